Context: an optimization exercise on an open-source flow, tuned for small area and a short achievable clock period. The choices shown serve that exercise and are no tape-out recipe.
Where RTL was checked, it was by simulation tests only, not by an equivalence proof against the original.
The runs stand in the order in which they began. Some may have run side by side, so a run need not build on the results above it, and the first need not be the original design.
The series may have gaps, and a smaller design here may also do less where the tests do not look.
Only the layout flow was run in runs 5 to 9, 11, 12, 24, 27 and 28; the RTL was not checked for function there.

--- config.mk ---
export PLATFORM = sky130hd
export DESIGN_NAME = cordic_rotator
export DESIGN_NICKNAME = cordic_rotator
export VERILOG_FILES = /design/flow/design.v
export SDC_FILE = /design/flow/constraint.sdc
export NUM_CORES = 4
export LEC_CHECK = 0
export CAP_MARGIN = 20
export CORE_MARGIN = 2
export CORE_UTILIZATION = 40
export SLEW_MARGIN = 20
--- constraint.sdc ---
create_clock -name core_clock -period 10.5 [get_ports {clk}]
set_input_delay 2.1000 -clock core_clock [delete_from_list [all_inputs] [get_ports {clk}]]
set_output_delay 2.1000 -clock core_clock [all_outputs]
set_load 0.01 [all_outputs]
--- design.v ---
package cordic_pkg;
    typedef struct packed {
        logic                            valid;
        logic signed [9-1:0]  x;
        logic signed [9-1:0]  y;
        logic signed [9-1:0]  angle;
    } sample_t;
    typedef struct packed {
        logic                            valid;
        logic signed [32-1:0]     x;
        logic signed [32-1:0]     y;
        logic signed [32-1:0]     z;
        logic signed [9-1:0]  angle;
    } vec_t;
    typedef struct packed {
        logic                            valid;
        logic signed [32-1:0]     x;
        logic signed [32-1:0]     y;
    } result_t;
endpackage
`timescale 1ns/1ps
module cordic_quadrant_stage (
    input  logic                 clk,
    input  logic                 rst_n,
    input  cordic_pkg::sample_t  in_sample,
    output cordic_pkg::vec_t     out_vec
);
    logic signed [32-1:0] x_s;
    logic signed [32-1:0] y_s;
    logic signed [32-1:0] z_s;
    cordic_pkg::vec_t            next_vec;
    assign x_s = in_sample.x * 10000;
    assign y_s = in_sample.y * 10000;
    assign z_s = in_sample.angle * 10000;
    always_comb
    begin
        next_vec.valid = in_sample.valid;
        next_vec.angle = in_sample.angle;
        if (in_sample.angle < -135)
        begin
            next_vec.x = -x_s;
            next_vec.y = -y_s;
            next_vec.z = z_s + 1800000;
        end
        else if (in_sample.angle < -45)
        begin
            next_vec.x = -y_s;
            next_vec.y = x_s;
            next_vec.z = z_s + 900000;
        end
        else if (in_sample.angle < 45)
        begin
            next_vec.x = x_s;
            next_vec.y = y_s;
            next_vec.z = z_s;
        end
        else if (in_sample.angle < 135)
        begin
            next_vec.x = y_s;
            next_vec.y = -x_s;
            next_vec.z = z_s - 900000;
        end
        else
        begin
            next_vec.x = -x_s;
            next_vec.y = -y_s;
            next_vec.z = z_s - 1800000;
        end
    end
    always_ff @(posedge clk)
    begin
        if (!rst_n)
        begin
            out_vec <= '0;
        end
        else
        begin
            out_vec <= next_vec;
        end
    end
endmodule
`timescale 1ns/1ps
module cordic_friendly_stage (
    input  logic              clk,
    input  logic              rst_n,
    input  cordic_pkg::vec_t  in_vec,
    output cordic_pkg::vec_t  out_vec
);
    logic signed [32-1:0] coef_a;
    logic signed [32-1:0] coef_b;
    logic signed [32-1:0] atan;
    cordic_pkg::vec_t            next_vec;
    always_comb
    begin
        if (in_vec.z < -265650 || in_vec.z >= 265650)
        begin
            coef_a = 20;
            coef_b = 15;
            atan   = 368700;
        end
        else if (in_vec.z < -103050 || in_vec.z >= 103050)
        begin
            coef_a = 24;
            coef_b = 7;
            atan   = 162600;
        end
        else
        begin
            coef_a = 25;
            coef_b = 0;
            atan   = 0;
        end
    end
    always_comb
    begin
        next_vec.valid = in_vec.valid;
        next_vec.angle = in_vec.angle;
        if (in_vec.z < 0)
        begin
            next_vec.x = coef_a * in_vec.x - coef_b * in_vec.y;
            next_vec.y = coef_a * in_vec.y + coef_b * in_vec.x;
            next_vec.z = in_vec.z + atan;
        end
        else
        begin
            next_vec.x = coef_a * in_vec.x + coef_b * in_vec.y;
            next_vec.y = coef_a * in_vec.y - coef_b * in_vec.x;
            next_vec.z = in_vec.z - atan;
        end
    end
    always_ff @(posedge clk)
    begin
        if (!rst_n)
        begin
            out_vec <= '0;
        end
        else
        begin
            out_vec <= next_vec;
        end
    end
endmodule
`timescale 1ns/1ps
module cordic_usr_stage (
    input  logic              clk,
    input  logic              rst_n,
    input  cordic_pkg::vec_t  in_vec,
    output cordic_pkg::vec_t  out_vec
);
    function automatic logic signed [32-1:0] pre_trim(
        input logic signed [32-1:0] v
    );
        pre_trim = (v >>> 5) + (v >>> 6) - (v >>> 8) - (v >>> 9) - (v >>> 10);
    endfunction
    logic signed [32-1:0] x_t;
    logic signed [32-1:0] y_t;
    logic signed [32-1:0] x_r;
    logic signed [32-1:0] y_r;
    cordic_pkg::vec_t            next_vec;
    assign x_t = pre_trim(in_vec.x);
    assign y_t = pre_trim(in_vec.y);
    always_comb
    begin
        next_vec.valid = in_vec.valid;
        next_vec.angle = in_vec.angle;
        if (in_vec.z < -35630)
        begin
            x_r        = 128 * x_t - 16 * y_t;
            y_r        = 128 * y_t + 16 * x_t;
            next_vec.z = in_vec.z + 71250;
        end
        else if (in_vec.z > 35630)
        begin
            x_r        = 128 * x_t + 16 * y_t;
            y_r        = 128 * y_t - 16 * x_t;
            next_vec.z = in_vec.z - 71250;
        end
        else
        begin
            x_r        = 129 * x_t;
            y_r        = 129 * y_t;
            next_vec.z = in_vec.z;
        end
        next_vec.x = (x_r >>> 7) - (x_r >>> 14);
        next_vec.y = (y_r >>> 7) + (y_r >>> 14);
    end
    always_ff @(posedge clk)
    begin
        if (!rst_n)
        begin
            out_vec <= '0;
        end
        else
        begin
            out_vec <= next_vec;
        end
    end
endmodule
`timescale 1ns/1ps
module cordic_nominal_stage #(
    parameter int SHIFT = 5,
    parameter int ATAN  = 17900
) (
    input  logic              clk,
    input  logic              rst_n,
    input  cordic_pkg::vec_t  in_vec,
    output cordic_pkg::vec_t  out_vec
);
    cordic_pkg::vec_t next_vec;
    always_comb
    begin
        next_vec.valid = in_vec.valid;
        next_vec.angle = in_vec.angle;
        if (in_vec.z < 0)
        begin
            next_vec.x = in_vec.x - (in_vec.y >>> SHIFT);
            next_vec.y = in_vec.y + (in_vec.x >>> SHIFT);
            next_vec.z = in_vec.z + ATAN;
        end
        else
        begin
            next_vec.x = in_vec.x + (in_vec.y >>> SHIFT);
            next_vec.y = in_vec.y - (in_vec.x >>> SHIFT);
            next_vec.z = in_vec.z - ATAN;
        end
    end
    always_ff @(posedge clk)
    begin
        if (!rst_n)
        begin
            out_vec <= '0;
        end
        else
        begin
            out_vec <= next_vec;
        end
    end
endmodule
`timescale 1ns/1ps
module cordic_micro_stage #(
    parameter int SHIFT = 10,
    parameter int ATAN  = 560
) (
    input  logic              clk,
    input  logic              rst_n,
    input  cordic_pkg::vec_t  in_vec,
    output cordic_pkg::vec_t  out_vec
);
    logic [32:0] z_abs2;
    logic [3:0]         m_mag;
    logic signed [4:0]  m;
    cordic_pkg::vec_t   next_vec;
    always_comb
    begin
        z_abs2 = in_vec.z[32-1] ? {-in_vec.z, 1'b0} : {in_vec.z, 1'b0};
        m_mag  = '0;
        for (int k = 1; k <= 8; k++)
        begin
            if (z_abs2 >= (2 * k - 1) * ATAN)
            begin
                m_mag = 4'(k);
            end
        end
        m = in_vec.z[32-1] ? -$signed({1'b0, m_mag}) : $signed({1'b0, m_mag});
    end
    always_comb
    begin
        next_vec.valid = in_vec.valid;
        next_vec.angle = in_vec.angle;
        next_vec.x     = in_vec.x + m * (in_vec.y >>> SHIFT);
        next_vec.y     = in_vec.y - m * (in_vec.x >>> SHIFT);
        next_vec.z     = in_vec.z - m * ATAN;
    end
    always_ff @(posedge clk)
    begin
        if (!rst_n)
        begin
            out_vec <= '0;
        end
        else
        begin
            out_vec <= next_vec;
        end
    end
endmodule
`timescale 1ns/1ps
module cordic_sign_fix (
    input  logic                 clk,
    input  logic                 rst_n,
    input  cordic_pkg::vec_t     in_vec,
    output cordic_pkg::result_t  out_result
);
    logic signed [32-1:0] x_pos;
    logic signed [32-1:0] x_neg;
    logic signed [32-1:0] y_pos;
    logic signed [32-1:0] y_neg;
    cordic_pkg::result_t         next_result;
    assign x_pos = (in_vec.x < 0) ? -in_vec.x : in_vec.x;
    assign x_neg = (in_vec.x > 0) ? -in_vec.x : in_vec.x;
    assign y_pos = (in_vec.y < 0) ? -in_vec.y : in_vec.y;
    assign y_neg = (in_vec.y > 0) ? -in_vec.y : in_vec.y;
    always_comb
    begin
        next_result.valid = in_vec.valid;
        if (in_vec.angle <= -90)
        begin
            next_result.x = x_neg;
            next_result.y = y_neg;
        end
        else if (in_vec.angle <= 0)
        begin
            next_result.x = x_pos;
            next_result.y = y_neg;
        end
        else if (in_vec.angle <= 90)
        begin
            next_result.x = x_pos;
            next_result.y = y_pos;
        end
        else
        begin
            next_result.x = x_neg;
            next_result.y = y_pos;
        end
    end
    always_ff @(posedge clk)
    begin
        if (!rst_n)
        begin
            out_result <= '0;
        end
        else
        begin
            out_result <= next_result;
        end
    end
endmodule
`timescale 1ns/1ps
module cordic_rotator (
    input  logic                    clk,
    input  logic                    rst_n,
    input  logic                    in_valid,
    input  logic [9-1:0] in_x,
    input  logic [9-1:0] in_y,
    input  logic [9-1:0] in_angle,
    output logic                    out_valid,
    output logic [32-1:0]    out_x,
    output logic [32-1:0]    out_y
);
    cordic_pkg::sample_t in_sample;
    cordic_pkg::result_t out_result;
    assign in_sample.valid = in_valid;
    assign in_sample.x     = in_x;
    assign in_sample.y     = in_y;
    assign in_sample.angle = in_angle;
    assign out_valid       = out_result.valid;
    assign out_x           = out_result.x;
    assign out_y           = out_result.y;
    cordic_pkg::vec_t s_quad;
    cordic_pkg::vec_t s_friendly;
    cordic_pkg::vec_t s_usr;
    cordic_pkg::vec_t s_nom5;
    cordic_pkg::vec_t s_nom6;
    cordic_pkg::vec_t s_nom7;
    cordic_pkg::vec_t s_micro;
    cordic_quadrant_stage u_quadrant (
        .clk       (clk),
        .rst_n     (rst_n),
        .in_sample (in_sample),
        .out_vec   (s_quad)
    );
    cordic_friendly_stage u_friendly (
        .clk     (clk),
        .rst_n   (rst_n),
        .in_vec  (s_quad),
        .out_vec (s_friendly)
    );
    cordic_usr_stage u_usr (
        .clk     (clk),
        .rst_n   (rst_n),
        .in_vec  (s_friendly),
        .out_vec (s_usr)
    );
    cordic_nominal_stage #(.SHIFT(5), .ATAN(17900)) u_nom5 (
        .clk     (clk),
        .rst_n   (rst_n),
        .in_vec  (s_usr),
        .out_vec (s_nom5)
    );
    cordic_nominal_stage #(.SHIFT(6), .ATAN(8950)) u_nom6 (
        .clk     (clk),
        .rst_n   (rst_n),
        .in_vec  (s_nom5),
        .out_vec (s_nom6)
    );
    cordic_nominal_stage #(.SHIFT(7), .ATAN(4480)) u_nom7 (
        .clk     (clk),
        .rst_n   (rst_n),
        .in_vec  (s_nom6),
        .out_vec (s_nom7)
    );
    cordic_micro_stage #(
        .SHIFT (10),
        .ATAN  (560)
    ) u_micro (
        .clk     (clk),
        .rst_n   (rst_n),
        .in_vec  (s_nom7),
        .out_vec (s_micro)
    );
    cordic_sign_fix u_sign (
        .clk        (clk),
        .rst_n      (rst_n),
        .in_vec     (s_micro),
        .out_result (out_result)
    );
endmodule
--- run.sh ---
#!/bin/bash
# synth_recipe.tcl (not shown) runs the flow's synth.tcl, then flattens the netlist and writes it again
# the make line also repeats each setting of config.mk as NAME=value (left out here)
make -C /OpenROAD-flow-scripts/flow DESIGN_CONFIG=/design/flow/config.mk WORK_HOME=/design/flow/orfs CLKGATE_MAP_FILE= SYNTH_SCRIPT=/design/flow/synth_recipe.tcl finish
==> out/results.txt, run 1 <==
status - timing/DRC/antenna clean
final period utilization - 0.955
max-cap violations - 0
ANT nets after route - 0
Post-Synthesis Cell Area - 94900 µm²
critical path type - reg -> reg
final WL - 261000 µm
prevailing post-synth register cell - dfxtp_1
Clock Skew - 68.3 ps
worst min-delay path startpoint - u_nom7.out_vec[0]
Post-Synthesis Cells - 11.5k
dpl hpwl - 215000 µm
1st-iter DRT viols - 4527
antenna violations before repair - 2
GRT Util Overall - 0.212
minimum clock period - 10030 ps
Final Max Slew Viols - 0
std cell rows - 178
async set-or-reset flop fraction in the synthesized netlist - 0
Die ar. - 241000 µm²
Synth Warn # - 8
Synth-to-Final Area Change - 9.25%
CTS tree - built
I/O pin count - 95
#FFs+latches synth - 734
final hold vios - 0
number of I/O port buffers - 94
Worst EP required - 11110 ps
CP arrival - 10640 ps
Setup crit end kind - flop
ranking of synthesized cells by area - ha_1 (23%), dfxtp_1 (15%), fa_1 (12%)
Die Ht - 491 µm
Setup crit start - u_quadrant.out_vec[16]
RSZ-0062 raised after global routing - false
CTS HTree Levels - 3
Synth Area per Inst - 8.25 µm²
# clock sinks - 734
Final nets - 14.0k
Synth cell types - 107
setup_tns - 0 ps
share of cells above drive strength 1 - 0.0443
drt pass-1 iters - 7
Chip Width - 491 µm
core region area - 236000 µm²
cts bufs inserted - 89
Synth top area share - 0.234
slowest CP cell - fa_1
Final setup viols - 0
grt total ovfl - 0
CP Launch Type - flop
sequential fraction of the synthesis area - 0.155
DRC - 0
Reg area - 14700 µm²
Clk Latency, worst-skew pair - 760 ps
Max Clk Rate - 0.0997 GHz
fillers - 23.4k
Worst Hold Class - reg -> reg
Clock Path Buffers - 3
RePlAce Congestion - 0.928
R2R Path Start - u_quadrant.out_vec[16]
clock-pin slew on the worst setup and hold paths - 60 ps
routed length per instance - 17.6 µm
EDFF count, synth - 0
first-pass GRT wire length - 422000 µm
Worst path max stage delay - 530 ps
largest fanout on the critical path - 32
via/cell ratio - 5.38
area occupied by multi-input gates - 74400 µm²
root buffer cell - clkbuf_16
number of global-route vias before repair - 79.3k
CP most frequent cell - ha_1
Slew headroom - 0.252
largest net degree at the start of global routing - 137
DR vias - 79.8k
slew of the pin with the lowest slew margin - 1120 ps
Initial Util - 0.403
leading area contributor after synthesis - ha_1
==> per-layer routing <==
layer,up-vias,track usage,share of wire
li1,39800,-,-
met1,37900,0.275,0.45
met2,1745,0.365,0.47
met3,429,0.0191,0.037
met4,0,0.0792,0.038
met5,-,0,0
==> critical path, delay by kind of cell (launching register included) <==
kind,cells,cell delay (ps)
buffers and inverters,7,950
AND/OR/NAND/NOR,8,1060
adder cells (fa/ha/maj),10,3200
AO/OA/AOI/OAI,15,3300
multiplexers,1,130
XOR/XNOR,2,760
flip-flops,1,410
==> timing repair <==
| item | CTS | global route |
|---|---|---|
| endpoints found under the hold margin | 0 | 0 |
| setup buffers | 0 | 7 |
| hold buffers | 0 | 0 |
| setup endpoints to repair | 0 | 25 |
| gates resized for setup | 0 | 41 |
==> cell usage after synthesis, types with 29 or more instances <==
cell type,instances
o21ai_0,525
nand3_1,167
inv_1,1328
a21boi_0,31
a21oi_1,718
a221oi_1,30
dfxtp_1,734
a211oi_1,112
xnor2_1,511
o211ai_1,49
clkbuf_1,257
or4_1,29
nor2b_1,179
a31oi_1,116
nor4_1,64
or2_2,56
o22ai_1,43
ha_1,1773
mux2i_1,35
o21a_1,161
nand2b_1,145
o31ai_1,53
fa_1,556
a21o_1,238
and3_1,122
or3_1,87
nor3b_1,44
nor2_1,1231
o21bai_1,77
xor2_1,399
nor3_1,285
nand4_1,43
and2_1,247
nand2_1,589
==> per-stage QoR <==
| stage | worst slack [ps] | instance area (µm²) | hold WS [ps] | instances | util |
|---|---|---|---|---|---|
| 6_report | 471 | 104000 | 432 | 14800 | 0.440 |
| 5_1_grt | 3.73 | 104000 | 444 | 14800 | 0.440 |
| 4_1_cts | 137 | 103000 | 433 | 14800 | 0.439 |
| 3_5_place_dp | 151 | 100000 | 414 | 14700 | 0.426 |
| 3_3_place_gp | 118 | 100000 | 416 | 14700 | 0.426 |
| 2_1_floorplan | 943 | 95000 | 406 | 11500 | - |
==> logic make-up after synthesis <==
group | share of synthesized area
AO/OA/AOI/OAI | 0.169
multiplexers | 0.00488
other | 0.0000791
buffers and inverters | 0.0647
AND/OR/NAND/NOR | 0.171
adder cells (fa/ha/maj) | 0.351
flip-flops | 0.155
XOR/XNOR | 0.0850
==> cell usage in the layout, fill, tap and decap left out, types with 113 or more instances in the layout <==
cell type,count
nor3_1,281
nand3_1,165
inv_1,1326
fa_1,556
o21a_1,161
a21oi_1,710
xnor2_1,505
and2_1,247
buf_4,192
dfxtp_1,730
nor2b_1,176
ha_1,1772
nor2_1,1230
xor2_1,399
nand2b_1,145
nand2_1,589
a31oi_1,113
and3_1,122
o21ai_0,520
a21o_1,238
==> final cells by class <==
type	count	share of cell area
inverter	1333	0.0484
clock buffer	106	0.0229
timing repair buffer	291	0.0239
sequential	734	0.142
antenna	2	0.0000483
tap	3150	0.0380
clock inverter	57	0.00771
multi-input combinational	9162	0.717
==> registers in the layout (all words and copies together) (netlist names) <==
signal,flops
u_nom7.out_vec,105
u_micro.out_vec,74
u_nom6.out_vec,105
u_quadrant.out_vec,93
u_sign.out_result,65
u_friendly.out_vec,94
u_usr.out_vec,93
u_nom5.out_vec,105
==> worst paths after layout <==
path,end,slack (ps),cells after the start
setup / recovery,u_friendly.out_vec[72],470,43
hold / removal,u_micro.out_vec[0],430,1
setup reg to reg,u_friendly.out_vec[72],470,43
hold reg to reg,u_micro.out_vec[0],430,1
Power of run 1 is left out: the tool's default activity adds up to more than one toggle a clock period on the data nets, which glitch-free logic cannot reach.
==> run 2: changes to the inputs <==
==> design.v (replaced) <==
package cordic_pkg;
    localparam logic [512*13-1:0] CTRL_TAB = 6656'h65221909c801c2ce2571bb913c63e2bf1cdaaed202821468a7c5592be95dcaa1d34e89747ba73d5debdf5e1ce4e56718b895c06e2f72c19f0d0c661322988cc0e628f2679abd03e65f472995486a2750008b049426e14489cc4ae220d0268ab47da59d3ee9df4e895249b244523a93b4afa5e02e4156098845420612f0ac65f32b086c443218508a823403a0a009806a047019488642720070b3895c6ee44f18f8afc736abb480a0851a29f1564afa5772a874d3a25d1ee9cf577af7d787393959c62e25701b8bdcb067c3431984c8a62330398a3c99e6af40f997d1ca65521a89d40022c12509b851227312b8883409a2ad1f69674fba77d3a254926c91148ea4ed2be9780b9055826211508184bc2b197ccac21b110c861422a08d00e82802601a811c0000000000000000000000000000000000000000000000000000000000000000000000000000000000000000000000000000000000000000000000000000000000000000000000000000000000000000000000000000000000000000000000000000000000000000000000000000000000000000000000000000000000000000000000000000000000000000000000000000000000000000000000000000000000000000000000000000000000000000000000000000000000000000000000000000000000000000000000000000000000000000000000000000000000000000000000000000000000000000000000000000000000011c065221909c801c2ce2571bb913c63e2bf1cdaaed202821468a7c5592be95dcaa1d34e89747ba73d5debdf5e1ce4e56718b895c06e2f72c19f0d0c661322988cc0e628f2679abd03e65f472995486a2750008b049426e14489cc4ae220d0268ab47da59d3ee9df4e895249b244523a93b4afa5e02e4156098845420612f0ac65f32b086c443218508a823403a0a009806a047019488642720070b3895c6ee44f18f8afc736abb480a0851a29f1564afa5772a874d3a25d1ee9cf577af7d787393959c62e25701b8bdcb067c3431984c8a62330398a3c99e6af40f997d1ca65521a89d40022c12509b851227312b8883409a2ad1f69674fba77d3a254926c91148ea4ed2be9780b9055826211508184bc2b197ccac21b110c861422a08d00e82802601a811c0;
    function automatic logic [12:0] ctrl_word(input logic [8:0] angle);
        ctrl_word = CTRL_TAB[13 * angle +: 13];
    endfunction
endpackage
`timescale 1ns/1ps
module cordic_rotator (
    input  logic                    clk,
    input  logic                    rst_n,
    input  logic                    in_valid,
    input  logic [9-1:0] in_x,
    input  logic [9-1:0] in_y,
    input  logic [9-1:0] in_angle,
    output logic                    out_valid,
    output logic [32-1:0]    out_x,
    output logic [32-1:0]    out_y
);
    localparam logic [10:0] PIPE = 11'b11111111111;
    localparam int CW = 15;    
    function automatic logic [22:0] add_ci(
        input logic [22:0] a,
        input logic [22:0] b,
        input logic        ci
    );
        logic [23:0] s;
        s      = {a, 1'b1} + {b, ci};
        add_ci = s[23:1];
    endfunction
    logic              v0;
    logic signed [8:0] x0, y0, a0;
    cordic_pipe #(.W(27), .EN(PIPE[0])) p0 (.clk(clk),
        .d({in_x, in_y, in_angle}), .q({x0, y0, a0}));
    cordic_valid #(.EN(PIPE[0])) pv0 (.clk(clk), .rst_n(rst_n), .d(in_valid), .q(v0));
    logic signed [9:0] xq, yq;
    always_comb
    begin
        if (a0 < -135 || a0 >= 135)
        begin
            xq = -x0;
            yq = -y0;
        end
        else if (a0 < -45)
        begin
            xq = -y0;
            yq = x0;
        end
        else if (a0 < 45)
        begin
            xq = x0;
            yq = y0;
        end
        else
        begin
            xq = y0;
            yq = -x0;
        end
    end
    logic xneg, yneg;
    assign xneg = (a0 <= -90) || (a0 > 90);
    assign yneg = (a0 <= 0);
    logic signed [9:0] x1, y1;
    logic [CW-1:0]     c1;
    logic              v1;
    cordic_pipe #(.W(20 + CW), .EN(PIPE[1])) p1 (.clk(clk),
        .d({xq, yq, yneg, xneg, cordic_pkg::ctrl_word(a0)}), .q({x1, y1, c1}));
    cordic_valid #(.EN(PIPE[1])) pv1 (.clk(clk), .rst_n(rst_n), .d(v0), .q(v1));
    function automatic logic signed [14:0] triple(
        input logic signed [9:0] p,
        input logic signed [9:0] q,
        input logic [1:0]        band,
        input logic              sub
    );
        logic signed [14:0] pe, qe, t1, t2, t3, b1, b2;
        pe = p;
        qe = q;
        t1 = (pe <<< 4) | 15'sd1;                         
        t2 = (band == 2'd2) ? (pe <<< 2) : (pe <<< 3);     
        t3 = (band == 2'd0) ? pe : '0;                     
        case (band)
            2'd1:    b1 = qe <<< 3;                        
            2'd2:    b1 = qe <<< 4;                        
            default: b1 = '0;
        endcase
        b2 = (band == 2'd0) ? '0 : qe;
        triple = t1 + t2 + t3 + (b1 ^ {15{sub}}) + (b2 ^ {15{!sub}});
    endfunction
    logic signed [14:0] u2, w2;
    logic [CW-1:0]      c2;
    logic               v2;
    cordic_pipe #(.W(30 + CW), .EN(PIPE[2])) p2 (.clk(clk),
        .d({triple(x1, y1, c1[1:0], c1[2]), triple(y1, x1, c1[1:0], !c1[2]), c1}),
        .q({u2, w2, c2}));
    cordic_valid #(.EN(PIPE[2])) pv2 (.clk(clk), .rst_n(rst_n), .d(v1), .q(v2));
    function automatic logic signed [18:0] times25(input logic signed [14:0] u);
        logic signed [18:0] e;
        e = u;
        times25 = (e <<< 4) + (e <<< 3) + e;
    endfunction
    logic signed [18:0] u3, w3;
    logic [CW-1:0]      c3;
    logic               v3;
    cordic_pipe #(.W(38 + CW), .EN(PIPE[3])) p3 (.clk(clk),
        .d({times25(u2), times25(w2), c2}), .q({u3, w3, c3}));
    cordic_valid #(.EN(PIPE[3])) pv3 (.clk(clk), .rst_n(rst_n), .d(v2), .q(v3));
    function automatic logic [1:0] trim_fix(input logic [5:0] t);
        logic [127:0] tab;
        tab = 128'h6b279a96766269592716964562215914;
        trim_fix = tab[2 * t +: 2];
    endfunction
    function automatic logic signed [22:0] gain_trim(input logic signed [18:0] t);
        logic signed [22:0] hi, lo;
        hi = t;
        lo = t >>> 6;
        gain_trim = add_ci({hi[18:0], 2'b00, trim_fix(t[5:0])}, lo, 1'b0);
    endfunction
    logic signed [22:0] u4, w4;
    logic [CW-1:0]      c4;
    logic               v4;
    cordic_pipe #(.W(46 + CW), .EN(PIPE[4])) p4 (.clk(clk),
        .d({gain_trim(u3), gain_trim(w3), c3}), .q({u4, w4, c4}));
    cordic_valid #(.EN(PIPE[4])) pv4 (.clk(clk), .rst_n(rst_n), .d(v3), .q(v4));
    function automatic logic signed [22:0] scaled(
        input logic signed [22:0] a,
        input logic signed [22:0] b,
        input logic               act,
        input logic               neg
    );
        logic signed [22:0] d;
        logic               ci;
        if (act)
        begin
            d  = neg ? ~(b >>> 3) : (b >>> 3);
            ci = neg && (b[2:0] == 3'd0);
        end
        else
        begin
            d  = a >>> 7;
            ci = 1'b0;
        end
        scaled = add_ci(a, d, ci);
    endfunction
    logic signed [22:0] u5, w5;
    logic [CW-1:0]      c5;
    logic               v5;
    cordic_pipe #(.W(46 + CW), .EN(PIPE[5])) p5 (.clk(clk),
        .d({scaled(u4, w4, c4[3], c4[4]), scaled(w4, u4, c4[3], !c4[4]), c4}),
        .q({u5, w5, c5}));
    cordic_valid #(.EN(PIPE[5])) pv5 (.clk(clk), .rst_n(rst_n), .d(v4), .q(v5));
    logic signed [22:0] u5s, w5s;
    assign u5s = u5 >>> 7;
    assign w5s = w5 >>> 7;
    logic signed [22:0] u6, w6;
    logic [CW-1:0]      c6;
    logic               v6;
    cordic_pipe #(.W(46 + CW), .EN(PIPE[6])) p6 (.clk(clk),
        .d({add_ci(u5, ~u5s, 1'b1), add_ci(w5, w5s, 1'b0), c5}),
        .q({u6, w6, c6}));
    cordic_valid #(.EN(PIPE[6])) pv6 (.clk(clk), .rst_n(rst_n), .d(v5), .q(v6));
    function automatic logic signed [22:0] addsub(
        input logic signed [22:0] a,
        input logic signed [22:0] b,
        input logic               sub
    );
        addsub = add_ci(a, b ^ {23{sub}}, sub);
    endfunction
    logic signed [22:0] u7, w7, u8, w8, u9, w9;
    logic [CW-1:0]      c7, c8, c9;
    logic               v7, v8, v9;
    cordic_pipe #(.W(46 + CW), .EN(PIPE[7])) p7 (.clk(clk),
        .d({addsub(u6, w6 >>> 5, c6[5]), addsub(w6, u6 >>> 5, !c6[5]), c6}),
        .q({u7, w7, c7}));
    cordic_valid #(.EN(PIPE[7])) pv7 (.clk(clk), .rst_n(rst_n), .d(v6), .q(v7));
    cordic_pipe #(.W(46 + CW), .EN(PIPE[8])) p8 (.clk(clk),
        .d({addsub(u7, w7 >>> 6, c7[6]), addsub(w7, u7 >>> 6, !c7[6]), c7}),
        .q({u8, w8, c8}));
    cordic_valid #(.EN(PIPE[8])) pv8 (.clk(clk), .rst_n(rst_n), .d(v7), .q(v8));
    cordic_pipe #(.W(46 + CW), .EN(PIPE[9])) p9 (.clk(clk),
        .d({addsub(u8, w8 >>> 7, c8[7]), addsub(w8, u8 >>> 7, !c8[7]), c8}),
        .q({u9, w9, c9}));
    cordic_valid #(.EN(PIPE[9])) pv9 (.clk(clk), .rst_n(rst_n), .d(v8), .q(v9));
    function automatic logic signed [22:0] micro(
        input logic signed [22:0] a,
        input logic signed [22:0] b,
        input logic [3:0]         mag,
        input logic               neg
    );
        logic signed [22:0] q, p1, p2, s, c;
        logic               n1, n2;
        q  = b >>> 10;
        p1 = '0;
        p2 = '0;
        n2 = 1'b0;
        case (mag)
            4'd1: p1 = q;
            4'd2: p1 = q <<< 1;
            4'd3: begin p1 = q <<< 1; p2 = q; end
            4'd4: p1 = q <<< 2;
            4'd5: begin p1 = q <<< 2; p2 = q; end
            4'd6: begin p1 = q <<< 2; p2 = q <<< 1; end
            4'd7: begin p1 = q <<< 3; p2 = q; n2 = 1'b1; end
            4'd8: p1 = q <<< 3;
            default: ;
        endcase
        n1 = neg;
        n2 = n2 ^ neg;
        p1 = p1 ^ {23{n1}};
        p2 = p2 ^ {23{n2}};
        s = a ^ p1 ^ p2;
        c = {((a & p1) | (a & p2) | (p1 & p2)), n1};
        micro = add_ci(s, c, n2);
    endfunction
    logic signed [22:0] u10, w10;
    logic [CW-1:0]      c10;
    logic               v10;
    cordic_pipe #(.W(46 + CW), .EN(PIPE[10])) p10 (.clk(clk),
        .d({micro(u9, w9, c9[12:9], c9[8]), micro(w9, u9, c9[12:9], !c9[8]), c9}),
        .q({u10, w10, c10}));
    cordic_valid #(.EN(PIPE[10])) pv10 (.clk(clk), .rst_n(rst_n), .d(v9), .q(v10));
    function automatic logic signed [22:0] force_sign(
        input logic signed [22:0] a,
        input logic               neg
    );
        logic s;
        s = a[22] ^ neg;
        force_sign = add_ci(a ^ {23{s}}, 23'd0, s);
    endfunction
    logic signed [22:0] xo, yo;
    logic               vo;
    always_ff @(posedge clk)
    begin
        xo <= force_sign(u10, c10[13]);
        yo <= force_sign(w10, c10[14]);
        vo <= rst_n && v10;
    end
    assign out_valid = vo;
    assign out_x     = {{(32 - 23){xo[22]}}, xo};
    assign out_y     = {{(32 - 23){yo[22]}}, yo};
endmodule
module cordic_pipe #(
    parameter int W  = 1,
    parameter bit EN = 1'b1
) (
    input  logic         clk,
    input  logic [W-1:0] d,
    output logic [W-1:0] q
);
    if (EN)
    begin : g_reg
        always_ff @(posedge clk)
        begin
            q <= d;
        end
    end
    else
    begin : g_wire
        assign q = d;
    end
endmodule
module cordic_valid #(
    parameter bit EN = 1'b1
) (
    input  logic clk,
    input  logic rst_n,
    input  logic d,
    output logic q
);
    if (EN)
    begin : g_reg
        always_ff @(posedge clk)
        begin
            q <= rst_n && d;
        end
    end
    else
    begin : g_wire
        assign q = d;
    end
endmodule
--- a/config.mk
+++ b/config.mk
@@ -8,4 +8,5 @@
 export CAP_MARGIN = 20
 export CORE_MARGIN = 2
 export CORE_UTILIZATION = 40
+export SETUP_SLACK_MARGIN = 5
 export SLEW_MARGIN = 20
==> run 2 against run 1 <==
Net effect:
- final cell count fell by 57%
- flip-flop and latch count decreased by 142
- routed wire length fell by 58%
- critical path depth down 26
- die area is 55% lower
- via count shrank 56%
- maximum frequency rose by 100%
- global-route usage is 1.7 points lower
- largest cell class unchanged
==> out/results.txt, run 2 <==
1st-iter DRT viols - 2985
final period utilization - 0.477
ANT cells - 0
grt total ovfl - 0
Synth-to-Final Area Change - 10.7%
Initial Util - 0.405
DR vias - 35.1k
RePlAce Congestion - 0.947
status - timing/DRC/antenna clean
post-layout util - 0.448
Post-Synthesis Cells - 4936
ANT nets after route - 0
post-route cell area - 47300 µm²
Max Clk Rate - 0.200 GHz
dpl hpwl - 83100 µm
core region area - 106000 µm²
#FFs+latches synth - 592
sequential fraction of the synthesis area - 0.277
R2R Path Start - p9.q[11]
prevailing post-synth register cell - dfxtp_1
clock-pin slew on the worst setup and hold paths - 60 ps
Synth Area per Inst - 8.66 µm²
CP arrival - 5510 ps
number of I/O port buffers - 94
async set-or-reset flop fraction in the synthesized netlist - 0
cts bufs inserted - 71
cell chain of the critical path - and4b_1 > a21o_1 > nand2_1 > nand2_1 > xnor2_1 > fa_1 > inv_1 > ha_1 > a21o_1 > a21oi_1 > nor2_1 > o41ai_4 > o41ai_1 > o41a_1 > a41o_1 > a31oi_1 > xnor2_1
most common cell after layout, fill and taps aside - dfxtp_1
Hold Path Stages - 0
largest registers - p4.q: 58 flops, p5.q: 56 flops, p6.q: 56 flops
Clock Skew - 21.8 ps
slowest CP cell - a21o_1
via/cell ratio - 5.49
Final setup viols - 0
leading area contributor after synthesis - dfxtp_1
Final Max Slew Viols - 0
WL met2 - 50200 µm
Synth cell types - 83
Clk Latency, worst-skew pair - 630 ps
Clock Path Buffers - 3
Setup crit end kind - flop
Post-CTS Setup Inserts - 0
slew of the pin with the lowest slew margin - 1040 ps
Synth top area share - 0.277
Chip Width - 331 µm
final WL - 109000 µm
r2r worst-path depth - 17
largest fanout on the critical path - 24
Slew headroom - 0.289
routed length per instance - 17.1 µm
root buffer cell - clkbuf_16
Worst path max stage delay - 680 ps
antenna violations before repair - 1
final hold vios - 0
Setup crit start - p9.q[11]
RSZ-0062 raised after global routing - false
Die ar. - 109000 µm²
r2r setup slk - 5490 ps
Post-Synthesis Cell Area - 42700 µm²
Resized cells post-CTS - 0
CTS tree - built
Area after DPL - 44900 µm²
largest net degree at the start of global routing - 82
CTS HTree Levels - 3
highest metal used - met4
Biggest register - p4.q
GRT Util Overall - 0.195
max FFs per register - 58
number of global-route vias before repair - 33.0k
pre-CTS setup slack - 5550 ps
DR WL met3 - 7030 µm
drt pass-1 iters - 9
std cell rows - 119
Hold Path End - p4.q[9]
DRC - 0
Worst EP required - 11010 ps
met1 wire length - 48500 µm
CP Launch Type - flop
worst min-delay path startpoint - p3.q[9]
Synth Warn # - 7
most frequent cells in the layout - dfxtp_1 (582), xnor2_1 (448), ha_1 (416)
top post-synthesis cells by count - dfxtp_1 (592), xnor2_1 (450), ha_1 (416)
fillers - 10.3k
critical path type - reg -> reg
share of cells above drive strength 1 - 0.0436
EDFF count, synth - 0
ranking of synthesized cells by area - dfxtp_1 (28%), ha_1 (12%), xnor2_1 (9.2%)
I/O pin count - 95
setup_tns - 0 ps
max-cap violations - 0
first-pass GRT wire length - 174000 µm
Reg area - 11900 µm²
most frequent cell after synthesis - dfxtp_1
CTS Hold Bufs - 0
minimum clock period - 5010 ps
Final WS setup - 5490 ps
area occupied by multi-input gates - 28900 µm²
Die Ht - 331 µm
# clock sinks - 592
reg-to-reg endpoint - p10.q[35]
Final nets - 5531
Worst Hold Class - reg -> reg
## run 2: final cells by class
class                   instances  area share
multi-input cells            3832       0.612
repair buffers                130      0.0256
flip-flops and latches        592       0.251
clock inverters                31     0.00719
inverters                     315      0.0250
clock buffers                  96      0.0430
well taps                    1391      0.0368
## run 2: worst max-delay path by stage
stage,depth (start not counted),slack [ps],to
6_report,17,5490,p10.q[35]
4_1_cts,17,5520,p10.q[35]
3_3_place_gp,19,5610,p2.q[29]
3_5_place_dp,19,5550,p2.q[29]
2_1_floorplan,19,5340,p2.q[44]
5_1_grt,17,5100,p10.q[35]
## run 2: metrics by stage
step	hold slack, ps	std cells
floorplan	310	4936
global placement	310	6260
detailed placement	312	6260
CTS	312	6387
global route	307	6387
finish	310	6387
## run 2: logic make-up after synthesis
kind of cell,after synthesis,share of synthesized area
adder cells (fa/ha/maj),559,0.189
AND/OR/NAND/NOR,1189,0.129
multiplexers,57,0.0155
flip-flops,592,0.277
buffers and inverters,512,0.0467
XOR/XNOR,650,0.133
AO/OA/AOI/OAI,1377,0.210
## run 2: critical path, delay by kind of cell (launching register included)
family,cells,cell delay [ps]
flops,1,430
buf+inv,1,40
compound gates,8,2330
xor+xnor,2,220
fa+ha+maj,2,840
simple gates,4,1010
## run 2: layer usage
| layer | global-route usage | up-vias |
|---|---|---|
| li1 | - | 17400 |
| met1 | 0.257 | 16300 |
| met2 | 0.323 | 1145 |
| met3 | 0.0330 | 225 |
| met4 | 0.0654 | 0 |
| met5 | 0 | - |
Power of run 2 is left out for the same reason.
==> run 3: changes to the inputs <==
--- a/config.mk
+++ b/config.mk
@@ -8,5 +8,4 @@
 export CAP_MARGIN = 20
 export CORE_MARGIN = 2
 export CORE_UTILIZATION = 40
-export SETUP_SLACK_MARGIN = 5
 export SLEW_MARGIN = 20
==> run 3 against run 2 <==
Net effect:
- final cell count unchanged
- non-clock buffer count is the same
- worst hold slack is the same
- cell area is the same
- global-route usage is the same
- sequential share of layout area stayed put
- critical path depth did not move
==> out/results.txt, run 3 <==
dpl hpwl - 83100 µm
Worst Hold Class - reg -> reg
Non-Filler Instances - 6387
adder-cell share of the synthesized area - 0.189
# clock sinks - 592
most frequent cells in the layout - dfxtp_1 (582), xnor2_1 (448), ha_1 (416)
max-cap violations - 0
leading area contributor after synthesis - dfxtp_1
CP Launch Type - flop
CTS HTree Levels - 3
I/O pin count - 95
area occupied by multi-input gates - 28900 µm²
max FFs per register - 58
top post-synthesis cells by count - dfxtp_1 (592), xnor2_1 (450), ha_1 (416)
ANT cells - 0
Post-Synthesis Cells - 4936
placed cells - 6260
minimum clock period - 5010 ps
Clock Skew - 21.8 ps
Worst path max stage delay - 680 ps
simple-gate share of the synthesized area - 0.129
critical path type - reg -> reg
Clock Path Buffers - 3
compound-cell area share of the yosys netlist - 0.210
1st-iter DRT viols - 2985
first-pass GRT wire length - 174000 µm
RePlAce Congestion - 0.947
CTS Hold Bufs - 0
Clk Latency, worst-skew pair - 630 ps
largest family of logic cells by synthesized area - compound AO/OA/AOI/OAI gates
core region area - 106000 µm²
DRC - 0
Final Max Slew Viols - 0
RSZ-0062 raised after global routing - false
Chip Width - 331 µm
antenna violations before repair - 1
Synth Area per Inst - 8.66 µm²
cell chain of the critical path - and4b_1 > a21o_1 > nand2_1 > nand2_1 > xnor2_1 > fa_1 > inv_1 > ha_1 > a21o_1 > a21oi_1 > nor2_1 > o41ai_4 > o41ai_1 > o41a_1 > a41o_1 > a31oi_1 > xnor2_1
Biggest register - p4.q
DR vias - 35.1k
Worst EP required - 11010 ps
Post-CTS Setup Inserts - 0
clock-pin slew on the worst setup and hold paths - 60 ps
via/cell ratio - 5.49
async set-or-reset flop fraction in the synthesized netlist - 0
Synth Warn # - 7
cts bufs inserted - 71
final WL - 109000 µm
ANT nets after route - 0
grt total ovfl - 0
most common cell after layout, fill and taps aside - dfxtp_1
largest registers - p4.q: 58 flops, p5.q: 56 flops, p6.q: 56 flops
Slew headroom - 0.289
fillers - 10.3k
CP arrival - 5510 ps
slowest CP cell - a21o_1
most frequent cell after synthesis - dfxtp_1
#FFs+latches synth - 592
slew of the pin with the lowest slew margin - 1040 ps
setup_tns - 0 ps
xor and xnor fraction of the mapped netlist area - 0.133
Max Clk Rate - 0.200 GHz
GRT Util Overall - 0.195
largest fanout on the critical path - 24
ranking of synthesized cells by area - dfxtp_1 (28%), ha_1 (12%), xnor2_1 (9.2%)
Synth cell types - 83
number of global-route vias before repair - 33.0k
Initial Util - 0.405
post-synthesis mux area share - 0.0155
EDFF count, synth - 0
routed length per instance - 17.1 µm
root buffer cell - clkbuf_16
Final setup viols - 0
final period utilization - 0.477
Synth-to-Final Area Change - 10.7%
Post-Synthesis Cell Area - 42700 µm²
number of I/O port buffers - 94
sequential fraction of the synthesis area - 0.277
std cell rows - 119
drt pass-1 iters - 9
Die ar. - 109000 µm²
prevailing post-synth register cell - dfxtp_1
Reg area - 11900 µm²
CTS tree - built
Die Ht - 331 µm
Resized cells post-CTS - 0
share of cells above drive strength 1 - 0.0436
Synth top area share - 0.277
status - timing/DRC/antenna clean
Final nets - 5531
Setup crit end kind - flop
final hold vios - 0
largest net degree at the start of global routing - 82
[run 3: cell counts after synthesis]
Identical to the previous run, type by type.
[run 3: worst max-delay path: cells and delay by family (launching register included)]
kind | cells | cell delay, ps
AND/OR/NAND/NOR | 4 | 1010
adder cells (fa/ha/maj) | 2 | 840
XOR/XNOR | 2 | 220
flip-flops | 1 | 430
buffers and inverters | 1 | 40
AO/OA/AOI/OAI | 8 | 2330
[run 3: metrics by stage]
step	util	hold slack [ps]	worst slack, ps	area [µm²]
after floorplan	-	310	5340	42700
after global placement	0.426	310	5610	44900
after detailed placement	0.426	312	5550	44900
after CTS	0.448	312	5520	47300
after global routing	0.448	307	5100	47300
final	0.448	310	5490	47300
[run 3: kinds of logic (layout without fill, tap and decap cells)]
logic type	count (synthesis)	count (layout)
muxes	57	57
adders and majority gates	559	559
and+or+nand+nor	1189	1189
AOI/OAI and AO/OA	1377	1377
buffers and inverters	512	572
xor gates and xnor gates	650	650
DFF	592	592
[run 3: path summary, 6_finish.rpt]
kind	start	endpoint	slack (ps)	cells past startpoint
setup / recovery	p9.q[11]	p10.q[35]	5490	17
hold reg to reg	p3.q[9]	p4.q[9]	310	0
setup reg to reg	p9.q[11]	p10.q[35]	5490	17
hold / removal	p3.q[9]	p4.q[9]	310	0
[run 3: final cells by class]
| cell class | instances | share of cell area |
|---|---|---|
| Clock inverter | 31 | 0.00719 |
| Clock buffer | 96 | 0.0430 |
| Multi-Input combinational cell | 3832 | 0.612 |
| Sequential cell | 592 | 0.251 |
| Inverter | 315 | 0.0250 |
| Timing Repair Buffer | 130 | 0.0256 |
| Tap cell | 1391 | 0.0368 |
[run 3: layer usage]
metal	track usage	part of all wire	up-vias
met1	0.257	0.44	16300
met4	0.0654	0.032	0
met3	0.0330	0.064	225
li1	-	-	17400
met2	0.323	0.46	1145
met5	0	0	-
Power of run 3 is left out for the same reason.
==> run 4: changes to the inputs <==
--- a/config.mk
+++ b/config.mk
@@ -5,6 +5,7 @@
 export SDC_FILE = /design/flow/constraint.sdc
 export NUM_CORES = 4
 export LEC_CHECK = 0
+export ABC_AREA = 1
 export CAP_MARGIN = 20
 export CORE_MARGIN = 2
 export CORE_UTILIZATION = 40
==> run 4 against run 3 <==
Net effect:
- core utilization fell by 0.52 points
- largest cell class unchanged
- still clean on timing, DRC and antenna
- first-iteration DRC count is 33% higher
- sequential share of layout area is 2.4 points lower
- highest routed layer unchanged
==> out/results.txt, run 4 <==
status - timing/DRC/antenna clean
slew of the pin with the lowest slew margin - 1000 ps
most common cell after layout, fill and taps aside - nand2_1
root buffer cell - clkbuf_16
grt total ovfl - 0
Final nets - 7345
max-cap violations - 0
#FFs+latches synth - 592
CP arrival - 5830 ps
DRC - 0
Setup crit start - p1.q[0]
slowest CP cell - clkinv_1
ANT nets after route - 0
Worst EP required - 11040 ps
std cell rows - 126
via/cell ratio - 5.37
Resized cells post-CTS - 0
met3 usage - 0.0285
GR Layer Usage met2 - 0.413
routed length per instance - 18.1 µm
Synth cell types - 58
Post-CTS Setup Inserts - 0
# clock sinks - 592
CP Launch Type - flop
CTS HTree Levels - 3
Slew headroom - 0.325
r2r worst-path depth - 21
EDFF count, synth - 0
reg-to-reg endpoint - p2.q[27]
Synth top area share - 0.249
Area after DPL - 49800 µm²
ranking of synthesized cells by area - dfxtp_1 (25%), nand2_1 (12%), ha_1 (11%)
DR vias - 44.8k
Synth Warn # - 7
Post-Synthesis Cell Area - 47500 µm²
GRT Util Overall - 0.242
dpl hpwl - 123000 µm
WP depth - 21
CTS Hold Bufs - 0
drt pass-1 iters - 7
Die Ht - 349 µm
worst path bufs/invs - 6
Final setup viols - 0
Max Clk Rate - 0.189 GHz
pre-CTS setup slack - 5310 ps
Worst Hold Class - reg -> reg
cell family with most CP delay - adder cells
top post-synthesis cells by count - nand2_1 (1526), inv_1 (796), dfxtp_1 (592)
async set-or-reset flop fraction in the synthesized netlist - 0
busiest grt layer - met2
largest net degree at the start of global routing - 48
number of global-route vias before repair - 43.1k
Die ar. - 122000 µm²
max FFs per register - 58
Worst path max stage delay - 730 ps
I/O pin count - 95
first-pass GRT wire length - 236000 µm
worst setup path end - p2.q[27]
R2R Path Start - p1.q[0]
Biggest register - p4.q
GRT met1 Usage - 0.307
largest registers - p4.q: 58 flops, p5.q: 56 flops, p6.q: 56 flops
most frequent cells in the layout - nand2_1 (1526), inv_1 (796), dfxtp_1 (588)
share of cells above drive strength 1 - 0.0355
1st-iter DRT viols - 3967
Post-Synthesis Cells - 6708
sequential fraction of the synthesis area - 0.249
setup_tns - 0 ps
number of I/O port buffers - 94
most frequent cell after synthesis - nand2_1
final period utilization - 0.504
Synth-to-Final Area Change - 9.96%
Setup crit end kind - flop
prevailing post-synth register cell - dfxtp_1
Initial Util - 0.403
post-route cell area - 52200 µm²
clock-pin slew on the worst setup and hold paths - 60 ps
cell chain of the critical path - inv_1 > ha_1 > clkinv_1 > nand2_1 > xor2_1 > inv_1 > fa_1 > inv_1 > fa_1 > inv_1 > fa_1 > inv_1 > ha_1 > a21oi_1 > nand2_1 > a21boi_0 > o21ai_0 > nand3_1 > nand2_1 > nand2_1 > nand2_1
Clock Path Buffers - 3
Synth Area per Inst - 7.08 µm²
Clock Skew - 36.8 ps
core region area - 118000 µm²
final WL - 151000 µm
Clk Latency, worst-skew pair - 650 ps
RSZ-0062 raised after global routing - false
cts bufs inserted - 68
minimum clock period - 5290 ps
leading area contributor after synthesis - dfxtp_1
critical path type - reg -> reg
Final Max Slew Viols - 0
antenna violations before repair - 3
Final WS setup - 5210 ps
r2r setup slk - 5210 ps
RePlAce Congestion - 0.993
final hold vios - 0
Chip Width - 349 µm
largest fanout on the critical path - 24
CTS tree - built
run 4: changes by cell type after synthesis, sizes merged, moves of 41 or more:
cell	before	now
a21o	154	45
a21oi	401	534
clkbuf	144	45
inv	315	811
nand2	355	1547
nand2b	69	3
nand3	101	413
nand4	20	115
nor2	350	580
nor2b	41	0
o21ai	266	375
o22ai	24	95
xnor2	450	156
xor2	200	401
run 4: final cells by class:
| type | count | area [µm²] |
|---|---|---|
| Timing Repair Buffer | 114 | 1090 |
| Tap cell | 1536 | 1920 |
| Antenna cell | 1 | 2.50 |
| Clock inverter | 39 | 561 |
| Fill cell | 12200 | 65700 |
| Multi-Input combinational cell | 5164 | 31800 |
| Inverter | 816 | 3070 |
| Sequential cell | 592 | 11900 |
| Clock buffer | 83 | 1890 |
run 4: through the flow:
stage / hold WS (ps) / utilization / cells
floorplan: 310 / - / 6708
global placement: 310 / 0.422 / 8222
detailed placement: 312 / 0.422 / 8222
CTS: 306 / 0.443 / 8344
global route: 326 / 0.443 / 8344
finish: 300 / 0.443 / 8345
run 4: cells by family (layout without fill, tap and decap cells):
logic type / Yosys count / after routing / share of synthesized area
and+or+nand+nor: 2803 / 2803 / 0.249
AOI/OAI and AO/OA: 1245 / 1245 / 0.147
buffers and inverters: 952 / 1052 / 0.0802
DFF: 592 / 592 / 0.249
adders and majority gates: 559 / 559 / 0.170
xor gates and xnor gates: 557 / 557 / 0.105
other: 0 / 1 / 0
run 4: layer usage:
metal | routed length (µm) | share of wire
met1 | 64800 | 0.43
met5 | 0 | 0
met4 | 6310 | 0.042
met2 | 70700 | 0.47
met3 | 9250 | 0.061
run 4: worst min-delay path by stage:
stage          startpoint         to  cells after the start
2_1_floorplan    p9.q[13]  p10.q[13]                      0
3_3_place_gp      p6.q[6]    p7.q[6]                      0
3_5_place_dp     p1.q[14]   p2.q[14]                      0
4_1_cts          p9.q[14]  p10.q[14]                      0
5_1_grt          p5.q[14]   p6.q[14]                      0
6_report         p9.q[14]  p10.q[14]                      0
Power of run 4 is left out for the same reason.
==> run 5: changes to the inputs <==
==> design.v (replaced) <==
package cordic_pkg;
    localparam logic [512*13-1:0] CTRL_TAB = 6656'h65221909c801c2ce2571bb913c63e2bf1cdaaed202821468a7c5592be95dcaa1d34e89747ba73d5debdf5e1ce4e56718b895c06e2f72c19f0d0c661322988cc0e628f2679abd03e65f472995486a2750008b049426e14489cc4ae220d0268ab47da59d3ee9df4e895249b244523a93b4afa5e02e4156098845420612f0ac65f32b086c443218508a823403a0a009806a047019488642720070b3895c6ee44f18f8afc736abb480a0851a29f1564afa5772a874d3a25d1ee9cf577af7d787393959c62e25701b8bdcb067c3431984c8a62330398a3c99e6af40f997d1ca65521a89d40022c12509b851227312b8883409a2ad1f69674fba77d3a254926c91148ea4ed2be9780b9055826211508184bc2b197ccac21b110c861422a08d00e82802601a811c0000000000000000000000000000000000000000000000000000000000000000000000000000000000000000000000000000000000000000000000000000000000000000000000000000000000000000000000000000000000000000000000000000000000000000000000000000000000000000000000000000000000000000000000000000000000000000000000000000000000000000000000000000000000000000000000000000000000000000000000000000000000000000000000000000000000000000000000000000000000000000000000000000000000000000000000000000000000000000000000000000000000011c065221909c801c2ce2571bb913c63e2bf1cdaaed202821468a7c5592be95dcaa1d34e89747ba73d5debdf5e1ce4e56718b895c06e2f72c19f0d0c661322988cc0e628f2679abd03e65f472995486a2750008b049426e14489cc4ae220d0268ab47da59d3ee9df4e895249b244523a93b4afa5e02e4156098845420612f0ac65f32b086c443218508a823403a0a009806a047019488642720070b3895c6ee44f18f8afc736abb480a0851a29f1564afa5772a874d3a25d1ee9cf577af7d787393959c62e25701b8bdcb067c3431984c8a62330398a3c99e6af40f997d1ca65521a89d40022c12509b851227312b8883409a2ad1f69674fba77d3a254926c91148ea4ed2be9780b9055826211508184bc2b197ccac21b110c861422a08d00e82802601a811c0;
    function automatic logic [12:0] ctrl_word(input logic [8:0] angle);
        ctrl_word = CTRL_TAB[13 * angle +: 13];
    endfunction
endpackage
`timescale 1ns/1ps
module cordic_rotator (
    input  logic                    clk,
    input  logic                    rst_n,
    input  logic                    in_valid,
    input  logic [9-1:0] in_x,
    input  logic [9-1:0] in_y,
    input  logic [9-1:0] in_angle,
    output logic                    out_valid,
    output logic [32-1:0]    out_x,
    output logic [32-1:0]    out_y
);
    localparam logic [10:0] PIPE = 11'b11111111111;
    function automatic logic [22:0] add_ci(
        input logic [22:0] a,
        input logic [22:0] b,
        input logic        ci
    );
        logic [23:0] s;
        s      = {a, 1'b1} + {b, ci};
        add_ci = s[23:1];
    endfunction
    function automatic logic signed [22:0] addsub(
        input logic signed [22:0] a,
        input logic signed [22:0] b,
        input logic               sub
    );
        addsub = add_ci(a, b ^ {23{sub}}, sub);
    endfunction
    logic signed [8:0] ain;
    logic [3:0]        qs;
    assign ain   = in_angle;
    assign qs[0] = ain < -135 || ain >= 135;
    assign qs[1] = ain >= -135 && ain < -45;
    assign qs[2] = ain >= -45 && ain < 45;
    assign qs[3] = ain >= 45 && ain < 135;
    logic              v0;
    logic signed [8:0] x0, y0, a0;
    logic [7:0]        q0;
    cordic_pipe #(.W(35), .EN(PIPE[0])) p0 (.clk(clk),
        .d({in_x, in_y, in_angle, ~qs, qs}), .q({x0, y0, a0, q0}));
    cordic_valid #(.EN(PIPE[0])) pv0 (.clk(clk), .rst_n(rst_n), .d(in_valid), .q(v0));
    logic signed [9:0] xe, ye, xn, yn, xq, yq;
    logic [3:0]        qy;
    assign xe = x0;
    assign ye = y0;
    assign xn = -xe;
    assign yn = -ye;
    assign qy = ~q0[7:4];
    assign xq = ({10{q0[0]}} & xn) | ({10{q0[1]}} & yn) | ({10{q0[2]}} & xe) | ({10{q0[3]}} & ye);
    assign yq = ({10{qy[0]}} & yn) | ({10{qy[1]}} & xe) | ({10{qy[2]}} & ye) | ({10{qy[3]}} & xn);
    logic xneg, yneg;
    assign xneg = (a0 <= -90) || (a0 > 90);
    assign yneg = (a0 <= 0);
    logic [12:0] cw;
    assign cw = cordic_pkg::ctrl_word(a0);
    logic [2:0] band;
    assign band = {cw[1:0] == 2'd2, cw[1:0] == 2'd1, cw[1:0] == 2'd0};
    logic signed [9:0] x1, y1;
    logic [7:0]        t1;
    logic [11:0]       c1;
    logic              v1;
    cordic_pipe #(.W(20 + 8 + 12), .EN(PIPE[1])) p1 (.clk(clk),
        .d({xq, yq,
            !cw[2] && !band[0], cw[2] && !band[0], ~band, band,
            yneg, xneg, cw[12:3]}),
        .q({x1, y1, t1, c1}));
    cordic_valid #(.EN(PIPE[1])) pv1 (.clk(clk), .rst_n(rst_n), .d(v0), .q(v1));
    function automatic logic signed [14:0] triple(
        input logic signed [9:0] p,
        input logic signed [9:0] q,
        input logic [2:0]        band,
        input logic              sub
    );
        logic signed [14:0] pe, qe, ta, tb, tc, td, s1, c1;
        pe = p;
        qe = q;
        ta = (pe <<< 4) | {14'd0, !band[0]};
        tb = band[2] ? (pe <<< 2) : (pe <<< 3);
        tc = ((pe & {15{band[0]}}) | ((qe <<< 3) & {15{band[1]}})
              | ((qe <<< 4) & {15{band[2]}})) ^ {15{sub}};
        td = (qe & {15{!band[0]}}) ^ {15{!sub && !band[0]}};
        s1 = ta ^ tb ^ tc;
        c1 = {((ta & tb) | (ta & tc) | (tb & tc)), 1'b0};
        triple = (s1 ^ c1 ^ td) + {((s1 & c1) | (s1 & td) | (c1 & td)), 1'b0};
    endfunction
    logic signed [14:0] u2, w2;
    logic [11:0]        c2;
    logic               v2;
    cordic_pipe #(.W(30 + 12), .EN(PIPE[2])) p2 (.clk(clk),
        .d({triple(x1, y1, t1[2:0], t1[6]), triple(y1, x1, ~t1[5:3], t1[7]), c1}),
        .q({u2, w2, c2}));
    cordic_valid #(.EN(PIPE[2])) pv2 (.clk(clk), .rst_n(rst_n), .d(v1), .q(v2));
    function automatic logic signed [18:0] times25(input logic signed [14:0] u);
        logic signed [18:0] e;
        e = u;
        times25 = (e <<< 4) + (e <<< 3) + e;
    endfunction
    logic signed [18:0] u3, w3;
    logic [11:0]        c3;
    logic               v3;
    cordic_pipe #(.W(38 + 12), .EN(PIPE[3])) p3 (.clk(clk),
        .d({times25(u2), times25(w2), c2}), .q({u3, w3, c3}));
    cordic_valid #(.EN(PIPE[3])) pv3 (.clk(clk), .rst_n(rst_n), .d(v2), .q(v3));
    function automatic logic [1:0] trim_fix(input logic [5:0] t);
        logic [127:0] tab;
        tab = 128'h6b279a96766269592716964562215914;
        trim_fix = tab[2 * t +: 2];
    endfunction
    function automatic logic signed [22:0] gain_trim(input logic signed [18:0] t);
        logic signed [22:0] lo;
        lo = t >>> 6;
        gain_trim = add_ci({t, 2'b00, trim_fix(t[5:0])}, lo, 1'b0);
    endfunction
    logic signed [22:0] u4, w4;
    logic [5:0]         s4;
    logic [9:0]         c4;
    logic               v4;
    cordic_pipe #(.W(46 + 6 + 10), .EN(PIPE[4])) p4 (.clk(clk),
        .d({gain_trim(u3), gain_trim(w3),
            c3[0], !(c3[0] && !c3[1]), !(c3[0] && c3[1]),
            !c3[0], c3[0] && c3[1], c3[0] && !c3[1],
            c3[11:2]}),
        .q({u4, w4, s4, c4}));
    cordic_valid #(.EN(PIPE[4])) pv4 (.clk(clk), .rst_n(rst_n), .d(v3), .q(v4));
    function automatic logic signed [22:0] scaled(
        input logic signed [22:0] a,
        input logic signed [22:0] b,
        input logic [2:0]         sel
    );
        logic signed [22:0] bs, as, d;
        logic               ci;
        bs = b >>> 3;
        as = a >>> 7;
        d  = ({23{sel[0]}} & bs) | ({23{sel[1]}} & ~bs) | ({23{sel[2]}} & as);
        ci = sel[1] && (b[2:0] == 3'd0);
        scaled = add_ci(a, d, ci);
    endfunction
    logic signed [22:0] u5, w5;
    logic [9:0]         c5;
    logic               v5;
    cordic_pipe #(.W(46 + 10), .EN(PIPE[5])) p5 (.clk(clk),
        .d({scaled(u4, w4, s4[2:0]), scaled(w4, u4, ~s4[5:3]), c4}),
        .q({u5, w5, c5}));
    cordic_valid #(.EN(PIPE[5])) pv5 (.clk(clk), .rst_n(rst_n), .d(v4), .q(v5));
    logic signed [22:0] u5s, w5s;
    assign u5s = u5 >>> 7;
    assign w5s = w5 >>> 7;
    logic signed [22:0] u6, w6;
    logic [1:0]         s6;
    logic [8:0]         c6;
    logic               v6;
    cordic_pipe #(.W(46 + 2 + 9), .EN(PIPE[6])) p6 (.clk(clk),
        .d({add_ci(u5, ~u5s, 1'b1), add_ci(w5, w5s, 1'b0), !c5[0], c5[0], c5[9:1]}),
        .q({u6, w6, s6, c6}));
    cordic_valid #(.EN(PIPE[6])) pv6 (.clk(clk), .rst_n(rst_n), .d(v5), .q(v6));
    logic signed [22:0] u7, w7, u8, w8, u9, w9;
    logic [1:0]         s7, s8;
    logic [7:0]         c7;
    logic [6:0]         c8;
    logic               v7, v8, v9;
    cordic_pipe #(.W(46 + 2 + 8), .EN(PIPE[7])) p7 (.clk(clk),
        .d({addsub(u6, w6 >>> 5, s6[0]), addsub(w6, u6 >>> 5, s6[1]), !c6[0], c6[0], c6[8:1]}),
        .q({u7, w7, s7, c7}));
    cordic_valid #(.EN(PIPE[7])) pv7 (.clk(clk), .rst_n(rst_n), .d(v6), .q(v7));
    cordic_pipe #(.W(46 + 2 + 7), .EN(PIPE[8])) p8 (.clk(clk),
        .d({addsub(u7, w7 >>> 6, s7[0]), addsub(w7, u7 >>> 6, s7[1]), !c7[0], c7[0], c7[7:1]}),
        .q({u8, w8, s8, c8}));
    cordic_valid #(.EN(PIPE[8])) pv8 (.clk(clk), .rst_n(rst_n), .d(v7), .q(v8));
    function automatic logic [7:0] micro_sel(input logic [3:0] mag, input logic neg,
                                             input logic y);
        logic [3:0] s1;
        logic [1:0] s2;
        logic       n2;
        s1 = '0;
        s2 = '0;
        n2 = 1'b0;
        case (mag)
            4'd1: s1 = 4'b0001;
            4'd2: s1 = 4'b0010;
            4'd3: begin s1 = 4'b0010; s2 = 2'b01; end
            4'd4: s1 = 4'b0100;
            4'd5: begin s1 = 4'b0100; s2 = 2'b01; end
            4'd6: begin s1 = 4'b0100; s2 = 2'b10; end
            4'd7: begin s1 = 4'b1000; s2 = 2'b01; n2 = 1'b1; end
            4'd8: s1 = 4'b1000;
            default: ;
        endcase
        if (y)
            micro_sel = {!(n2 ^ neg), !neg, ~s2, ~s1};
        else
            micro_sel = {n2 ^ neg, neg, s2, s1};
    endfunction
    logic [7:0] mx9, my9;
    logic [1:0] c9;
    cordic_pipe #(.W(46 + 16 + 2), .EN(PIPE[9])) p9 (.clk(clk),
        .d({addsub(u8, w8 >>> 7, s8[0]), addsub(w8, u8 >>> 7, s8[1]),
            micro_sel(c8[4:1], c8[0], 1'b0), micro_sel(c8[4:1], c8[0], 1'b1), c8[6:5]}),
        .q({u9, w9, mx9, my9, c9}));
    cordic_valid #(.EN(PIPE[9])) pv9 (.clk(clk), .rst_n(rst_n), .d(v8), .q(v9));
    function automatic logic signed [22:0] micro(
        input logic signed [22:0] a,
        input logic signed [22:0] b,
        input logic [5:0]         sel,
        input logic [1:0]         inv
    );
        logic signed [22:0] q, p1, p2, s, c;
        q  = b >>> 10;
        p1 = ((q & {23{sel[0]}}) | ((q <<< 1) & {23{sel[1]}})
              | ((q <<< 2) & {23{sel[2]}}) | ((q <<< 3) & {23{sel[3]}})) ^ {23{inv[0]}};
        p2 = ((q & {23{sel[4]}}) | ((q <<< 1) & {23{sel[5]}})) ^ {23{inv[1]}};
        s = a ^ p1 ^ p2;
        c = {((a & p1) | (a & p2) | (p1 & p2)), inv[0]};
        micro = add_ci(s, c, inv[1]);
    endfunction
    logic signed [22:0] u10, w10;
    logic [1:0]         c10;
    logic               v10;
    cordic_pipe #(.W(46 + 2), .EN(PIPE[10])) p10 (.clk(clk),
        .d({micro(u9, w9, mx9[5:0], mx9[7:6]), micro(w9, u9, ~my9[5:0], my9[7:6]), c9}),
        .q({u10, w10, c10}));
    cordic_valid #(.EN(PIPE[10])) pv10 (.clk(clk), .rst_n(rst_n), .d(v9), .q(v10));
    function automatic logic signed [22:0] force_sign(
        input logic signed [22:0] a,
        input logic               neg
    );
        logic s;
        s = a[22] ^ neg;
        force_sign = add_ci(a ^ {23{s}}, 23'd0, s);
    endfunction
    logic signed [22:0] xo, yo;
    logic               xs, ys;
    logic               vo;
    always_ff @(posedge clk)
    begin
        xo <= force_sign(u10, c10[0]);
        yo <= force_sign(w10, c10[1]);
        xs <= c10[0] && (u10 != 23'd0);
        ys <= c10[1] && (w10 != 23'd0);
        vo <= rst_n && v10;
    end
    assign out_valid = vo;
    assign out_x     = {{5{xs}}, {5{xo[22]}}, xo[21:0]};
    assign out_y     = {{5{ys}}, {5{yo[22]}}, yo[21:0]};
endmodule
module cordic_pipe #(
    parameter int W  = 1,
    parameter bit EN = 1'b1
) (
    input  logic         clk,
    input  logic [W-1:0] d,
    output logic [W-1:0] q
);
    if (EN)
    begin : g_reg
        always_ff @(posedge clk)
        begin
            q <= d;
        end
    end
    else
    begin : g_wire
        assign q = d;
    end
endmodule
module cordic_valid #(
    parameter bit EN = 1'b1
) (
    input  logic clk,
    input  logic rst_n,
    input  logic d,
    output logic q
);
    if (EN)
    begin : g_reg
        always_ff @(posedge clk)
        begin
            q <= rst_n && d;
        end
    end
    else
    begin : g_wire
        assign q = d;
    end
endmodule
==> run 5 against run 4 <==
Net effect:
- worst setup slack gained 1300 ps
- cell area grew 0.31%
- global-route usage grew 0.24 points
- die area is essentially flat
- sequential share of layout area grew 1.3 points
- critical endpoint is now p2.q[23]
==> out/results.txt, run 5 <==
status - timing/DRC/antenna clean
Final setup viols - 0
CTS HTree Levels - 3
Area after DPL - 49800 µm²
CTS tree - built
via/cell ratio - 5.31
ANT cells - 0
antenna violations before repair - 2
# clock sinks - 628
dpl hpwl - 124000 µm
busiest grt layer - met2
final hold vios - 0
share of cells above drive strength 1 - 0.0308
Synth cell types - 54
fillers - 12.1k
Final WS setup - 6470 ps
max FFs per register - 64
setup_tns - 0 ps
max-cap violations - 0
number of global-route vias before repair - 42.9k
ANT nets after route - 0
largest fanout on the critical path - 20
std cell rows - 126
post-synthesis mux area share - 0
Initial Util - 0.403
GRT met1 Usage - 0.301
number of I/O port buffers - 94
clock-pin slew on the worst setup and hold paths - 60 ps
most frequent cells in the layout - nand2_1 (1621), inv_1 (786), dfxtp_1 (626)
DR vias - 44.2k
sequential fraction of the synthesis area - 0.265
Synth top area share - 0.265
Synth Area per Inst - 7.12 µm²
pre-CTS setup slack - 6540 ps
slew of the pin with the lowest slew margin - 1080 ps
I/O pin count - 95
minimum clock period - 4030 ps
critical path type - reg -> reg
Clock Skew - 25.4 ps
Final nets - 7286
Post-Synthesis Cell Area - 47500 µm²
GRT Util Overall - 0.244
Clock Path Buffers - 3
1st-iter DRT viols - 3521
cts bufs inserted - 74
Synth Warn # - 12
r2r setup slk - 6470 ps
top post-synthesis cells by count - nand2_1 (1621), inv_1 (786), dfxtp_1 (628)
leading area contributor after synthesis - dfxtp_1
final WL - 152000 µm
#FFs+latches synth - 628
most common cell after layout, fill and taps aside - nand2_1
prevailing post-synth register cell - dfxtp_1
Post-Synthesis Cells - 6668
xor and xnor fraction of the mapped netlist area - 0.104
RSZ-0062 raised after global routing - false
drt pass-1 iters - 8
EDFF count, synth - 0
largest registers - p9.q: 64 flops, p4.q: 62 flops, p6.q: 57 flops
adder-cell share of the synthesized area - 0.159
post-route cell area - 52400 µm²
largest net degree at the start of global routing - 49
root buffer cell - clkbuf_16
Die ar. - 121000 µm²
DRC - 0
Setup crit end kind - flop
CP arrival - 4620 ps
ranking of synthesized cells by area - dfxtp_1 (26%), nand2_1 (13%), ha_1 (11%)
Die Ht - 349 µm
Chip Width - 349 µm
core region area - 118000 µm²
Clk Latency, worst-skew pair - 660 ps
Biggest register - p9.q
first-pass GRT wire length - 237000 µm
CP Launch Type - flop
grt total ovfl - 0
Max Clk Rate - 0.248 GHz
CTS Hold Bufs - 0
compound-cell area share of the yosys netlist - 0.145
GR Layer Usage met2 - 0.422
routed length per instance - 18.2 µm
Slew headroom - 0.280
async set-or-reset flop fraction in the synthesized netlist - 0
Final Max Slew Viols - 0
most frequent cell after synthesis - nand2_1
Worst Hold Class - reg -> reg
Worst EP required - 11090 ps
Post-CTS Setup Inserts - 0
post-layout util - 0.444
final period utilization - 0.384
RePlAce Congestion - 0.993
largest family of logic cells by synthesized area - simple AND/OR/NAND/NOR gates
simple-gate share of the synthesized area - 0.250
met3 usage - 0.0327
Synth-to-Final Area Change - 10.4%
Resized cells post-CTS - 0
==> run 5: through the flow <==
stage / cells / hold slack [ps]
floorplan: 6668 / 310
global placement: 8186 / 310
detailed placement: 8186 / 312
CTS: 8323 / 325
global route: 8323 / 330
finish: 8323 / 323
==> run 5: logic make-up after synthesis <==
family	Yosys count
AOI/OAI and AO/OA	1194
xor gates and xnor gates	554
adders and majority gates	530
buffers and inverters	935
DFF	628
and+or+nand+nor	2827
==> run 5: final timing paths <==
check            from        to  cells after the start
min           p4.q[1]   p5.q[1]                      0
min reg2reg   p4.q[1]   p5.q[1]                      0
max          p1.q[19]  p2.q[23]                     11
max reg2reg  p1.q[19]  p2.q[23]                     11
==> run 5: routing by layer <==
layer,share of wire,wire length (µm),vias to the layer above
met4,0.048,7340,2
li1,-,-,22100
met5,0.000099,15,-
met2,0.47,71600,1522
met1,0.42,64100,20100
met3,0.056,8540,417
==> run 5: critical path: stages, from the launching register on <==
cell	delay, ps
dfxtp_1	820
inv_1	500
xor2_1	290
fa_1	530
inv_1	50
fa_1	440
ha_1	360
nand2_1	80
o21ai_0	360
a21oi_1	170
o21bai_1	200
xor2_1	170
==> run 5: layout make-up <==
| cell class | instances | area, µm² | area share |
|---|---|---|---|
| Multi-Input combinational cell | 5105 | 31200 | 0.596 |
| Tap cell | 1536 | 1920 | 0.0367 |
| Inverter | 804 | 3020 | 0.0576 |
| Clock inverter | 40 | 524 | 0.0100 |
| Timing Repair Buffer | 113 | 1080 | 0.0207 |
| Clock buffer | 97 | 2060 | 0.0393 |
| Sequential cell | 628 | 12600 | 0.240 |
Power of run 5 is left out for the same reason.
==> run 6: changes to the inputs <==
--- a/config.mk
+++ b/config.mk
@@ -5,7 +5,6 @@
 export SDC_FILE = /design/flow/constraint.sdc
 export NUM_CORES = 4
 export LEC_CHECK = 0
-export ABC_AREA = 1
 export CAP_MARGIN = 20
 export CORE_MARGIN = 2
 export CORE_UTILIZATION = 40
==> run 6 against run 5 <==
Net effect:
- critical path depth is 4 higher
- cell area is 9.1% lower
- core utilization up 0.16 points
- clock skew grew 17 ps
- synthesized area down 9.5%
- sequential share of layout area grew 2.4 points
- flip-flop and latch count unchanged
- worst hold slack lost 18 ps
- maximum frequency decreased by 6.6%
- worst setup slack worse by 280 ps
- count of clock-buffer cells in the layout decreased by 1
==> out/results.txt, run 6 <==
status - timing/DRC/antenna clean
pre-CTS setup slack - 6220 ps
Die ar. - 110000 µm²
Synth Area per Inst - 8.71 µm²
max-cap violations - 0
number of I/O port buffers - 94
slowest CP cell - dfxtp_1
largest net degree at the start of global routing - 75
GRT Util Overall - 0.193
top post-synthesis cells by count - dfxtp_1 (628), ha_1 (406), a21oi_1 (364)
# clock sinks - 628
CP Launch Type - flop
setup_tns - 0 ps
R2R Path Start - p1.q[17]
core region area - 107000 µm²
Clock Path Buffers - 3
share of cells above drive strength 1 - 0.0423
Hold Path End - p2.q[10]
via/cell ratio - 5.51
Hold Path Stages - 0
Synth-to-Final Area Change - 10.8%
largest fanout on the critical path - 18
Initial Util - 0.402
reg-to-reg endpoint - p2.q[25]
DRC - 0
largest registers - p9.q: 64 flops, p4.q: 62 flops, p6.q: 57 flops
Post-Synthesis Cell Area - 43000 µm²
CP arrival - 4890 ps
async set-or-reset flop fraction in the synthesized netlist - 0
placed cells - 6255
max FFs per register - 64
r2r setup slk - 6190 ps
Synth Warn # - 12
most frequent cells in the layout - dfxtp_1 (624), ha_1 (406), a21oi_1 (364)
cell chain of the critical path - inv_1 > a222oi_1 > xor2_1 > fa_1 > inv_1 > fa_1 > ha_1 > o21ai_0 > a21boi_0 > o21ai_0 > nand2b_1 > a21o_1 > a41o_1 > o41ai_1 > xnor2_1
final period utilization - 0.411
final hold slack - 306 ps
sequential fraction of the synthesis area - 0.293
prevailing post-synth register cell - dfxtp_1
cts bufs inserted - 72
clock-pin slew on the worst setup and hold paths - 60 ps
ANT cells - 0
DR vias - 35.2k
Setup crit start - p1.q[17]
CTS tree - built
fillers - 10.4k
Clk Latency, worst-skew pair - 660 ps
final hold vios - 0
first-pass GRT wire length - 175000 µm
Max Clk Rate - 0.232 GHz
ANT nets after route - 0
minimum clock period - 4310 ps
worst path bufs/invs - 2
Die Ht - 332 µm
Slew headroom - 0.253
Clock Skew - 42.9 ps
Final setup viols - 0
root buffer cell - clkbuf_16
most frequent cell after synthesis - dfxtp_1
grt total ovfl - 0
slew of the pin with the lowest slew margin - 1120 ps
most common cell after layout, fill and taps aside - dfxtp_1
Worst EP required - 11080 ps
dpl hpwl - 83900 µm
std cell rows - 120
Worst Hold Class - reg -> reg
critical path type - reg -> reg
Setup crit end kind - flop
Synth top area share - 0.293
drt pass-1 iters - 8
CTS HTree Levels - 3
cell family with most CP delay - compound AO/OA/AOI/OAI gates
#FFs+latches synth - 628
leading area contributor after synthesis - dfxtp_1
Non-Filler Instances - 6386
RePlAce Congestion - 0.935
final WL - 109000 µm
Post-CTS Setup Inserts - 0
Worst path max stage delay - 750 ps
Post-Synthesis Cells - 4934
routed length per instance - 17.1 µm
ranking of synthesized cells by area - dfxtp_1 (29%), ha_1 (12%), xnor2_1 (7.1%)
CTS Hold Bufs - 0
Final WS setup - 6190 ps
1st-iter DRT viols - 3212
I/O pin count - 95
Synth cell types - 86
number of global-route vias before repair - 33.2k
RSZ-0062 raised after global routing - false
Resized cells post-CTS - 0
Chip Width - 332 µm
Biggest register - p9.q
EDFF count, synth - 0
Final Max Slew Viols - 0
antenna violations before repair - 3
worst min-delay path startpoint - p1.q[10]
r2r worst-path depth - 15
Final nets - 5486
-- run 6: kinds of logic (layout without fill, tap and decap cells) --
logic type / count (synthesis) / in the layout / share of synthesized area
fa+ha+maj: 530 / 530 / 0.176
mux: 42 / 42 / 0.0114
compound gates: 1413 / 1413 / 0.216
flops: 628 / 628 / 0.293
simple gates: 1149 / 1149 / 0.127
xor+xnor: 623 / 623 / 0.127
buf+inv: 549 / 598 / 0.0497
-- run 6: metrics by stage --
| stage | utilization | cell area, µm² |
|---|---|---|
| floorplan | - | 43000 |
| global placement | 0.422 | 45000 |
| detailed placement | 0.422 | 45000 |
| CTS | 0.446 | 47600 |
| global route | 0.446 | 47600 |
| finish | 0.446 | 47600 |
-- run 6: layer usage --
layer / vias to the layer above / part of all wire / global-route usage
met3: 251 / 0.057 / 0.0308
met1: 16300 / 0.44 / 0.246
met4: 4 / 0.033 / 0.0677
li1: 17500 / - / -
met2: 1098 / 0.47 / 0.328
met5: - / 0.00032 / 0
-- run 6: final cells by class --
type / instances / area [µm²] / area share
inverter: 343 / 1290 / 0.0270
multi-input combinational: 3757 / 28300 / 0.594
clock buffer: 96 / 1990 / 0.0418
clock inverter: 35 / 571 / 0.0120
timing repair buffer: 124 / 1170 / 0.0245
tap: 1403 / 1760 / 0.0369
sequential: 628 / 12600 / 0.264
-- run 6: worst max-delay path by stage --
stage / to / cells past startpoint / slack, ps
2_1_floorplan: p10.q[23] / 15 / 6440
3_3_place_gp: p2.q[25] / 15 / 6220
3_5_place_dp: p2.q[25] / 15 / 6220
4_1_cts: p2.q[25] / 15 / 6190
5_1_grt: p4.q[59] / 20 / 5690
6_report: p2.q[25] / 15 / 6190
Power of run 6 is left out for the same reason.
==> run 7: changes to the inputs <==
==> flow/run.sh (new file) <==
#!/bin/bash
# Standard layout, with timing repair aimed at a tighter period than the
# constraint (setup margin), so that repair keeps improving the paths that
# set the achieved period. The SDC and the clock period are unchanged.
set -euo pipefail
bash standard.sh SETUP_SLACK_MARGIN=6.9 finish > standard_flow.log 2>&1
==> standard.sh (new file) <==
#!/bin/bash
# synth_recipe.tcl (not shown) runs the flow's synth.tcl, then flattens the netlist and writes it again
# the make line also repeats each setting of config.mk as NAME=value (left out here)
make -C /OpenROAD-flow-scripts/flow DESIGN_CONFIG=/design/flow/config.mk WORK_HOME=/design/flow/orfs CLKGATE_MAP_FILE= SYNTH_SCRIPT=/design/flow/synth_recipe.tcl "${@:-finish}"
--- a/config.mk
+++ b/config.mk
@@ -5,6 +5,7 @@
 export SDC_FILE = /design/flow/constraint.sdc
 export NUM_CORES = 4
 export LEC_CHECK = 0
+export ABC_AREA = 1
 export CAP_MARGIN = 20
 export CORE_MARGIN = 2
 export CORE_UTILIZATION = 40
removed: run.sh
==> run 7 against run 6 <==
Net effect:
- synthesized area up 10%
- still clean on timing, DRC and antenna
- critical endpoint is now out_x[25]
- critical path type is now reg -> out
- die area increased by 10%
- core utilization barely moved
- largest cell class unchanged
==> out/results.txt, run 7 <==
status - timing/DRC/antenna clean
RSZ-0062 raised after global routing - true
cell family with most CP delay - flip-flops
#FFs+latches synth - 628
routed length per instance - 18.2 µm
ANT nets after route - 0
leading area contributor after synthesis - dfxtp_1
most common cell after layout, fill and taps aside - nand2_1
ANT cells - 0
largest net degree at the start of global routing - 49
Die Ht - 349 µm
CTS Hold Bufs - 0
prevailing post-synth register cell - dfxtp_1
Clock Skew - 26.7 ps
antenna violations before repair - 2
final WL - 152000 µm
async set-or-reset flop fraction in the synthesized netlist - 0
I/O pin count - 95
EDFF count, synth - 0
CTS HTree Levels - 3
busiest grt layer - met2
Area after DPL - 49800 µm²
sequential fraction of the synthesis area - 0.265
max FFs per register - 64
Clock Path Buffers - 3
Synth cell types - 54
final hold vios - 0
RePlAce Congestion - 0.993
max-cap violations - 0
Post-Synthesis Cell Area - 47500 µm²
number of I/O port buffers - 94
Final Max Slew Viols - 0
Setup crit end kind - output port
Slew headroom - 0.275
Die ar. - 121000 µm²
GR Layer Usage met2 - 0.422
DR vias - 44.4k
minimum clock period - 3420 ps
cell chain of the critical path - dlygate4sd2_1
setup_tns - 0 ps
grt total ovfl - 0
Max Clk Rate - 0.293 GHz
Synth Area per Inst - 7.12 µm²
critical path type - reg -> out
via/cell ratio - 5.33
CP Launch Type - flop
root buffer cell - clkbuf_16
dpl hpwl - 124000 µm
cts bufs inserted - 74
worst path bufs/invs - 1
slowest CP cell - dfxtp_1
Final nets - 7300
clock-pin slew on the worst setup and hold paths - 60 ps
GRT met1 Usage - 0.302
Initial Util - 0.403
slew of the pin with the lowest slew margin - 1090 ps
most frequent cell after synthesis - nand2_1
ranking of synthesized cells by area - dfxtp_1 (26%), nand2_1 (13%), ha_1 (11%)
Synth-to-Final Area Change - 10.8%
Chip Width - 349 µm
most frequent cells in the layout - nand2_1 (1620), inv_1 (780), dfxtp_1 (602)
CP arrival - 1320 ps
number of global-route vias before repair - 42.9k
largest registers - p9.q: 64 flops, p4.q: 62 flops, p6.q: 57 flops
Synth Warn # - 12
Synth top area share - 0.265
Final WS setup - 7080 ps
Worst path max stage delay - 380 ps
Biggest register - p9.q
Final setup viols - 0
post-route cell area - 52600 µm²
final period utilization - 0.326
Clk Latency, worst-skew pair - 660 ps
first-pass GRT wire length - 237000 µm
1st-iter DRT viols - 3484
largest fanout on the critical path - 5
CTS tree - built
Worst EP required - 8400 ps
pre-CTS setup slack - 6540 ps
Worst Hold Class - reg -> reg
std cell rows - 126
met3 usage - 0.0327
top post-synthesis cells by count - nand2_1 (1621), inv_1 (786), dfxtp_1 (628)
DRC - 0
core region area - 118000 µm²
share of cells above drive strength 1 - 0.0412
drt pass-1 iters - 6
Post-Synthesis Cells - 6668
# clock sinks - 628
GRT Util Overall - 0.244
==> run 7: changes by cell type after synthesis, moves of 72 or more <==
cell | previous run | this run
nand3_1 | 94 | 418
inv_1 | 339 | 786
clkbuf_1 | 151 | 53
xnor2_1 | 347 | 112
a21o_1 | 133 | 39
xor2_1 | 274 | 438
nand2_1 | 321 | 1621
nor2_1 | 312 | 491
a21oi_1 | 364 | 476
nand4_1 | 37 | 109
==> run 7: final timing paths <==
check / cells past startpoint / startpoint / slack, ps / to
worst min register to register: 0 / p4.q[1] / 320 / p5.q[1]
worst max register to register: 12 / p1.q[13] / 7090 / p2.q[38]
worst min-delay path: 0 / p4.q[1] / 320 / p5.q[1]
worst max-delay path: 1 / xo[22] / 7080 / out_x[25]
==> run 7: logic make-up (layout without fill, tap and decap cells) <==
family,after synthesis,after routing,synth area share
AND/OR/NAND/NOR,2827,2827,0.250
AO/OA/AOI/OAI,1194,1194,0.145
buffers and inverters,935,1068,0.0777
flip-flops,628,628,0.265
XOR/XNOR,554,554,0.104
adder cells (fa/ha/maj),530,530,0.159
==> run 7: layout make-up <==
class / count / area, µm²
sequential: 628 / 12600
tap: 1536 / 1920
fill: 12100 / 65300
multi-input combinational: 5105 / 31300
clock buffer: 97 / 2060
timing repair buffer: 126 / 1100
timing repair inverter: 1 / 5.00
clock inverter: 40 / 524
inverter: 804 / 3050
==> run 7: worst reg2reg max path, delay by kind of cell (launching register included) <==
kind / cells / cell delay (ps)
AO/OA/AOI/OAI: 5 / 870
XOR/XNOR: 2 / 370
adder cells (fa/ha/maj): 3 / 1300
buffers and inverters: 2 / 390
flip-flops: 1 / 380
==> run 7: through the flow <==
stage	instances	util	hold slack (ps)
2_1_floorplan	6668	-	310
3_3_place_gp	8186	0.422	310
3_5_place_dp	8186	0.422	312
4_1_cts	8325	0.444	325
5_1_grt	8337	0.446	330
6_report	8337	0.446	323
==> run 7: timing repair <==
item / in CTS / in global routing
gates resized for setup: 79 / 63
setup buffers: 2 / 11
setup endpoints to repair: 97 / 55
cloned: 0 / 1
pin swaps: 1 / 9
==> run 7: routing by layer <==
metal	wire (µm)	up-vias
met1	64400	20200
met2	71500	1563
li1	-	22200
met5	15	-
met3	8570	426
met4	7470	2
Power of run 7 is left out for the same reason.
==> run 8: changes to the inputs <==
--- a/design.v
+++ b/design.v
@@ -1,7 +1,19 @@
 package cordic_pkg;
-    localparam logic [512*13-1:0] CTRL_TAB = 6656'h65221909c801c2ce2571bb913c63e2bf1cdaaed202821468a7c5592be95dcaa1d34e89747ba73d5debdf5e1ce4e56718b895c06e2f72c19f0d0c661322988cc0e628f2679abd03e65f472995486a2750008b049426e14489cc4ae220d0268ab47da59d3ee9df4e895249b244523a93b4afa5e02e4156098845420612f0ac65f32b086c443218508a823403a0a009806a047019488642720070b3895c6ee44f18f8afc736abb480a0851a29f1564afa5772a874d3a25d1ee9cf577af7d787393959c62e25701b8bdcb067c3431984c8a62330398a3c99e6af40f997d1ca65521a89d40022c12509b851227312b8883409a2ad1f69674fba77d3a254926c91148ea4ed2be9780b9055826211508184bc2b197ccac21b110c861422a08d00e82802601a811c0000000000000000000000000000000000000000000000000000000000000000000000000000000000000000000000000000000000000000000000000000000000000000000000000000000000000000000000000000000000000000000000000000000000000000000000000000000000000000000000000000000000000000000000000000000000000000000000000000000000000000000000000000000000000000000000000000000000000000000000000000000000000000000000000000000000000000000000000000000000000000000000000000000000000000000000000000000000000000000000000000000000011c065221909c801c2ce2571bb913c63e2bf1cdaaed202821468a7c5592be95dcaa1d34e89747ba73d5debdf5e1ce4e56718b895c06e2f72c19f0d0c661322988cc0e628f2679abd03e65f472995486a2750008b049426e14489cc4ae220d0268ab47da59d3ee9df4e895249b244523a93b4afa5e02e4156098845420612f0ac65f32b086c443218508a823403a0a009806a047019488642720070b3895c6ee44f18f8afc736abb480a0851a29f1564afa5772a874d3a25d1ee9cf577af7d787393959c62e25701b8bdcb067c3431984c8a62330398a3c99e6af40f997d1ca65521a89d40022c12509b851227312b8883409a2ad1f69674fba77d3a254926c91148ea4ed2be9780b9055826211508184bc2b197ccac21b110c861422a08d00e82802601a811c0;
+    localparam logic [511:0] CTRL_B0 = 512'h003fffc000000001fffe00000ffff0000000007fff800003fffc000000001ffffff0000000007fff800003fffc000000001fffe00000ffff0000000007fff800;
+    localparam logic [511:0] CTRL_B1 = 512'h0000003ffffffffe0000000000000fffffffff80000000000003ffffffffe000000fffffffff80000000000003ffffffffe0000000000000fffffffff8000000;
+    localparam logic [511:0] CTRL_B2 = 512'hfffffffffff800000000003ffffffffffe00000000000fffffffffff80000000fffffffe00000000000fffffffffff800000000003ffffffffffe00000000000;
+    localparam logic [511:0] CTRL_B3 = 512'h1ff01fff80ff80fffc07fc07fc07ffe03fe03fff01ff01ff01fff80ff80fffc007ffe03fe03fff01ff01ff01fff80ff80fffc07fc07fc07ffe03fe03fff01ff0;
+    localparam logic [511:0] CTRL_B4 = 512'h1fc01fc000f800fe00060007f007f0003e003f80018001fc01fc000f800fe00007f0003e003f80018001fc01fc000f800fe00060007f007f0003e003f8001800;
+    localparam logic [511:0] CTRL_B5 = 512'he1f0e1c78f1b870e3c783c387c3871e3c6e1c38f1e0f0e1f0e1c78f1b870e3c73871e3c6e1c38f1e0f0e1f0e1c78f1b870e3c783c387c3871e3c6e1c38f1e0f0;
+    localparam logic [511:0] CTRL_B6 = 512'h66f3265993259b32cd984cd9bcc99664c966ccb36613366f3265993259b32cd9c99664c966ccb36613366f3265993259b32cd984cd9bcc99664c966ccb366133;
+    localparam logic [511:0] CTRL_B7 = 512'haa556a8ab54ea95754aad56a955aa2ad53aa55d52ab55aa556a8ab54ea95754a5aa2ad53aa55d52ab55aa556a8ab54ea95754aad56a955aa2ad53aa55d52ab55;
+    localparam logic [511:0] CTRL_B8 = 512'h0f03c3e0e0e43c3c1e0f83c3c0f0f838390f0f0783e0f0f03c3e0e0e43c3c1e0f0f838390f0f0783e0f0f03c3e0e0e43c3c1e0f83c3c0f0f838390f0f0783e0f;
+    localparam logic [511:0] CTRL_B9 = 512'h0073fffc6000031fffe700001cffff180000c7fff9c000073fffc6000031fffeffff180000c7fff9c000073fffc6000031fffe700001cffff180000c7fff9c00;
+    localparam logic [511:0] CTRL_B10 = 512'haaa96976aaaaaab74b4aaaaaaa5a5daaaaaaadd2d2aaaaaa96976aaaaaab74b45a5daaaaaaadd2d2aaaaaa96976aaaaaab74b4aaaaaaa5a5daaaaaaadd2d2aaa;
+    localparam logic [511:0] CTRL_B11 = 512'hc6f0f0f86c6b1b0f8787b1b1bc3c3e1b1ac6c3e1e1ec6c6f0f0f86c6b1b0f8783c3e1b1ac6c3e1e1ec6c6f0f0f86c6b1b0f8787b1b1bc3c3e1b1ac6c3e1e1ec6;
+    localparam logic [511:0] CTRL_B12 = 512'h01000000101404000000404040000004050100000010101000000101404000000000040501000000101010000001014040000004040400000040501000000101;
     function automatic logic [12:0] ctrl_word(input logic [8:0] angle);
-        ctrl_word = CTRL_TAB[13 * angle +: 13];
+        ctrl_word = {CTRL_B12[angle], CTRL_B11[angle], CTRL_B10[angle], CTRL_B9[angle], CTRL_B8[angle], CTRL_B7[angle], CTRL_B6[angle], CTRL_B5[angle], CTRL_B4[angle], CTRL_B3[angle], CTRL_B2[angle], CTRL_B1[angle], CTRL_B0[angle]};
     endfunction
 endpackage
 `timescale 1ns/1ps
@@ -63,11 +75,12 @@
     logic [2:0] band;
     assign band = {cw[1:0] == 2'd2, cw[1:0] == 2'd1, cw[1:0] == 2'd0};
     logic signed [9:0] x1, y1;
-    logic [7:0]        t1;
+    logic [9:0]        t1;
     logic [11:0]       c1;
     logic              v1;
-    cordic_pipe #(.W(20 + 8 + 12), .EN(PIPE[1])) p1 (.clk(clk),
+    cordic_pipe #(.W(20 + 10 + 12), .EN(PIPE[1])) p1 (.clk(clk),
         .d({xq, yq,
+            !cw[2] || band[0], cw[2] || band[0],
             !cw[2] && !band[0], cw[2] && !band[0], ~band, band,
             yneg, xneg, cw[12:3]}),
         .q({x1, y1, t1, c1}));
@@ -76,7 +89,8 @@
         input logic signed [9:0] p,
         input logic signed [9:0] q,
         input logic [2:0]        band,
-        input logic              sub
+        input logic              sub,
+        input logic              tdinv
     );
         logic signed [14:0] pe, qe, ta, tb, tc, td, s1, c1;
         pe = p;
@@ -85,7 +99,7 @@
         tb = band[2] ? (pe <<< 2) : (pe <<< 3);
         tc = ((pe & {15{band[0]}}) | ((qe <<< 3) & {15{band[1]}})
               | ((qe <<< 4) & {15{band[2]}})) ^ {15{sub}};
-        td = (qe & {15{!band[0]}}) ^ {15{!sub && !band[0]}};
+        td = (qe & {15{!band[0]}}) ^ {15{tdinv}};
         s1 = ta ^ tb ^ tc;
         c1 = {((ta & tb) | (ta & tc) | (tb & tc)), 1'b0};
         triple = (s1 ^ c1 ^ td) + {((s1 & c1) | (s1 & td) | (c1 & td)), 1'b0};
@@ -94,7 +108,7 @@
     logic [11:0]        c2;
     logic               v2;
     cordic_pipe #(.W(30 + 12), .EN(PIPE[2])) p2 (.clk(clk),
-        .d({triple(x1, y1, t1[2:0], t1[6]), triple(y1, x1, ~t1[5:3], t1[7]), c1}),
+        .d({triple(x1, y1, t1[2:0], t1[6], !t1[8]), triple(y1, x1, ~t1[5:3], t1[7], !t1[9]), c1}),
         .q({u2, w2, c2}));
     cordic_valid #(.EN(PIPE[2])) pv2 (.clk(clk), .rst_n(rst_n), .d(v1), .q(v2));
     function automatic logic signed [18:0] times25(input logic signed [14:0] u);
@@ -102,28 +116,33 @@
         e = u;
         times25 = (e <<< 4) + (e <<< 3) + e;
     endfunction
+    function automatic logic [1:0] trim_fix(input logic [5:0] u);
+        logic [127:0] tab;
+        tab = 128'h6b271612aa96554577666211aa695914;
+        trim_fix = tab[2 * u +: 2];
+    endfunction
     logic signed [18:0] u3, w3;
+    logic [1:0]         fu3, fw3;
     logic [11:0]        c3;
     logic               v3;
-    cordic_pipe #(.W(38 + 12), .EN(PIPE[3])) p3 (.clk(clk),
-        .d({times25(u2), times25(w2), c2}), .q({u3, w3, c3}));
+    cordic_pipe #(.W(38 + 4 + 12), .EN(PIPE[3])) p3 (.clk(clk),
+        .d({times25(u2), times25(w2), trim_fix(u2[5:0]), trim_fix(w2[5:0]), c2}),
+        .q({u3, w3, fu3, fw3, c3}));
     cordic_valid #(.EN(PIPE[3])) pv3 (.clk(clk), .rst_n(rst_n), .d(v2), .q(v3));
-    function automatic logic [1:0] trim_fix(input logic [5:0] t);
-        logic [127:0] tab;
-        tab = 128'h6b279a96766269592716964562215914;
-        trim_fix = tab[2 * t +: 2];
-    endfunction
-    function automatic logic signed [22:0] gain_trim(input logic signed [18:0] t);
+    function automatic logic signed [22:0] gain_trim(
+        input logic signed [18:0] t,
+        input logic [1:0]         fix
+    );
         logic signed [22:0] lo;
         lo = t >>> 6;
-        gain_trim = add_ci({t, 2'b00, trim_fix(t[5:0])}, lo, 1'b0);
+        gain_trim = add_ci({t, 2'b00, fix}, lo, 1'b0);
     endfunction
     logic signed [22:0] u4, w4;
     logic [5:0]         s4;
     logic [9:0]         c4;
     logic               v4;
     cordic_pipe #(.W(46 + 6 + 10), .EN(PIPE[4])) p4 (.clk(clk),
-        .d({gain_trim(u3), gain_trim(w3),
+        .d({gain_trim(u3, fu3), gain_trim(w3, fw3),
             c3[0], !(c3[0] && !c3[1]), !(c3[0] && c3[1]),
             !c3[0], c3[0] && c3[1], c3[0] && !c3[1],
             c3[11:2]}),
==> flow/run.sh (replaced) <==
#!/bin/bash
# Standard layout, with timing repair aimed at a tighter period than the
# constraint (setup margin), so that repair keeps improving the paths that
# set the achieved period. The SDC and the clock period are unchanged.
set -euo pipefail
bash standard.sh SETUP_SLACK_MARGIN=7.2 finish > standard_flow.log 2>&1
==> run 8 against run 7 <==
Net effect:
- register-to-register slack improved by 160 ps
- final cell count increased by 2.4%
- highest routed layer unchanged
- maximum frequency grew 4.2%
- routed wire length up 3.0%
- cell area is 2.6% higher
- clock skew shrank 2.8 ps
- worst setup slack improved by 140 ps
==> out/results.txt, run 8 <==
number of global-route vias before repair - 43.4k
DRC - 0
RePlAce Congestion - 0.998
grt total ovfl - 0
Biggest register - p9.q
Final setup viols - 0
max-cap violations - 0
minimum clock period - 3280 ps
CP Launch Type - flop
std cell rows - 127
# clock sinks - 634
GRT Util Overall - 0.247
CTS HTree Levels - 3
final hold vios - 0
Setup crit end kind - output port
largest fanout on the critical path - 5
max FFs per register - 64
largest net degree at the start of global routing - 54
leading area contributor after synthesis - dfxtp_1
Max Clk Rate - 0.305 GHz
status - timing/DRC/antenna clean
final period utilization - 0.312
1st-iter DRT viols - 4617
via/cell ratio - 5.37
Synth Warn # - 11
cts bufs inserted - 75
setup_tns - 0 ps
most frequent cells in the layout - nand2_1 (1608), inv_1 (774), dfxtp_1 (577)
Clock Skew - 23.9 ps
DR vias - 45.8k
EDFF count, synth - 0
critical path type - reg -> out
async set-or-reset flop fraction in the synthesized netlist - 0
slowest CP cell - dfxtp_4
routed length per instance - 18.3 µm
root buffer cell - clkbuf_16
r2r worst-path depth - 13
Die Ht - 352 µm
final WL - 157000 µm
Clock Path Buffers - 3
Final WS setup - 7220 ps
slew of the pin with the lowest slew margin - 1060 ps
WP depth - 1
worst setup path end - out_y[29]
reg-to-reg endpoint - p1.q[6]
share of cells above drive strength 1 - 0.0677
largest registers - p9.q: 64 flops, p4.q: 62 flops, p6.q: 57 flops
ANT nets after route - 0
first-pass GRT wire length - 242000 µm
Synth-to-Final Area Change - 11.7%
worst path bufs/invs - 1
cell family with most CP delay - flip-flops
I/O pin count - 95
Initial Util - 0.403
CTS Hold Bufs - 0
Die ar. - 124000 µm²
final hold slack - 316 ps
placed cells - 8370
r2r setup slk - 7250 ps
Slew headroom - 0.295
Worst path max stage delay - 390 ps
ranking of synthesized cells by area - dfxtp_1 (26%), nand2_1 (13%), ha_1 (10%)
pre-CTS setup slack - 6380 ps
Worst EP required - 8400 ps
Non-Filler Instances - 8537
CTS tree - built
RSZ-0062 raised after global routing - true
core region area - 120000 µm²
number of I/O port buffers - 94
Setup crit start - ys
Chip Width - 352 µm
Synth Area per Inst - 7.13 µm²
most common cell after layout, fill and taps aside - nand2_1
Final nets - 7422
Synth top area share - 0.263
sequential fraction of the synthesis area - 0.263
Post-Synthesis Cells - 6780
cell chain of the critical path - buf_6
most frequent cell after synthesis - nand2_1
R2R Path Start - p0.q[10]
#FFs+latches synth - 634
Worst Hold Class - reg -> reg
CP arrival - 1180 ps
Synth cell types - 58
Post-Synthesis Cell Area - 48300 µm²
dpl hpwl - 125000 µm
top post-synthesis cells by count - nand2_1 (1615), inv_1 (791), dfxtp_1 (634)
Final Max Slew Viols - 0
antenna violations before repair - 1
drt pass-1 iters - 8
prevailing post-synth register cell - dfxtp_1
Clk Latency, worst-skew pair - 680 ps
clock-pin slew on the worst setup and hold paths - 60 ps
Hold Path Stages - 0
==> run 8: cell count changes after synthesis, moves of 13 or more <==
cell / change
nand4_1: -13
xnor2_1: +24
o21ai_0: -20
nor2_1: +44
a21oi_1: +14
xor2_1: +33
==> run 8: cell families (layout without fill, tap and decap cells) <==
group	Yosys count	after routing	share of synthesized area
AOI/OAI and AO/OA	1223	1223	0.148
buffers and inverters	947	1090	0.0774
other	0	2	0
DFF	634	634	0.263
xor gates and xnor gates	615	615	0.113
and+or+nand+nor	2834	2834	0.243
adders and majority gates	527	527	0.156
==> run 8: metal layers <==
metal,track usage,up-vias,part of all wire
met5,0,-,0.000051
met4,0.0940,2,0.039
met3,0.0456,409,0.077
met2,0.381,1848,0.43
met1,0.340,21000,0.46
li1,-,22500,-
==> run 8: cell type report <==
cell class                 count  area [µm²]
inverter                     807        3080
multi-input combinational   5199       32400
sequential                   634       12800
clock inverter                37         435
clock buffer                  98        2100
antenna                        2        5.00
tap                         1612        2020
timing repair buffer         147        1150
fill                       12300       66000
timing repair inverter         1        5.00
==> run 8: through the flow <==
step	utilization	area [µm²]
finish	0.450	54000
floorplan	-	48300
CTS	0.444	53300
global route	0.450	54000
global placement	0.423	50800
detailed placement	0.423	50800
==> run 8: worst min-delay path by stage <==
stage                        from       end  slack [ps]
after CTS                 p3.q[4]   p4.q[2]         310
after global placement    p8.q[6]   p9.q[1]         310
after floorplan           p9.q[0]  p10.q[0]         310
after global routing      p3.q[4]   p4.q[2]         320
after detailed placement  p2.q[4]   p3.q[4]         310
final                     p3.q[4]   p4.q[2]         320
==> run 8: repair_timing <==
| action | 4_1_cts | 5_1_grt |
|---|---|---|
| pin swaps | 3 | 17 |
| setup buffers | 8 | 21 |
| cloned | 0 | 1 |
| resized for setup | 328 | 153 |
| setup endpoints to repair | 124 | 75 |
Power of run 8 is left out for the same reason.
==> run 9: changes to the inputs <==
--- a/config.mk
+++ b/config.mk
@@ -5,7 +5,6 @@
 export SDC_FILE = /design/flow/constraint.sdc
 export NUM_CORES = 4
 export LEC_CHECK = 0
-export ABC_AREA = 1
 export CAP_MARGIN = 20
 export CORE_MARGIN = 2
 export CORE_UTILIZATION = 40
==> run 9 against run 8 <==
Net effect:
- global-route usage is 3.5 points lower
- routed wire length is 18% lower
- count of clock-buffer cells in the layout decreased by 4
- core utilization is 1.1 points higher
- cell area is 4.1% lower
- worst setup slack got worse by 350 ps
- register-to-register slack worse by 380 ps
- sequential share of layout area up 1.2 points
- critical endpoint is now p10.q[22]
- die area fell by 6.7%
- worst hold slack improved by 3.9 ps
- critical path depth up 14
- critical path type is now reg -> reg
- still clean
==> out/results.txt, run 9 <==
std cell rows - 123
1st-iter DRT viols - 3691
number of global-route vias before repair - 37.1k
Setup crit start - p9.q[3]
root buffer cell - clkbuf_16
Final WS setup - 6870 ps
Biggest register - p9.q
final WL - 128000 µm
post-route cell area - 51700 µm²
Synth Area per Inst - 8.53 µm²
final period utilization - 0.345
Initial Util - 0.402
Synth-to-Final Area Change - 14.8%
RSZ-0062 raised after global routing - true
Clock Path Buffers - 3
drt pass-1 iters - 8
Die ar. - 115000 µm²
RePlAce Congestion - 0.993
# clock sinks - 634
Worst Hold Class - reg -> reg
pre-CTS setup slack - 6310 ps
Area after DPL - 47400 µm²
Clk Latency, worst-skew pair - 650 ps
CTS tree - built
Max Clk Rate - 0.276 GHz
critical path type - reg -> reg
slew of the pin with the lowest slew margin - 1150 ps
Post-Synthesis Cells - 5283
worst setup path end - p10.q[22]
Synth top area share - 0.282
number of I/O port buffers - 94
Chip Width - 340 µm
Synth cell types - 100
core region area - 112000 µm²
prevailing post-synth register cell - dfxtp_1
cts bufs inserted - 71
CTS HTree Levels - 3
first-pass GRT wire length - 200000 µm
async set-or-reset flop fraction in the synthesized netlist - 0
max FFs per register - 64
Post-Synthesis Cell Area - 45100 µm²
dpl hpwl - 94800 µm
Final Max Slew Viols - 0
setup_tns - 0 ps
status - timing/DRC/antenna clean
Clock Skew - 19.6 ps
ranking of synthesized cells by area - dfxtp_1 (28%), ha_1 (11%), xnor2_1 (7.1%)
reg-to-reg endpoint - p10.q[22]
Worst EP required - 11020 ps
r2r worst-path depth - 15
Slew headroom - 0.234
routed length per instance - 18.5 µm
final hold vios - 0
clock-pin slew on the worst setup and hold paths - 60 ps
most common cell after layout, fill and taps aside - dfxtp_1
most frequent cells in the layout - dfxtp_1 (550), a21oi_1 (415), ha_1 (370)
minimum clock period - 3630 ps
r2r setup slk - 6870 ps
DRC - 0
via/cell ratio - 5.66
antenna violations before repair - 0
DR vias - 39.0k
#FFs+latches synth - 634
ANT nets after route - 0
leading area contributor after synthesis - dfxtp_1
Setup crit end kind - flop
most frequent cell after synthesis - dfxtp_1
largest registers - p9.q: 64 flops, p4.q: 62 flops, p6.q: 57 flops
Final setup viols - 0
Die Ht - 340 µm
grt total ovfl - 0
Synth Warn # - 11
top post-synthesis cells by count - dfxtp_1 (634), a21oi_1 (440), ha_1 (403)
EDFF count, synth - 0
sequential fraction of the synthesis area - 0.282
largest net degree at the start of global routing - 80
CP Launch Type - flop
share of cells above drive strength 1 - 0.124
GRT Util Overall - 0.212
max-cap violations - 0
I/O pin count - 95
CP arrival - 4150 ps
Final nets - 5894
R2R Path Start - p9.q[3]
largest fanout on the critical path - 8
-- run 9: cell count changes after synthesis, sizes merged, moves of 47 or more --
cell and delta:
a211oi +58, a21o +64, a21oi -47, a22oi +51
clkbuf +79, inv -442, nand2 -1293, nand2b +78
nand3 -319, nand4 -66, nor2 -195, nor2b +70
xnor2 +232, xor2 -226
-- run 9: kinds of logic after synthesis --
logic type / after synthesis / share of synthesized area
XOR/XNOR: 621 / 0.121
AND/OR/NAND/NOR: 1242 / 0.130
flip-flops: 634 / 0.282
AO/OA/AOI/OAI: 1614 / 0.235
multiplexers: 44 / 0.0124
buffers and inverters: 601 / 0.0534
adder cells (fa/ha/maj): 527 / 0.167
-- run 9: critical path, stage by stage (launching register included) --
cell and delay, ps:
dfxtp_2 350, clkinvlp_4 130, buf_4 200, a221oi_4 320
xor2_2 200, fa_1 430, inv_1 70, ha_2 310
nand3_1 100, nor2_1 40, a211oi_1 220, o21ai_1 160
or4_4 530, a31o_1 240, a21oi_2 130, xnor2_1 80
-- run 9: final cells by class --
cell class | count | area [µm²]
Antenna cell | 1 | 2.50
Clock buffer | 94 | 2040
Clock inverter | 36 | 548
Fill cell | 10800 | 60400
Inverter | 360 | 1400
Multi-Input combinational cell | 4048 | 31100
Sequential cell | 634 | 12900
Tap cell | 1500 | 1880
Timing Repair Buffer | 222 | 1860
-- run 9: timing repair --
action	CTS	global route
gates cloned	0	1
gates resized for setup	461	160
endpoints found under the setup margin	185	105
pin swaps	70	113
setup buffers	62	35
hold buffers	0	0
hold endpoints to repair	0	0
-- run 9: how the worst min path moves through the flow --
stage          startpoint        to  slack (ps)  depth (start not counted)
6_report          p3.q[5]   p4.q[3]         320                          0
5_1_grt           p2.q[7]   p3.q[7]         330                          0
4_1_cts           p3.q[5]   p4.q[3]         320                          0
3_5_place_dp      p9.q[0]  p10.q[0]         310                          0
3_3_place_gp      p4.q[7]   p5.q[7]         310                          0
2_1_floorplan     p9.q[0]  p10.q[0]         310                          0
-- run 9: per-stage QoR --
stage / utilization / hold slack, ps / instances
3_3_place_gp: 0.422 / 311 / 6666
5_1_grt: 0.461 / 327 / 6894
4_1_cts: 0.453 / 322 / 6858
2_1_floorplan: - / 310 / 5283
6_report: 0.461 / 320 / 6895
3_5_place_dp: 0.422 / 312 / 6666
-- run 9: layer usage --
layer | vias to the layer above | global-route usage | wire [µm]
li1 | 19000 | - | -
met1 | 18300 | 0.269 | 54300
met5 | - | 0 | 0
met3 | 342 | 0.0349 | 8910
met4 | 0 | 0.0816 | 5010
met2 | 1407 | 0.358 | 59600
Power of run 9 is left out for the same reason.
==> run 10: changes to the inputs <==
--- a/design.v
+++ b/design.v
@@ -1,19 +1,19 @@
 package cordic_pkg;
-    localparam logic [511:0] CTRL_B0 = 512'h003fffc000000001fffe00000ffff0000000007fff800003fffc000000001ffffff0000000007fff800003fffc000000001fffe00000ffff0000000007fff800;
-    localparam logic [511:0] CTRL_B1 = 512'h0000003ffffffffe0000000000000fffffffff80000000000003ffffffffe000000fffffffff80000000000003ffffffffe0000000000000fffffffff8000000;
-    localparam logic [511:0] CTRL_B2 = 512'hfffffffffff800000000003ffffffffffe00000000000fffffffffff80000000fffffffe00000000000fffffffffff800000000003ffffffffffe00000000000;
-    localparam logic [511:0] CTRL_B3 = 512'h1ff01fff80ff80fffc07fc07fc07ffe03fe03fff01ff01ff01fff80ff80fffc007ffe03fe03fff01ff01ff01fff80ff80fffc07fc07fc07ffe03fe03fff01ff0;
-    localparam logic [511:0] CTRL_B4 = 512'h1fc01fc000f800fe00060007f007f0003e003f80018001fc01fc000f800fe00007f0003e003f80018001fc01fc000f800fe00060007f007f0003e003f8001800;
-    localparam logic [511:0] CTRL_B5 = 512'he1f0e1c78f1b870e3c783c387c3871e3c6e1c38f1e0f0e1f0e1c78f1b870e3c73871e3c6e1c38f1e0f0e1f0e1c78f1b870e3c783c387c3871e3c6e1c38f1e0f0;
-    localparam logic [511:0] CTRL_B6 = 512'h66f3265993259b32cd984cd9bcc99664c966ccb36613366f3265993259b32cd9c99664c966ccb36613366f3265993259b32cd984cd9bcc99664c966ccb366133;
-    localparam logic [511:0] CTRL_B7 = 512'haa556a8ab54ea95754aad56a955aa2ad53aa55d52ab55aa556a8ab54ea95754a5aa2ad53aa55d52ab55aa556a8ab54ea95754aad56a955aa2ad53aa55d52ab55;
-    localparam logic [511:0] CTRL_B8 = 512'h0f03c3e0e0e43c3c1e0f83c3c0f0f838390f0f0783e0f0f03c3e0e0e43c3c1e0f0f838390f0f0783e0f0f03c3e0e0e43c3c1e0f83c3c0f0f838390f0f0783e0f;
-    localparam logic [511:0] CTRL_B9 = 512'h0073fffc6000031fffe700001cffff180000c7fff9c000073fffc6000031fffeffff180000c7fff9c000073fffc6000031fffe700001cffff180000c7fff9c00;
-    localparam logic [511:0] CTRL_B10 = 512'haaa96976aaaaaab74b4aaaaaaa5a5daaaaaaadd2d2aaaaaa96976aaaaaab74b45a5daaaaaaadd2d2aaaaaa96976aaaaaab74b4aaaaaaa5a5daaaaaaadd2d2aaa;
-    localparam logic [511:0] CTRL_B11 = 512'hc6f0f0f86c6b1b0f8787b1b1bc3c3e1b1ac6c3e1e1ec6c6f0f0f86c6b1b0f8783c3e1b1ac6c3e1e1ec6c6f0f0f86c6b1b0f8787b1b1bc3c3e1b1ac6c3e1e1ec6;
-    localparam logic [511:0] CTRL_B12 = 512'h01000000101404000000404040000004050100000010101000000101404000000000040501000000101010000001014040000004040400000040501000000101;
-    function automatic logic [12:0] ctrl_word(input logic [8:0] angle);
-        ctrl_word = {CTRL_B12[angle], CTRL_B11[angle], CTRL_B10[angle], CTRL_B9[angle], CTRL_B8[angle], CTRL_B7[angle], CTRL_B6[angle], CTRL_B5[angle], CTRL_B4[angle], CTRL_B3[angle], CTRL_B2[angle], CTRL_B1[angle], CTRL_B0[angle]};
+    localparam logic [127:0] CTRL_B0 = 128'h003fffc0000000010000000007fff800;
+    localparam logic [127:0] CTRL_B1 = 128'h0000003ffffffffefffffffff8000000;
+    localparam logic [127:0] CTRL_B2 = 128'hfffffffffff80000ffffe00000000000;
+    localparam logic [127:0] CTRL_B3 = 128'h1ff01fff80ff80fffe03fe03fff01ff0;
+    localparam logic [127:0] CTRL_B4 = 128'h1fc01fc000f800fe0003e003f8001800;
+    localparam logic [127:0] CTRL_B5 = 128'he1f0e1c78f1b870e1e3c6e1c38f1e0f0;
+    localparam logic [127:0] CTRL_B6 = 128'h66f3265993259b32664c966ccb366133;
+    localparam logic [127:0] CTRL_B7 = 128'haa556a8ab54ea9572ad53aa55d52ab55;
+    localparam logic [127:0] CTRL_B8 = 128'h0f03c3e0e0e43c3c838390f0f0783e0f;
+    localparam logic [127:0] CTRL_B9 = 128'h0073fffc6000031ff180000c7fff9c00;
+    localparam logic [127:0] CTRL_B10 = 128'haaa96976aaaaaab7daaaaaaadd2d2aaa;
+    localparam logic [127:0] CTRL_B11 = 128'hc6f0f0f86c6b1b0fe1b1ac6c3e1e1ec6;
+    localparam logic [127:0] CTRL_B12 = 128'h01000000101404000040501000000101;
+    function automatic logic [12:0] ctrl_word(input logic [6:0] r);
+        ctrl_word = {CTRL_B12[r], CTRL_B11[r], CTRL_B10[r], CTRL_B9[r], CTRL_B8[r], CTRL_B7[r], CTRL_B6[r], CTRL_B5[r], CTRL_B4[r], CTRL_B3[r], CTRL_B2[r], CTRL_B1[r], CTRL_B0[r]};
     endfunction
 endpackage
 `timescale 1ns/1ps
@@ -70,8 +70,11 @@
     logic xneg, yneg;
     assign xneg = (a0 <= -90) || (a0 > 90);
     assign yneg = (a0 <= 0);
+    logic signed [8:0] res;
+    assign res = a0 + (({9{q0[0]}} & (a0[8] ? 9'sd180 : -9'sd180))
+                     | ({9{q0[1]}} & 9'sd90) | ({9{q0[3]}} & -9'sd90));
     logic [12:0] cw;
-    assign cw = cordic_pkg::ctrl_word(a0);
+    assign cw = cordic_pkg::ctrl_word(res[6:0]);
     logic [2:0] band;
     assign band = {cw[1:0] == 2'd2, cw[1:0] == 2'd1, cw[1:0] == 2'd0};
     logic signed [9:0] x1, y1;
--- a/config.mk
+++ b/config.mk
@@ -5,7 +5,10 @@
 export SDC_FILE = /design/flow/constraint.sdc
 export NUM_CORES = 4
 export LEC_CHECK = 0
+export ABC_AREA = 1
 export CAP_MARGIN = 20
 export CORE_MARGIN = 2
 export CORE_UTILIZATION = 40
+export CTS_BUF_LIST = sky130_fd_sc_hd__clkbuf_8
+export CTS_CLUSTER_SIZE = 30
 export SLEW_MARGIN = 20
==> run 10 against run 9 <==
Net effect:
- critical path depth down 14
- clock skew up 33 ps
- non-clock buffer count down 94
- critical path type is now reg -> out
- worst setup slack better by 240 ps
- still clean on timing, DRC and antenna
- core utilization down 0.74 points
- register-to-register slack better by 410 ps
==> out/results.txt, run 10 <==
Slew headroom - 0.320
r2r worst-path depth - 16
ranking of synthesized cells by area - dfxtp_1 (28%), nand2_1 (12%), ha_1 (11%)
cell chain of the critical path - buf_2
number of global-route vias before repair - 38.6k
Hold Path Stages - 0
max FFs per register - 64
drt pass-1 iters - 6
slowest CP cell - dfxtp_4
DR vias - 40.4k
post-layout util - 0.454
CTS HTree Levels - 3
Clock Path Buffers - 3
final period utilization - 0.322
most frequent cells in the layout - nand2_1 (1442), inv_1 (796), dfxtp_1 (570)
routed length per instance - 16.3 µm
RSZ-0062 raised after global routing - true
Die ar. - 117000 µm²
prevailing post-synth register cell - dfxtp_1
EDFF count, synth - 0
Initial Util - 0.404
std cell rows - 123
GRT Util Overall - 0.216
final WL - 129000 µm
1st-iter DRT viols - 3016
root buffer cell - clkbuf_8
Final WS setup - 7120 ps
Clk Latency, worst-skew pair - 800 ps
pre-CTS setup slack - 6520 ps
Synth top area share - 0.279
cts bufs inserted - 107
WP depth - 1
most common cell after layout, fill and taps aside - nand2_1
Clock Skew - 52.5 ps
Worst Hold Class - reg -> reg
clock-pin slew on the worst setup and hold paths - 60 ps
first-pass GRT wire length - 205000 µm
Die Ht - 342 µm
Chip Width - 342 µm
DRC - 0
I/O pin count - 95
Setup crit end kind - output port
# clock sinks - 634
slew of the pin with the lowest slew margin - 1020 ps
CP arrival - 1280 ps
setup_tns - 0 ps
status - timing/DRC/antenna clean
critical path type - reg -> out
Synth cell types - 56
leading area contributor after synthesis - dfxtp_1
final hold slack - 308 ps
largest net degree at the start of global routing - 49
Final Max Slew Viols - 0
Worst EP required - 8400 ps
Worst path max stage delay - 350 ps
final hold vios - 0
Final nets - 6911
Synth Area per Inst - 7.34 µm²
Setup crit start - xs
antenna violations before repair - 4
Synth-to-Final Area Change - 12.4%
Biggest register - p9.q
fillers - 11.4k
share of cells above drive strength 1 - 0.0807
Max Clk Rate - 0.295 GHz
sequential fraction of the synthesis area - 0.279
via/cell ratio - 5.09
async set-or-reset flop fraction in the synthesized netlist - 0
Post-Synthesis Cell Area - 45600 µm²
largest fanout on the critical path - 5
CTS tree - built
top post-synthesis cells by count - nand2_1 (1448), inv_1 (790), dfxtp_1 (634)
R2R Path Start - p1.q[15]
Final setup viols - 0
core region area - 113000 µm²
number of I/O port buffers - 94
worst path bufs/invs - 1
#FFs+latches synth - 634
grt total ovfl - 0
minimum clock period - 3380 ps
RePlAce Congestion - 0.945
CTS Hold Bufs - 0
largest registers - p9.q: 64 flops, p4.q: 62 flops, p6.q: 57 flops
most frequent cell after synthesis - nand2_1
Post-Synthesis Cells - 6209
CP Launch Type - flop
ANT nets after route - 0
dpl hpwl - 104000 µm
cell family with most CP delay - flip-flops
Synth Warn # - 11
worst min-delay path startpoint - p9.q[0]
max-cap violations - 0
[run 10: path summary, 6_finish.rpt]
| kind | endpoint | slack (ps) |
|---|---|---|
| max | out_x[28] | 7120 |
| min | p10.q[0] | 310 |
| max reg2reg | p2.q[26] | 7280 |
| min reg2reg | p10.q[0] | 310 |
[run 10: cell type report]
| cell class | count | area, µm² | share of cell area |
|---|---|---|---|
| Timing Repair Buffer | 128 | 1060 | 0.0207 |
| Multi-Input combinational cell | 4671 | 29800 | 0.582 |
| Clock inverter | 62 | 748 | 0.0146 |
| Inverter | 803 | 3050 | 0.0596 |
| Tap cell | 1500 | 1880 | 0.0367 |
| Antenna cell | 5 | 12.5 | 0.000244 |
| Sequential cell | 634 | 12800 | 0.250 |
| Clock buffer | 130 | 1790 | 0.0349 |
| Timing Repair inverter | 6 | 42.5 | 0.000831 |
[run 10: layer usage]
metal  share of wire  track usage
met1            0.46        0.292
met2            0.46        0.357
met3           0.049       0.0276
met4           0.027       0.0650
met5         0.00021            0
[run 10: per-stage QoR]
stage | std cells | instance area (µm²)
CTS | 7919 | 50400
detailed placement | 7711 | 47900
finish | 7939 | 51200
floorplan | 6209 | 45600
global placement | 7711 | 47900
global route | 7935 | 51200
[run 10: kinds of logic after synthesis]
family / synth area share
simple gates: 0.231
compound gates: 0.135
buf+inv: 0.0784
flops: 0.279
xor+xnor: 0.111
fa+ha+maj: 0.166
[run 10: timing repair]
action,4_1_cts,5_1_grt
endpoints found under the setup margin,133,131
pin swaps,2,29
setup buffers,12,13
resized for setup,325,186
gates cloned,4,2
Power of run 10 is left out for the same reason.
==> run 11: changes to the inputs <==
--- a/design.v
+++ b/design.v
@@ -28,7 +28,7 @@
     output logic [32-1:0]    out_x,
     output logic [32-1:0]    out_y
 );
-    localparam logic [10:0] PIPE = 11'b11111111111;
+    localparam logic [10:0] PIPE = 11'b11110111111;
     function automatic logic [22:0] add_ci(
         input logic [22:0] a,
         input logic [22:0] b,
@@ -165,32 +165,64 @@
         scaled = add_ci(a, d, ci);
     endfunction
     logic signed [22:0] u5, w5;
-    logic [9:0]         c5;
+    logic [1:0]         s5;
+    logic [8:0]         c5;
     logic               v5;
-    cordic_pipe #(.W(46 + 10), .EN(PIPE[5])) p5 (.clk(clk),
-        .d({scaled(u4, w4, s4[2:0]), scaled(w4, u4, ~s4[5:3]), c4}),
-        .q({u5, w5, c5}));
+    cordic_pipe #(.W(46 + 2 + 9), .EN(PIPE[5])) p5 (.clk(clk),
+        .d({scaled(u4, w4, s4[2:0]), scaled(w4, u4, ~s4[5:3]), !c4[0], c4[0], c4[9:1]}),
+        .q({u5, w5, s5, c5}));
     cordic_valid #(.EN(PIPE[5])) pv5 (.clk(clk), .rst_n(rst_n), .d(v4), .q(v5));
-    logic signed [22:0] u5s, w5s;
-    assign u5s = u5 >>> 7;
-    assign w5s = w5 >>> 7;
-    logic signed [22:0] u6, w6;
-    logic [1:0]         s6;
-    logic [8:0]         c6;
-    logic               v6;
-    cordic_pipe #(.W(46 + 2 + 9), .EN(PIPE[6])) p6 (.clk(clk),
-        .d({add_ci(u5, ~u5s, 1'b1), add_ci(w5, w5s, 1'b0), !c5[0], c5[0], c5[9:1]}),
-        .q({u6, w6, s6, c6}));
-    cordic_valid #(.EN(PIPE[6])) pv6 (.clk(clk), .rst_n(rst_n), .d(v5), .q(v6));
+    function automatic logic [22:0] add4(
+        input logic [22:0] a,
+        input logic [22:0] b,
+        input logic [22:0] c,
+        input logic [22:0] d,
+        input logic [2:0]  e
+    );
+        logic [22:0] s1, c1, s2, c2;
+        s1   = a ^ b ^ c;
+        c1   = {((a & b) | (a & c) | (b & c)), e[0]};
+        s2   = s1 ^ c1 ^ d;
+        c2   = {((s1 & c1) | (s1 & d) | (c1 & d)), e[1]};
+        add4 = add_ci(s2, c2, e[2]);
+    endfunction
+    function automatic logic signed [22:0] trim_step_x(
+        input logic signed [22:0] h,
+        input logic signed [22:0] g,
+        input logic               sub
+    );
+        logic signed [22:0] h7, g5, g12;
+        logic               ky;
+        h7 = h >>> 7;
+        g5 = g >>> 5;
+        g12 = g >>> 12;
+        ky = ({1'b0, g[4:0]} + {1'b0, g[11:7]}) >= 6'd32;
+        trim_step_x = add4(h, ~h7, g5 ^ {23{sub}}, g12 ^ {23{sub}},
+                           {sub && !ky, sub || ky, 1'b1});
+    endfunction
+    function automatic logic signed [22:0] trim_step_y(
+        input logic signed [22:0] g,
+        input logic signed [22:0] h,
+        input logic               sub
+    );
+        logic signed [22:0] g7, h5, h12;
+        logic               kx;
+        g7 = g >>> 7;
+        h5 = h >>> 5;
+        h12 = h >>> 12;
+        kx = h[4:0] >= h[11:7];
+        trim_step_y = add4(g, g7, h5 ^ {23{sub}}, ~h12 ^ {23{sub}},
+                           {1'b0, sub && !kx, sub || kx});
+    endfunction
     logic signed [22:0] u7, w7, u8, w8, u9, w9;
     logic [1:0]         s7, s8;
     logic [7:0]         c7;
     logic [6:0]         c8;
     logic               v7, v8, v9;
     cordic_pipe #(.W(46 + 2 + 8), .EN(PIPE[7])) p7 (.clk(clk),
-        .d({addsub(u6, w6 >>> 5, s6[0]), addsub(w6, u6 >>> 5, s6[1]), !c6[0], c6[0], c6[8:1]}),
+        .d({trim_step_x(u5, w5, s5[0]), trim_step_y(w5, u5, s5[1]), !c5[0], c5[0], c5[8:1]}),
         .q({u7, w7, s7, c7}));
-    cordic_valid #(.EN(PIPE[7])) pv7 (.clk(clk), .rst_n(rst_n), .d(v6), .q(v7));
+    cordic_valid #(.EN(PIPE[7])) pv7 (.clk(clk), .rst_n(rst_n), .d(v5), .q(v7));
     cordic_pipe #(.W(46 + 2 + 7), .EN(PIPE[8])) p8 (.clk(clk),
         .d({addsub(u7, w7 >>> 6, s7[0]), addsub(w7, u7 >>> 6, s7[1]), !c7[0], c7[0], c7[7:1]}),
         .q({u8, w8, s8, c8}));
--- a/config.mk
+++ b/config.mk
@@ -9,6 +9,4 @@
 export CAP_MARGIN = 20
 export CORE_MARGIN = 2
 export CORE_UTILIZATION = 40
-export CTS_BUF_LIST = sky130_fd_sc_hd__clkbuf_8
-export CTS_CLUSTER_SIZE = 30
 export SLEW_MARGIN = 20
==> run 11 against run 10 <==
Net effect:
- global-route usage up 0.97 points
- worst setup slack better by 48 ps
- highest routed layer is now met4
- count of clock-buffer cells in the layout down 42
- routed wire length up 0.16%
- maximum frequency up 1.4%
- via count down 6.3%
- first-iteration DRC count down 19%
- final cell count down 8.1%
- flip-flop and latch count down 57
- worst hold slack worse by 4.0 ps
- sequential share of layout area down 1.9 points
- core utilization up 1.3 points
==> out/results.txt, run 11 <==
sequential fraction of the synthesis area - 0.264
Synth Area per Inst - 7.71 µm²
I/O pin count - 95
Final Max Slew Viols - 0
number of global-route vias before repair - 37.2k
final hold slack - 304 ps
Post-Synthesis Cells - 5668
Biggest register - p9.q
Final WS setup - 7160 ps
Synth-to-Final Area Change - 16.0%
max-cap violations - 0
final WL - 129000 µm
RePlAce Congestion - 0.946
core region area - 109000 µm²
most frequent cell after synthesis - nand2_1
final hold vios - 0
largest family of logic cells by synthesized area - adder cells
area occupied by multi-input gates - 30300 µm²
final period utilization - 0.318
Clock Skew - 45.7 ps
largest fanout on the critical path - 2
minimum clock period - 3340 ps
Chip Width - 335 µm
top post-synthesis cells by count - nand2_1 (1099), inv_1 (762), dfxtp_1 (577)
Die Ht - 335 µm
routed length per instance - 17.7 µm
async set-or-reset flop fraction in the synthesized netlist - 0
DRC - 0
post-synthesis mux area share - 0.000944
dpl hpwl - 104000 µm
largest net degree at the start of global routing - 48
Slew headroom - 0.443
Clock Path Buffers - 3
RSZ-0062 raised after global routing - true
via/cell ratio - 5.20
max FFs per register - 64
Synth top area share - 0.264
largest registers - p9.q: 64 flops, p4.q: 62 flops, p5.q: 57 flops
Worst EP required - 11050 ps
1st-iter DRT viols - 2432
critical path type - reg -> reg
status - timing/DRC/antenna clean
DR vias - 37.9k
xor and xnor fraction of the mapped netlist area - 0.126
first-pass GRT wire length - 202000 µm
clock-pin slew on the worst setup and hold paths - 60 ps
# clock sinks - 577
pre-CTS setup slack - 6210 ps
Worst Hold Class - reg -> reg
setup_tns - 0 ps
EDFF count, synth - 0
Synth cell types - 60
Max Clk Rate - 0.300 GHz
CP arrival - 3890 ps
ANT nets after route - 0
Final setup viols - 0
leading area contributor after synthesis - dfxtp_1
Die ar. - 112000 µm²
GRT Util Overall - 0.225
CP Launch Type - flop
antenna violations before repair - 1
fillers - 10.7k
simple-gate share of the synthesized area - 0.190
slew of the pin with the lowest slew margin - 833 ps
CTS tree - built
grt total ovfl - 0
Initial Util - 0.402
most common cell after layout, fill and taps aside - nand2_1
Reg area - 11700 µm²
number of I/O port buffers - 94
#FFs+latches synth - 577
most frequent cells in the layout - nand2_1 (1073), inv_1 (736), dfxtp_1 (496)
compound-cell area share of the yosys netlist - 0.136
CTS Hold Bufs - 0
cts bufs inserted - 70
ranking of synthesized cells by area - dfxtp_1 (26%), ha_1 (11%), xor2_1 (9.7%)
Post-Synthesis Cell Area - 43700 µm²
Setup crit end kind - flop
root buffer cell - clkbuf_16
std cell rows - 121
Final nets - 6439
Synth Warn # - 11
Clk Latency, worst-skew pair - 650 ps
share of cells above drive strength 1 - 0.118
drt pass-1 iters - 6
CTS HTree Levels - 3
adder-cell share of the synthesized area - 0.202
prevailing post-synth register cell - dfxtp_1
run 11: changes by cell type in the layout (fill, tap and decap cells not counted), sizes merged, moves of 27 or more:
cell    previous run  this run
a21oi            411       377
buf               99       144
clkbuf           130        89
dfxtp            634       577
fa               125       206
ha               405       378
inv              817       779
nand2           1467      1113
nand3            337       258
nor2             485       405
o21ai            292       322
run 11: cell type report:
cell class	count	area share
clock inverter	36	0.00750
sequential	577	0.231
inverter	778	0.0588
antenna	1	0.0000493
timing repair inverter	1	0.000148
tap	1414	0.0349
clock buffer	88	0.0389
timing repair buffer	187	0.0308
multi-input combinational	4210	0.598
run 11: logic make-up after synthesis:
kind of cell / Yosys count
AO/OA/AOI/OAI: 1028
adder cells (fa/ha/maj): 584
flip-flops: 577
XOR/XNOR: 622
multiplexers: 4
AND/OR/NAND/NOR: 1972
buffers and inverters: 881
run 11: path summary, 6_finish.rpt:
check	startpoint	endpoint	slack, ps	cells past startpoint
hold / removal	p2.q[2]	p3.q[2]	300	0
setup reg to reg	p5.q[34]	p7.q[28]	7160	22
hold reg to reg	p2.q[2]	p3.q[2]	300	0
setup / recovery	p5.q[34]	p7.q[28]	7160	22
run 11: critical path, cell delays in order, from the launching register on:
cell and delay (ps):
dfxtp_2 340, inv_2 50, ha_4 260, inv_2 30, nand2_2 60, a21oi_2 60
o21bai_1 140, a21oi_1 90, o21bai_1 210, nor2_1 80, fa_1 430, inv_1 70
ha_2 200, inv_2 60, fa_2 390, inv_2 70, buf_4 90, buf_4 90
buf_4 100, buf_6 90, nand3_2 70, nand3_2 90, xor2_1 160
run 11: repair_timing:
action	CTS	global route
pin swaps	24	75
setup buffers	40	43
endpoints found under the hold margin	0	0
setup endpoints to repair	176	95
gates cloned	2	1
resized for setup	443	282
run 11: metal layers:
metal	track usage	wire, µm	part of all wire	up-vias
met5	0	0	0	-
met4	0.105	6350	0.049	0
met3	0.0315	6050	0.047	290
met2	0.388	62100	0.48	1048
met1	0.278	54900	0.42	17700
li1	-	-	-	18900
run 11: through the flow:
| step | utilization | std cells | instance area, µm² |
|---|---|---|---|
| final | 0.467 | 7292 | 50700 |
| after global routing | 0.467 | 7291 | 50700 |
| after CTS | 0.453 | 7247 | 49200 |
| after detailed placement | 0.423 | 7081 | 46000 |
| after global placement | 0.423 | 7081 | 46000 |
| after floorplan | - | 5668 | 43800 |
Power of run 11 is left out for the same reason.
==> run 12: changes to the inputs <==
--- a/design.v
+++ b/design.v
@@ -28,7 +28,7 @@
     output logic [32-1:0]    out_x,
     output logic [32-1:0]    out_y
 );
-    localparam logic [10:0] PIPE = 11'b11110111111;
+    localparam logic [10:0] PIPE = 11'b11010111111;
     function automatic logic [22:0] add_ci(
         input logic [22:0] a,
         input logic [22:0] b,
@@ -214,19 +214,33 @@
         trim_step_y = add4(g, g7, h5 ^ {23{sub}}, ~h12 ^ {23{sub}},
                            {1'b0, sub && !kx, sub || kx});
     endfunction
-    logic signed [22:0] u7, w7, u8, w8, u9, w9;
-    logic [1:0]         s7, s8;
-    logic [7:0]         c7;
-    logic [6:0]         c8;
-    logic               v7, v8, v9;
-    cordic_pipe #(.W(46 + 2 + 8), .EN(PIPE[7])) p7 (.clk(clk),
-        .d({trim_step_x(u5, w5, s5[0]), trim_step_y(w5, u5, s5[1]), !c5[0], c5[0], c5[8:1]}),
+    logic signed [22:0] u7, w7, u9, w9;
+    logic [3:0]         s7;
+    logic [6:0]         c7;
+    logic               v7, v9;
+    cordic_pipe #(.W(46 + 4 + 7), .EN(PIPE[7])) p7 (.clk(clk),
+        .d({trim_step_x(u5, w5, s5[0]), trim_step_y(w5, u5, s5[1]),
+            !c5[1], c5[1], !c5[0], c5[0], c5[8:2]}),
         .q({u7, w7, s7, c7}));
     cordic_valid #(.EN(PIPE[7])) pv7 (.clk(clk), .rst_n(rst_n), .d(v5), .q(v7));
-    cordic_pipe #(.W(46 + 2 + 7), .EN(PIPE[8])) p8 (.clk(clk),
-        .d({addsub(u7, w7 >>> 6, s7[0]), addsub(w7, u7 >>> 6, s7[1]), !c7[0], c7[0], c7[7:1]}),
-        .q({u8, w8, s8, c8}));
-    cordic_valid #(.EN(PIPE[8])) pv8 (.clk(clk), .rst_n(rst_n), .d(v7), .q(v8));
+    function automatic logic signed [22:0] step67(
+        input logic signed [22:0] a,
+        input logic signed [22:0] b,
+        input logic               n6,
+        input logic               n7
+    );
+        logic signed [22:0] b6, b7, a13;
+        logic [6:0]         bl, al;
+        logic               k;
+        b6  = b >>> 6;
+        b7  = b >>> 7;
+        a13 = a >>> 13;
+        bl  = b[6:0];
+        al  = a[12:6];
+        k = n6 ? ({1'b0, bl} + {1'b0, al} >= 8'd128) : (bl >= al);
+        step67 = add4(a, b6 ^ {23{n6}}, b7 ^ {23{n7}}, a13 ^ {23{!n6 ^ n7}},
+                      {n7 && !k, n7 ? n6 : k, n7 || n6});
+    endfunction
     function automatic logic [7:0] micro_sel(input logic [3:0] mag, input logic neg,
                                              input logic y);
         logic [3:0] s1;
@@ -254,10 +268,10 @@
     logic [7:0] mx9, my9;
     logic [1:0] c9;
     cordic_pipe #(.W(46 + 16 + 2), .EN(PIPE[9])) p9 (.clk(clk),
-        .d({addsub(u8, w8 >>> 7, s8[0]), addsub(w8, u8 >>> 7, s8[1]),
-            micro_sel(c8[4:1], c8[0], 1'b0), micro_sel(c8[4:1], c8[0], 1'b1), c8[6:5]}),
+        .d({step67(u7, w7, s7[0], s7[2]), step67(w7, u7, s7[1], s7[3]),
+            micro_sel(c7[4:1], c7[0], 1'b0), micro_sel(c7[4:1], c7[0], 1'b1), c7[6:5]}),
         .q({u9, w9, mx9, my9, c9}));
-    cordic_valid #(.EN(PIPE[9])) pv9 (.clk(clk), .rst_n(rst_n), .d(v8), .q(v9));
+    cordic_valid #(.EN(PIPE[9])) pv9 (.clk(clk), .rst_n(rst_n), .d(v7), .q(v9));
     function automatic logic signed [22:0] micro(
         input logic signed [22:0] a,
         input logic signed [22:0] b,
==> run 12 against run 11 <==
Net effect:
- still clean
- die area decreased by 2.4%
- global-route usage shrank 1.6 points
- non-clock buffer count up 48
- sequential share of layout area is 2.0 points lower
- routed wire length is 9.0% lower
- register-to-register slack about the same
- first-iteration DRC count down 4.1%
- critical endpoint is now p7.q[33]
==> out/results.txt, run 12 <==
CP Launch Type - flop
Post-Synthesis Cell Area - 42600 µm²
most frequent cell after synthesis - nand2_1
Final Max Slew Viols - 0
clock-pin slew on the worst setup and hold paths - 60 ps
Worst Hold Class - reg -> reg
Synth cell types - 60
Die ar. - 109000 µm²
slew of the pin with the lowest slew margin - 858 ps
final period utilization - 0.318
Slew headroom - 0.427
prevailing post-synth register cell - dfxtp_1
I/O pin count - 95
largest fanout on the critical path - 4
Die Ht - 331 µm
Synth-to-Final Area Change - 18.7%
cts bufs inserted - 57
ANT cells - 0
largest net degree at the start of global routing - 45
Max Clk Rate - 0.300 GHz
sequential fraction of the synthesis area - 0.245
CTS HTree Levels - 2
top post-synthesis cells by count - nand2_1 (986), inv_1 (812), dfxtp_1 (522)
number of I/O port buffers - 94
Clk Latency, worst-skew pair - 670 ps
cell chain of the critical path - inv_2 > ha_4 > o21a_1 > o21a_1 > o21a_1 > o21ai_2 > nand3_2 > fa_2 > ha_4 > fa_2 > a21oi_4 > inv_2 > nand3_2 > nand3_2 > xnor2_2
leading area contributor after synthesis - dfxtp_1
DR vias - 36.2k
max-cap violations - 0
Synth top area share - 0.245
EDFF count, synth - 0
Worst path max stage delay - 500 ps
number of global-route vias before repair - 35.5k
slowest CP cell - fa_2
largest registers - p9.q: 64 flops, p4.q: 62 flops, p5.q: 57 flops
Initial Util - 0.404
core region area - 106000 µm²
status - timing/DRC/antenna clean
routed length per instance - 16.8 µm
root buffer cell - clkbuf_16
# clock sinks - 522
GRT met1 Usage - 0.264
most frequent cells in the layout - nand2_1 (945), inv_1 (766), xor2_1 (439)
std cell rows - 119
first-pass GRT wire length - 185000 µm
reg-to-reg endpoint - p7.q[33]
DRC - 0
setup_tns - 0 ps
via/cell ratio - 5.17
async set-or-reset flop fraction in the synthesized netlist - 0
ranking of synthesized cells by area - dfxtp_1 (25%), fa_1 (14%), ha_1 (11%)
CTS Hold Bufs - 0
R2R Path Start - p5.q[34]
Post-Synthesis Cells - 5367
Setup crit start - p5.q[34]
#FFs+latches synth - 522
Clock Path Buffers - 3
CTS tree - built
drt pass-1 iters - 9
Clock Skew - 28.5 ps
antenna violations before repair - 1
Setup crit end kind - flop
r2r setup slk - 7160 ps
max FFs per register - 64
Worst EP required - 11060 ps
share of cells above drive strength 1 - 0.152
Final nets - 6251
GR Layer Usage met2 - 0.368
grt total ovfl - 0
CP arrival - 3890 ps
Biggest register - p9.q
minimum clock period - 3340 ps
final WL - 118000 µm
Synth Warn # - 9
Chip Width - 331 µm
GRT Util Overall - 0.210
busiest grt layer - met2
Synth Area per Inst - 7.95 µm²
1st-iter DRT viols - 2332
Final setup viols - 0
dpl hpwl - 92400 µm
RSZ-0062 raised after global routing - true
met3 usage - 0.0241
most common cell after layout, fill and taps aside - nand2_1
RePlAce Congestion - 0.938
final hold vios - 0
critical path type - reg -> reg
r2r worst-path depth - 15
worst setup path end - p7.q[33]
ANT nets after route - 0
==> run 12: metrics by stage <==
step	util	cells	hold WS [ps]	setup slack, ps	cell area [µm²]
final	0.480	6996	325	7160	50600
after floorplan	-	5367	310	7200	42800
after global routing	0.480	6996	328	7040	50600
after detailed placement	0.427	6757	312	6440	45000
after global placement	0.427	6757	311	6430	45000
after CTS	0.455	6925	326	7120	48000
==> run 12: logic make-up after synthesis <==
kind of cell | share of synthesized area
flip-flops | 0.245
multiplexers | 0.000968
AO/OA/AOI/OAI | 0.129
XOR/XNOR | 0.125
adder cells (fa/ha/maj) | 0.246
buffers and inverters | 0.0847
AND/OR/NAND/NOR | 0.168
==> run 12: worst min path at each step <==
stage,from,to,slack [ps],depth (start not counted)
finish,p1.q[1],p2.q[1],320,0
global route,p3.q[4],p4.q[2],330,0
floorplan,p9.q[0],p10.q[0],310,0
global placement,p3.q[10],p4.q[8],310,0
CTS,p3.q[4],p4.q[2],330,0
detailed placement,p1.q[9],p2.q[9],310,0
==> run 12: area by class of cell <==
type | instances | area, µm²
clock buffer | 74 | 1590
sequential | 522 | 10600
clock inverter | 31 | 439
inverter | 825 | 3160
fill | 10200 | 54900
tap | 1391 | 1740
multi-input combinational | 3915 | 30900
timing repair inverter | 3 | 22.5
timing repair buffer | 235 | 2110
==> run 12: worst max-delay path: cells and delay by family, from the launching register on <==
family | cells | cell delay, ps
compound gates | 5 | 920
xor+xnor | 1 | 240
flops | 1 | 330
fa+ha+maj | 4 | 1340
simple gates | 3 | 290
buf+inv | 2 | 130
==> run 12: repair_timing <==
item / CTS / global route
endpoints found under the hold margin: 0 / 0
setup buffers: 60 / 65
pin swaps: 26 / 129
gates cloned: 3 / 6
setup endpoints to repair: 205 / 137
gates resized for setup: 466 / 498
==> run 12: per-layer routing <==
metal  vias up  wire [µm]
met3       257       5650
met1     17100      50300
met2      1028      57300
li1      17800          -
met5         -          0
met4         0       4460
Power of run 12 is left out for the same reason.
==> run 13: changes to the inputs <==
==> design.v: back to that of run 10 <==
--- a/config.mk
+++ b/config.mk
@@ -8,5 +8,6 @@
 export ABC_AREA = 1
 export CAP_MARGIN = 20
 export CORE_MARGIN = 2
-export CORE_UTILIZATION = 40
+export CORE_UTILIZATION = 60
+export PLACE_DENSITY = 0.7
 export SLEW_MARGIN = 20
==> run 13 against run 12 <==
Net effect:
- global-route usage up 10 points
- cell area about the same
- routed wire length increased by 6.6%
- worst hold slack lost 7.1 ps
- non-clock buffer count down 94
- first-iteration DRC count rose by 27%
- count of clock-buffer cells in the layout grew 17
- register-to-register slack improved by 80 ps
- final cell count grew 5.1%
- critical path depth down 13
- synthesized cell count rose by 16%
- die area fell by 28%
- critical endpoint is now out_x[24]
==> out/results.txt, run 13 <==
cell family with most CP delay - flip-flops
DR vias - 41.3k
Synth Area per Inst - 7.34 µm²
share of cells above drive strength 1 - 0.0670
Biggest register - p9.q
Worst path max stage delay - 350 ps
GR Layer Usage met2 - 0.505
antenna violations before repair - 2
sequential fraction of the synthesis area - 0.279
root buffer cell - clkbuf_16
compound-cell area share of the yosys netlist - 0.135
# clock sinks - 634
simple-gate share of the synthesized area - 0.231
largest net degree at the start of global routing - 49
final hold slack - 318 ps
Synth-to-Final Area Change - 11.0%
core region area - 75600 µm²
busiest grt layer - met2
largest family of logic cells by synthesized area - simple AND/OR/NAND/NOR gates
adder-cell share of the synthesized area - 0.166
I/O pin count - 95
final WL - 126000 µm
RePlAce Congestion - 0.987
via/cell ratio - 5.62
std cell rows - 101
ANT nets after route - 0
largest registers - p9.q: 64 flops, p4.q: 62 flops, p6.q: 57 flops
CTS tree - built
most common cell after layout, fill and taps aside - nand2_1
Max Clk Rate - 0.305 GHz
CP arrival - 1180 ps
Final WS setup - 7220 ps
largest fanout on the critical path - 4
slew of the pin with the lowest slew margin - 1030 ps
CTS HTree Levels - 3
max FFs per register - 64
GRT Util Overall - 0.313
leading area contributor after synthesis - dfxtp_1
#FFs+latches synth - 634
grt total ovfl - 0
ANT cells - 0
met3 usage - 0.0424
Clock Skew - 37.2 ps
final hold vios - 0
pre-CTS setup slack - 6520 ps
worst path bufs/invs - 2
Synth Warn # - 11
number of global-route vias before repair - 38.1k
1st-iter DRT viols - 2961
Synth cell types - 56
dpl hpwl - 101000 µm
CP most frequent cell - buf_6
EDFF count, synth - 0
most frequent cells in the layout - nand2_1 (1441), inv_1 (775), dfxtp_1 (590)
async set-or-reset flop fraction in the synthesized netlist - 0
Setup crit end kind - output port
ranking of synthesized cells by area - dfxtp_1 (28%), nand2_1 (12%), ha_1 (11%)
cts bufs inserted - 68
slowest CP cell - dfxtp_4
Synth top area share - 0.279
routed length per instance - 17.1 µm
most frequent cell after synthesis - nand2_1
Final setup viols - 0
critical path type - reg -> out
max-cap violations - 0
setup_tns - 0 ps
top post-synthesis cells by count - nand2_1 (1448), inv_1 (790), dfxtp_1 (634)
Clock Path Buffers - 3
status - timing/DRC/antenna clean
number of I/O port buffers - 94
cell chain of the critical path - buf_6 > buf_6
DRC - 0
prevailing post-synth register cell - dfxtp_1
first-pass GRT wire length - 199000 µm
Worst EP required - 8400 ps
GRT met1 Usage - 0.440
xor and xnor fraction of the mapped netlist area - 0.111
Clk Latency, worst-skew pair - 630 ps
Final Max Slew Viols - 0
minimum clock period - 3280 ps
CP Launch Type - flop
drt pass-1 iters - 8
post-synthesis mux area share - 0
Slew headroom - 0.314
Final nets - 6882
Worst Hold Class - reg -> reg
clock-pin slew on the worst setup and hold paths - 60 ps
Post-Synthesis Cells - 6209
Chip Width - 280 µm
RSZ-0062 raised after global routing - true
Die Ht - 280 µm
final period utilization - 0.312
Post-Synthesis Cell Area - 45600 µm²
Initial Util - 0.603
Die ar. - 78200 µm²
==> run 13: cell families (layout without fill, tap and decap cells) <==
family / Yosys count / after routing
AO/OA/AOI/OAI: 1054 / 1054
flip-flops: 634 / 634
AND/OR/NAND/NOR: 2516 / 2516
XOR/XNOR: 571 / 571
buffers and inverters: 904 / 1070
adder cells (fa/ha/maj): 530 / 530
==> run 13: layout make-up <==
class,count,area (µm²)
Multi-Input combinational cell,4671,29900
Fill cell,6772,25000
Sequential cell,634,12800
Inverter,803,3050
Clock buffer,91,1930
Timing Repair Buffer,141,1240
Tap cell,978,1220
Clock inverter,32,460
Timing Repair inverter,3,22.5
==> run 13: through the flow <==
step	instance area, µm²	cells	utilization
CTS	49800	7331	0.659
global placement	47200	7190	0.625
global route	50600	7353	0.669
detailed placement	47200	7190	0.625
floorplan	45600	6209	-
finish	50600	7353	0.669
==> run 13: path summary, 6_finish.rpt <==
path / to / startpoint / slack, ps / cells past startpoint
setup / recovery: out_x[24] / xo[22] / 7220 / 2
hold / removal: p9.q[0] / p8.q[5] / 320 / 0
setup reg to reg: p2.q[41] / p1.q[14] / 7240 / 14
hold reg to reg: p9.q[0] / p8.q[5] / 320 / 0
==> run 13: timing repair <==
item                                    4_1_cts  5_1_grt
setup buffers                                16       21
resized for setup                           217      184
pin swaps                                     4       23
endpoints found under the setup margin      131       98
hold buffers                                  0        0
cloned                                        2        1
==> run 13: layer usage <==
metal	up-vias	wire length, µm	share of wire
li1	20600	-	-
met1	19000	57100	0.45
met2	1406	55900	0.45
met3	242	8910	0.071
met4	0	3650	0.029
met5	-	0	0
Power of run 13 is left out for the same reason.
==> run 14: changes to the inputs <==
--- a/config.mk
+++ b/config.mk
@@ -8,6 +8,6 @@
 export ABC_AREA = 1
 export CAP_MARGIN = 20
 export CORE_MARGIN = 2
-export CORE_UTILIZATION = 60
-export PLACE_DENSITY = 0.7
+export CORE_UTILIZATION = 70
+export PLACE_DENSITY = 0.85
 export SLEW_MARGIN = 20
==> run 14 against run 13 <==
Net effect:
- critical path type is now reg -> reg
- non-clock buffer count is 20 higher
- clock skew is 14 ps lower
- first-iteration DRC count is 56% higher
- synthesized cell count stayed put
- synthesized area stayed put
- critical endpoint is now p2.q[41]
- sequential share of layout area is 0.16 points lower
==> out/results.txt, run 14 <==
root buffer cell - clkbuf_16
routed length per instance - 19.0 µm
max-cap violations - 0
RePlAce Congestion - 1.05
Initial Util - 0.708
RSZ-0062 raised after global routing - true
drt pass-1 iters - 10
GRT Util Overall - 0.384
Max Clk Rate - 0.289 GHz
Final WS setup - 7030 ps
cell chain of the critical path - clkinvlp_4 > o221ai_4 > xor2_2 > fa_1 > fa_1 > inv_1 > ha_2 > nand2_2 > nor2_1 > nand2_1 > nor2_1 > nor2_2 > nand3b_1 > nand2_1
Hold Path Stages - 0
Final nets - 6906
max FFs per register - 64
DRC - 0
final period utilization - 0.330
ranking of synthesized cells by area - dfxtp_1 (28%), nand2_1 (12%), ha_1 (11%)
share of cells above drive strength 1 - 0.0790
cts bufs inserted - 70
critical path type - reg -> reg
final hold vios - 0
reg-to-reg endpoint - p2.q[41]
Setup crit start - p1.q[14]
Synth Area per Inst - 7.34 µm²
Final setup viols - 0
R2R Path Start - p1.q[14]
std cell rows - 93
area occupied by multi-input gates - 30100 µm²
most frequent cells in the layout - nand2_1 (1438), inv_1 (770), dfxtp_1 (583)
1st-iter DRT viols - 4608
Slew headroom - 0.394
CTS Hold Bufs - 0
Clock Skew - 23.4 ps
slew of the pin with the lowest slew margin - 906 ps
CP Launch Type - flop
largest registers - p9.q: 64 flops, p4.q: 62 flops, p6.q: 57 flops
pre-CTS setup slack - 6500 ps
dpl hpwl - 102000 µm
fillers - 4538
#FFs+latches synth - 634
antenna violations before repair - 2
ANT nets after route - 0
top post-synthesis cells by count - nand2_1 (1448), inv_1 (790), dfxtp_1 (634)
EDFF count, synth - 0
Setup crit end kind - flop
Chip Width - 259 µm
DR vias - 43.8k
Worst Hold Class - reg -> reg
most frequent cell after synthesis - nand2_1
Synth top area share - 0.279
leading area contributor after synthesis - dfxtp_1
Synth Warn # - 11
Clock Path Buffers - 3
Final Max Slew Viols - 0
clock-pin slew on the worst setup and hold paths - 70 ps
first-pass GRT wire length - 210000 µm
async set-or-reset flop fraction in the synthesized netlist - 0
CTS tree - built
via/cell ratio - 6.04
final WL - 138000 µm
core region area - 64300 µm²
number of global-route vias before repair - 41.2k
Clk Latency, worst-skew pair - 630 ps
r2r worst-path depth - 14
Post-Synthesis Cells - 6209
CP arrival - 4040 ps
minimum clock period - 3470 ps
Worst path max stage delay - 530 ps
worst setup path end - p2.q[41]
status - timing/DRC/antenna clean
setup_tns - 0 ps
Die Ht - 259 µm
CTS HTree Levels - 3
largest net degree at the start of global routing - 49
largest fanout on the critical path - 8
r2r setup slk - 7030 ps
sequential fraction of the synthesis area - 0.279
Synth cell types - 56
Post-Synthesis Cell Area - 45600 µm²
prevailing post-synth register cell - dfxtp_1
Die ar. - 67100 µm²
grt total ovfl - 0
# clock sinks - 634
number of I/O port buffers - 94
most common cell after layout, fill and taps aside - nand2_1
Reg area - 12800 µm²
Synth-to-Final Area Change - 11.8%
I/O pin count - 95
Worst EP required - 11080 ps
Biggest register - p9.q
slowest CP cell - fa_1
[run 14: changes by cell type in the layout (fill, tap and decap cells not counted), moves of 6 or more]
cell      change
dfxtp_1       -7
xor2_1        -6
ha_1          -6
a21oi_1       -6
clkinv_2      +7
dfxtp_2       +8
buf_4        +21
a21oi_2       +6
xor2_2        +6
[run 14: timing repair]
item / CTS / global route
hold endpoints to repair: 0 / 0
gates cloned: 2 / 3
setup buffers: 27 / 33
pin swaps: 8 / 49
endpoints found under the setup margin: 135 / 103
gates resized for setup: 229 / 236
[run 14: cell families (layout without fill, tap and decap cells)]
family / after synthesis / after routing / synth area share
and+or+nand+nor: 2516 / 2516 / 0.231
AOI/OAI and AO/OA: 1054 / 1054 / 0.135
buffers and inverters: 904 / 1098 / 0.0784
DFF: 634 / 634 / 0.279
xor gates and xnor gates: 571 / 571 / 0.111
adders and majority gates: 530 / 530 / 0.166
other: 0 / 1 / 0
[run 14: worst min path at each step]
stage / from / endpoint / slack [ps]
after floorplan: p9.q[0] / p10.q[0] / 310
final: p1.q[8] / p2.q[8] / 320
after global routing: p6.q[5] / p7.q[4] / 320
after global placement: p8.q[5] / p9.q[0] / 310
after detailed placement: p4.q[5] / p5.q[5] / 310
after CTS: p9.q[1] / p10.q[1] / 320
[run 14: metrics by stage]
stage          utilization  area [µm²]  std cells  hold WS, ps
4_1_cts              0.775       49800       7222          321
2_1_floorplan            -       45600       6209          310
6_report             0.792       50900       7259          321
5_1_grt              0.792       50900       7258          325
3_5_place_dp         0.731       47100       7064          312
3_3_place_gp         0.731       47100       7064          310
[run 14: critical path: cells and delay by family, from the launching register on]
kind,cells,cell delay (ps)
AOI/OAI and AO/OA,1,280
xor gates and xnor gates,1,290
adders and majority gates,3,1410
buffers and inverters,2,300
DFF,1,380
and+or+nand+nor,7,750
[run 14: layer usage]
metal	wire length, µm	GRT usage	vias up
li1	-	-	20700
met1	56000	0.501	20200
met2	63400	0.632	2414
met3	11800	0.0638	546
met4	6620	0.157	0
met5	0	0	-
[run 14: final cells by class]
class	instances	share of cell area
Sequential cell	634	0.251
Tap cell	855	0.0210
Multi-Input combinational cell	4671	0.592
Inverter	803	0.0601
Clock inverter	35	0.00761
Antenna cell	1	0.0000491
Timing Repair Buffer	161	0.0274
Clock buffer	94	0.0404
Timing Repair inverter	5	0.000590
Power of run 14 is left out for the same reason.
==> run 15: changes to the inputs <==
--- a/config.mk
+++ b/config.mk
@@ -8,6 +8,5 @@
 export ABC_AREA = 1
 export CAP_MARGIN = 20
 export CORE_MARGIN = 2
-export CORE_UTILIZATION = 70
-export PLACE_DENSITY = 0.85
+export CORE_UTILIZATION = 40
 export SLEW_MARGIN = 20
==> run 15 against run 14 <==
Net effect:
- still clean on timing, DRC and antenna
- first-iteration DRC count shrank 32%
- sequential share of layout area shrank 0.057 points
- final cell count increased by 8.4%
- cell area grew 0.22%
- register-to-register slack better by 250 ps
- routed wire length fell by 6.3%
- clock skew about the same
- critical path depth is 12 lower
- core utilization down 34 points
- maximum frequency increased by 4.2%
- worst hold slack lost 8.9 ps
- non-clock buffer count shrank 34
- critical endpoint is now out_y[29]
- largest cell class unchanged
- highest routed layer is now met5
==> out/results.txt, run 15 <==
Chip Width - 342 µm
largest registers - p9.q: 64 flops, p4.q: 62 flops, p6.q: 57 flops
CTS Hold Bufs - 0
status - timing/DRC/antenna clean
core region area - 113000 µm²
Synth-to-Final Area Change - 12.0%
via/cell ratio - 5.11
slew of the pin with the lowest slew margin - 1000 ps
drt pass-1 iters - 6
dpl hpwl - 104000 µm
Final nets - 6874
Final Max Slew Viols - 0
post-route cell area - 51000 µm²
max-cap violations - 0
minimum clock period - 3330 ps
largest net degree at the start of global routing - 49
highest metal used - met5
Area after DPL - 47900 µm²
Initial Util - 0.404
top post-synthesis cells by count - nand2_1 (1448), inv_1 (790), dfxtp_1 (634)
Worst EP required - 8400 ps
#FFs+latches synth - 634
setup_tns - 0 ps
met1 wire length - 60000 µm
prevailing post-synth register cell - dfxtp_1
most common cell after layout, fill and taps aside - nand2_1
CTS tree - built
number of I/O port buffers - 94
leading area contributor after synthesis - dfxtp_1
CP Launch Type - flop
Hold Path End - p7.q[5]
critical path type - reg -> out
Hold Path Stages - 0
R2R Path Start - p1.q[15]
number of global-route vias before repair - 38.3k
r2r setup slk - 7280 ps
CTS HTree Levels - 3
Biggest register - p9.q
clock-pin slew on the worst setup and hold paths - 60 ps
Synth Warn # - 11
EDFF count, synth - 0
DR vias - 40.2k
Die ar. - 117000 µm²
Clock Skew - 23.1 ps
reg-to-reg endpoint - p2.q[23]
Synth Area per Inst - 7.34 µm²
Non-Filler Instances - 7868
Worst Hold Class - reg -> reg
final period utilization - 0.317
Synth cell types - 56
std cell rows - 123
ANT cells - 0
I/O pin count - 95
worst min-delay path startpoint - p6.q[6]
RePlAce Congestion - 0.945
Post-Synthesis Cell Area - 45600 µm²
WL met2 - 59300 µm
# clock sinks - 634
root buffer cell - clkbuf_16
final WL - 129000 µm
RSZ-0062 raised after global routing - true
routed length per instance - 16.4 µm
DRC - 0
1st-iter DRT viols - 3118
grt total ovfl - 0
Synth top area share - 0.279
Setup crit start - ys
final hold vios - 0
Slew headroom - 0.333
placed cells - 7711
Post-Synthesis Cells - 6209
sequential fraction of the synthesis area - 0.279
first-pass GRT wire length - 205000 µm
Max Clk Rate - 0.301 GHz
max FFs per register - 64
Setup crit end kind - output port
most frequent cells in the layout - nand2_1 (1441), inv_1 (776), dfxtp_1 (584)
DR WL met3 - 6410 µm
ANT nets after route - 0
share of cells above drive strength 1 - 0.0713
antenna violations before repair - 2
CP arrival - 1230 ps
Final setup viols - 0
largest fanout on the critical path - 3
cts bufs inserted - 72
Die Ht - 342 µm
r2r worst-path depth - 13
ranking of synthesized cells by area - dfxtp_1 (28%), nand2_1 (12%), ha_1 (11%)
async set-or-reset flop fraction in the synthesized netlist - 0
Clock Path Buffers - 3
most frequent cell after synthesis - nand2_1
Clk Latency, worst-skew pair - 660 ps
GRT Util Overall - 0.216
-- run 15: cell counts after synthesis --
Identical to the previous run, type by type.
-- run 15: per-stage QoR --
step	hold WS, ps	setup slack (ps)	utilization
finish	312	7170	0.453
global route	330	7120	0.453
CTS	316	7090	0.447
detailed placement	312	6520	0.425
global placement	311	6540	0.425
floorplan	310	7250	-
-- run 15: critical path, cell delays in order, from the launching register on --
cell     delay, ps
dfxtp_4        350
buf_6          110
buf_6          110
-- run 15: worst max path at each step --
stage,slack (ps),depth (start not counted),end
detailed placement,6520,13,p10.q[47]
floorplan,7250,16,p2.q[26]
finish,7170,2,out_y[29]
CTS,7090,2,out_y[30]
global route,7120,2,out_y[29]
global placement,6540,13,p10.q[47]
-- run 15: layer usage --
metal | GRT usage | up-vias
met5 | 0 | -
met4 | 0.0639 | 4
met3 | 0.0280 | 215
met2 | 0.358 | 1035
met1 | 0.293 | 18400
li1 | - | 20600
-- run 15: timing repair --
item	4_1_cts	5_1_grt
gates cloned	4	1
setup endpoints to repair	132	77
gates resized for setup	323	154
setup buffers	13	11
pin swaps	2	35
-- run 15: logic make-up (layout without fill, tap and decap cells) --
logic type,Yosys count,in the layout,synth area share
and+or+nand+nor,2516,2516,0.231
AOI/OAI and AO/OA,1054,1054,0.135
buffers and inverters,904,1063,0.0784
DFF,634,634,0.279
xor gates and xnor gates,571,571,0.111
adders and majority gates,530,530,0.166
-- run 15: cell type report --
type | instances | area [µm²]
clock buffer | 90 | 1990
clock inverter | 38 | 522
fill | 11400 | 61800
inverter | 803 | 3050
multi-input combinational | 4671 | 29800
sequential | 634 | 12800
tap | 1500 | 1880
timing repair buffer | 127 | 978
timing repair inverter | 5 | 35.0
Power of run 15 is left out for the same reason.
==> run 16: changes to the inputs <==
--- a/config.mk
+++ b/config.mk
@@ -9,4 +9,6 @@
 export CAP_MARGIN = 20
 export CORE_MARGIN = 2
 export CORE_UTILIZATION = 40
+export CTS_CLUSTER_DIAMETER = 100
+export CTS_CLUSTER_SIZE = 30
 export SLEW_MARGIN = 20
==> run 16 against run 15 <==
Net effect:
- cell area down 2.5%
- count of clock-buffer cells in the layout fell by 51
- worst hold slack gained 16 ps
- register-to-register slack barely moved
- critical path depth is 1 lower
- global-route usage fell by 0.34 points
- via count is 0.83% lower
- final cell count fell by 0.83%
- worst setup slack improved by 78 ps
- clock skew grew 12 ps
- highest routed layer unchanged
==> out/results.txt, run 16 <==
status - timing/DRC/antenna clean
cts bufs inserted - 35
cell chain of the critical path - clkdlybuf4s15_2
slowest CP cell - dfxtp_1
Synth-to-Final Area Change - 9.23%
sequential fraction of the synthesis area - 0.279
ANT nets after route - 0
core region area - 113000 µm²
cell family with most CP delay - flip-flops
Final WS setup - 7250 ps
Initial Util - 0.404
most frequent cells in the layout - nand2_1 (1441), inv_1 (776), dfxtp_1 (572)
RePlAce Congestion - 0.945
Post-Synthesis Cells - 6209
largest fanout on the critical path - 1
Max Clk Rate - 0.308 GHz
DRC - 0
xor and xnor fraction of the mapped netlist area - 0.111
WP depth - 1
Post-Synthesis Cell Area - 45600 µm²
post-synthesis mux area share - 0
compound-cell area share of the yosys netlist - 0.135
Slew headroom - 0.307
Setup crit end kind - output port
clock-pin slew on the worst setup and hold paths - 100 ps
CTS HTree Levels - 2
DR vias - 39.9k
most frequent cell after synthesis - nand2_1
routed length per instance - 16.4 µm
antenna violations before repair - 2
critical path type - reg -> out
largest net degree at the start of global routing - 49
Die ar. - 117000 µm²
number of global-route vias before repair - 37.8k
Synth cell types - 56
first-pass GRT wire length - 202000 µm
simple-gate share of the synthesized area - 0.231
r2r worst-path depth - 16
final hold vios - 0
adder-cell share of the synthesized area - 0.166
leading area contributor after synthesis - dfxtp_1
number of I/O port buffers - 94
Clk Latency, worst-skew pair - 610 ps
CP arrival - 1150 ps
Worst Hold Class - reg -> reg
Clock Skew - 35.3 ps
worst path bufs/invs - 1
async set-or-reset flop fraction in the synthesized netlist - 0
via/cell ratio - 5.11
max-cap violations - 0
root buffer cell - clkbuf_16
Final Max Slew Viols - 0
Chip Width - 342 µm
CP Launch Type - flop
CTS Hold Bufs - 0
Synth Area per Inst - 7.34 µm²
drt pass-1 iters - 6
CTS tree - built
Hold Path Stages - 0
Area after DPL - 47900 µm²
Reg area - 12800 µm²
ranking of synthesized cells by area - dfxtp_1 (28%), nand2_1 (12%), ha_1 (11%)
Die Ht - 342 µm
I/O pin count - 95
EDFF count, synth - 0
grt total ovfl - 0
# clock sinks - 634
Synth Warn # - 11
pre-CTS setup slack - 6520 ps
area occupied by multi-input gates - 29800 µm²
Final setup viols - 0
largest registers - p9.q: 64 flops, p4.q: 62 flops, p6.q: 57 flops
dpl hpwl - 104000 µm
slew of the pin with the lowest slew margin - 1040 ps
Worst EP required - 8400 ps
minimum clock period - 3250 ps
ANT cells - 0
most common cell after layout, fill and taps aside - nand2_1
std cell rows - 123
final hold slack - 328 ps
max FFs per register - 64
1st-iter DRT viols - 2830
post-route cell area - 49800 µm²
RSZ-0062 raised after global routing - true
setup_tns - 0 ps
Final nets - 6840
largest family of logic cells by synthesized area - simple AND/OR/NAND/NOR gates
prevailing post-synth register cell - dfxtp_1
Biggest register - p9.q
#FFs+latches synth - 634
fillers - 11.5k
Clock Path Buffers - 3
Synth top area share - 0.279
final WL - 128000 µm
Worst path max stage delay - 320 ps
GRT Util Overall - 0.213
share of cells above drive strength 1 - 0.0636
top post-synthesis cells by count - nand2_1 (1448), inv_1 (790), dfxtp_1 (634)
final period utilization - 0.310
-- run 16: layout make-up --
cell class	instances	area share
inverters	803	0.0613
multi-input cells	4671	0.598
repair inverters	5	0.000704
well taps	1500	0.0377
flip-flops and latches	634	0.257
clock buffers	39	0.0192
clock inverters	21	0.00596
repair buffers	130	0.0197
-- run 16: through the flow --
step / utilization / std cells
floorplan: - / 6209
CTS: 0.435 / 7783
finish: 0.441 / 7803
detailed placement: 0.425 / 7711
global route: 0.441 / 7803
global placement: 0.425 / 7711
-- run 16: worst register-to-register path, delay by kind of cell (launching register included) --
| family | cells | cell delay, ps |
|---|---|---|
| fa+ha+maj | 3 | 1270 |
| simple gates | 5 | 530 |
| compound gates | 3 | 410 |
| flops | 1 | 390 |
| buf+inv | 4 | 340 |
| xor+xnor | 1 | 200 |
-- run 16: worst paths after layout --
path	from	to	slack, ps
max	xo[21]	out_x[21]	7250
min	p7.q[7]	p8.q[6]	330
max reg2reg	p1.q[15]	p2.q[26]	7270
min reg2reg	p7.q[7]	p8.q[6]	330
-- run 16: cell families (layout without fill, tap and decap cells) --
kind of cell	after synthesis	count (layout)
AND/OR/NAND/NOR	2516	2516
AO/OA/AOI/OAI	1054	1054
buffers and inverters	904	998
flip-flops	634	634
XOR/XNOR	571	571
adder cells (fa/ha/maj)	530	530
-- run 16: repair_timing --
action | 4_1_cts | 5_1_grt
resized for setup | 311 | 155
setup buffers | 9 | 18
setup endpoints to repair | 134 | 71
gates cloned | 3 | 2
pin swaps | 2 | 26
-- run 16: metal layers --
layer / GRT usage / up-vias / part of all wire
li1: - / 20500 / -
met3: 0.0176 / 184 / 0.043
met2: 0.354 / 961 / 0.46
met1: 0.293 / 18300 / 0.47
met5: 0 / - / 0.00010
met4: 0.0632 / 2 / 0.027
Power of run 16 is left out for the same reason.
==> run 17: changes to the inputs <==
--- a/config.mk
+++ b/config.mk
@@ -10,5 +10,5 @@
 export CORE_MARGIN = 2
 export CORE_UTILIZATION = 40
 export CTS_CLUSTER_DIAMETER = 100
-export CTS_CLUSTER_SIZE = 30
+export CTS_CLUSTER_SIZE = 22
 export SLEW_MARGIN = 20
==> run 17 against run 16 <==
Net effect:
- still clean
- flip-flop and latch count did not move
- worst setup slack improved by 4.1 ps
- sequential share of layout area hardly changed
- core utilization is 0.062 points higher
==> out/results.txt, run 17 <==
number of global-route vias before repair - 37.8k
Biggest register - p9.q
WP depth - 1
most frequent cells in the layout - nand2_1 (1442), inv_1 (774), dfxtp_1 (576)
CTS HTree Levels - 2
Max Clk Rate - 0.308 GHz
cts bufs inserted - 39
DR vias - 40.0k
CP Launch Type - flop
largest registers - p9.q: 64 flops, p4.q: 62 flops, p6.q: 57 flops
routed length per instance - 16.4 µm
core region area - 113000 µm²
CTS Hold Bufs - 0
worst path bufs/invs - 1
r2r worst-path depth - 15
antenna violations before repair - 2
Synth cell types - 56
Final nets - 6849
largest net degree at the start of global routing - 49
grt total ovfl - 0
async set-or-reset flop fraction in the synthesized netlist - 0
Synth Warn # - 11
largest fanout on the critical path - 5
final WL - 128000 µm
DRC - 0
share of cells above drive strength 1 - 0.0644
slew of the pin with the lowest slew margin - 1050 ps
Clock Skew - 37.3 ps
Slew headroom - 0.297
EDFF count, synth - 0
Synth Area per Inst - 7.34 µm²
top post-synthesis cells by count - nand2_1 (1448), inv_1 (790), dfxtp_1 (634)
first-pass GRT wire length - 203000 µm
final period utilization - 0.309
Initial Util - 0.404
dpl hpwl - 104000 µm
clock-pin slew on the worst setup and hold paths - 80 ps
status - timing/DRC/antenna clean
Final setup viols - 0
via/cell ratio - 5.12
slowest CP cell - dfxtp_2
Post-Synthesis Cell Area - 45600 µm²
critical path type - reg -> out
I/O pin count - 95
Synth-to-Final Area Change - 9.39%
max FFs per register - 64
Final Max Slew Viols - 0
max-cap violations - 0
ranking of synthesized cells by area - dfxtp_1 (28%), nand2_1 (12%), ha_1 (11%)
Die ar. - 117000 µm²
fillers - 11.5k
most frequent cell after synthesis - nand2_1
Setup crit start - xs
cell family with most CP delay - flip-flops
setup_tns - 0 ps
drt pass-1 iters - 6
R2R Path Start - p1.q[14]
# clock sinks - 634
sequential fraction of the synthesis area - 0.279
final hold vios - 0
Clk Latency, worst-skew pair - 640 ps
Hold Path Stages - 0
CP arrival - 1150 ps
Worst EP required - 8400 ps
RePlAce Congestion - 0.945
worst min-delay path startpoint - p3.q[10]
number of I/O port buffers - 94
Worst Hold Class - reg -> reg
Clock Path Buffers - 3
ANT cells - 0
CTS tree - built
most common cell after layout, fill and taps aside - nand2_1
Die Ht - 342 µm
GRT Util Overall - 0.213
Synth top area share - 0.279
1st-iter DRT viols - 3014
root buffer cell - clkbuf_16
ANT nets after route - 0
minimum clock period - 3250 ps
Post-Synthesis Cells - 6209
cell chain of the critical path - buf_2
#FFs+latches synth - 634
Setup crit end kind - output port
leading area contributor after synthesis - dfxtp_1
Worst path max stage delay - 370 ps
std cell rows - 123
prevailing post-synth register cell - dfxtp_1
RSZ-0062 raised after global routing - true
Chip Width - 342 µm
==> run 17: cell types whose count changed in the layout (fill, tap and decap cells not counted), sizes merged <==
cell | before | now
clkinv | 15 | 10
clkinvlp | 16 | 17
clkdlybuf4s15 | 7 | 4
buf | 93 | 101
bufinv | 1 | 2
inv | 797 | 794
clkbuf | 40 | 41
==> run 17: final cells by class <==
| type | instances | area [µm²] | area share |
|---|---|---|---|
| clock buffers | 40 | 1000 | 0.0201 |
| multi-input cells | 4671 | 29800 | 0.598 |
| clock inverters | 15 | 220 | 0.00442 |
| inverters | 803 | 3060 | 0.0613 |
| well taps | 1500 | 1880 | 0.0377 |
| flip-flops and latches | 634 | 12800 | 0.257 |
| repair buffers | 135 | 1020 | 0.0206 |
| repair inverters | 5 | 35.0 | 0.000703 |
==> run 17: routing by layer <==
layer,GRT usage,part of all wire
met2,0.354,0.46
met4,0.0546,0.025
met5,0,0.00013
met1,0.293,0.47
met3,0.0222,0.043
==> run 17: per-stage QoR <==
stage          worst slack [ps]   util  area, µm²  hold WS [ps]  std cells
6_report                   7250  0.442      49800           314       7803
5_1_grt                    7140  0.442      49800           331       7803
4_1_cts                    7200  0.435      49100           318       7780
2_1_floorplan              7250      -      45600           310       6209
3_3_place_gp               6540  0.425      47900           311       7711
3_5_place_dp               6520  0.425      47900           312       7711
==> run 17: what timing repair did <==
item,CTS,global route
setup endpoints to repair,132,75
gates resized for setup,317,167
cloned,4,1
setup buffers,10,22
pin swaps,2,25
endpoints found under the hold margin,0,0
==> run 17: final timing paths <==
kind,to,slack (ps)
worst max-delay path,out_x[28],7250
worst max register to register,p2.q[41],7270
worst min register to register,p4.q[8],310
worst min-delay path,p4.q[8],310
==> run 17: kinds of logic (layout without fill, tap and decap cells) <==
family,Yosys count,count (layout),synth area share
buffers and inverters,904,998,0.0784
AO/OA/AOI/OAI,1054,1054,0.135
flip-flops,634,634,0.279
adder cells (fa/ha/maj),530,530,0.166
AND/OR/NAND/NOR,2516,2516,0.231
XOR/XNOR,571,571,0.111
==> run 17: worst register-to-register path, stage by stage (launching register included) <==
cell,delay (ps)
dfxtp_4,380
clkinvlp_4,220
buf_6,190
o221ai_4,160
xor2_2,190
fa_1,440
fa_1,550
inv_1,60
ha_4,240
a21oi_4,160
o21bai_1,80
a21oi_1,150
nand2_1,80
nor2_2,120
nand3b_1,110
nand2_1,50
Power of run 17 is left out for the same reason.
==> run 18: changes to the inputs <==
--- a/config.mk
+++ b/config.mk
@@ -6,9 +6,9 @@
 export NUM_CORES = 4
 export LEC_CHECK = 0
 export ABC_AREA = 1
-export CAP_MARGIN = 20
+export CAP_MARGIN = 10
 export CORE_MARGIN = 2
 export CORE_UTILIZATION = 40
 export CTS_CLUSTER_DIAMETER = 100
 export CTS_CLUSTER_SIZE = 22
-export SLEW_MARGIN = 20
+export SLEW_MARGIN = 10
==> run 18 against run 17 <==
Net effect:
- via count unchanged
- count of clock-buffer cells in the layout unchanged
- clock skew unchanged
- routed wire length unchanged
- final cell count unchanged
- cell area unchanged
- critical path type unchanged
==> out/results.txt, run 18 <==
RSZ-0062 raised after global routing - true
max FFs per register - 64
Slew headroom - 0.297
DR vias - 40.0k
largest registers - p9.q: 64 flops, p4.q: 62 flops, p6.q: 57 flops
Worst Hold Class - reg -> reg
drt pass-1 iters - 6
CP arrival - 1150 ps
routed length per instance - 16.4 µm
Chip Width - 342 µm
EDFF count, synth - 0
Worst EP required - 8400 ps
Synth top area share - 0.279
Clock Skew - 37.3 ps
Synth cell types - 56
Final setup viols - 0
fillers - 11.5k
most frequent cells in the layout - nand2_1 (1442), inv_1 (774), dfxtp_1 (576)
slowest CP cell - dfxtp_2
CTS HTree Levels - 2
r2r worst-path depth - 15
RePlAce Congestion - 0.945
grt total ovfl - 0
setup_tns - 0 ps
top post-synthesis cells by count - nand2_1 (1448), inv_1 (790), dfxtp_1 (634)
minimum clock period - 3250 ps
antenna violations before repair - 2
cell family with most CP delay - flip-flops
status - timing/DRC/antenna clean
dpl hpwl - 104000 µm
core region area - 113000 µm²
I/O pin count - 95
clock-pin slew on the worst setup and hold paths - 80 ps
ANT nets after route - 0
cts bufs inserted - 39
Setup crit end kind - output port
first-pass GRT wire length - 203000 µm
GRT Util Overall - 0.213
slew of the pin with the lowest slew margin - 1050 ps
CTS tree - built
most frequent cell after synthesis - nand2_1
Hold Path Stages - 0
Synth Area per Inst - 7.34 µm²
CP Launch Type - flop
DRC - 0
final hold vios - 0
Worst path max stage delay - 370 ps
Max Clk Rate - 0.308 GHz
critical path type - reg -> out
number of global-route vias before repair - 37.8k
Post-Synthesis Cell Area - 45600 µm²
Biggest register - p9.q
max-cap violations - 0
leading area contributor after synthesis - dfxtp_1
Final Max Slew Viols - 0
final period utilization - 0.309
WP depth - 1
ANT cells - 0
std cell rows - 123
Synth-to-Final Area Change - 9.39%
largest net degree at the start of global routing - 49
ranking of synthesized cells by area - dfxtp_1 (28%), nand2_1 (12%), ha_1 (11%)
number of I/O port buffers - 94
# clock sinks - 634
async set-or-reset flop fraction in the synthesized netlist - 0
cell chain of the critical path - buf_2
via/cell ratio - 5.12
final WL - 128000 µm
#FFs+latches synth - 634
Die Ht - 342 µm
Final nets - 6849
1st-iter DRT viols - 3014
worst path bufs/invs - 1
Initial Util - 0.404
prevailing post-synth register cell - dfxtp_1
Post-Synthesis Cells - 6209
sequential fraction of the synthesis area - 0.279
Clock Path Buffers - 3
Synth Warn # - 11
share of cells above drive strength 1 - 0.0644
largest fanout on the critical path - 5
Clk Latency, worst-skew pair - 640 ps
most common cell after layout, fill and taps aside - nand2_1
Die ar. - 117000 µm²
root buffer cell - clkbuf_16
## run 18: cell counts after synthesis
Identical to the previous run, type by type.
## run 18: through the flow
stage / util / cell area, µm² / hold slack [ps] / std cells / setup WS (ps)
6_report: 0.442 / 49800 / 314 / 7803 / 7250
5_1_grt: 0.442 / 49800 / 331 / 7803 / 7140
4_1_cts: 0.435 / 49100 / 318 / 7780 / 7200
3_5_place_dp: 0.425 / 47900 / 312 / 7711 / 6520
3_3_place_gp: 0.425 / 47900 / 311 / 7711 / 6540
2_1_floorplan: - / 45600 / 310 / 6209 / 7250
## run 18: cells by family (layout without fill, tap and decap cells)
logic type | Yosys count | count (layout) | synth area share
AND/OR/NAND/NOR | 2516 | 2516 | 0.231
AO/OA/AOI/OAI | 1054 | 1054 | 0.135
buffers and inverters | 904 | 998 | 0.0784
flip-flops | 634 | 634 | 0.279
XOR/XNOR | 571 | 571 | 0.111
adder cells (fa/ha/maj) | 530 | 530 | 0.166
## run 18: cell type report
type	count	area, µm²	share of cell area
multi-input cells	4671	29800	0.598
flip-flops and latches	634	12800	0.257
inverters	803	3060	0.0613
well taps	1500	1880	0.0377
repair buffers	135	1020	0.0206
clock buffers	40	1000	0.0201
clock inverters	15	220	0.00442
repair inverters	5	35.0	0.000703
## run 18: path summary, 6_finish.rpt
kind,startpoint,slack (ps),to
setup / recovery,xs,7250,out_x[28]
hold / removal,p3.q[10],310,p4.q[8]
setup reg to reg,p1.q[14],7270,p2.q[41]
hold reg to reg,p3.q[10],310,p4.q[8]
## run 18: what timing repair did
action                     in CTS  in global routing
hold buffers                    0                  0
setup endpoints to repair     132                 75
pin swaps                       2                 25
gates cloned                    4                  1
gates resized for setup       317                167
setup buffers                  10                 22
## run 18: metal layers
layer	global-route usage	vias to the layer above	routed length [µm]
li1	-	20500	-
met1	0.293	18300	60300
met2	0.354	967	58800
met3	0.0222	188	5450
met4	0.0546	2	3240
met5	0	-	17
Power of run 18 is left out for the same reason.
==> run 19: changes to the inputs <==
==> flow/run.sh (replaced) <==
#!/bin/bash
# Standard layout, with timing repair aimed at a tighter period than the
# constraint (setup margin), so that repair keeps improving the paths that
# set the achieved period. The SDC and the clock period are unchanged.
set -euo pipefail
bash standard.sh SETUP_SLACK_MARGIN=7.35 finish > standard_flow.log 2>&1
--- a/config.mk
+++ b/config.mk
@@ -6,9 +6,9 @@
 export NUM_CORES = 4
 export LEC_CHECK = 0
 export ABC_AREA = 1
-export CAP_MARGIN = 10
+export CAP_MARGIN = 20
 export CORE_MARGIN = 2
 export CORE_UTILIZATION = 40
 export CTS_CLUSTER_DIAMETER = 100
 export CTS_CLUSTER_SIZE = 22
-export SLEW_MARGIN = 10
+export SLEW_MARGIN = 20
==> run 19 against run 18 <==
Net effect:
- clock skew is 13 ps lower
- die area did not move
- critical path depth stayed put
- critical path type unchanged
- highest routed layer is now met4
==> out/results.txt, run 19 <==
Setup crit end kind - output port
setup_tns - 0 ps
Clock Path Buffers - 3
prevailing post-synth register cell - dfxtp_1
DRC - 0
GRT met1 Usage - 0.295
CTS HTree Levels - 2
r2r worst-path depth - 14
GR Layer Usage met2 - 0.364
root buffer cell - clkbuf_16
cell chain of the critical path - buf_2
max FFs per register - 64
most common cell after layout, fill and taps aside - nand2_1
Biggest register - p9.q
ANT cells - 0
antenna violations before repair - 0
Worst EP required - 8400 ps
WP depth - 1
RePlAce Congestion - 0.928
most frequent cells in the layout - nand2_1 (1421), inv_1 (758), dfxtp_1 (548)
ANT nets after route - 0
I/O pin count - 95
CP Launch Type - flop
worst path bufs/invs - 1
most frequent cell after synthesis - nand2_1
Synth top area share - 0.279
top post-synthesis cells by count - nand2_1 (1448), inv_1 (790), dfxtp_1 (634)
Slew headroom - 0.495
status - timing/DRC/antenna clean
Final nets - 6893
number of global-route vias before repair - 38.4k
# clock sinks - 634
routed length per instance - 16.5 µm
CP arrival - 1140 ps
Initial Util - 0.404
ranking of synthesized cells by area - dfxtp_1 (28%), nand2_1 (12%), ha_1 (11%)
Synth Warn # - 11
Synth cell types - 56
Worst Hold Class - reg -> reg
slowest CP cell - dfxtp_4
Post-Synthesis Cell Area - 45600 µm²
std cell rows - 123
share of cells above drive strength 1 - 0.0936
largest net degree at the start of global routing - 49
Clock Skew - 24.1 ps
clock-pin slew on the worst setup and hold paths - 90 ps
GRT Util Overall - 0.216
Die Ht - 342 µm
drt pass-1 iters - 5
first-pass GRT wire length - 206000 µm
core region area - 113000 µm²
CTS Hold Bufs - 0
1st-iter DRT viols - 2858
Final setup viols - 0
cell family with most CP delay - flip-flops
DR vias - 40.3k
sequential fraction of the synthesis area - 0.279
number of I/O port buffers - 94
largest registers - p9.q: 64 flops, p4.q: 62 flops, p6.q: 57 flops
RSZ-0062 raised after global routing - true
Final Max Slew Viols - 0
Worst path max stage delay - 380 ps
cts bufs inserted - 40
final period utilization - 0.309
#FFs+latches synth - 634
leading area contributor after synthesis - dfxtp_1
Post-Synthesis Cells - 6209
critical path type - reg -> out
Die ar. - 117000 µm²
Synth Area per Inst - 7.34 µm²
final WL - 130000 µm
Max Clk Rate - 0.308 GHz
minimum clock period - 3240 ps
Hold Path Stages - 0
busiest grt layer - met2
Clk Latency, worst-skew pair - 640 ps
via/cell ratio - 5.14
dpl hpwl - 104000 µm
CTS tree - built
grt total ovfl - 0
Chip Width - 342 µm
Synth-to-Final Area Change - 12.6%
max-cap violations - 0
final hold vios - 0
largest fanout on the critical path - 5
async set-or-reset flop fraction in the synthesized netlist - 0
slew of the pin with the lowest slew margin - 756 ps
met3 usage - 0.0216
EDFF count, synth - 0
-- run 19: kinds of logic (layout without fill, tap and decap cells) --
family                   Yosys count  in the layout  synth area share
AO/OA/AOI/OAI                   1054           1054             0.135
adder cells (fa/ha/maj)          530            530             0.166
AND/OR/NAND/NOR                 2516           2516             0.231
flip-flops                       634            634             0.279
buffers and inverters            904           1049            0.0784
XOR/XNOR                         571            571             0.111
-- run 19: worst register-to-register path: stages, from the launching register on --
cell        delay (ps)
dfxtp_4            370
clkinvlp_4         140
buf_12             170
o221ai_2           170
xor2_1             120
fa_1               560
inv_2               40
fa_1               570
ha_4               240
a21oi_4            150
o21ai_4             80
a21o_1             220
nand3_1             90
nand2_1             60
xor2_1             160
-- run 19: timing repair --
item,4_1_cts,5_1_grt
endpoints found under the setup margin,140,145
pin swaps,37,91
resized for setup,427,291
setup buffers,22,54
cloned,3,4
-- run 19: area by class of cell --
| type | count | area (µm²) |
|---|---|---|
| clock buffers | 46 | 1080 |
| clock inverters | 17 | 248 |
| fillers | 11400 | 61500 |
| inverters | 803 | 3090 |
| multi-input cells | 4671 | 30500 |
| flip-flops and latches | 634 | 12900 |
| well taps | 1500 | 1880 |
| repair buffers | 177 | 1560 |
| repair inverters | 6 | 42.5 |
-- run 19: path summary, 6_finish.rpt --
kind,start,end,slack (ps)
setup / recovery,xs,out_x[31],7260
hold / removal,p6.q[8],p7.q[7],320
setup reg to reg,p1.q[14],p2.q[38],7280
hold reg to reg,p6.q[8],p7.q[7],320
-- run 19: metal layers --
layer	wire, µm	up-vias
met1	60600	18600
li1	-	20600
met4	3400	0
met5	0	-
met3	5770	190
met2	60100	995
-- run 19: through the flow --
stage	instances	hold WS, ps	setup slack [ps]	util	instance area [µm²]
3_3_place_gp	7708	310	6610	0.424	47900
6_report	7854	323	7260	0.455	51300
5_1_grt	7854	331	7140	0.455	51300
2_1_floorplan	6209	310	7370	-	45600
4_1_cts	7796	325	7200	0.440	49600
3_5_place_dp	7708	312	6570	0.424	47900
Power of run 19 is left out for the same reason.
==> run 20: changes to the inputs <==
==> flow/run.sh (replaced) <==
#!/bin/bash
# Standard layout, with timing repair aimed at a tighter period than the
# constraint (setup margin), so that repair keeps improving the paths that
# set the achieved period. The SDC and the clock period are unchanged.
set -euo pipefail
bash standard.sh SETUP_SLACK_MARGIN=7.0 finish > standard_flow.log 2>&1
--- a/config.mk
+++ b/config.mk
@@ -10,5 +10,5 @@
 export CORE_MARGIN = 2
 export CORE_UTILIZATION = 40
 export CTS_CLUSTER_DIAMETER = 100
-export CTS_CLUSTER_SIZE = 22
+export CTS_CLUSTER_SIZE = 25
 export SLEW_MARGIN = 20
==> run 20 against run 19 <==
Net effect:
- still clean
- core utilization down 1.7 points
- routed wire length down 2.6%
- worst hold slack improved by 7.6 ps
- register-to-register slack worse by 60 ps
- worst setup slack got worse by 120 ps
- via count shrank 1.1%
- sequential share of layout area is 0.74 points higher
- non-clock buffer count shrank 62
- synthesized cell count is the same
- critical path type unchanged
- critical endpoint unchanged
==> out/results.txt, run 20 <==
status - timing/DRC/antenna clean
Setup crit end kind - output port
# clock sinks - 634
CTS tree - built
Clock Path Buffers - 3
worst path bufs/invs - 1
Post-Synthesis Cells - 6209
DRC - 0
Die ar. - 117000 µm²
CTS Hold Bufs - 0
Hold Path Stages - 0
number of global-route vias before repair - 37.8k
largest registers - p9.q: 64 flops, p4.q: 62 flops, p6.q: 57 flops
ANT nets after route - 0
drt pass-1 iters - 6
EDFF count, synth - 0
minimum clock period - 3370 ps
Slew headroom - 0.300
Synth-to-Final Area Change - 8.43%
RePlAce Congestion - 0.940
Final Max Slew Viols - 0
Max Clk Rate - 0.297 GHz
cell chain of the critical path - dlygate4sd2_1
std cell rows - 123
cts bufs inserted - 37
root buffer cell - clkbuf_16
Initial Util - 0.404
CP Launch Type - flop
antenna violations before repair - 1
setup_tns - 0 ps
CP arrival - 1270 ps
DR vias - 39.9k
Worst EP required - 8400 ps
share of cells above drive strength 1 - 0.0355
Post-Synthesis Cell Area - 45600 µm²
1st-iter DRT viols - 2968
Hold Path End - p5.q[2]
slowest CP cell - dfxtp_1
Clk Latency, worst-skew pair - 640 ps
RSZ-0062 raised after global routing - true
Worst Hold Class - reg -> reg
grt total ovfl - 0
Final nets - 6825
first-pass GRT wire length - 202000 µm
async set-or-reset flop fraction in the synthesized netlist - 0
GRT Util Overall - 0.213
leading area contributor after synthesis - dfxtp_1
largest net degree at the start of global routing - 49
via/cell ratio - 5.13
sequential fraction of the synthesis area - 0.279
largest fanout on the critical path - 5
most common cell after layout, fill and taps aside - nand2_1
Chip Width - 342 µm
number of I/O port buffers - 94
ANT cells - 0
final WL - 126000 µm
slew of the pin with the lowest slew margin - 1050 ps
Synth Area per Inst - 7.34 µm²
max FFs per register - 64
most frequent cell after synthesis - nand2_1
most frequent cells in the layout - nand2_1 (1446), inv_1 (784), dfxtp_1 (600)
final period utilization - 0.321
r2r worst-path depth - 14
worst min-delay path startpoint - p4.q[2]
Die Ht - 342 µm
I/O pin count - 95
Biggest register - p9.q
prevailing post-synth register cell - dfxtp_1
#FFs+latches synth - 634
R2R Path Start - p1.q[13]
clock-pin slew on the worst setup and hold paths - 90 ps
cell family with most CP delay - flip-flops
critical path type - reg -> out
ranking of synthesized cells by area - dfxtp_1 (28%), nand2_1 (12%), ha_1 (11%)
r2r setup slk - 7220 ps
dpl hpwl - 104000 µm
routed length per instance - 16.2 µm
Final setup viols - 0
core region area - 113000 µm²
Synth top area share - 0.279
Synth cell types - 56
Setup crit start - xs
Worst path max stage delay - 370 ps
reg-to-reg endpoint - p2.q[41]
Synth Warn # - 11
top post-synthesis cells by count - nand2_1 (1448), inv_1 (790), dfxtp_1 (634)
Clock Skew - 45.7 ps
max-cap violations - 0
CTS HTree Levels - 2
final hold vios - 0
## run 20: cell counts after synthesis
Identical to the previous run, type by type.
## run 20: cell type report
type / count / area [µm²]
clock buffers: 38 / 930
clock inverters: 20 / 295
fillers: 11500 / 63400
inverters: 803 / 3050
multi-input cells: 4671 / 29400
flip-flops and latches: 634 / 12800
well taps: 1500 / 1880
repair buffers: 115 / 1050
repair inverters: 3 / 20.0
## run 20: logic make-up after synthesis
group / after synthesis / share of synthesized area
AOI/OAI and AO/OA: 1054 / 0.135
xor gates and xnor gates: 571 / 0.111
DFF: 634 / 0.279
and+or+nand+nor: 2516 / 0.231
adders and majority gates: 530 / 0.166
buffers and inverters: 904 / 0.0784
## run 20: what timing repair did
item                                    4_1_cts  5_1_grt
hold endpoints to repair                      0        0
gates cloned                                  2        1
pin swaps                                     1        2
gates resized for setup                      85       72
endpoints found under the setup margin      118       59
setup buffers                                 8        4
## run 20: worst max path at each step
stage | cells past startpoint | slack [ps] | endpoint
floorplan | 12 | 7120 | p2.q[23]
global placement | 15 | 6620 | p10.q[47]
detailed placement | 13 | 6550 | p10.q[47]
CTS | 15 | 6980 | p10.q[47]
global route | 16 | 6940 | p2.q[26]
finish | 1 | 7130 | out_x[31]
## run 20: stage by stage
step,cell area [µm²],setup WS (ps),hold slack (ps),utilization,std cells
6_report,49400,7130,331,0.438,7784
3_3_place_gp,47900,6620,310,0.425,7711
2_1_floorplan,45600,7120,310,-,6209
3_5_place_dp,47900,6550,312,0.425,7711
4_1_cts,49200,6980,331,0.436,7779
5_1_grt,49400,6940,336,0.438,7784
## run 20: per-layer routing
| metal | routed length (µm) | global-route usage | vias to the layer above | part of all wire |
|---|---|---|---|---|
| met5 | 0 | 0 | - | 0 |
| met4 | 3350 | 0.0572 | 0 | 0.026 |
| met3 | 5770 | 0.0214 | 159 | 0.046 |
| met2 | 58100 | 0.354 | 1002 | 0.46 |
| met1 | 59200 | 0.292 | 18300 | 0.47 |
| li1 | - | - | 20500 | - |
Power of run 20 is left out for the same reason.
==> run 21: changes to the inputs <==
==> flow/run.sh (replaced) <==
#!/bin/bash
# Standard layout, with timing repair aimed at a tighter period than the
# constraint (setup margin), so that repair keeps improving the paths that
# set the achieved period. The SDC and the clock period are unchanged.
set -euo pipefail
bash standard.sh SETUP_SLACK_MARGIN=7.1 finish > standard_flow.log 2>&1
==> run 21 against run 20 <==
Net effect:
- synthesized cell count unchanged
- routed wire length up 0.52%
- count of clock-buffer cells in the layout unchanged
- maximum frequency up 0.93%
- non-clock buffer count up 7
- critical endpoint is now out_x[30]
==> out/results.txt, run 21 <==
CTS tree - built
slew of the pin with the lowest slew margin - 1050 ps
Final WS setup - 7170 ps
cts bufs inserted - 37
slowest CP cell - dfxtp_2
I/O pin count - 95
DRC - 0
Synth Warn # - 11
std cell rows - 123
Post-Synthesis Cell Area - 45600 µm²
Slew headroom - 0.301
critical path type - reg -> out
Clock Skew - 44.1 ps
max FFs per register - 64
Final nets - 6834
final period utilization - 0.318
Die ar. - 117000 µm²
drt pass-1 iters - 7
placed cells - 7711
via/cell ratio - 5.14
CP arrival - 1230 ps
async set-or-reset flop fraction in the synthesized netlist - 0
Non-Filler Instances - 7793
EDFF count, synth - 0
CTS HTree Levels - 2
root buffer cell - clkbuf_16
ranking of synthesized cells by area - dfxtp_1 (28%), nand2_1 (12%), ha_1 (11%)
final WL - 127000 µm
busiest grt layer - met2
GR Layer Usage met2 - 0.354
largest fanout on the critical path - 5
met3 usage - 0.0214
ANT cells - 0
# clock sinks - 634
Clk Latency, worst-skew pair - 640 ps
status - timing/DRC/antenna clean
Synth Area per Inst - 7.34 µm²
clock-pin slew on the worst setup and hold paths - 90 ps
Post-Synthesis Cells - 6209
Die Ht - 342 µm
minimum clock period - 3330 ps
most frequent cells in the layout - nand2_1 (1443), inv_1 (780), dfxtp_1 (587)
number of global-route vias before repair - 37.8k
prevailing post-synth register cell - dfxtp_1
routed length per instance - 16.3 µm
number of I/O port buffers - 94
pre-CTS setup slack - 6550 ps
Worst EP required - 8400 ps
#FFs+latches synth - 634
DR vias - 40.0k
1st-iter DRT viols - 2964
top post-synthesis cells by count - nand2_1 (1448), inv_1 (790), dfxtp_1 (634)
CP Launch Type - flop
grt total ovfl - 0
fillers - 11.4k
Initial Util - 0.404
worst path bufs/invs - 1
first-pass GRT wire length - 203000 µm
most common cell after layout, fill and taps aside - nand2_1
RePlAce Congestion - 0.940
Chip Width - 342 µm
Final Max Slew Viols - 0
setup_tns - 0 ps
cell chain of the critical path - dlygate4sd2_1
largest registers - p9.q: 64 flops, p4.q: 62 flops, p6.q: 57 flops
Final setup viols - 0
Worst path max stage delay - 360 ps
most frequent cell after synthesis - nand2_1
Clock Path Buffers - 3
RSZ-0062 raised after global routing - true
ANT nets after route - 0
leading area contributor after synthesis - dfxtp_1
Worst Hold Class - reg -> reg
final hold vios - 0
core region area - 113000 µm²
antenna violations before repair - 1
Biggest register - p9.q
Setup crit end kind - output port
cell family with most CP delay - flip-flops
GRT met1 Usage - 0.293
Synth-to-Final Area Change - 9.15%
Synth top area share - 0.279
largest net degree at the start of global routing - 49
dpl hpwl - 104000 µm
share of cells above drive strength 1 - 0.0447
GRT Util Overall - 0.213
max-cap violations - 0
Max Clk Rate - 0.300 GHz
sequential fraction of the synthesis area - 0.279
Synth cell types - 56
==> run 21: final cells by class <==
cell class	count	area [µm²]	share of cell area
clock buffer	38	930	0.0187
clock inverter	20	295	0.00594
inverter	803	3060	0.0615
multi-input combinational	4671	29600	0.596
sequential	634	12800	0.257
tap	1500	1880	0.0377
timing repair buffer	122	1120	0.0225
timing repair inverter	5	32.5	0.000654
==> run 21: stage by stage <==
step / util / hold slack [ps] / area, µm²
6_report: 0.441 / 331 / 49700
4_1_cts: 0.436 / 331 / 49200
3_5_place_dp: 0.425 / 312 / 47900
2_1_floorplan: - / 310 / 45600
3_3_place_gp: 0.425 / 310 / 47900
5_1_grt: 0.441 / 337 / 49700
==> run 21: layer usage <==
| layer | up-vias | part of all wire |
|---|---|---|
| met4 | 0 | 0.026 |
| li1 | 20500 | - |
| met3 | 158 | 0.048 |
| met5 | - | 0 |
| met2 | 1067 | 0.46 |
| met1 | 18300 | 0.46 |
==> run 21: final timing paths <==
kind         cells past startpoint      from  slack [ps]   endpoint
min                              0   p3.q[9]         330    p4.q[7]
max reg2reg                     16  p1.q[13]        7280   p2.q[41]
min reg2reg                      0   p3.q[9]         330    p4.q[7]
max                              1        xs        7170  out_x[30]
==> run 21: logic make-up after synthesis <==
kind of cell,count (synthesis),synth area share
buffers and inverters,904,0.0784
XOR/XNOR,571,0.111
adder cells (fa/ha/maj),530,0.166
AO/OA/AOI/OAI,1054,0.135
flip-flops,634,0.279
AND/OR/NAND/NOR,2516,0.231
==> run 21: what timing repair did <==
item,in CTS,in global routing
setup endpoints to repair,125,65
hold buffers,0,0
gates cloned,2,3
pin swaps,2,20
resized for setup,105,125
setup buffers,12,7
Power of run 21 is left out for the same reason.
==> run 22: changes to the inputs <==
==> flow/run.sh (replaced) <==
#!/bin/bash
# Standard layout, with timing repair aimed at a tighter period than the
# constraint (setup margin), so that repair keeps improving the paths that
# set the achieved period. The SDC and the clock period are unchanged.
set -euo pipefail
bash standard.sh SETUP_SLACK_MARGIN=7.2 finish > standard_flow.log 2>&1
==> run 22 against run 21 <==
Net effect:
- still clean
- flip-flop and latch count unchanged
- via count shrank 0.35%
- clock skew down 9.8 ps
- sequential share of layout area about the same
- non-clock buffer count rose by 16
- cell area is 0.24% higher
- worst hold slack got worse by 19 ps
- register-to-register slack about the same
- synthesized cell count did not move
- worst setup slack better by 30 ps
- critical path type unchanged
- critical endpoint is now out_x[27]
- largest cell class unchanged
==> out/results.txt, run 22 <==
Setup crit end kind - output port
Chip Width - 342 µm
Final nets - 6849
routed length per instance - 16.4 µm
r2r worst-path depth - 15
minimum clock period - 3300 ps
Hold Path Stages - 0
cts bufs inserted - 36
most frequent cells in the layout - nand2_1 (1442), inv_1 (775), dfxtp_1 (573)
prevailing post-synth register cell - dfxtp_1
share of cells above drive strength 1 - 0.0641
clock-pin slew on the worst setup and hold paths - 90 ps
first-pass GRT wire length - 202000 µm
grt total ovfl - 0
max FFs per register - 64
CTS tree - built
dpl hpwl - 104000 µm
Synth cell types - 56
#FFs+latches synth - 634
I/O pin count - 95
final WL - 128000 µm
most frequent cell after synthesis - nand2_1
CP most frequent cell - buf_6
Slew headroom - 0.318
Worst Hold Class - reg -> reg
sequential fraction of the synthesis area - 0.279
number of I/O port buffers - 94
CTS HTree Levels - 2
DR vias - 39.9k
Die ar. - 117000 µm²
largest fanout on the critical path - 4
async set-or-reset flop fraction in the synthesized netlist - 0
Synth Warn # - 11
Max Clk Rate - 0.303 GHz
GRT Util Overall - 0.213
Synth Area per Inst - 7.34 µm²
ANT nets after route - 0
slew of the pin with the lowest slew margin - 1020 ps
largest registers - p9.q: 64 flops, p4.q: 62 flops, p6.q: 57 flops
number of global-route vias before repair - 37.8k
Hold Path End - p8.q[6]
WP depth - 2
most common cell after layout, fill and taps aside - nand2_1
fillers - 11.5k
Biggest register - p9.q
worst path bufs/invs - 2
core region area - 113000 µm²
Worst EP required - 8400 ps
CP arrival - 1200 ps
RePlAce Congestion - 0.945
ANT cells - 0
RSZ-0062 raised after global routing - true
Post-Synthesis Cell Area - 45600 µm²
largest net degree at the start of global routing - 49
root buffer cell - clkbuf_16
Final setup viols - 0
Worst path max stage delay - 350 ps
Initial Util - 0.404
DRC - 0
Synth top area share - 0.279
critical path type - reg -> out
EDFF count, synth - 0
slowest CP cell - dfxtp_2
antenna violations before repair - 2
# clock sinks - 634
cell chain of the critical path - buf_6 > buf_6
worst min-delay path startpoint - p7.q[7]
top post-synthesis cells by count - nand2_1 (1448), inv_1 (790), dfxtp_1 (634)
Final Max Slew Viols - 0
CP Launch Type - flop
Final WS setup - 7200 ps
Post-Synthesis Cells - 6209
r2r setup slk - 7270 ps
leading area contributor after synthesis - dfxtp_1
max-cap violations - 0
drt pass-1 iters - 6
pre-CTS setup slack - 6520 ps
ranking of synthesized cells by area - dfxtp_1 (28%), nand2_1 (12%), ha_1 (11%)
final hold vios - 0
status - timing/DRC/antenna clean
reg-to-reg endpoint - p2.q[41]
1st-iter DRT viols - 3102
Synth-to-Final Area Change - 9.41%
setup_tns - 0 ps
Clock Skew - 34.3 ps
cell family with most CP delay - flip-flops
via/cell ratio - 5.11
Die Ht - 342 µm
final period utilization - 0.315
Clock Path Buffers - 3
std cell rows - 123
Clk Latency, worst-skew pair - 640 ps
R2R Path Start - p1.q[14]
==> run 22: cell counts after synthesis <==
No cell type changed its count.
==> run 22: metrics by stage <==
| stage | instances | area (µm²) | utilization | hold WS [ps] |
|---|---|---|---|---|
| floorplan | 6209 | 45600 | - | 310 |
| finish | 7807 | 49800 | 0.442 | 312 |
| global route | 7807 | 49800 | 0.442 | 324 |
| CTS | 7782 | 49100 | 0.435 | 316 |
| detailed placement | 7711 | 47900 | 0.425 | 312 |
| global placement | 7711 | 47900 | 0.425 | 311 |
==> run 22: worst max path at each step <==
stage | startpoint | to
after floorplan | p1.q[17] | p2.q[26]
after global placement | p9.q[16] | p10.q[47]
after detailed placement | p9.q[16] | p10.q[47]
after CTS | xs | out_x[30]
after global routing | p1.q[15] | p2.q[26]
final | xs | out_x[27]
==> run 22: kinds of logic after synthesis <==
| logic type | share of synthesized area |
|---|---|
| DFF | 0.279 |
| AOI/OAI and AO/OA | 0.135 |
| xor gates and xnor gates | 0.111 |
| buffers and inverters | 0.0784 |
| and+or+nand+nor | 0.231 |
| adders and majority gates | 0.166 |
==> run 22: layout make-up <==
type	count	area, µm²	share of cell area
multi-input cells	4671	29800	0.598
clock inverters	14	219	0.00439
repair buffers	138	1050	0.0211
clock buffers	42	996	0.0200
well taps	1500	1880	0.0377
flip-flops and latches	634	12800	0.257
repair inverters	5	35.0	0.000703
inverters	803	3060	0.0613
==> run 22: layer usage <==
layer  vias up  wire, µm  global-route usage
met5         -        27                   0
met4         4      3420              0.0592
met3       185      6070              0.0221
met2      1039     58700               0.353
met1     18200     59500               0.293
li1      20500         -                   -
==> run 22: what timing repair did <==
item	in CTS	in global routing
cloned	3	2
hold endpoints to repair	0	0
hold buffers	0	0
pin swaps	2	28
gates resized for setup	317	172
endpoints found under the setup margin	134	81
setup buffers	12	23
Power of run 22 is left out for the same reason.
==> run 23: changes to the inputs <==
--- a/design.v
+++ b/design.v
@@ -29,14 +29,90 @@
     output logic [32-1:0]    out_y
 );
     localparam logic [10:0] PIPE = 11'b11111111111;
-    function automatic logic [22:0] add_ci(
+    function automatic logic [15-1:0] bk_add15( 
+        input logic [15-1:0] a, 
+        input logic [15-1:0] b, 
+        input logic         ci 
+    ); 
+        logic [15-1:0] p, g; 
+        p = a ^ b; 
+        g = a & b; 
+        g[0] = g[0] | (p[0] & ci); 
+        for (int d = 1; d < 15; d = d * 2) 
+            for (int i = 2 * d - 1; i < 15; i += 2 * d) 
+            begin 
+                g[i] = g[i] | (p[i] & g[i - d]); 
+                p[i] = p[i] & p[i - d]; 
+            end 
+        for (int d = 16; d >= 1; d = d / 2) 
+            for (int i = 3 * d - 1; i < 15; i += 2 * d) 
+            begin 
+                g[i] = g[i] | (p[i] & g[i - d]); 
+                p[i] = p[i] & p[i - d]; 
+            end 
+        bk_add15 = (a ^ b) ^ {g[15-2:0], ci}; 
+    endfunction
+    function automatic logic [19-1:0] bk_add19( 
+        input logic [19-1:0] a, 
+        input logic [19-1:0] b, 
+        input logic         ci 
+    ); 
+        logic [19-1:0] p, g; 
+        p = a ^ b; 
+        g = a & b; 
+        g[0] = g[0] | (p[0] & ci); 
+        for (int d = 1; d < 19; d = d * 2) 
+            for (int i = 2 * d - 1; i < 19; i += 2 * d) 
+            begin 
+                g[i] = g[i] | (p[i] & g[i - d]); 
+                p[i] = p[i] & p[i - d]; 
+            end 
+        for (int d = 16; d >= 1; d = d / 2) 
+            for (int i = 3 * d - 1; i < 19; i += 2 * d) 
+            begin 
+                g[i] = g[i] | (p[i] & g[i - d]); 
+                p[i] = p[i] & p[i - d]; 
+            end 
+        bk_add19 = (a ^ b) ^ {g[19-2:0], ci}; 
+    endfunction
+    function automatic logic [23-1:0] bk_add23( 
+        input logic [23-1:0] a, 
+        input logic [23-1:0] b, 
+        input logic         ci 
+    ); 
+        logic [23-1:0] p, g; 
+        p = a ^ b; 
+        g = a & b; 
+        g[0] = g[0] | (p[0] & ci); 
+        for (int d = 1; d < 23; d = d * 2) 
+            for (int i = 2 * d - 1; i < 23; i += 2 * d) 
+            begin 
+                g[i] = g[i] | (p[i] & g[i - d]); 
+                p[i] = p[i] & p[i - d]; 
+            end 
+        for (int d = 16; d >= 1; d = d / 2) 
+            for (int i = 3 * d - 1; i < 23; i += 2 * d) 
+            begin 
+                g[i] = g[i] | (p[i] & g[i - d]); 
+                p[i] = p[i] & p[i - d]; 
+            end 
+        bk_add23 = (a ^ b) ^ {g[23-2:0], ci}; 
+    endfunction
+    function automatic logic [22:0] add_fast(
         input logic [22:0] a,
         input logic [22:0] b,
         input logic        ci
     );
         logic [23:0] s;
-        s      = {a, 1'b1} + {b, ci};
-        add_ci = s[23:1];
+        s        = {a, 1'b1} + {b, ci};
+        add_fast = s[23:1];
+    endfunction
+    function automatic logic [22:0] add_ci(
+        input logic [22:0] a,
+        input logic [22:0] b,
+        input logic        ci
+    );
+        add_ci = bk_add23(a, b, ci);
     endfunction
     function automatic logic signed [22:0] addsub(
         input logic signed [22:0] a,
@@ -115,9 +191,11 @@
         .q({u2, w2, c2}));
     cordic_valid #(.EN(PIPE[2])) pv2 (.clk(clk), .rst_n(rst_n), .d(v1), .q(v2));
     function automatic logic signed [18:0] times25(input logic signed [14:0] u);
-        logic signed [18:0] e;
+        logic signed [18:0] e, a, b;
         e = u;
-        times25 = (e <<< 4) + (e <<< 3) + e;
+        a = e <<< 4;
+        b = e <<< 3;
+        times25 = bk_add19(a ^ b ^ e, {((a & b) | (a & e) | (b & e)), 1'b0}, 1'b0);
     endfunction
     function automatic logic [1:0] trim_fix(input logic [5:0] u);
         logic [127:0] tab;
@@ -239,7 +317,7 @@
         p2 = ((q & {23{sel[4]}}) | ((q <<< 1) & {23{sel[5]}})) ^ {23{inv[1]}};
         s = a ^ p1 ^ p2;
         c = {((a & p1) | (a & p2) | (p1 & p2)), inv[0]};
-        micro = add_ci(s, c, inv[1]);
+        micro = add_fast(s, c, inv[1]);
     endfunction
     logic signed [22:0] u10, w10;
     logic [1:0]         c10;
==> run 23 against run 22 <==
Net effect:
- synthesized area decreased by 9.5%
- core utilization increased by 0.53 points
- flip-flop and latch count unchanged
- clock skew about the same
- register-to-register slack got worse by 30 ps
- critical path depth unchanged
- worst hold slack about the same
- synthesized cell count decreased by 20%
- critical path type unchanged
- still clean on timing, DRC and antenna
- routed wire length decreased by 26%
- highest routed layer is now met4
- via count decreased by 22%
- first-iteration DRC count decreased by 50%
==> out/results.txt, run 23 <==
status - timing/DRC/antenna clean
Biggest register - p9.q
sequential fraction of the synthesis area - 0.308
CP arrival - 1190 ps
compound-cell area share of the yosys netlist - 0.0907
Final Max Slew Viols - 0
most frequent cells in the layout - nand2_1 (984), inv_1 (870), dfxtp_1 (570)
Die Ht - 325 µm
DR vias - 30.9k
DRC - 0
dpl hpwl - 76600 µm
CTS tree - built
RePlAce Congestion - 0.908
Worst EP required - 8400 ps
simple-gate share of the synthesized area - 0.156
top post-synthesis cells by count - nand2_1 (993), inv_1 (893), dfxtp_1 (634)
std cell rows - 117
number of global-route vias before repair - 30.8k
most common cell after layout, fill and taps aside - nand2_1
CTS Hold Bufs - 0
largest net degree at the start of global routing - 51
critical path type - reg -> out
Synth-to-Final Area Change - 10.7%
Reg area - 12800 µm²
first-pass GRT wire length - 157000 µm
routed length per instance - 14.8 µm
minimum clock period - 3290 ps
Clk Latency, worst-skew pair - 610 ps
slowest CP cell - dfxtp_4
#FFs+latches synth - 634
CP Launch Type - flop
final WL - 95000 µm
ANT nets after route - 0
Worst Hold Class - reg -> reg
share of cells above drive strength 1 - 0.0763
max-cap violations - 0
setup_tns - 0 ps
I/O pin count - 95
largest fanout on the critical path - 4
leading area contributor after synthesis - dfxtp_1
Synth top area share - 0.308
fillers - 10.1k
Worst path max stage delay - 370 ps
Die ar. - 106000 µm²
Final setup viols - 0
final hold vios - 0
Synth Warn # - 11
xor and xnor fraction of the mapped netlist area - 0.0966
area occupied by multi-input gates - 25100 µm²
largest family of logic cells by synthesized area - adder cells
most frequent cell after synthesis - nand2_1
slew of the pin with the lowest slew margin - 709 ps
GRT Util Overall - 0.180
antenna violations before repair - 0
number of I/O port buffers - 94
Setup crit end kind - output port
Post-Synthesis Cells - 4968
Initial Util - 0.404
Max Clk Rate - 0.304 GHz
ANT cells - 0
prevailing post-synth register cell - dfxtp_1
adder-cell share of the synthesized area - 0.252
EDFF count, synth - 0
worst path bufs/invs - 2
Clock Path Buffers - 3
Non-Filler Instances - 6437
largest registers - p9.q: 64 flops, p4.q: 62 flops, p6.q: 57 flops
root buffer cell - clkbuf_16
final period utilization - 0.313
cts bufs inserted - 35
Slew headroom - 0.527
drt pass-1 iters - 5
post-synthesis mux area share - 0.000971
Synth cell types - 51
async set-or-reset flop fraction in the synthesized netlist - 0
Post-Synthesis Cell Area - 41200 µm²
CTS HTree Levels - 2
via/cell ratio - 4.81
grt total ovfl - 0
Final nets - 5760
Chip Width - 325 µm
core region area - 102000 µm²
r2r setup slk - 7240 ps
max FFs per register - 64
CP most frequent cell - buf_6
RSZ-0062 raised after global routing - true
cell family with most CP delay - flip-flops
placed cells - 6333
clock-pin slew on the worst setup and hold paths - 100 ps
cell chain of the critical path - buf_6 > buf_6
1st-iter DRT viols - 1541
Synth Area per Inst - 8.30 µm²
Clock Skew - 34.2 ps
# clock sinks - 634
ranking of synthesized cells by area - dfxtp_1 (31%), fa_1 (13%), ha_1 (12%)
[run 23: cell count changes after synthesis, sizes merged, moves of 34 or more]
cell,change
nand2,-457
nor2,-224
a21oi,-203
xor2,-198
nand3,-151
o21ai,-144
fa,+138
inv,+112
xnor2,+82
nor3,-51
nand4,-43
o21bai,-34
[run 23: final timing paths]
| check | start | end | cells after the start |
|---|---|---|---|
| hold reg to reg | p4.q[1] | p5.q[1] | 0 |
| hold / removal | p4.q[1] | p5.q[1] | 0 |
| setup reg to reg | p1.q[15] | p2.q[26] | 16 |
| setup / recovery | xs | out_x[30] | 2 |
[run 23: cells by family after synthesis]
family,count (synthesis)
adders and majority gates,672
and+or+nand+nor,1566
DFF,634
buffers and inverters,1020
muxes,4
AOI/OAI and AO/OA,617
xor gates and xnor gates,455
[run 23: layout make-up]
cell class | instances | share of cell area
repair buffers | 148 | 0.0284
clock inverters | 9 | 0.00296
flip-flops and latches | 634 | 0.281
well taps | 1368 | 0.0375
repair inverters | 6 | 0.000932
inverters | 919 | 0.0772
multi-input cells | 3314 | 0.551
clock buffers | 39 | 0.0209
[run 23: worst register-to-register path, delay by kind of cell (launching register included)]
kind | cells | cell delay (ps)
AO/OA/AOI/OAI | 4 | 540
XOR/XNOR | 1 | 190
adder cells (fa/ha/maj) | 3 | 1340
buffers and inverters | 3 | 330
flip-flops | 1 | 390
AND/OR/NAND/NOR | 5 | 340
[run 23: timing repair]
action / in CTS / in global routing
pin swaps: 6 / 28
setup buffers: 24 / 26
setup endpoints to repair: 179 / 121
cloned: 3 / 3
gates resized for setup: 251 / 203
[run 23: metal layers]
metal / vias up / part of all wire / track usage
li1: 15800 / - / -
met1: 14400 / 0.45 / 0.229
met2: 581 / 0.49 / 0.317
met3: 160 / 0.035 / 0.0179
met4: 0 / 0.032 / 0.0585
met5: - / 0 / 0
[run 23: per-stage QoR]
stage / setup WS, ps / instance area, µm² / hold slack [ps] / util
after global placement: 6480 / 43400 / 311 / 0.425
after detailed placement: 6420 / 43400 / 312 / 0.425
after CTS: 7140 / 44800 / 325 / 0.439
final: 7210 / 45600 / 313 / 0.447
after global routing: 7040 / 45600 / 320 / 0.447
after floorplan: 7230 / 41200 / 310 / -
Power of run 23 is left out for the same reason.
==> run 24: changes to the inputs <==
--- a/design.v
+++ b/design.v
@@ -98,15 +98,6 @@
             end 
         bk_add23 = (a ^ b) ^ {g[23-2:0], ci}; 
     endfunction
-    function automatic logic [22:0] add_fast(
-        input logic [22:0] a,
-        input logic [22:0] b,
-        input logic        ci
-    );
-        logic [23:0] s;
-        s        = {a, 1'b1} + {b, ci};
-        add_fast = s[23:1];
-    endfunction
     function automatic logic [22:0] add_ci(
         input logic [22:0] a,
         input logic [22:0] b,
@@ -181,7 +172,7 @@
         td = (qe & {15{!band[0]}}) ^ {15{tdinv}};
         s1 = ta ^ tb ^ tc;
         c1 = {((ta & tb) | (ta & tc) | (tb & tc)), 1'b0};
-        triple = (s1 ^ c1 ^ td) + {((s1 & c1) | (s1 & td) | (c1 & td)), 1'b0};
+        triple = bk_add15(s1 ^ c1 ^ td, {((s1 & c1) | (s1 & td) | (c1 & td)), 1'b0}, 1'b0);
     endfunction
     logic signed [14:0] u2, w2;
     logic [11:0]        c2;
@@ -317,7 +308,7 @@
         p2 = ((q & {23{sel[4]}}) | ((q <<< 1) & {23{sel[5]}})) ^ {23{inv[1]}};
         s = a ^ p1 ^ p2;
         c = {((a & p1) | (a & p2) | (p1 & p2)), inv[0]};
-        micro = add_fast(s, c, inv[1]);
+        micro = add_ci(s, c, inv[1]);
     endfunction
     logic signed [22:0] u10, w10;
     logic [1:0]         c10;
==> run 24 against run 23 <==
Net effect:
- still clean
- final cell count fell by 3.3%
- cell area is 0.29% higher
- maximum frequency fell by 3.7%
- synthesized cell count shrank 4.7%
- synthesized area fell by 1.7%
- largest cell class unchanged
- worst setup slack lost 130 ps
- global-route usage is 0.79 points lower
==> out/results.txt, run 24 <==
cell chain of the critical path - buf_6 > buf_4 > nand2_1 > o21ai_2 > fa_1 > fa_1 > inv_1 > ha_4 > a21o_1 > a21boi_2 > o21ai_4 > nand2_1 > nand2_2 > fa_2 > xor2_1
1st-iter DRT viols - 1493
CP Launch Type - flop
Final Max Slew Viols - 0
Synth top area share - 0.313
Clock Skew - 26.2 ps
final hold vios - 0
status - timing/DRC/antenna clean
ANT cells - 0
Chip Width - 322 µm
antenna violations before repair - 0
Synth cell types - 49
largest registers - p9.q: 64 flops, p4.q: 62 flops, p6.q: 57 flops
setup_tns - 0 ps
Die Ht - 322 µm
share of cells above drive strength 1 - 0.120
routed length per instance - 14.3 µm
EDFF count, synth - 0
Initial Util - 0.404
Synth-to-Final Area Change - 12.9%
most common cell after layout, fill and taps aside - inv_1
Setup crit end kind - flop
Worst Hold Class - reg -> reg
leading area contributor after synthesis - dfxtp_1
final period utilization - 0.326
Clk Latency, worst-skew pair - 600 ps
most frequent cell after synthesis - inv_1
slew of the pin with the lowest slew margin - 721 ps
CTS Hold Bufs - 0
CTS HTree Levels - 2
via/cell ratio - 4.71
most frequent cells in the layout - inv_1 (881), nand2_1 (851), dfxtp_1 (548)
dpl hpwl - 70100 µm
grt total ovfl - 0
Synth Area per Inst - 8.56 µm²
final WL - 89100 µm
GRT Util Overall - 0.172
ANT nets after route - 0
Die ar. - 104000 µm²
cts bufs inserted - 34
CTS tree - built
I/O pin count - 95
Clock Path Buffers - 3
largest fanout on the critical path - 7
Final nets - 5584
first-pass GRT wire length - 146000 µm
core region area - 100000 µm²
number of I/O port buffers - 94
critical path type - reg -> reg
drt pass-1 iters - 6
top post-synthesis cells by count - inv_1 (937), nand2_1 (883), dfxtp_1 (634)
root buffer cell - clkbuf_16
sequential fraction of the synthesis area - 0.313
std cell rows - 116
max-cap violations - 0
largest net degree at the start of global routing - 52
Worst EP required - 11000 ps
# clock sinks - 634
final hold slack - 320 ps
Synth Warn # - 11
DRC - 0
minimum clock period - 3420 ps
RePlAce Congestion - 0.934
Biggest register - p9.q
Slew headroom - 0.519
Worst path max stage delay - 550 ps
CP arrival - 3910 ps
Max Clk Rate - 0.293 GHz
number of global-route vias before repair - 28.8k
Post-Synthesis Cells - 4733
slowest CP cell - fa_1
Final setup viols - 0
Post-Synthesis Cell Area - 40500 µm²
prevailing post-synth register cell - dfxtp_1
ranking of synthesized cells by area - dfxtp_1 (31%), fa_1 (15%), ha_1 (13%)
#FFs+latches synth - 634
placed cells - 6084
async set-or-reset flop fraction in the synthesized netlist - 0
RSZ-0062 raised after global routing - true
DR vias - 29.3k
Non-Filler Instances - 6222
clock-pin slew on the worst setup and hold paths - 100 ps
max FFs per register - 64
[run 24: changes by cell type after synthesis, moves of 32 or more]
cell	previous run	this run
nand2_1	993	883
nand3_1	186	139
inv_1	893	937
a21oi_1	208	162
fa_1	263	295
xor2_1	271	236
[run 24: per-stage QoR]
| step | setup slack, ps | util | cell area [µm²] |
|---|---|---|---|
| 4_1_cts | 7050 | 0.444 | 44600 |
| 5_1_grt | 6920 | 0.456 | 45800 |
| 2_1_floorplan | 7140 | - | 40800 |
| 3_3_place_gp | 6440 | 0.427 | 42800 |
| 6_report | 7080 | 0.456 | 45800 |
| 3_5_place_dp | 6410 | 0.427 | 42800 |
[run 24: final timing paths]
path              cells after the start     start  slack (ps)       end
setup reg to reg                     15  p1.q[17]        7080  p2.q[25]
setup / recovery                     15  p1.q[17]        7080  p2.q[25]
hold reg to reg                       0   p1.q[2]         320   p2.q[2]
hold / removal                        0   p1.q[2]         320   p2.q[2]
[run 24: repair_timing]
item                       4_1_cts  5_1_grt
setup buffers                   43       42
gates resized for setup        368      241
pin swaps                       56      100
gates cloned                     3        3
hold endpoints to repair         0        0
setup endpoints to repair      175      107
[run 24: kinds of logic (layout without fill, tap and decap cells)]
family / Yosys count / count (layout) / share of synthesized area
AOI/OAI and AO/OA: 536 / 536 / 0.0814
xor gates and xnor gates: 422 / 422 / 0.0912
adders and majority gates: 700 / 700 / 0.271
buffers and inverters: 1065 / 1197 / 0.102
DFF: 634 / 634 / 0.313
muxes: 5 / 5 / 0.00124
and+or+nand+nor: 1371 / 1371 / 0.140
[run 24: cell type report]
class	instances	area, µm²
well taps	1357	1700
flip-flops and latches	634	12900
repair buffers	184	1570
fillers	9734	54500
clock inverters	10	149
clock buffers	37	883
repair inverters	5	31.3
inverters	961	3720
multi-input cells	3034	24800
[run 24: metal layers]
metal	part of all wire	track usage
met1	0.44	0.217
met2	0.49	0.309
met3	0.036	0.0181
met4	0.028	0.0475
met5	0	0
[run 24: critical path: cells and delay by family (launching register included)]
kind	cells	cell delay, ps
xor+xnor	1	160
buf+inv	3	380
compound gates	4	570
fa+ha+maj	4	1570
simple gates	3	230
flops	1	390
Power of run 24 is left out for the same reason.
==> run 25: changes to the inputs <==
--- a/design.v
+++ b/design.v
@@ -98,6 +98,15 @@
             end 
         bk_add23 = (a ^ b) ^ {g[23-2:0], ci}; 
     endfunction
+    function automatic logic [22:0] add_fast(
+        input logic [22:0] a,
+        input logic [22:0] b,
+        input logic        ci
+    );
+        logic [23:0] s;
+        s        = {a, 1'b1} + {b, ci};
+        add_fast = s[23:1];
+    endfunction
     function automatic logic [22:0] add_ci(
         input logic [22:0] a,
         input logic [22:0] b,
@@ -172,7 +181,7 @@
         td = (qe & {15{!band[0]}}) ^ {15{tdinv}};
         s1 = ta ^ tb ^ tc;
         c1 = {((ta & tb) | (ta & tc) | (tb & tc)), 1'b0};
-        triple = bk_add15(s1 ^ c1 ^ td, {((s1 & c1) | (s1 & td) | (c1 & td)), 1'b0}, 1'b0);
+        triple = (s1 ^ c1 ^ td) + {((s1 & c1) | (s1 & td) | (c1 & td)), 1'b0};
     endfunction
     logic signed [14:0] u2, w2;
     logic [11:0]        c2;
@@ -308,7 +317,7 @@
         p2 = ((q & {23{sel[4]}}) | ((q <<< 1) & {23{sel[5]}})) ^ {23{inv[1]}};
         s = a ^ p1 ^ p2;
         c = {((a & p1) | (a & p2) | (p1 & p2)), inv[0]};
-        micro = add_ci(s, c, inv[1]);
+        micro = add_fast(s, c, inv[1]);
     endfunction
     logic signed [22:0] u10, w10;
     logic [1:0]         c10;
==> flow/run.sh (replaced) <==
#!/bin/bash
# Standard layout, with timing repair aimed at a tighter period than the
# constraint (setup margin), so that repair keeps improving the paths that
# set the achieved period. The SDC and the clock period are unchanged.
set -euo pipefail
bash standard.sh SETUP_SLACK_MARGIN=7.1 finish > standard_flow.log 2>&1
==> run 25 against run 24 <==
Net effect:
- synthesized area is 1.8% higher
- synthesized cell count is 5.0% higher
- sequential share of layout area is 0.061 points higher
- critical path type is now reg -> out
- critical endpoint is now out_x[25]
- still clean
- worst setup slack better by 94 ps
- critical path depth is 14 lower
- clock skew is 1.6 ps lower
==> out/results.txt, run 25 <==
Clk Latency, worst-skew pair - 610 ps
CTS HTree Levels - 2
Clock Path Buffers - 3
CTS tree - built
r2r setup slk - 7260 ps
#FFs+latches synth - 634
Initial Util - 0.404
most frequent cells in the layout - nand2_1 (988), inv_1 (876), dfxtp_1 (584)
first-pass GRT wire length - 154000 µm
1st-iter DRT viols - 1574
Hold Path End - p5.q[1]
Setup crit end kind - output port
top post-synthesis cells by count - nand2_1 (993), inv_1 (893), dfxtp_1 (634)
Worst EP required - 8400 ps
minimum clock period - 3320 ps
number of I/O port buffers - 94
async set-or-reset flop fraction in the synthesized netlist - 0
pre-CTS setup slack - 6400 ps
largest fanout on the critical path - 5
Chip Width - 325 µm
worst path bufs/invs - 1
Area after DPL - 43400 µm²
Synth cell types - 51
grt total ovfl - 0
antenna violations before repair - 0
Final Max Slew Viols - 0
Max Clk Rate - 0.301 GHz
ANT nets after route - 0
Synth Warn # - 11
setup_tns - 0 ps
via/cell ratio - 4.78
status - timing/DRC/antenna clean
largest net degree at the start of global routing - 51
std cell rows - 117
Slew headroom - 0.535
cell family with most CP delay - flip-flops
DR WL met3 - 3540 µm
root buffer cell - clkbuf_16
prevailing post-synth register cell - dfxtp_1
Final nets - 5750
Die Ht - 325 µm
Biggest register - p9.q
dpl hpwl - 76200 µm
DRC - 0
most common cell after layout, fill and taps aside - nand2_1
slew of the pin with the lowest slew margin - 697 ps
Worst path max stage delay - 370 ps
fillers - 10.2k
highest metal used - met4
EDFF count, synth - 0
leading area contributor after synthesis - dfxtp_1
slowest CP cell - dfxtp_2
largest registers - p9.q: 64 flops, p4.q: 62 flops, p6.q: 57 flops
sequential fraction of the synthesis area - 0.308
routed length per instance - 14.6 µm
Worst Hold Class - reg -> reg
core region area - 102000 µm²
r2r worst-path depth - 17
DR vias - 30.8k
drt pass-1 iters - 5
cell chain of the critical path - clkdlybuf4s15_1
most frequent cell after synthesis - nand2_1
area occupied by multi-input gates - 24800 µm²
cts bufs inserted - 34
ranking of synthesized cells by area - dfxtp_1 (31%), fa_1 (13%), ha_1 (12%)
Synth-to-Final Area Change - 9.87%
share of cells above drive strength 1 - 0.0563
CP arrival - 1220 ps
WL met2 - 45400 µm
number of global-route vias before repair - 30.3k
Final WS setup - 7180 ps
Clock Skew - 24.6 ps
RSZ-0062 raised after global routing - true
Post-Synthesis Cell Area - 41200 µm²
GRT Util Overall - 0.177
max-cap violations - 0
final period utilization - 0.317
max FFs per register - 64
Die ar. - 106000 µm²
I/O pin count - 95
met1 wire length - 42000 µm
clock-pin slew on the worst setup and hold paths - 90 ps
CTS Hold Bufs - 0
Final setup viols - 0
# clock sinks - 634
Synth top area share - 0.308
Reg area - 12800 µm²
RePlAce Congestion - 0.905
critical path type - reg -> out
Post-Synthesis Cells - 4968
Synth Area per Inst - 8.30 µm²
final hold vios - 0
ANT cells - 0
CP Launch Type - flop
worst min-delay path startpoint - p4.q[1]
Hold Path Stages - 0
final WL - 93900 µm
post-route cell area - 45300 µm²
R2R Path Start - p9.q[4]
reg-to-reg endpoint - p10.q[24]
[run 25: cell type report]
class / count / area share
well taps: 1368 / 0.0378
repair inverters: 7 / 0.00110
flip-flops and latches: 634 / 0.283
clock inverters: 12 / 0.00458
repair buffers: 138 / 0.0272
inverters: 919 / 0.0777
clock buffers: 38 / 0.0205
multi-input cells: 3314 / 0.548
[run 25: per-layer routing]
| layer | vias up | track usage |
|---|---|---|
| met2 | 556 | 0.313 |
| met3 | 136 | 0.0192 |
| met4 | 0 | 0.0596 |
| met1 | 14300 | 0.224 |
| li1 | 15800 | - |
| met5 | - | 0 |
[run 25: worst max path at each step]
stage | startpoint | slack, ps | end | cells past startpoint
floorplan | p1.q[17] | 7140 | p2.q[26] | 14
global placement | p1.q[14] | 6460 | p2.q[38] | 14
detailed placement | p1.q[14] | 6400 | p2.q[38] | 14
CTS | p1.q[35] | 7100 | p2.q[25] | 13
global route | p9.q[4] | 6980 | p10.q[24] | 17
finish | xo[22] | 7180 | out_x[25] | 1
[run 25: cells by family (layout without fill, tap and decap cells)]
kind of cell	after synthesis	count (layout)	synth area share
compound gates	617	617	0.0907
xor+xnor	455	455	0.0966
fa+ha+maj	672	672	0.252
buf+inv	1020	1114	0.0964
flops	634	634	0.308
mux	4	4	0.000971
simple gates	1566	1566	0.156
[run 25: through the flow]
| step | util | hold WS [ps] | instances |
|---|---|---|---|
| 2_1_floorplan | - | 310 | 4968 |
| 3_3_place_gp | 0.425 | 310 | 6334 |
| 3_5_place_dp | 0.425 | 312 | 6334 |
| 4_1_cts | 0.438 | 321 | 6399 |
| 5_1_grt | 0.444 | 332 | 6430 |
| 6_report | 0.444 | 319 | 6430 |
[run 25: timing repair]
action | CTS | global route
cloned | 2 | 5
gates resized for setup | 125 | 140
pin swaps | 1 | 15
setup buffers | 13 | 26
endpoints found under the setup margin | 154 | 97
Power of run 25 is left out for the same reason.
==> run 26: changes to the inputs <==
==> flow/run.sh (replaced) <==
#!/bin/bash
# Standard layout, with timing repair aimed at a tighter period than the
# constraint (setup margin), so that repair keeps improving the paths that
# set the achieved period. The SDC and the clock period are unchanged.
set -euo pipefail
bash standard.sh SETUP_SLACK_MARGIN=7.2 finish > standard_flow.log 2>&1
--- a/config.mk
+++ b/config.mk
@@ -10,5 +10,5 @@
 export CORE_MARGIN = 2
 export CORE_UTILIZATION = 40
 export CTS_CLUSTER_DIAMETER = 100
-export CTS_CLUSTER_SIZE = 25
+export CTS_CLUSTER_SIZE = 30
 export SLEW_MARGIN = 20
==> run 26 against run 25 <==
Net effect:
- routed wire length up 1.1%
- via count up 0.63%
- global-route usage up 0.15 points
- worst setup slack worse by 28 ps
==> out/results.txt, run 26 <==
critical path type - reg -> out
Synth-to-Final Area Change - 10.5%
DRC - 0
1st-iter DRT viols - 1553
drt pass-1 iters - 5
Die ar. - 106000 µm²
Worst EP required - 8400 ps
Non-Filler Instances - 6452
CP Launch Type - flop
async set-or-reset flop fraction in the synthesized netlist - 0
Final WS setup - 7150 ps
GRT Util Overall - 0.179
routed length per instance - 14.7 µm
ANT nets after route - 0
Synth top area share - 0.308
I/O pin count - 95
root buffer cell - clkbuf_16
max-cap violations - 0
core region area - 102000 µm²
max FFs per register - 64
Post-Synthesis Cell Area - 41200 µm²
status - timing/DRC/antenna clean
Post-Synthesis Cells - 4968
Initial Util - 0.404
Clock Skew - 33.7 ps
r2r worst-path depth - 14
Synth Area per Inst - 8.30 µm²
placed cells - 6333
Chip Width - 325 µm
RSZ-0062 raised after global routing - true
Final Max Slew Viols - 0
CTS HTree Levels - 1
most frequent cell after synthesis - nand2_1
final WL - 95000 µm
Final setup viols - 0
largest registers - p9.q: 64 flops, p4.q: 62 flops, p6.q: 57 flops
Clock Path Buffers - 3
worst min-delay path startpoint - p8.q[5]
Final nets - 5771
fillers - 10.1k
Hold Path End - p9.q[0]
Setup crit end kind - output port
ANT cells - 0
slowest CP cell - dfxtp_4
Worst Hold Class - reg -> reg
final hold vios - 0
Synth Warn # - 11
grt total ovfl - 0
# clock sinks - 634
cts bufs inserted - 30
antenna violations before repair - 0
prevailing post-synth register cell - dfxtp_1
most frequent cells in the layout - nand2_1 (983), inv_1 (870), dfxtp_1 (568)
sequential fraction of the synthesis area - 0.308
CP most frequent cell - buf_6
share of cells above drive strength 1 - 0.0860
r2r setup slk - 7300 ps
CP arrival - 1250 ps
Clk Latency, worst-skew pair - 650 ps
largest fanout on the critical path - 4
number of I/O port buffers - 94
Max Clk Rate - 0.298 GHz
clock-pin slew on the worst setup and hold paths - 110 ps
DR vias - 31.0k
setup_tns - 0 ps
slew of the pin with the lowest slew margin - 704 ps
Biggest register - p9.q
number of global-route vias before repair - 30.7k
EDFF count, synth - 0
dpl hpwl - 76600 µm
minimum clock period - 3350 ps
top post-synthesis cells by count - nand2_1 (993), inv_1 (893), dfxtp_1 (634)
final period utilization - 0.319
std cell rows - 117
Worst path max stage delay - 380 ps
cell chain of the critical path - buf_6 > buf_6
pre-CTS setup slack - 6420 ps
Synth cell types - 51
ranking of synthesized cells by area - dfxtp_1 (31%), fa_1 (13%), ha_1 (12%)
via/cell ratio - 4.80
CTS tree - built
Hold Path Stages - 0
#FFs+latches synth - 634
Slew headroom - 0.530
R2R Path Start - p1.q[15]
most common cell after layout, fill and taps aside - nand2_1
leading area contributor after synthesis - dfxtp_1
RePlAce Congestion - 0.908
final hold slack - 309 ps
first-pass GRT wire length - 156000 µm
reg-to-reg endpoint - p2.q[25]
Die Ht - 325 µm
largest net degree at the start of global routing - 51
==> run 26: kinds of logic (layout without fill, tap and decap cells) <==
logic type,after synthesis,after routing,share of synthesized area
buffers and inverters,1020,1136,0.0964
adder cells (fa/ha/maj),672,672,0.252
AND/OR/NAND/NOR,1566,1566,0.156
AO/OA/AOI/OAI,617,617,0.0907
multiplexers,4,4,0.000971
flip-flops,634,634,0.308
XOR/XNOR,455,455,0.0966
==> run 26: worst max-delay path by stage <==
stage                 to     start
3_5_place_dp    p2.q[38]  p1.q[14]
6_report       out_x[31]        xs
4_1_cts        out_x[31]        xs
2_1_floorplan   p2.q[26]  p1.q[17]
3_3_place_gp    p2.q[38]  p1.q[14]
5_1_grt        out_x[31]        xs
==> run 26: cell type report <==
class,instances,area (µm²),share of cell area
clock inverters,15,248,0.00544
multi-input cells,3314,25100,0.551
repair inverters,7,47.5,0.00104
well taps,1368,1710,0.0376
clock buffers,32,790,0.0173
inverters,919,3530,0.0775
flip-flops and latches,634,12800,0.282
repair buffers,163,1280,0.0281
==> run 26: critical path: cells and delay by family (launching register included) <==
family,cells,cell delay (ps)
buf+inv,2,230
flops,1,380
==> run 26: metrics by stage <==
stage	area, µm²	util
floorplan	41200	-
global placement	43400	0.425
detailed placement	43400	0.425
CTS	44500	0.437
global route	45600	0.447
finish	45600	0.447
==> run 26: timing repair <==
action	CTS	global route
pin swaps	6	37
gates resized for setup	358	191
hold buffers	0	0
cloned	3	4
setup buffers	23	42
endpoints found under the setup margin	179	108
endpoints found under the hold margin	0	0
==> run 26: per-layer routing <==
metal  wire length (µm)  up-vias  track usage
met4               2840        0       0.0507
met5                  0        -            0
met1              42400    14400        0.229
met2              46200      628        0.318
met3               3580      158       0.0174
li1                   -    15800            -
Power of run 26 is left out for the same reason.
==> run 27: changes to the inputs <==
--- a/design.v
+++ b/design.v
@@ -98,15 +98,6 @@
             end 
         bk_add23 = (a ^ b) ^ {g[23-2:0], ci}; 
     endfunction
-    function automatic logic [22:0] add_fast(
-        input logic [22:0] a,
-        input logic [22:0] b,
-        input logic        ci
-    );
-        logic [23:0] s;
-        s        = {a, 1'b1} + {b, ci};
-        add_fast = s[23:1];
-    endfunction
     function automatic logic [22:0] add_ci(
         input logic [22:0] a,
         input logic [22:0] b,
@@ -317,7 +308,7 @@
         p2 = ((q & {23{sel[4]}}) | ((q <<< 1) & {23{sel[5]}})) ^ {23{inv[1]}};
         s = a ^ p1 ^ p2;
         c = {((a & p1) | (a & p2) | (p1 & p2)), inv[0]};
-        micro = add_fast(s, c, inv[1]);
+        micro = add_ci(s, c, inv[1]);
     endfunction
     logic signed [22:0] u10, w10;
     logic [1:0]         c10;
==> flow/run.sh (replaced) <==
#!/bin/bash
# Standard layout, with timing repair aimed at a tighter period than the
# constraint (setup margin), so that repair keeps improving the paths that
# set the achieved period. The SDC and the clock period are unchanged.
set -euo pipefail
bash standard.sh SETUP_SLACK_MARGIN=7.1 finish > standard_flow.log 2>&1
--- a/config.mk
+++ b/config.mk
@@ -10,5 +10,5 @@
 export CORE_MARGIN = 2
 export CORE_UTILIZATION = 40
 export CTS_CLUSTER_DIAMETER = 100
-export CTS_CLUSTER_SIZE = 30
+export CTS_CLUSTER_SIZE = 25
 export SLEW_MARGIN = 20
==> run 27 against run 26 <==
Net effect:
- sequential share of layout area is 0.076 points higher
- first-iteration DRC count down 6.3%
- still clean on timing, DRC and antenna
- worst hold slack improved by 19 ps
- largest cell class unchanged
==> out/results.txt, run 27 <==
status - timing/DRC/antenna clean
Setup crit end kind - flop
ranking of synthesized cells by area - dfxtp_1 (31%), fa_1 (14%), ha_1 (13%)
r2r setup slk - 7120 ps
Synth cell types - 55
max FFs per register - 64
Synth-to-Final Area Change - 11.6%
first-pass GRT wire length - 144000 µm
most common cell after layout, fill and taps aside - inv_1
1st-iter DRT viols - 1455
worst path bufs/invs - 3
DRC - 0
# clock sinks - 634
slew of the pin with the lowest slew margin - 712 ps
ANT cells - 0
Clock Path Buffers - 3
ANT nets after route - 0
Final Max Slew Viols - 0
largest fanout on the critical path - 6
leading area contributor after synthesis - dfxtp_1
Final nets - 5630
Die Ht - 323 µm
final period utilization - 0.322
RePlAce Congestion - 0.896
R2R Path Start - p9.q[5]
Synth top area share - 0.311
dpl hpwl - 70100 µm
CTS HTree Levels - 2
Die ar. - 105000 µm²
Hold Path Stages - 0
Biggest register - p9.q
CP Launch Type - flop
most frequent cells in the layout - inv_1 (905), nand2_1 (866), dfxtp_1 (555)
Post-Synthesis Cells - 4802
DR vias - 29.7k
final hold vios - 0
reg-to-reg endpoint - p10.q[23]
Clock Skew - 27.7 ps
Initial Util - 0.402
number of global-route vias before repair - 28.9k
final WL - 88000 µm
Final setup viols - 0
GRT Util Overall - 0.168
Synth Warn # - 11
Worst path max stage delay - 420 ps
slowest CP cell - fa_1
core region area - 101000 µm²
minimum clock period - 3380 ps
Clk Latency, worst-skew pair - 600 ps
largest registers - p9.q: 64 flops, p4.q: 62 flops, p6.q: 57 flops
EDFF count, synth - 0
cell family with most CP delay - adder cells
CP arrival - 3880 ps
max-cap violations - 0
fillers - 9917
area occupied by multi-input gates - 24700 µm²
std cell rows - 117
clock-pin slew on the worst setup and hold paths - 100 ps
grt total ovfl - 0
prevailing post-synth register cell - dfxtp_1
sequential fraction of the synthesis area - 0.311
most frequent cell after synthesis - inv_1
share of cells above drive strength 1 - 0.0889
worst min-delay path startpoint - p5.q[8]
#FFs+latches synth - 634
setup_tns - 0 ps
Post-Synthesis Cell Area - 40800 µm²
r2r worst-path depth - 13
routed length per instance - 14.0 µm
I/O pin count - 95
Worst EP required - 11000 ps
drt pass-1 iters - 6
antenna violations before repair - 1
CTS tree - built
largest net degree at the start of global routing - 54
root buffer cell - clkbuf_16
Chip Width - 323 µm
async set-or-reset flop fraction in the synthesized netlist - 0
Reg area - 12900 µm²
pre-CTS setup slack - 6300 ps
top post-synthesis cells by count - inv_1 (946), nand2_1 (891), dfxtp_1 (634)
via/cell ratio - 4.73
Hold Path End - p6.q[7]
Max Clk Rate - 0.296 GHz
Slew headroom - 0.524
critical path type - reg -> reg
Worst Hold Class - reg -> reg
Final WS setup - 7120 ps
cell chain of the critical path - clkinvlp_4 > buf_6 > o21ai_4 > xor2_2 > buf_4 > fa_1 > ha_1 > a21oi_1 > nor2_1 > a211oi_1 > nand2_2 > fa_2 > xor2_1
number of I/O port buffers - 94
Synth Area per Inst - 8.50 µm²
RSZ-0062 raised after global routing - true
cts bufs inserted - 34
## run 27: changes by cell type in the layout (fill, tap and decap cells not counted), moves of 17 or more
cell | previous run | this run
buf_2 | 50 | 1
nor2_1 | 251 | 218
buf_6 | 22 | 3
nand3_1 | 186 | 157
nand2_1 | 983 | 866
inv_1 | 870 | 905
a21oi_1 | 188 | 171
xor2_1 | 262 | 243
dlygate4sd2_1 | 0 | 57
## run 27: cell families after synthesis
family,count (synthesis),share of synthesized area
adder cells (fa/ha/maj),695,0.266
AND/OR/NAND/NOR,1409,0.144
flip-flops,634,0.311
XOR/XNOR,438,0.0940
buffers and inverters,1068,0.102
multiplexers,6,0.00147
AO/OA/AOI/OAI,552,0.0821
## run 27: timing repair
action                                  in CTS  in global routing
endpoints found under the setup margin     155                113
setup buffers                               22                 49
hold buffers                                 0                  0
pin swaps                                    3                 84
gates cloned                                 0                  5
gates resized for setup                    157                253
hold endpoints to repair                     0                  0
## run 27: layout make-up
| type | count | share of cell area |
|---|---|---|
| multi-input cells | 3100 | 0.543 |
| flip-flops and latches | 634 | 0.283 |
| inverters | 963 | 0.0813 |
| well taps | 1368 | 0.0376 |
| repair buffers | 167 | 0.0323 |
| clock buffers | 41 | 0.0207 |
| clock inverters | 5 | 0.00198 |
| repair inverters | 5 | 0.000659 |
## run 27: stage by stage
| step | hold WS (ps) | utilization | instances | instance area [µm²] |
|---|---|---|---|---|
| 2_1_floorplan | 310 | - | 4802 | 40800 |
| 3_3_place_gp | 310 | 0.423 | 6161 | 42900 |
| 3_5_place_dp | 312 | 0.423 | 6161 | 42900 |
| 4_1_cts | 333 | 0.436 | 6229 | 44200 |
| 5_1_grt | 338 | 0.449 | 6283 | 45600 |
| 6_report | 328 | 0.449 | 6283 | 45600 |
## run 27: metal layers
metal | vias up | wire, µm | global-route usage
li1 | 15100 | - | -
met1 | 13900 | 38600 | 0.210
met2 | 582 | 43400 | 0.301
met3 | 146 | 3220 | 0.0183
met4 | 0 | 2780 | 0.0507
met5 | - | 0 | 0
## run 27: worst max-delay path by stage
stage	slack [ps]	startpoint	cells past startpoint	to
final	7120	p9.q[5]	13	p10.q[23]
after global placement	6400	p9.q[8]	17	p10.q[21]
after CTS	7030	p9.q[2]	18	p10.q[21]
after detailed placement	6300	p9.q[8]	17	p10.q[21]
after floorplan	7100	p9.q[2]	19	p10.q[21]
after global routing	6910	p9.q[14]	18	p10.q[39]
Power of run 27 is left out for the same reason.
==> run 28: changes to the inputs <==
==> flow/run.sh (replaced) <==
#!/bin/bash
# Standard layout, with timing repair aimed at a tighter period than the
# constraint (setup margin), so that repair keeps improving the paths that
# set the achieved period. The SDC and the clock period are unchanged.
set -euo pipefail
bash standard.sh SETUP_SLACK_MARGIN=7.2 finish > standard_flow.log 2>&1
==> run 28 against run 27 <==
Net effect:
- maximum frequency rose by 0.30%
- register-to-register slack improved by 30 ps
- flip-flop and latch count did not move
- critical path depth fell by 11
- global-route usage rose by 0.18 points
- first-iteration DRC count fell by 3.0%
- cell area rose by 0.96%
- final cell count rose by 0.48%
- worst hold slack got worse by 1.5 ps
- critical path type is now reg -> out
==> out/results.txt, run 28 <==
RSZ-0062 raised after global routing - true
DR vias - 30.0k
RePlAce Congestion - 0.922
final WL - 90000 µm
CP arrival - 1270 ps
Setup crit end kind - output port
drt pass-1 iters - 5
Initial Util - 0.402
setup_tns - 0 ps
leading area contributor after synthesis - dfxtp_1
CTS Hold Bufs - 0
met3 usage - 0.0162
max-cap violations - 0
most frequent cell after synthesis - inv_1
Synth top area share - 0.311
Synth Warn # - 11
final hold slack - 327 ps
EDFF count, synth - 0
final hold vios - 0
number of global-route vias before repair - 29.3k
Synth cell types - 55
Chip Width - 323 µm
#FFs+latches synth - 634
ANT nets after route - 0
Final setup viols - 0
prevailing post-synth register cell - dfxtp_1
largest registers - p9.q: 64 flops, p4.q: 62 flops, p6.q: 57 flops
Worst Hold Class - reg -> reg
Synth-to-Final Area Change - 12.7%
GRT met1 Usage - 0.214
ranking of synthesized cells by area - dfxtp_1 (31%), fa_1 (14%), ha_1 (13%)
Synth Area per Inst - 8.50 µm²
Clk Latency, worst-skew pair - 650 ps
share of cells above drive strength 1 - 0.122
core region area - 101000 µm²
number of I/O port buffers - 94
CP Launch Type - flop
GRT Util Overall - 0.169
root buffer cell - clkbuf_16
largest net degree at the start of global routing - 54
Final Max Slew Viols - 0
Worst EP required - 8400 ps
Post-Synthesis Cell Area - 40800 µm²
std cell rows - 117
async set-or-reset flop fraction in the synthesized netlist - 0
Die Ht - 323 µm
1st-iter DRT viols - 1411
DRC - 0
ANT cells - 0
antenna violations before repair - 0
cts bufs inserted - 31
Clock Skew - 25.8 ps
# clock sinks - 634
critical path type - reg -> out
largest fanout on the critical path - 5
Clock Path Buffers - 3
Final nets - 5660
GR Layer Usage met2 - 0.307
status - timing/DRC/antenna clean
dpl hpwl - 70300 µm
via/cell ratio - 4.75
busiest grt layer - met2
I/O pin count - 95
Die ar. - 105000 µm²
slew of the pin with the lowest slew margin - 749 ps
Slew headroom - 0.499
minimum clock period - 3370 ps
sequential fraction of the synthesis area - 0.311
Max Clk Rate - 0.297 GHz
grt total ovfl - 0
clock-pin slew on the worst setup and hold paths - 100 ps
top post-synthesis cells by count - inv_1 (946), nand2_1 (891), dfxtp_1 (634)
max FFs per register - 64
most common cell after layout, fill and taps aside - inv_1
CTS HTree Levels - 1
Post-Synthesis Cells - 4802
routed length per instance - 14.3 µm
final period utilization - 0.321
Biggest register - p9.q
most frequent cells in the layout - inv_1 (894), nand2_1 (858), dfxtp_1 (548)
CTS tree - built
first-pass GRT wire length - 146000 µm
run 28: cell types whose count changed in the layout (fill, tap and decap cells not counted), sizes merged, moves of 5 or more:
cell | before | now
dlygate4sd2 | 57 | 0
buf | 72 | 173
clkdlybuf4s15 | 8 | 0
clkbuf | 42 | 36
inv | 949 | 955
clkinvlp | 17 | 12
run 28: final timing paths:
kind                               start  slack (ps)   endpoint  depth (start not counted)
worst max-delay path              xo[22]        7130  out_x[26]                          2
worst min-delay path            p3.q[10]         330    p4.q[8]                          0
worst max register to register   p9.q[5]        7150   p10.q[8]                         17
worst min register to register  p3.q[10]         330    p4.q[8]                          0
run 28: what timing repair did:
item	CTS	global route
setup buffers	55	53
setup endpoints to repair	178	101
resized for setup	433	273
cloned	0	2
pin swaps	22	117
run 28: cell families after synthesis:
logic type / synth area share
AOI/OAI and AO/OA: 0.0821
xor gates and xnor gates: 0.0940
adders and majority gates: 0.266
buffers and inverters: 0.102
DFF: 0.311
muxes: 0.00147
and+or+nand+nor: 0.144
run 28: cell type report:
cell class              instances  area (µm²)
clock buffers                  35         811
fillers                      9857       55500
multi-input cells            3100       25100
inverters                     963        3700
repair inverters                2        12.5
repair buffers                203        1690
well taps                    1368        1710
clock inverters                 8         108
flip-flops and latches        634       12900
run 28: per-stage QoR:
step | instance area (µm²) | worst slack (ps) | cells | util
after global placement | 42900 | 6360 | 6160 | 0.423
after floorplan | 40900 | 7200 | 4802 | -
final | 46000 | 7130 | 6313 | 0.453
after detailed placement | 42900 | 6260 | 6160 | 0.423
after CTS | 44400 | 7060 | 6258 | 0.438
after global routing | 46000 | 7000 | 6313 | 0.453
run 28: layer usage:
layer / vias up / part of all wire
li1: 15200 / -
met1: 14000 / 0.44
met2: 575 / 0.50
met3: 146 / 0.035
met4: 0 / 0.027
met5: - / 0
run 28: worst max-delay path: stages, from the launching register on:
cell and delay [ps]:
dfxtp_4 370, buf_4 130, buf_6 110
Power of run 28 is left out for the same reason.
==> run 29: changes to the inputs <==
--- a/design.v
+++ b/design.v
@@ -98,6 +98,15 @@
             end 
         bk_add23 = (a ^ b) ^ {g[23-2:0], ci}; 
     endfunction
+    function automatic logic [22:0] add_fast(
+        input logic [22:0] a,
+        input logic [22:0] b,
+        input logic        ci
+    );
+        logic [23:0] s;
+        s        = {a, 1'b1} + {b, ci};
+        add_fast = s[23:1];
+    endfunction
     function automatic logic [22:0] add_ci(
         input logic [22:0] a,
         input logic [22:0] b,
@@ -308,7 +317,7 @@
         p2 = ((q & {23{sel[4]}}) | ((q <<< 1) & {23{sel[5]}})) ^ {23{inv[1]}};
         s = a ^ p1 ^ p2;
         c = {((a & p1) | (a & p2) | (p1 & p2)), inv[0]};
-        micro = add_ci(s, c, inv[1]);
+        micro = add_fast(s, c, inv[1]);
     endfunction
     logic signed [22:0] u10, w10;
     logic [1:0]         c10;
--- a/config.mk
+++ b/config.mk
@@ -5,7 +5,6 @@
 export SDC_FILE = /design/flow/constraint.sdc
 export NUM_CORES = 4
 export LEC_CHECK = 0
-export ABC_AREA = 1
 export CAP_MARGIN = 20
 export CORE_MARGIN = 2
 export CORE_UTILIZATION = 40
==> run 29 against run 28 <==
Net effect:
- core utilization grew 1.1 points
- worst setup slack got worse by 170 ps
- routed wire length up 1.9%
- flip-flop and latch count did not move
- global-route usage is 0.53 points higher
- final cell count is 11% lower
- non-clock buffer count grew 47
- die area down 1.5%
- maximum frequency down 4.9%
- synthesized area down 1.6%
- worst hold slack worse by 1.9 ps
- via count shrank 2.8%
==> out/results.txt, run 29 <==
via/cell ratio - 5.20
Setup crit start - p9.q[12]
Synth-to-Final Area Change - 15.3%
largest fanout on the critical path - 7
core region area - 99900 µm²
clock-pin slew on the worst setup and hold paths - 100 ps
sequential fraction of the synthesis area - 0.316
Die Ht - 321 µm
dpl hpwl - 69600 µm
most common cell after layout, fill and taps aside - dfxtp_1
final hold vios - 0
routed length per instance - 16.4 µm
Post-Synthesis Cells - 4141
Clock Path Buffers - 3
drt pass-1 iters - 7
DR vias - 29.1k
CP Launch Type - flop
RSZ-0062 raised after global routing - true
# clock sinks - 634
1st-iter DRT viols - 1576
Worst EP required - 11070 ps
std cell rows - 116
first-pass GRT wire length - 149000 µm
Max Clk Rate - 0.282 GHz
worst min-delay path startpoint - p1.q[9]
RePlAce Congestion - 0.877
ANT cells - 0
number of global-route vias before repair - 29.1k
compound-cell area share of the yosys netlist - 0.152
CP arrival - 4110 ps
post-layout util - 0.464
Synth cell types - 80
most frequent cell after synthesis - dfxtp_1
xor and xnor fraction of the mapped netlist area - 0.112
max FFs per register - 64
critical path type - reg -> reg
final WL - 91800 µm
DRC - 0
Synth Area per Inst - 9.70 µm²
Die ar. - 103000 µm²
Clock Skew - 32.6 ps
cts bufs inserted - 31
Final nets - 4997
simple-gate share of the synthesized area - 0.0914
leading area contributor after synthesis - dfxtp_1
largest registers - p9.q: 64 flops, p4.q: 62 flops, p6.q: 57 flops
antenna violations before repair - 0
Area after DPL - 42600 µm²
largest net degree at the start of global routing - 43
largest family of logic cells by synthesized area - adder cells
post-synthesis mux area share - 0.00723
setup_tns - 0 ps
Final WS setup - 6960 ps
share of cells above drive strength 1 - 0.159
Worst Hold Class - reg -> reg
Chip Width - 321 µm
number of I/O port buffers - 94
fillers - 9352
Final setup viols - 0
adder-cell share of the synthesized area - 0.258
EDFF count, synth - 0
slew of the pin with the lowest slew margin - 780 ps
minimum clock period - 3540 ps
post-route cell area - 46300 µm²
Final Max Slew Viols - 0
final period utilization - 0.337
most frequent cells in the layout - dfxtp_1 (532), inv_1 (492), ha_1 (370)
Hold Path Stages - 0
status - timing/DRC/antenna clean
CTS tree - built
grt total ovfl - 0
R2R Path Start - p9.q[12]
Clk Latency, worst-skew pair - 650 ps
ranking of synthesized cells by area - dfxtp_1 (32%), fa_1 (13%), ha_1 (13%)
Setup crit end kind - flop
top post-synthesis cells by count - dfxtp_1 (634), inv_1 (518), ha_1 (409)
GRT Util Overall - 0.175
ANT nets after route - 0
Slew headroom - 0.479
CTS HTree Levels - 1
prevailing post-synth register cell - dfxtp_1
I/O pin count - 95
max-cap violations - 0
root buffer cell - clkbuf_16
Synth top area share - 0.316
Post-Synthesis Cell Area - 40200 µm²
#FFs+latches synth - 634
Synth Warn # - 11
Biggest register - p9.q
r2r worst-path depth - 14
pre-CTS setup slack - 6290 ps
async set-or-reset flop fraction in the synthesized netlist - 0
Initial Util - 0.402
[run 29: routing by layer]
layer	wire length, µm	vias up	GRT usage
met5	0	-	0
met4	3180	0	0.0549
met3	3060	173	0.0171
met2	45100	609	0.312
met1	40400	13900	0.221
li1	-	14400	-
[run 29: cell type report]
class	count	area, µm²	area share
Clock buffer	32	779	0.0168
Clock inverter	8	80.1	0.00173
Inverter	522	2000	0.0432
Multi-Input combinational cell	2856	26800	0.579
Sequential cell	634	12900	0.279
Tap cell	1298	1620	0.0350
Timing Repair Buffer	250	2080	0.0450
[run 29: cell families (layout without fill, tap and decap cells)]
group | count (synthesis) | in the layout
compound gates | 890 | 890
simple gates | 752 | 753
fa+ha+maj | 672 | 672
buf+inv | 652 | 812
flops | 634 | 634
xor+xnor | 513 | 513
mux | 28 | 28
[run 29: worst max-delay path, cell delays in order, from the launching register on]
cell	delay (ps)
dfxtp_4	390
buf_6	130
or3_1	320
a22oi_1	190
xnor2_1	190
fa_1	510
ha_4	280
a21o_1	160
a21o_1	170
a21o_1	180
a21oi_1	220
o21ai_0	130
or3_1	330
a21oi_2	150
xnor2_1	130
[run 29: path summary, 6_finish.rpt]
path                to  slack (ps)
max          p10.q[46]        6960
min reg2reg    p2.q[9]         330
max reg2reg  p10.q[46]        6960
min            p2.q[9]         330
[run 29: through the flow]
step	instances	hold slack, ps
6_report	5600	325
5_1_grt	5600	329
2_1_floorplan	4141	310
3_5_place_dp	5415	312
4_1_cts	5546	331
3_3_place_gp	5415	310
[run 29: repair_timing]
item / in CTS / in global routing
setup endpoints to repair: 232 / 113
pin swaps: 128 / 142
setup buffers: 90 / 52
hold buffers: 0 / 0
gates cloned: 1 / 2
endpoints found under the hold margin: 0 / 0
resized for setup: 537 / 227
Power of run 29 is left out for the same reason.
==> run 30: changes to the inputs <==
==> flow/run.sh (replaced) <==
#!/bin/bash
# Standard layout, with timing repair aimed at a tighter period than the
# constraint (setup margin), so that repair keeps improving the paths that
# set the achieved period. The SDC and the clock period are unchanged.
set -euo pipefail
bash standard.sh SETUP_SLACK_MARGIN=7.0 finish > standard_flow.log 2>&1
--- a/config.mk
+++ b/config.mk
@@ -5,6 +5,7 @@
 export SDC_FILE = /design/flow/constraint.sdc
 export NUM_CORES = 4
 export LEC_CHECK = 0
+export ABC_AREA = 1
 export CAP_MARGIN = 20
 export CORE_MARGIN = 2
 export CORE_UTILIZATION = 40
==> run 30 against run 29 <==
Net effect:
- critical endpoint is now p2.q[39]
- critical path depth down 2
- synthesized area up 2.6%
- still clean on timing, DRC and antenna
- die area up 2.6%
- worst hold slack worse by 7.9 ps
- synthesized cell count up 20%
- global-route usage up 0.21 points
==> out/results.txt, run 30 <==
Biggest register - p9.q
minimum clock period - 3390 ps
Synth Area per Inst - 8.30 µm²
fillers - 10.3k
most common cell after layout, fill and taps aside - nand2_1
simple-gate share of the synthesized area - 0.156
Slew headroom - 0.538
Final WS setup - 7110 ps
ANT cells - 0
RSZ-0062 raised after global routing - true
status - timing/DRC/antenna clean
largest net degree at the start of global routing - 51
drt pass-1 iters - 6
adder-cell share of the synthesized area - 0.252
EDFF count, synth - 0
Synth cell types - 51
async set-or-reset flop fraction in the synthesized netlist - 0
post-layout util - 0.440
worst min-delay path startpoint - p4.q[1]
Final nets - 5729
first-pass GRT wire length - 154000 µm
I/O pin count - 95
r2r worst-path depth - 12
slew of the pin with the lowest slew margin - 691 ps
r2r setup slk - 7110 ps
Initial Util - 0.404
grt total ovfl - 0
DR WL met3 - 3530 µm
clock-pin slew on the worst setup and hold paths - 100 ps
reg-to-reg endpoint - p2.q[39]
setup_tns - 0 ps
Setup crit start - p1.q[13]
top post-synthesis cells by count - nand2_1 (993), inv_1 (893), dfxtp_1 (634)
WL met2 - 44900 µm
leading area contributor after synthesis - dfxtp_1
Setup crit end kind - flop
most frequent cell after synthesis - nand2_1
Post-Synthesis Cells - 4968
final period utilization - 0.323
root buffer cell - clkbuf_16
dpl hpwl - 76200 µm
DR vias - 30.7k
GRT Util Overall - 0.177
xor and xnor fraction of the mapped netlist area - 0.0966
Hold Path Stages - 0
Die ar. - 106000 µm²
# clock sinks - 634
Final setup viols - 0
antenna violations before repair - 0
CP Launch Type - flop
critical path type - reg -> reg
CTS HTree Levels - 2
Clock Path Buffers - 3
Worst Hold Class - reg -> reg
sequential fraction of the synthesis area - 0.308
Max Clk Rate - 0.295 GHz
final hold vios - 0
Synth top area share - 0.308
Chip Width - 325 µm
largest fanout on the critical path - 6
CTS tree - built
prevailing post-synth register cell - dfxtp_1
Hold Path End - p5.q[1]
area occupied by multi-input gates - 24700 µm²
Synth Warn # - 11
routed length per instance - 14.6 µm
Clk Latency, worst-skew pair - 610 ps
1st-iter DRT viols - 1564
share of cells above drive strength 1 - 0.0419
post-synthesis mux area share - 0.000971
Worst EP required - 11000 ps
Reg area - 12800 µm²
compound-cell area share of the yosys netlist - 0.0907
cts bufs inserted - 34
max FFs per register - 64
ANT nets after route - 0
CP arrival - 3900 ps
core region area - 102000 µm²
via/cell ratio - 4.78
pre-CTS setup slack - 6400 ps
DRC - 0
#FFs+latches synth - 634
largest registers - p9.q: 64 flops, p4.q: 62 flops, p6.q: 57 flops
number of global-route vias before repair - 30.3k
highest metal used - met4
R2R Path Start - p1.q[13]
number of I/O port buffers - 94
largest family of logic cells by synthesized area - adder cells
ranking of synthesized cells by area - dfxtp_1 (31%), fa_1 (13%), ha_1 (12%)
Post-Synthesis Cell Area - 41200 µm²
most frequent cells in the layout - nand2_1 (990), inv_1 (886), dfxtp_1 (595)
met1 wire length - 41900 µm
std cell rows - 117
Die Ht - 325 µm
Synth-to-Final Area Change - 8.90%
Clock Skew - 26.5 ps
final WL - 93300 µm
Final Max Slew Viols - 0
RePlAce Congestion - 0.905
max-cap violations - 0
==> run 30: changes by cell type after synthesis, sizes merged, moves of 50 or more <==
| cell | change |
|---|---|
| nand2 | +819 |
| inv | +391 |
| nand3 | +124 |
| xnor2 | -94 |
| nor2 | +76 |
| a21o | -64 |
| nand2b | -50 |
==> run 30: cell type report <==
class                           count  area share
Timing Repair inverter              3    0.000446
Multi-Input combinational cell   3314       0.550
Clock buffer                       38      0.0207
Clock inverter                     12     0.00463
Timing Repair Buffer              121      0.0241
Sequential cell                   634       0.284
Inverter                          919      0.0779
Tap cell                         1368      0.0381
==> run 30: critical path: stages (launching register included) <==
cell        delay, ps
dfxtp_1           360
clkinvlp_4        180
clkbuf_2          200
o221ai_1          250
xor2_1            220
fa_1              460
fa_1              440
ha_1              370
a21oi_1           230
o21ai_1           120
a21oi_2           180
o21ai_0           130
xor2_1            150
==> run 30: how the worst max path moves through the flow <==
stage,endpoint,depth (start not counted)
finish,p2.q[39],12
global route,p10.q[24],16
CTS,p2.q[39],13
detailed placement,p2.q[38],14
global placement,p2.q[38],14
floorplan,p2.q[26],14
==> run 30: through the flow <==
step / instance area, µm² / hold WS (ps) / std cells
2_1_floorplan: 41200 / 310 / 4968
6_report: 44900 / 317 / 6409
5_1_grt: 44900 / 332 / 6409
3_3_place_gp: 43400 / 310 / 6334
3_5_place_dp: 43400 / 312 / 6334
4_1_cts: 44600 / 321 / 6396
==> run 30: kinds of logic (layout without fill, tap and decap cells) <==
group,count (synthesis),after routing
and+or+nand+nor,1566,1566
muxes,4,4
xor gates and xnor gates,455,455
adders and majority gates,672,672
buffers and inverters,1020,1093
DFF,634,634
AOI/OAI and AO/OA,617,617
==> run 30: per-layer routing <==
metal / track usage / up-vias
met2: 0.312 / 579
met5: 0 / -
met3: 0.0192 / 134
met1: 0.224 / 14200
li1: - / 15800
met4: 0.0597 / 0
==> run 30: repair_timing <==
item,in CTS,in global routing
pin swaps,1,6
cloned,2,1
endpoints found under the setup margin,133,82
gates resized for setup,92,74
setup buffers,10,12
hold buffers,0,0
Power of run 30 is left out for the same reason.

## re-timing with driven ports
The results above use ideal ports. As a check the final layouts listed here were re-extracted and re-timed, cells and wires unchanged.
Step 1, drivers: a clkbuf_16 drives clk and a buf_2 each remaining input, both assumed.
Step 2 moves the port delays by t, midway between the first and last clock arrival at a register: inputs arrive t later, outputs are due t later. That takes back most of the time a late clock gives input paths.
Three values: ideal ports, drivers, drivers and shift; two values: the first two.
run	t, ns	setup WS [ns]	worst hold slack (ns)	worst setup path at the end	pins driven straight from the clock port
run 1	0.821	0.471 / 0.471 / 0.471	0.432 / 0.432 / 0.432	register to register	1
run 2	0.683	5.494 / 5.494 / 5.494	0.310 / 0.310 / 0.310	register to register	1
run 3	0.683	5.494 / 5.494 / 5.494	0.310 / 0.310 / 0.310	register to register	1
run 4	0.699	5.206 / 5.206 / 5.206	0.300 / 0.300 / 0.300	register to register	1
run 5	0.722	6.470 / 6.470 / 6.470	0.323 / 0.323 / 0.323	register to register	1
run 6	0.710	6.187 / 6.187 / 6.187	0.306 / 0.306 / 0.306	register to register	1
run 7	0.722	7.082 / 7.009 / 6.973	0.323 / 0.323 / 0.323	input to register	1
run 8	0.734	7.220 / 7.152 / 6.981	0.316 / 0.316 / 0.316	input to register	1
run 9	0.708	6.874 / 6.874 / 6.675	0.320 / 0.320 / 0.320	input to register	1
run 10	0.847	7.115 / 7.047 / 7.004	0.308 / 0.308 / 0.308	input to register	1
run 11	0.700	7.163 / 7.163 / 7.022	0.304 / 0.304 / 0.304	input to register	1
run 12	0.725	7.164 / 7.129 / 6.828	0.325 / 0.325 / 0.325	input to register	1
run 13	0.676	7.221 / 7.157 / 6.978	0.318 / 0.318 / 0.318	input to register	1
run 14	0.689	7.034 / 7.034 / 6.861	0.321 / 0.321 / 0.321	input to register	1
run 15	0.718	7.172 / 7.102 / 6.993	0.312 / 0.312 / 0.312	input to register	1
run 16	0.676	7.250 / 7.180 / 7.030	0.328 / 0.328 / 0.328	input to register	1
run 17	0.700	7.254 / 7.177 / 7.006	0.314 / 0.314 / 0.314	input to register	1
run 18	0.700	7.254 / 7.177 / 7.006	0.314 / 0.314 / 0.314	input to register	1
run 19	0.700	7.256 / 7.183 / 7.031	0.323 / 0.323 / 0.323	input to register	1
run 20	0.692	7.134 / 7.061 / 7.021	0.331 / 0.331 / 0.331	input to register	1
run 21	0.692	7.165 / 7.092 / 7.021	0.331 / 0.331 / 0.331	input to register	1
run 22	0.685	7.196 / 7.122 / 7.015	0.312 / 0.312 / 0.312	input to register	1
run 23	0.649	7.210 / 7.147 / 6.960	0.313 / 0.313 / 0.313	input to register	1
run 24	0.653	7.082 / 7.082 / 6.976	0.320 / 0.320 / 0.320	input to register	1
run 25	0.665	7.176 / 7.111 / 7.051	0.319 / 0.319 / 0.319	input to register	1
run 26	0.696	7.147 / 7.083 / 6.965	0.309 / 0.309 / 0.309	input to register	1
run 27	0.655	7.120 / 7.084 / 7.005	0.328 / 0.328 / 0.328	input to register	1
run 28	0.712	7.130 / 7.061 / 6.996	0.327 / 0.327 / 0.327	input to register	1
run 29	0.703	6.958 / 6.958 / 6.642	0.325 / 0.325 / 0.325	input to register	1
run 30	0.665	7.109 / 7.062 / 7.053	0.317 / 0.317 / 0.317	input to register	1
After both steps every run listed still meets setup and hold. For run 12, which loses most, drivers alone change the setup slack by -0.035 ns; drivers and shift together by -0.336 ns.
